What follows belongs to an exercise in optimizing a design on an open flow for small area and a short achievable clock period; a production flow would make more cautious choices.
At most, simulation tests tie the RTL to the original design; equivalence was not proved.
Runs are listed by start time; runs that overlapped did not see each other's results, and the first one shown may already differ from the original design.
Some runs may be left out. An edit can pass the tests and still lose a function that they never use.
Only the layout flow was run in run 1; the RTL was not checked for function there.
Power and IR drop assume default switching activity.

==> design.v <==
package erx_pkg;
    localparam int WRITE_BIT   = 0;
    localparam int DSTADDR_LSB = 8;
    localparam int DSTADDR_W   = 32;
    localparam int CHIPID_LSB  = 20;
    localparam int CHIPID_W    = 12;
    typedef enum logic [1:0] {
        CH_WRITE = 2'd0,
        CH_READ  = 2'd1,
        CH_RESP  = 2'd2
    } erx_type_e;
    function automatic int clog2(input int value);
        clog2 = 0;
        for (int i = 0; i < 31; i = i + 1) begin
            if ((1 << i) < value) clog2 = i + 1;
        end
    endfunction
endpackage
import erx_pkg::*;
module erx_chfifo
#(
    parameter int PW    = 104,
    parameter int DEPTH = 8
) (
    input  logic                           clk,
    input  logic                           nreset,
    input  logic                           push,
    input  logic [PW-1:0]                  din,
    input  logic                           pop,
    output logic [PW-1:0]                  dout,
    output logic                           empty,
    output logic                           full,
    output logic [$clog2(DEPTH):0]          count
);
    localparam int AW = $clog2(DEPTH);
    logic [PW-1:0] mem [DEPTH];
    logic [AW:0]   wr_ptr;
    logic [AW:0]   rd_ptr;
    logic          do_push;
    logic          do_pop;
    assign empty = (wr_ptr == rd_ptr);
    assign full  = (wr_ptr[AW] != rd_ptr[AW]) && (wr_ptr[AW-1:0] == rd_ptr[AW-1:0]);
    assign count = wr_ptr - rd_ptr;
    assign do_pop  = pop && !empty;
    assign do_push = push && (!full || do_pop);
    assign dout    = mem[rd_ptr[AW-1:0]];
    always_ff @(posedge clk) begin
        if (!nreset) begin
            wr_ptr <= '0;
            rd_ptr <= '0;
        end else begin
            if (do_push) wr_ptr <= wr_ptr + {{AW{1'b0}}, 1'b1};
            if (do_pop)  rd_ptr <= rd_ptr + {{AW{1'b0}}, 1'b1};
        end
    end
    always_ff @(posedge clk) begin
        if (do_push) mem[wr_ptr[AW-1:0]] <= din;
    end
endmodule
import erx_pkg::*;
module erx_dispatch
#(
    parameter int          PW     = 104,
    parameter int          NCH    = 3,
    parameter int          DEPTH  = 8,
    parameter int          MODE   = 0,
    parameter int          ASHIFT = 20,
    parameter logic [11:0] ID     = 12'h800,
    parameter int          AFULL  = 2,
    parameter int          TOW    = 12
) (
    input  logic                clk,
    input  logic                nreset,
    input  logic                rx_access,
    input  logic [PW-1:0]       rx_packet,
    output logic                rx_wait,
    output logic [NCH-1:0]      ch_access,
    output logic [NCH*PW-1:0]   ch_packet,
    input  logic [NCH-1:0]      ch_wait,
    output logic [NCH-1:0]      overflow,
    output logic [15:0]         drop_count,
    output logic [NCH-1:0]      timeout,
    input  logic                clear
);
    localparam int IW         = ($clog2(NCH) < 1) ? 1 : $clog2(NCH);
    localparam int AW         = $clog2(DEPTH);
    localparam int WAIT_LEVEL = DEPTH - AFULL;
    localparam logic [TOW-1:0] TO_MAX = {TOW{1'b1}};
    localparam logic [TOW-1:0] TO_ARM = {{(TOW-1){1'b1}}, 1'b0};
    logic [IW-1:0]  sel;
    logic           sel_ok;
    logic [NCH-1:0] ch_push;
    logic [NCH-1:0] ch_pop;
    logic [NCH-1:0] ch_full;
    logic [NCH-1:0] ch_empty;
    logic [AW:0]    ch_count [NCH];
    logic [NCH-1:0] near_full;
    logic [NCH-1:0] ovf_set;
    logic [NCH-1:0] to_set;
    logic           drop;
    always_comb begin
        sel    = '0;
        sel_ok = 1'b0;
        if (MODE == 0) begin
            sel_ok = 1'b1;
            if (rx_packet[WRITE_BIT])
                sel = IW'(CH_WRITE);
            else if (rx_packet[DSTADDR_LSB + CHIPID_LSB +: CHIPID_W] == ID)
                sel = IW'(CH_RESP);
            else
                sel = IW'(CH_READ);
        end else begin
            sel    = rx_packet[DSTADDR_LSB + ASHIFT +: IW];
            sel_ok = (int'(sel) < NCH);
        end
    end
    genvar k;
    for (k = 0; k < NCH; k++) begin : g_ch
        logic           push_ok;
        logic [AW:0]    cnt_next;
        logic           stall;
        logic [TOW-1:0] stall_cnt;
        assign ch_push[k]   = rx_access && sel_ok && (int'(sel) == k);
        assign ch_pop[k]    = !ch_empty[k] && !ch_wait[k];
        assign ch_access[k] = !ch_empty[k];
        erx_chfifo #(
            .PW    (PW),
            .DEPTH (DEPTH)
        ) u_fifo (
            .clk    (clk),
            .nreset (nreset),
            .push   (ch_push[k]),
            .din    (rx_packet),
            .pop    (ch_pop[k]),
            .dout   (ch_packet[k*PW +: PW]),
            .empty  (ch_empty[k]),
            .full   (ch_full[k]),
            .count  (ch_count[k])
        );
        assign push_ok      = ch_push[k] && (!ch_full[k] || ch_pop[k]);
        assign cnt_next     = ch_count[k] + {{AW{1'b0}}, push_ok} - {{AW{1'b0}}, ch_pop[k]};
        assign near_full[k] = (int'(cnt_next) >= WAIT_LEVEL);
        assign ovf_set[k]   = ch_push[k] && ch_full[k] && !ch_pop[k];
        assign stall     = !ch_empty[k] && ch_wait[k];
        assign to_set[k] = stall && (stall_cnt == TO_ARM);
        always_ff @(posedge clk) begin
            if (!nreset)
                stall_cnt <= '0;
            else if (!stall)
                stall_cnt <= '0;
            else if (stall_cnt != TO_MAX)
                stall_cnt <= stall_cnt + {{(TOW-1){1'b0}}, 1'b1};
        end
    end
    assign drop = (rx_access && !sel_ok) || (|ovf_set);
    always_ff @(posedge clk) begin
        if (!nreset) begin
            rx_wait    <= 1'b0;
            overflow   <= '0;
            timeout    <= '0;
            drop_count <= '0;
        end else begin
            rx_wait  <= |near_full;
            overflow <= (clear ? '0 : overflow) | ovf_set;
            timeout  <= (clear ? '0 : timeout) | to_set;
            if (drop)
                drop_count <= clear ? 16'd1 :
                              (drop_count == 16'hFFFF) ? drop_count : drop_count + 16'd1;
            else if (clear)
                drop_count <= '0;
        end
    end
endmodule
==> run.sh <==
#!/bin/bash
# synth_recipe.tcl (not shown) runs the flow's synth.tcl, then flattens the netlist and writes it again
# the make line also repeats each setting of config.mk as NAME=value (left out here)
make -C /OpenROAD-flow-scripts/flow DESIGN_CONFIG=/design/flow/config.mk WORK_HOME=/design/flow/orfs CLKGATE_MAP_FILE= SYNTH_SCRIPT=/design/flow/synth_recipe.tcl finish
==> config.mk <==
export PLATFORM = sky130hd
export DESIGN_NAME = erx_dispatch
export DESIGN_NICKNAME = erx_dispatch
export VERILOG_FILES = /design/flow/design.v
export SDC_FILE = /design/flow/constraint.sdc
export NUM_CORES = 4
export LEC_CHECK = 0
export CAP_MARGIN = 20
export CORE_MARGIN = 2
export CORE_UTILIZATION = 40
export SLEW_MARGIN = 20
==> constraint.sdc <==
create_clock -name core_clock -period 5.5 [get_ports {clk}]
set_input_delay 1.1000 -clock core_clock [delete_from_list [all_inputs] [get_ports {clk}]]
set_output_delay 1.1000 -clock core_clock [all_outputs]
set_load 0.01 [all_outputs]
==> results of run 1 <==
==> how the worst max path moves through the flow <==
stage,cells past startpoint,to,slack [ps]
finish,5,ch_packet[299],640
global route,5,ch_packet[299],440
CTS,4,ch_packet[245],500
detailed placement,15,rx_wait$_SDFF_PN0_,630
global placement,15,rx_wait$_SDFF_PN0_,560
floorplan,4,g_ch[2].u_fifo.mem[2][0]$_DFFE_PP_,-1460
==> stage by stage <==
stage / setup slack [ps] / TNS (ps) / area, um^2 / total power, mW
floorplan: -1460 / -2242500 / 98100 / 24.1
global placement: 561 / 0 / 108000 / 25.8
detailed placement: 627 / 0 / 108000 / 25.8
CTS: 501 / 0 / 117000 / 44.2
global route: 435 / 0 / 117000 / 45.1
finish: 635 / 0 / 117000 / 43.6
==> worst register-to-register path, stage by stage (launching register included) <==
cell and delay [ps]:
dfxtp_1 540, inv_1 130, ha_1 340, inv_1 110, or4b_2 160, nor2b_1 350, inv_1 150, fa_1 460
fa_1 500, ha_1 140, inv_1 50, fa_1 430, xnor2_1 200, xnor2_1 150, xnor2_1 150, a41oi_1 130
==> power breakdown <==
part	switching [mW]	internal, mW	leakage, nW
Combinational	1.73	1.72	7.96
Sequential	0.0715	21.8	23.3
Clock	7.41	10.9	4.33
Total	9.21	34.4	35.5
==> area by class of cell <==
type                    instances  area, um^2
flip-flops and latches       2588       76800
diodes                          4        10.0
repair buffers                589        6430
fillers                     19561      127000
well taps                    3202        4010
inverters                      33         124
clock buffers                 369        7790
multi-input cells            1352       20500
clock inverters               117        1100
==> per-layer routing <==
layer  vias up  global-route usage  share of wire
met4        14              0.0525          0.024
met1     24559               0.274           0.44
met3       320              0.0379          0.061
met2      1421               0.297           0.47
li1      18966                   -              -
met5         -                   0        0.00039
==> sequential cells by signal, summed over array words and instances (netlist names), named ones only <==
name and cells:
drop_count 16, g_ch.stall_cnt 36, g_ch.u_fifo.mem 2496, g_ch.u_fifo.rd_ptr 12, g_ch.u_fifo.wr_ptr 12, overflow 3
rx_wait 1, timeout 3
==> logic make-up after synthesis <==
family	Yosys count
buffers and inverters	224
XOR/XNOR	57
multiplexers	943
adder cells (fa/ha/maj)	34
flip-flops	2588
AND/OR/NAND/NOR	249
AO/OA/AOI/OAI	69
==> cells in the mapped netlist, types with 6 or more instances <==
cell type,instances
nor2_1,75
or3_1,11
dfxtp_1,92
buf_1,43
o21ai_0,13
a211oi_1,6
edfxtp_1,2496
clkbuf_1,120
nand2_1,43
nor3_1,16
ha_1,25
buf_2,26
mux2_2,312
a21oi_1,27
nand3_1,27
and3_1,11
xor2_1,22
inv_1,33
xnor2_1,34
fa_1,9
mux2i_1,7
and2_1,10
nand2b_1,11
mux4_2,624
nand4_1,25
==> results.ini, run 1 <==
[status]
status = timing/DRC/antenna clean

[worst_setup_path]
reg2reg_slack_ps = 1390
critPathArrivalTime_ps = 3760
cpPeakStageDelay_ps = 720
path_cells = buf_12, buf_12, mux4_2, mux2_2, clkdlybuf4s50_1
cp_max_fo = 32
r2r_start = g_ch[2].u_fifo.wr_ptr[2]$_SDFFE_PN0P_
crit_family = buffers and inverters
critPathSlowestCell = dfxtp_4
critPathRequiredTime_ps = 4400
r2r_end = rx_wait$_SDFF_PN0_
worst-r2r-cell-count = 15
path_common_cell = buf_12
start_kind = flop
worst-path-buf-inv = 3
criticalPathCategory = flop to output port
end_kind = output port

[sta]
final.setup_skew_ps = 79.7
report.final.slew_viol_count = 0
post-route-period-util = 0.884
setup_viol = 0
relSlewSlack = 0.127
hold_violations = 0
rsz0062_at_grt = false
max_freq_mhz = 206
fin_crit_ps = 4860
max_slew.worst_pin.slew_ps = 1310
hold_slack_ps = 455

[grt]
grt_util_all_layers = 0.190
grt_pass1_vias = 47367
grt_max_degree = 127
grt_overflow = 0
antenna_found_initial = 16
grt_pass1_wl_um = 341000

[yosys]
synth_seq_cells = 2588
synth_warnings = 3
syn_avg_cell_area_um2 = 23.5
synth_async_sr_flop_share = 0
syn_area_um2 = 98000
synth_comb_area_leader = multiplexers
yosys.area_share.simple = 0.0128
synthCells = 4164
synthDistinctLibCells = 52
synth_compound_area_frac = 0.00435
seq_area_frac_synth = 0.784
synth_xor_area_frac = 0.00517
synth.area.mux_share = 0.180
yosysTopAreaCell = edfxtp_1
synth_fa_ha_area_frac = 0.00503
synthFlopType = edfxtp_1
synth-edff-count = 2496
ys_top_cells_by_area = edfxtp_1 (76%), mux4_2 (14%), mux2_2 (3.6%)
synth_top_cell_area_share = 0.765

[power_and_ir_drop]
power_leakage_nw = 35.5
ir_worst_vdd_mv = 0.267
powerDensity_nw_per_um2 = 373

[floorplanning]
initial_core_util = 0.402
chipWidth_um = 499
die_y_um = 499
core_area_um2 = 243000
rows = 181
fp.dieArea_um2 = 249000
io_pins = 449

[min_path]
hold_path.class = flop to flop
worst_hold_path.endpoint = timeout[1]$_SDFF_PN0_
hold_depth = 2
hp-start = timeout[1]$_SDFF_PN0_

[route]
wirelength_um = 238000
routed_via_density = 5.49
first_pass_iters = 5
drtIter0Drc = 4162
antenna_left = 0
vias = 45280
drc = 0
wire_per_inst_um = 28.9

[clocking]
cts_hold_buf = 0
cts.repair.resized = 0
cts.root.buffer_cell = clkbuf_16
clk_latency_ps = 950
cts_buffers = 293
htreeDepth = 5
postCtsSetupBuffers = 0
clock-sinks = 2588
cts_tree = done
clock_path_buffers = 4
clkTransAtPathRegs_ps = 60

[final_layout]
areaGrowthSynthToFinish_pct = 19.2
layout_commonest_cell = edfxtp_1
post-route-util = 0.480
drive_above_1_share = 0.294
final_cells = 8254
finalNetCount = 5002
mostFrequentLayoutCells = edfxtp_1 (2,496), mux4_2 (624), clkdlybuf4s50_1 (448), mux2_2 (312), clkbuf_16 (299)

[placement]
hpwl_um = 137000
place_inst = 7764
place.gp.congestion = 0.769
portBuffers = 448

[flow_run]
drv_cap = 0

==> inputs of run 2 (changes only) <==
--- a/design.v
+++ b/design.v
@@ -21,4 +21,6 @@
 #(
-    parameter int PW    = 104,
-    parameter int DEPTH = 8
+    parameter int          PW    = 104,
+    parameter int          DEPTH = 8,
+    parameter logic [PW-1:0] CMASK = '0,
+    parameter logic [PW-1:0] CVAL  = '0
 ) (
@@ -28,31 +30,71 @@
     input  logic [PW-1:0]                  din,
-    input  logic                           pop,
+    input  logic                           wait_i,
     output logic [PW-1:0]                  dout,
-    output logic                           empty,
+    output logic                           valid,
     output logic                           full,
-    output logic [$clog2(DEPTH):0]          count
+    output logic                           pop,
+    output logic                           accept,
+    output logic [$clog2(DEPTH):0]          count_next
 );
-    localparam int AW = $clog2(DEPTH);
-    logic [PW-1:0] mem [DEPTH];
-    logic [AW:0]   wr_ptr;
-    logic [AW:0]   rd_ptr;
-    logic          do_push;
-    logic          do_pop;
-    assign empty = (wr_ptr == rd_ptr);
-    assign full  = (wr_ptr[AW] != rd_ptr[AW]) && (wr_ptr[AW-1:0] == rd_ptr[AW-1:0]);
-    assign count = wr_ptr - rd_ptr;
-    assign do_pop  = pop && !empty;
-    assign do_push = push && (!full || do_pop);
-    assign dout    = mem[rd_ptr[AW-1:0]];
+    localparam int MD = DEPTH - 1;         
+    localparam int CW = $clog2(DEPTH);     
+    logic          hv;                     
+    logic [CW-1:0] cm;                     
+    logic          m_empty;                
+    logic          m_nfull;                
+    logic [MD-1:0] wr_oh;                  
+    logic [MD-1:0] rd_oh;                  
+    logic [MD:0]   hsel;                   
+    logic          to_mem;
+    logic          from_mem;
+    logic          hv_n;
+    logic [CW-1:0] cm_n;
+    logic [MD-1:0] rd_oh_n;
+    assign valid  = hv;
+    assign full   = hv && !m_nfull;
+    assign pop    = hv && !wait_i;
+    assign accept = push && (!full || pop);
+    assign to_mem   = accept && hv && !(pop && m_empty);
+    assign from_mem = pop && !m_empty;
+    assign hv_n     = (hv && !pop) || from_mem || accept;
+    assign cm_n     = cm + CW'(to_mem) - CW'(from_mem);
+    assign rd_oh_n  = from_mem ? {rd_oh[MD-2:0], rd_oh[MD-1]} : rd_oh;
+    assign count_next = {1'b0, cm_n} + (CW+1)'(hv_n);
     always_ff @(posedge clk) begin
         if (!nreset) begin
-            wr_ptr <= '0;
-            rd_ptr <= '0;
+            hv      <= 1'b0;
+            cm      <= '0;
+            m_empty <= 1'b1;
+            m_nfull <= 1'b1;
+            wr_oh   <= MD'(1);
+            rd_oh   <= MD'(1);
+            hsel    <= {1'b1, {MD{1'b0}}};
         end else begin
-            if (do_push) wr_ptr <= wr_ptr + {{AW{1'b0}}, 1'b1};
-            if (do_pop)  rd_ptr <= rd_ptr + {{AW{1'b0}}, 1'b1};
-        end
-    end
-    always_ff @(posedge clk) begin
-        if (do_push) mem[wr_ptr[AW-1:0]] <= din;
+            hv      <= hv_n;
+            cm      <= cm_n;
+            m_empty <= (cm_n == '0);
+            m_nfull <= (cm_n != CW'(MD));
+            rd_oh   <= rd_oh_n;
+            if (to_mem) wr_oh <= {wr_oh[MD-2:0], wr_oh[MD-1]};
+            hsel    <= (cm_n == '0) ? {1'b1, {MD{1'b0}}} : {1'b0, rd_oh_n};
+        end
+    end
+    for (genvar b = 0; b < PW; b++) begin : g_bit
+        if (CMASK[b]) begin : g_const
+            assign dout[b] = CVAL[b];
+        end else begin : g_store
+            logic          h;
+            logic [MD-1:0] m;
+            logic          d;
+            assign d = (din[b] & hsel[MD]) | (|(m & hsel[MD-1:0]));
+            always_ff @(posedge clk) begin
+                if (!hv || !wait_i) h <= d;
+            end
+            for (genvar j = 0; j < MD; j++) begin : g_slot
+                always_ff @(posedge clk) begin
+                    if (wr_oh[j] && (m_nfull || !wait_i)) m[j] <= din[b];
+                end
+            end
+            assign dout[b] = h;
+        end
     end
@@ -94,3 +136,2 @@
     logic [NCH-1:0] ch_full;
-    logic [NCH-1:0] ch_empty;
     logic [AW:0]    ch_count [NCH];
@@ -116,30 +157,44 @@
     end
+    function automatic logic [PW-1:0] const_mask(input int ch);
+        const_mask = '0;
+        if (MODE == 0) begin
+            const_mask[WRITE_BIT] = 1'b1;
+            if (ch == int'(CH_RESP))
+                const_mask[DSTADDR_LSB + CHIPID_LSB +: CHIPID_W] = '1;
+        end
+    endfunction
+    function automatic logic [PW-1:0] const_val(input int ch);
+        const_val = '0;
+        if (MODE == 0) begin
+            const_val[WRITE_BIT] = (ch == int'(CH_WRITE));
+            if (ch == int'(CH_RESP))
+                const_val[DSTADDR_LSB + CHIPID_LSB +: CHIPID_W] = ID;
+        end
+    endfunction
     genvar k;
     for (k = 0; k < NCH; k++) begin : g_ch
-        logic           push_ok;
-        logic [AW:0]    cnt_next;
         logic           stall;
         logic [TOW-1:0] stall_cnt;
-        assign ch_push[k]   = rx_access && sel_ok && (int'(sel) == k);
-        assign ch_pop[k]    = !ch_empty[k] && !ch_wait[k];
-        assign ch_access[k] = !ch_empty[k];
+        assign ch_push[k] = rx_access && sel_ok && (int'(sel) == k);
         erx_chfifo #(
             .PW    (PW),
-            .DEPTH (DEPTH)
+            .DEPTH (DEPTH),
+            .CMASK (const_mask(k)),
+            .CVAL  (const_val(k))
         ) u_fifo (
-            .clk    (clk),
-            .nreset (nreset),
-            .push   (ch_push[k]),
-            .din    (rx_packet),
-            .pop    (ch_pop[k]),
-            .dout   (ch_packet[k*PW +: PW]),
-            .empty  (ch_empty[k]),
-            .full   (ch_full[k]),
-            .count  (ch_count[k])
+            .clk        (clk),
+            .nreset     (nreset),
+            .push       (ch_push[k]),
+            .din        (rx_packet),
+            .wait_i     (ch_wait[k]),
+            .dout       (ch_packet[k*PW +: PW]),
+            .valid      (ch_access[k]),
+            .full       (ch_full[k]),
+            .pop        (ch_pop[k]),
+            .accept     (),
+            .count_next (ch_count[k])
         );
-        assign push_ok      = ch_push[k] && (!ch_full[k] || ch_pop[k]);
-        assign cnt_next     = ch_count[k] + {{AW{1'b0}}, push_ok} - {{AW{1'b0}}, ch_pop[k]};
-        assign near_full[k] = (int'(cnt_next) >= WAIT_LEVEL);
+        assign near_full[k] = (int'(ch_count[k]) >= WAIT_LEVEL);
         assign ovf_set[k]   = ch_push[k] && ch_full[k] && !ch_pop[k];
-        assign stall     = !ch_empty[k] && ch_wait[k];
+        assign stall     = ch_access[k] && ch_wait[k];
         assign to_set[k] = stall && (stall_cnt == TO_ARM);
==> run 2 against run 1 <==
Clock power down 5%; final area decreased by 8.8%; worst hold slack worse by 12 ps; worst setup slack better by 990 ps; clock-buffer cell count fell by 28; critical endpoint is now rx_wait$_SDFF_PN0_.
==> results.ini, run 2 <==
[yosys]
seq_area_frac_synth = 0.810  ; was 0.784
syn_avg_cell_area_um2 = 18.0  ; was 23.5 um^2
syn_area_um2 = 91500  ; was 98,000 um^2
ys_top_cells_by_area = edfxtp_1 (78%), a22oi_1 (9.7%), dfxtp_1 (3.1%)  ; was edfxtp_1 (76%), mux4_2 (14%), mux2_2 (3.6%)
synthDistinctLibCells = 66  ; was 52
synth.area.mux_share = 0.00530  ; was 0.180
yosysTopAreaCell = edfxtp_1  ; unchanged
synthCells = 5082  ; was 4,164
synth_seq_cells = 2516  ; was 2,588
synthTopCellsByCount = edfxtp_1 (2,376), a22oi_1 (1,188), buf_4 (317)  ; was edfxtp_1 (2,496), mux4_2 (624), mux2_2 (312)
synth_fa_ha_area_frac = 0.00325  ; was 0.00503
yosysMostFrequentCell = edfxtp_1  ; unchanged
synth_xor_area_frac = 0.00249  ; was 0.00517
synth_compound_area_frac = 0.103  ; was 0.00435
synthFlopType = edfxtp_1  ; unchanged
synth_top_cell_area_share = 0.780  ; was 0.765
synth_warnings = 5  ; was 3
synth_async_sr_flop_share = 0  ; unchanged
yosys.area_share.simple = 0.0366  ; was 0.0128
synth_comb_area_leader = compound AO/OA/AOI/OAI gates  ; was multiplexers
synth-edff-count = 2376  ; was 2,496

[route]
antenna_left = 0  ; unchanged
wl_met3_um = 20600  ; was 14,500 um
top_layer_used = met5  ; unchanged
routed_via_density = 5.82  ; was 5.49
drc = 0  ; unchanged
drtIter0Drc = 5951  ; was 4,162
wl_met1_um = 101000  ; was 105,000 um
wirelength_um = 259000  ; was 238,000 um
wire_per_inst_um = 30.1  ; was 28.9 um
first_pass_iters = 6  ; was 5
wl_met2_um = 129000  ; was 113,000 um
vias = 50078  ; was 45,280

[power_and_ir_drop]
ir_worst_vdd_mv = 0.364  ; was 0.267 mV
powerDensity_nw_per_um2 = 379  ; was 373 nW/um^2
power_leakage_nw = 33.4  ; was 35.5 nW
power.total_mw = 40.3  ; was 43.6 mW

[final_layout]
drive_above_1_share = 0.111  ; was 0.294
final_cells = 8599  ; was 8,254
num-fill-cells = 18998  ; was 19,561
finalNetCount = 5534  ; was 5,002
multi_input_area_um2 = 14000  ; was 20,500 um^2
largest_register_ffs = 2079  ; was 2,496
post-route-util = 0.468  ; was 0.480
layout_commonest_cell = edfxtp_1  ; unchanged
ff_latch_area_um2 = 74200  ; was 76,800 um^2
areaGrowthSynthToFinish_pct = 16.4  ; was 19.2%
mostFrequentLayoutCells = edfxtp_1 (2,376), a22oi_1 (1,188), clkdlybuf4s50_1 (427), nand4_1 (311), clkbuf_16 (282)  ; was edfxtp_1 (2,496), mux4_2 (624), clkdlybuf4s50_1 (448), mux2_2 (312), clkbuf_16 (299)

[flow_run]
drv_cap = 0  ; unchanged

[clocking]
clock_path_buffers = 4  ; unchanged
cts_hold_buf = 0  ; unchanged
cts_tree = done  ; unchanged
postCtsSetupBuffers = 0  ; unchanged
clk_latency_ps = 960  ; was 950 ps
cts.root.buffer_cell = clkbuf_16  ; unchanged
clkTransAtPathRegs_ps = 60  ; about the same
cts_buffers = 275  ; was 293
clock-sinks = 2516  ; was 2,588
htreeDepth = 5  ; unchanged
cts.repair.resized = 0  ; unchanged

[sta]
fin_crit_ps = 3880  ; was 4860 ps
report.final.slew_viol_count = 0  ; unchanged
final.setup_skew_ps = 91.3  ; was 79.7 ps
relSlewSlack = 0.232  ; was 0.127
tns_ps = 0  ; unchanged
hold_violations = 0  ; unchanged
post-route-period-util = 0.705  ; was 0.884
max_freq_mhz = 258  ; was 206 MHz
max_slew.worst_pin.slew_ps = 1150  ; was 1310 ps
setup_viol = 0  ; unchanged
rsz0062_at_grt = false  ; unchanged

[worst_setup_path]
start_kind = input pin  ; was flop
path_common_cell = buf_4  ; was buf_12
criticalPathCategory = input pin to flop  ; was flop to output port
path_cells = clkdlybuf4s50_1, buf_4, nor4b_1, buf_4, nand3_1, buf_4, nor4b_2, ha_1, fa_1, ha_1, xor2_1, a222oi_1, a41oi_1  ; was buf_12, buf_12, mux4_2, mux2_2, clkdlybuf4s50_1
worst-path-buf-inv = 4  ; was 3
critPathArrivalTime_ps = 4620  ; was 3760 ps
cp_max_fo = 17  ; was 32
critPathSlowestCell = fa_1  ; was dfxtp_4
crit_family = buffers and inverters  ; unchanged
cpPeakStageDelay_ps = 450  ; was 720 ps
critPathRequiredTime_ps = 6240  ; was 4400 ps
end_kind = flop  ; was output port

[floorplanning]
die_y_um = 482  ; was 499 um
fp.dieArea_um2 = 233000  ; was 249,000 um^2
initial_core_util = 0.402  ; about the same
io_pins = 449  ; unchanged
core_area_um2 = 227000  ; was 243,000 um^2
chipWidth_um = 482  ; was 499 um
rows = 175  ; was 181

[grt]
antenna_found_initial = 18  ; was 16
grt_pass1_wl_um = 364000  ; was 341,000 um
grt_util_all_layers = 0.217  ; was 0.190
grt_pass1_vias = 49135  ; was 47,367
grt_overflow = 0  ; unchanged
grt_max_degree = 104  ; was 127

[placement]
hpwl_um = 147000  ; was 137,000 um
place_inst = 8133  ; was 7,764
portBuffers = 433  ; was 448
place.gp.congestion = 0.781  ; was 0.769

[status]
status = timing/DRC/antenna clean  ; unchanged

[min_path]
hold_path.class = flop to flop  ; unchanged

run 2: layout make-up:
class / instances / area share
multi-input combinational: 1957 / 0.131
clock inverter: 121 / 0.00906
antenna: 4 / 0.0000940
sequential: 2516 / 0.697
tap: 3009 / 0.0353
clock buffer: 341 / 0.0687
inverter: 27 / 0.000952
timing repair buffer: 624 / 0.0578
run 2: kinds of logic after synthesis:
logic type | after synthesis
and+or+nand+nor | 582
DFF | 2516
adders and majority gates | 22
other | 2
muxes | 48
buffers and inverters | 622
xor gates and xnor gates | 26
AOI/OAI and AO/OA | 1264
run 2: final timing paths:
path	startpoint	to	slack [ps]	cells after the start
hold / removal	g_ch[1].u_fifo.m_nfull$_SDFF_PN1_	overflow[1]$_SDFF_PN0_	440	1
setup reg to reg	g_ch[1].u_fifo.hsel[7]$_SDFF_PN1_	rx_wait$_SDFF_PN0_	2140	11
setup / recovery	rx_packet[35]	rx_wait$_SDFF_PN0_	1620	13
hold reg to reg	g_ch[1].u_fifo.m_nfull$_SDFF_PN1_	overflow[1]$_SDFF_PN0_	440	1
run 2: routing by layer:
layer | global-route usage | vias to the layer above
met1 | 0.284 | 26014
met3 | 0.0449 | 331
met4 | 0.0704 | 18
li1 | - | 21326
met5 | 0 | -
met2 | 0.363 | 2389
run 2: metrics by stage:
stage | setup slack (ps) | hold WS (ps) | cell area (um^2)
final | 1620 | 443 | 107000
after global placement | 873 | 445 | 98200
after global routing | 1520 | 459 | 107000
after floorplan | 1370 | 426 | 91600
after CTS | 1720 | 436 | 107000
after detailed placement | 756 | 451 | 98200
run 2: where the power goes:
part | internal (mW) | switching, mW | leakage (nW)
sequential | 21.3 | 0.264 | 23.4
clock | 10.1 | 7.19 | 4.07
combinational | 0.601 | 0.876 | 5.89
==> inputs of run 3 (changes only) <==
--- a/design.v
+++ b/design.v
@@ -23,2 +23,3 @@
     parameter int          DEPTH = 8,
+    parameter int          WAIT_LEVEL = 6,
     parameter logic [PW-1:0] CMASK = '0,
@@ -36,10 +37,7 @@
     output logic                           accept,
-    output logic [$clog2(DEPTH):0]          count_next
+    output logic                           near
 );
     localparam int MD = DEPTH - 1;         
-    localparam int CW = $clog2(DEPTH);     
     logic          hv;                     
-    logic [CW-1:0] cm;                     
-    logic          m_empty;                
-    logic          m_nfull;                
+    logic [MD-1:0] cmt;                    
     logic [MD-1:0] wr_oh;                  
@@ -47,17 +45,29 @@
     logic [MD:0]   hsel;                   
+    logic [DEPTH:0] tn;                    
+    logic          m_empty;
     logic          to_mem;
     logic          from_mem;
+    logic          m_inc;
+    logic          m_dec;
+    logic          t_inc;
+    logic          t_dec;
     logic          hv_n;
-    logic [CW-1:0] cm_n;
+    logic [MD-1:0] cmt_n;
     logic [MD-1:0] rd_oh_n;
-    assign valid  = hv;
-    assign full   = hv && !m_nfull;
-    assign pop    = hv && !wait_i;
-    assign accept = push && (!full || pop);
+    assign m_empty = !cmt[0];
+    assign valid   = hv;
+    assign full    = cmt[MD-1];
+    assign pop     = hv && !wait_i;
+    assign accept  = push && (!full || pop);
     assign to_mem   = accept && hv && !(pop && m_empty);
     assign from_mem = pop && !m_empty;
+    assign m_inc    = to_mem && !from_mem;
+    assign m_dec    = from_mem && !to_mem;
     assign hv_n     = (hv && !pop) || from_mem || accept;
-    assign cm_n     = cm + CW'(to_mem) - CW'(from_mem);
+    assign cmt_n    = m_inc ? {cmt[MD-2:0], 1'b1} : m_dec ? {1'b0, cmt[MD-1:1]} : cmt;
     assign rd_oh_n  = from_mem ? {rd_oh[MD-2:0], rd_oh[MD-1]} : rd_oh;
-    assign count_next = {1'b0, cm_n} + (CW+1)'(hv_n);
+    assign tn    = {1'b0, cmt, hv};
+    assign t_inc = accept && !pop;
+    assign t_dec = pop && !accept;
+    assign near  = t_inc ? tn[WAIT_LEVEL-2] : t_dec ? tn[WAIT_LEVEL] : tn[WAIT_LEVEL-1];
     always_ff @(posedge clk) begin
@@ -65,5 +75,3 @@
             hv      <= 1'b0;
-            cm      <= '0;
-            m_empty <= 1'b1;
-            m_nfull <= 1'b1;
+            cmt     <= '0;
             wr_oh   <= MD'(1);
@@ -73,10 +81,14 @@
             hv      <= hv_n;
-            cm      <= cm_n;
-            m_empty <= (cm_n == '0);
-            m_nfull <= (cm_n != CW'(MD));
+            cmt     <= cmt_n;
             rd_oh   <= rd_oh_n;
             if (to_mem) wr_oh <= {wr_oh[MD-2:0], wr_oh[MD-1]};
-            hsel    <= (cm_n == '0) ? {1'b1, {MD{1'b0}}} : {1'b0, rd_oh_n};
-        end
-    end
+            hsel    <= cmt_n[0] ? {1'b0, rd_oh_n} : {1'b1, {MD{1'b0}}};
+        end
+    end
+    logic          load;
+    logic          hold;
+    logic [MD:0]   hs;
+    assign load = !hv || !wait_i;
+    assign hold = !load;
+    assign hs   = hsel & {(MD+1){load}};
     for (genvar b = 0; b < PW; b++) begin : g_bit
@@ -88,9 +100,7 @@
             logic          d;
-            assign d = (din[b] & hsel[MD]) | (|(m & hsel[MD-1:0]));
-            always_ff @(posedge clk) begin
-                if (!hv || !wait_i) h <= d;
-            end
+            assign d = (din[b] & hs[MD]) | (|(m & hs[MD-1:0])) | (h & hold);
+            always_ff @(posedge clk) h <= d;
             for (genvar j = 0; j < MD; j++) begin : g_slot
                 always_ff @(posedge clk) begin
-                    if (wr_oh[j] && (m_nfull || !wait_i)) m[j] <= din[b];
+                    if (wr_oh[j] && (!full || !wait_i)) m[j] <= din[b];
                 end
@@ -136,3 +146,2 @@
     logic [NCH-1:0] ch_full;
-    logic [AW:0]    ch_count [NCH];
     logic [NCH-1:0] near_full;
@@ -181,2 +190,3 @@
             .DEPTH (DEPTH),
+            .WAIT_LEVEL (WAIT_LEVEL),
             .CMASK (const_mask(k)),
@@ -194,5 +204,4 @@
             .accept     (),
-            .count_next (ch_count[k])
+            .near       (near_full[k])
         );
-        assign near_full[k] = (int'(ch_count[k]) >= WAIT_LEVEL);
         assign ovf_set[k]   = ch_push[k] && ch_full[k] && !ch_pop[k];
--- a/config.mk
+++ b/config.mk
@@ -9,3 +9,3 @@
 export CORE_MARGIN = 2
-export CORE_UTILIZATION = 40
+export CORE_UTILIZATION = 60
 export SLEW_MARGIN = 20
==> run 3 against run 2 <==
Sequential share of layout area down 1.2 points; die area down 33%; sequential cell count up 9; clock skew down 68 ps; still clean on timing, DRC and antenna; critical endpoint is now g_ch[1].u_fifo.hsel[0]$_SDFF_PN0_; sequential power down 2%.
==> results.ini, run 3 <==
[status]
status = timing/DRC/antenna clean  ; unchanged

[final_layout]
finalNetCount = 5958  ; was 5,534
layout_commonest_cell = edfxtp_1  ; unchanged
mostFrequentLayoutCells = edfxtp_1 (2,079), a22oi_1 (604), dfxtp_1 (437), clkdlybuf4s50_1 (431), nand3_1 (290)  ; was edfxtp_1 (2,376), a22oi_1 (1,188), clkdlybuf4s50_1 (427), nand4_1 (311), clkbuf_16 (282)
design_area_um2 = 104000  ; was 107,000 um^2
final_cells = 8077  ; was 8,599
drive_above_1_share = 0.0901  ; was 0.111
antenna_cells = 0  ; was 4
largest_register_ffs = 2079  ; unchanged
areaGrowthSynthToFinish_pct = 13.6  ; was 16.4%

[grt]
grt_max_degree = 109  ; was 104
grt_util_all_layers = 0.311  ; was 0.217
grt_pass1_wl_um = 355000  ; was 364,000 um
grt_overflow = 0  ; unchanged
antenna_found_initial = 6  ; was 18
grt_pass1_vias = 51695  ; was 49,135

[sta]
max_slew.worst_pin.slew_ps = 1180  ; was 1150 ps
fin_ws_ps = 1750  ; was 1620 ps
report.final.slew_viol_count = 0  ; unchanged
hold_violations = 0  ; unchanged
setup_viol = 0  ; unchanged
rsz0062_at_grt = false  ; unchanged
post-route-period-util = 0.681  ; was 0.705
max_freq_mhz = 267  ; was 258 MHz
fin_crit_ps = 3750  ; was 3880 ps
tns_ps = 0  ; unchanged
final.setup_skew_ps = 22.9  ; was 91.3 ps
relSlewSlack = 0.211  ; was 0.232

[yosys]
synth_async_sr_flop_share = 0  ; unchanged
yosysMostFrequentCell = edfxtp_1  ; unchanged
synth_warnings = 4  ; was 5
syn_area_um2 = 91700  ; was 91,500 um^2
synth-edff-count = 2079  ; was 2,376
synthCells = 5711  ; was 5,082
yosysTopAreaCell = edfxtp_1  ; unchanged
synthFlopType = edfxtp_1  ; unchanged
seq_area_frac_synth = 0.778  ; was 0.810
synth_seq_cells = 2525  ; was 2,516
synthTopCellsByCount = edfxtp_1 (2,079), a22oi_1 (604), dfxtp_1 (446)  ; was edfxtp_1 (2,376), a22oi_1 (1,188), buf_4 (317)
synthDistinctLibCells = 55  ; was 66
syn_avg_cell_area_um2 = 16.1  ; was 18.0 um^2
synth_top_cell_area_share = 0.681  ; was 0.780
ys_top_cells_by_area = edfxtp_1 (68%), dfxtp_1 (9.7%), a22oi_1 (4.9%)  ; was edfxtp_1 (78%), a22oi_1 (9.7%), dfxtp_1 (3.1%)

[worst_setup_path]
criticalPathCategory = input pin to flop  ; unchanged
cp_max_fo = 18  ; was 17
end_kind = flop  ; unchanged
start_kind = input pin  ; unchanged
critPathRequiredTime_ps = 6220  ; was 6240 ps
critPathArrivalTime_ps = 4470  ; was 4620 ps

[route]
drtIter0Drc = 6376  ; was 5,951
wl_met1_um = 100000  ; was 101,000 um
first_pass_iters = 9  ; was 6
wirelength_um = 245000  ; was 259,000 um
drc = 0  ; unchanged
routed_via_density = 6.60  ; was 5.82
top_layer_used = met5  ; unchanged
wire_per_inst_um = 30.4  ; was 30.1 um
wl_met2_um = 117000  ; was 129,000 um
vias = 53290  ; was 50,078
antenna_left = 0  ; unchanged
wl_met3_um = 22700  ; was 20,600 um

[clocking]
postCtsSetupBuffers = 0  ; unchanged
cts.root.buffer_cell = clkbuf_16  ; unchanged
cts.repair.resized = 0  ; unchanged
cts_tree = done  ; unchanged
clkTransAtPathRegs_ps = 60  ; about the same
clk_latency_ps = 860  ; was 960 ps
clock-sinks = 2525  ; was 2,516
htreeDepth = 4  ; was 5
cts_buffers = 238  ; was 275
cts_hold_buf = 0  ; unchanged
clock_path_buffers = 3  ; was 4

[power_and_ir_drop]
power_leakage_nw = 34.6  ; was 33.4 nW
power.total_mw = 38.7  ; was 40.3 mW
ir_worst_vdd_mv = 0.284  ; was 0.364 mV
powerDensity_nw_per_um2 = 371  ; was 379 nW/um^2

[floorplanning]
io_pins = 449  ; unchanged
die_y_um = 395  ; was 482 um
core_area_um2 = 152000  ; was 227,000 um^2
initial_core_util = 0.603  ; was 0.402
rows = 143  ; was 175
chipWidth_um = 395  ; was 482 um
fp.dieArea_um2 = 156000  ; was 233,000 um^2

[placement]
place.gp.congestion = 0.771  ; was 0.781
preCtsSetupSlack_ps = 968  ; was 756 ps
place_area_um2 = 96400  ; was 98,200 um^2
portBuffers = 433  ; unchanged
place_inst = 7624  ; was 8,133
hpwl_um = 133000  ; was 147,000 um

[flow_run]
drv_cap = 0  ; unchanged

[min_path]
hold_path.class = flop to flop  ; unchanged

run 3: cell types whose count changed after synthesis, sizes merged, moves of 225 or more:
cell	before	now
a222oi	1	226
a22oi	1188	604
dfxtp	140	446
edfxtp	2376	2079
nand3	27	291
nand4	312	48
run 3: stage by stage:
stage                     utilization  hold slack, ps
after floorplan                     -             448
after detailed placement        0.635             449
after CTS                       0.686             461
after global routing            0.686             488
after global placement          0.635             452
final                           0.686             463
run 3: kinds of logic (layout without fill, tap and decap cells):
family,count (synthesis),after routing,synth area share
compound gates,1451,1451,0.121
xor+xnor,22,22,0.00210
fa+ha+maj,13,13,0.00177
buf+inv,706,1029,0.0419
flops,2525,2525,0.778
mux,61,61,0.00666
other cells,2,15,0.0000819
simple gates,931,931,0.0479
run 3: critical path: stages:
cell	delay, ps
clkdlybuf4s50_1	760
nor4b_1	690
a31oi_1	340
and3_1	430
inv_1	110
ha_1	300
nor2_1	80
a211oi_1	220
buf_4	190
nand2b_1	140
nor2_1	70
run 3: path summary, 6_finish.rpt:
path	to	cells after the start	slack [ps]	from
hold reg to reg	timeout[1]$_SDFF_PN0_	2	460	timeout[1]$_SDFF_PN0_
hold / removal	timeout[1]$_SDFF_PN0_	2	460	timeout[1]$_SDFF_PN0_
setup reg to reg	g_ch[2].u_fifo.g_bit[91].g_store.h$_DFF_P_	5	2760	g_ch[2].u_fifo.hv$_SDFF_PN0_
setup / recovery	g_ch[1].u_fifo.hsel[0]$_SDFF_PN0_	11	1750	rx_packet[37]
run 3: per-layer routing:
metal | global-route usage | up-vias
li1 | - | 22929
met1 | 0.449 | 27435
met4 | 0.0767 | 2
met3 | 0.0539 | 316
met5 | 0 | -
met2 | 0.498 | 2608
run 3: area by class of cell:
class / count / area [um^2]
clock buffer: 359 / 6980
clock inverter: 94 / 748
fill: 10273 / 47800
inverter: 25 / 93.8
multi-input combinational: 2493 / 16600
sequential: 2525 / 71400
tap: 2030 / 2540
timing repair buffer: 551 / 5760
run 3: power breakdown:
| group | switching [mW] | leakage [nW] | internal (mW) | total [mW] |
|---|---|---|---|---|
| clock network | 6.91 | 3.83 | 9.18 | 16.1 |
| logic | 0.789 | 7.91 | 0.558 | 1.35 |
| registers | 0.229 | 22.9 | 21.0 | 21.2 |
==> inputs of run 4 (changes only) <==
--- a/design.v
+++ b/design.v
@@ -35,3 +35,3 @@
     output logic                           full,
-    output logic                           pop,
+    output logic                           ovf,
     output logic                           accept,
@@ -46,28 +46,29 @@
     logic [DEPTH:0] tn;                    
-    logic          m_empty;
-    logic          to_mem;
+    logic          pop;
     logic          from_mem;
-    logic          m_inc;
-    logic          m_dec;
-    logic          t_inc;
-    logic          t_dec;
-    logic          hv_n;
-    logic [MD-1:0] cmt_n;
+    logic          acc1;                   
+    logic          to_mem1;                
+    logic          hv_n0, hv_n1;
+    logic [MD-1:0] cmt_n0, cmt_n1, cmt_up, cmt_dn;
+    logic          near0, near1;
     logic [MD-1:0] rd_oh_n;
-    assign m_empty = !cmt[0];
-    assign valid   = hv;
-    assign full    = cmt[MD-1];
-    assign pop     = hv && !wait_i;
-    assign accept  = push && (!full || pop);
-    assign to_mem   = accept && hv && !(pop && m_empty);
-    assign from_mem = pop && !m_empty;
-    assign m_inc    = to_mem && !from_mem;
-    assign m_dec    = from_mem && !to_mem;
-    assign hv_n     = (hv && !pop) || from_mem || accept;
-    assign cmt_n    = m_inc ? {cmt[MD-2:0], 1'b1} : m_dec ? {1'b0, cmt[MD-1:1]} : cmt;
+    assign valid    = hv;
+    assign full     = cmt[MD-1];
+    assign pop      = hv && !wait_i;
+    assign accept   = push && acc1;
+    assign ovf      = push && !acc1;
+    assign from_mem = pop && cmt[0];
+    assign acc1     = !full || pop;
+    assign to_mem1  = acc1 && hv && !(pop && !cmt[0]);
+    assign cmt_up   = {cmt[MD-2:0], 1'b1};
+    assign cmt_dn   = {1'b0, cmt[MD-1:1]};
     assign rd_oh_n  = from_mem ? {rd_oh[MD-2:0], rd_oh[MD-1]} : rd_oh;
+    assign hv_n0  = (hv && !pop) || from_mem;
+    assign hv_n1  = hv_n0 || acc1;
+    assign cmt_n0 = from_mem ? cmt_dn : cmt;
+    assign cmt_n1 = (to_mem1 == from_mem) ? cmt : to_mem1 ? cmt_up : cmt_dn;
     assign tn    = {1'b0, cmt, hv};
-    assign t_inc = accept && !pop;
-    assign t_dec = pop && !accept;
-    assign near  = t_inc ? tn[WAIT_LEVEL-2] : t_dec ? tn[WAIT_LEVEL] : tn[WAIT_LEVEL-1];
+    assign near0 = pop ? tn[WAIT_LEVEL] : tn[WAIT_LEVEL-1];
+    assign near1 = (acc1 == pop) ? tn[WAIT_LEVEL-1] : acc1 ? tn[WAIT_LEVEL-2] : tn[WAIT_LEVEL];
+    assign near  = push ? near1 : near0;
     always_ff @(posedge clk) begin
@@ -80,7 +81,7 @@
         end else begin
-            hv      <= hv_n;
-            cmt     <= cmt_n;
+            hv      <= push ? hv_n1 : hv_n0;
+            cmt     <= push ? cmt_n1 : cmt_n0;
             rd_oh   <= rd_oh_n;
-            if (to_mem) wr_oh <= {wr_oh[MD-2:0], wr_oh[MD-1]};
-            hsel    <= cmt_n[0] ? {1'b0, rd_oh_n} : {1'b1, {MD{1'b0}}};
+            if (push && to_mem1) wr_oh <= {wr_oh[MD-2:0], wr_oh[MD-1]};
+            hsel    <= (push ? cmt_n1[0] : cmt_n0[0]) ? {1'b0, rd_oh_n} : {1'b1, {MD{1'b0}}};
         end
@@ -144,3 +145,2 @@
     logic [NCH-1:0] ch_push;
-    logic [NCH-1:0] ch_pop;
     logic [NCH-1:0] ch_full;
@@ -202,3 +202,3 @@
             .full       (ch_full[k]),
-            .pop        (ch_pop[k]),
+            .ovf        (ovf_set[k]),
             .accept     (),
@@ -206,3 +206,2 @@
         );
-        assign ovf_set[k]   = ch_push[k] && ch_full[k] && !ch_pop[k];
         assign stall     = ch_access[k] && ch_wait[k];
@@ -219,2 +218,4 @@
     assign drop = (rx_access && !sel_ok) || (|ovf_set);
+    logic [15:0] dc_inc;
+    assign dc_inc = (drop_count == 16'hFFFF) ? drop_count : drop_count + 16'd1;
     always_ff @(posedge clk) begin
@@ -230,4 +231,3 @@
             if (drop)
-                drop_count <= clear ? 16'd1 :
-                              (drop_count == 16'hFFFF) ? drop_count : drop_count + 16'd1;
+                drop_count <= clear ? 16'd1 : dc_inc;
             else if (clear)
--- a/config.mk
+++ b/config.mk
@@ -10,2 +10,3 @@
 export CORE_UTILIZATION = 60
+export SETUP_SLACK_MARGIN = 2.3
 export SLEW_MARGIN = 20
==> run 4 against run 3 <==
Combinational power hardly changed; register-to-register slack improved by 60 ps; worst setup slack improved by 600 ps; global-route usage is 0.96 points higher; first-iteration DRC count up 22%; wire length is 1.8% higher; sequential cell count unchanged; worst hold slack better by 1.9 ps; still clean; final cell count fell by 1.8%; via count decreased by 0.35%; sequential share of layout area up 0.52 points; clock-buffer cell count fell by 6.
==> results.ini, run 4 <==
[yosys]
syn_avg_cell_area_um2 = 16.4  ; was 16.1 um^2
synthDistinctLibCells = 65  ; was 55
synthTopCellsByCount = edfxtp_1 (2,079), dfxtp_1 (446), a222oi_1 (440)  ; was edfxtp_1 (2,079), a22oi_1 (604), dfxtp_1 (446)
synth_warnings = 4  ; unchanged
syn_area_um2 = 90800  ; was 91,700 um^2
seq_area_frac_synth = 0.786  ; was 0.778
synth_seq_cells = 2525  ; unchanged
synth-edff-count = 2079  ; unchanged
synthCells = 5553  ; was 5,711
yosysMostFrequentCell = edfxtp_1  ; unchanged
synth_async_sr_flop_share = 0  ; unchanged
synthFlopType = edfxtp_1  ; unchanged
yosysTopAreaCell = edfxtp_1  ; unchanged
synth_top_cell_area_share = 0.687  ; was 0.681
ys_top_cells_by_area = edfxtp_1 (69%), dfxtp_1 (9.8%), a222oi_1 (4.9%)  ; was edfxtp_1 (68%), dfxtp_1 (9.7%), a22oi_1 (4.9%)

[sta]
relSlewSlack = 0.255  ; was 0.211
report.final.slew_viol_count = 0  ; unchanged
max_slew.worst_pin.slew_ps = 1110  ; was 1180 ps
setup_viol = 0  ; unchanged
tns_ps = 0  ; unchanged
fin_crit_ps = 3140  ; was 3750 ps
hold_violations = 0  ; unchanged
rsz0062_at_grt = false  ; unchanged
post-route-period-util = 0.572  ; was 0.681
final.setup_skew_ps = 24.3  ; was 22.9 ps
max_freq_mhz = 318  ; was 267 MHz

[worst_setup_path]
reg2reg_slack_ps = 2820  ; was 2760 ps
critPathArrivalTime_ps = 2040  ; was 4470 ps
worst-r2r-cell-count = 6  ; was 5
start_kind = flop  ; was input pin
r2r_start = g_ch[1].u_fifo.hv$_SDFF_PN0_  ; was g_ch[2].u_fifo.hv$_SDFF_PN0_
critPathSlowestCell = clkdlybuf4s50_1  ; unchanged
path_cells = clkdlybuf4s50_1  ; was clkdlybuf4s50_1, nor4b_1, a31oi_1, and3_1, inv_1, ha_1, nor2_1, a211oi_1, buf_4, nand2b_1, nor2_1
critPathRequiredTime_ps = 4400  ; was 6220 ps
cpPeakStageDelay_ps = 840  ; was 760 ps
cp_max_fo = 2  ; was 18
end_kind = output port  ; was flop
worst-path-buf-inv = 1  ; was 3
r2r_end = g_ch[1].u_fifo.g_bit[4].g_store.h$_DFF_P_  ; was g_ch[2].u_fifo.g_bit[91].g_store.h$_DFF_P_
crit_family = buffers and inverters  ; was simple AND/OR/NAND/NOR gates
criticalPathCategory = flop to output port  ; was input pin to flop

[power_and_ir_drop]
p_sw_frac = 0.205  ; about the same
clockPowerShare = 0.417  ; was 0.416
internal_power_mw = 30.8  ; about the same
pwr-share-comb = 0.034  ; was 0.035
p_sw_mw = 7.94  ; was 7.93 mW
powerDensity_nw_per_um2 = 374  ; was 371 nW/um^2
ir_worst_vdd_mv = 0.353  ; was 0.284 mV
seqPwrFrac = 0.549  ; about the same
power_leakage_nw = 35.0  ; was 34.6 nW

[route]
drc = 0  ; unchanged
wl_met1_um = 99600  ; was 100,000 um
wl_met3_um = 24700  ; was 22,700 um
wire_per_inst_um = 31.5  ; was 30.4 um
top_layer_used = met5  ; unchanged
wl_met2_um = 119000  ; was 117,000 um
antenna_left = 0  ; unchanged
vias = 53106  ; was 53,290
wirelength_um = 250000  ; was 245,000 um
routed_via_density = 6.70  ; was 6.60
first_pass_iters = 7  ; was 9
drtIter0Drc = 7765  ; was 6,376

[floorplanning]
initial_core_util = 0.605  ; was 0.603
core_area_um2 = 150000  ; was 152,000 um^2
chipWidth_um = 393  ; was 395 um
fp.dieArea_um2 = 154000  ; was 156,000 um^2
die_y_um = 393  ; was 395 um
io_pins = 449  ; unchanged
rows = 142  ; was 143

[min_path]
worst_hold_path.endpoint = g_ch[2].u_fifo.g_bit[42].g_store.h$_DFF_P_  ; was timeout[1]$_SDFF_PN0_
hold_depth = 2  ; unchanged
hold_path.class = flop to flop  ; unchanged
hp-start = g_ch[2].u_fifo.g_bit[42].g_store.m[5]$_DFFE_PP_  ; was timeout[1]$_SDFF_PN0_

[placement]
hpwl_um = 134000  ; was 133,000 um
portBuffers = 433  ; unchanged
place_area_um2 = 95500  ; was 96,400 um^2
place.gp.congestion = 0.794  ; was 0.771

[clocking]
cts_hold_buf = 0  ; unchanged
clk_latency_ps = 870  ; was 860 ps
clkTransAtPathRegs_ps = 60  ; about the same
cts_buffers = 239  ; was 238
cts_tree = done  ; unchanged
cts.root.buffer_cell = clkbuf_16  ; unchanged
clock-sinks = 2525  ; unchanged
htreeDepth = 4  ; unchanged
clock_path_buffers = 3  ; unchanged

[grt]
grt_util_all_layers = 0.321  ; was 0.311
grt_overflow = 0  ; unchanged
grt_max_degree = 138  ; was 109
antenna_found_initial = 6  ; unchanged
grt_pass1_wl_um = 357000  ; was 355,000 um
grt_pass1_vias = 51111  ; was 51,695

[final_layout]
mostFrequentLayoutCells = edfxtp_1 (2,079), a222oi_1 (440), dfxtp_1 (436), clkdlybuf4s50_1 (429), a22oi_1 (405)  ; was edfxtp_1 (2,079), a22oi_1 (604), dfxtp_1 (437), clkdlybuf4s50_1 (431), nand3_1 (290)
drive_above_1_share = 0.0922  ; was 0.0901
largest_register_ffs = 2079  ; unchanged
num-fill-cells = 10077  ; was 10,273
finalNetCount = 5811  ; was 5,958
layout_commonest_cell = edfxtp_1  ; unchanged
areaGrowthSynthToFinish_pct = 13.8  ; was 13.6%
post-route-util = 0.688  ; was 0.686
design_area_um2 = 103000  ; was 104,000 um^2

[flow_run]
drv_cap = 0  ; unchanged

[status]
status = timing/DRC/antenna clean  ; unchanged

## run 4: area by class of cell
type / instances / area (um^2) / share of cell area
clock buffers: 353 / 6810 / 0.0659
inverters: 12 / 45.0 / 0.000436
well taps: 2016 / 2520 / 0.0244
repair buffers: 557 / 5780 / 0.0559
multi-input cells: 2358 / 15900 / 0.154
diodes: 6 / 15.0 / 0.000145
clock inverters: 105 / 923 / 0.00893
flip-flops and latches: 2525 / 71400 / 0.691
## run 4: routing by layer
metal	GRT usage	vias up
met5	0	-
met4	0.0979	2
met3	0.0572	350
met2	0.511	2938
met1	0.455	27236
li1	-	22580
## run 4: worst max-delay path by stage
stage                                                     startpoint                                          endpoint  depth (start not counted)
after floorplan                                           ch_wait[0]  g_ch[0].u_fifo.g_bit[100].g_store.m[0]$_DFFE_PP_                          2
after global placement                                 rx_packet[38]                 g_ch[1].u_fifo.hsel[4]$_SDFF_PN0_                          6
after detailed placement                               rx_packet[39]                 g_ch[1].u_fifo.hsel[4]$_SDFF_PN0_                          6
after CTS                 g_ch[2].u_fifo.g_bit[24].g_store.h$_DFF_P_                                    ch_packet[232]                          1
after global routing      g_ch[1].u_fifo.g_bit[98].g_store.h$_DFF_P_                                    ch_packet[202]                          1
final                     g_ch[1].u_fifo.g_bit[98].g_store.h$_DFF_P_                                    ch_packet[202]                          1
## run 4: worst register-to-register path: cells and delay by family, from the launching register on
| family | cells | cell delay, ps |
|---|---|---|
| buf+inv | 1 | 520 |
| simple gates | 3 | 1460 |
| flops | 1 | 390 |
| compound gates | 2 | 260 |
## run 4: repair_timing
| action | 4_1_cts | 5_1_grt |
|---|---|---|
| resized for setup | 1 | 6 |
| setup buffers | 4 | 0 |
| pin swaps | 4 | 0 |
| setup endpoints to repair | 53 | 26 |
| hold endpoints to repair | 0 | 0 |
| gates cloned | 1 | 0 |
## run 4: cell families (layout without fill, tap and decap cells)
group                      after synthesis  in the layout  synth area share
xor gates and xnor gates                17             17           0.00164
muxes                                   48             48           0.00532
and+or+nand+nor                        933            934            0.0476
buffers and inverters                  684           1027            0.0414
adders and majority gates                7              7          0.000964
other                                    2             21         0.0000827
DFF                                   2525           2525             0.786
AOI/OAI and AO/OA                     1337           1337             0.117
## run 4: power by group through the flow
stage	logic, mW	registers, mW	clock network (mW)
floorplan	0.691	21.5	0
CTS	1.32	21.2	16.3
global route	1.42	21.2	17.0
detailed placement	1.31	21.6	0
global placement	1.29	21.6	0
finish	1.32	21.2	16.1
## run 4: stage by stage
| stage | total power, mW | hold WS, ps | std cells | worst slack [ps] |
|---|---|---|---|---|
| 6_report | 38.7 | 465 | 7932 | 2360 |
| 5_1_grt | 39.7 | 482 | 7928 | 2330 |
| 4_1_cts | 38.8 | 464 | 7926 | 2350 |
| 3_5_place_dp | 22.9 | 451 | 7463 | 1120 |
| 3_3_place_gp | 22.9 | 454 | 7463 | 1220 |
| 2_1_floorplan | 22.2 | 443 | 5566 | 2550 |
==> inputs of run 5 (changes only) <==
==> flow/run.sh (new file) <==
#!/bin/bash
# Standard layout, except that the port buffers are plain sky130 buffers
# (buf_2) rather than the delay-cell buffers buffer_ports picks by default.
set -euo pipefail
export BUFFER_PORTS_ARGS="-buffer_cell sky130_fd_sc_hd__buf_2"
bash standard.sh finish > standard.log 2>&1
==> standard.sh (new file) <==
#!/bin/bash
# synth_recipe.tcl (not shown) runs the flow's synth.tcl, then flattens the netlist and writes it again
# the make line also repeats each setting of config.mk as NAME=value (left out here)
make -C /OpenROAD-flow-scripts/flow DESIGN_CONFIG=/design/flow/config.mk WORK_HOME=/design/flow/orfs CLKGATE_MAP_FILE= SYNTH_SCRIPT=/design/flow/synth_recipe.tcl "${@:-finish}"
removed: run.sh
==> run 5 against run 4 <==
Sequential cell count unchanged; maximum frequency increased by 15%; synthesized cell count unchanged; sequential power about the same; combinational power decreased by 15%; worst hold slack got worse by 2.8 ps; final area decreased by 2.7%; register-to-register slack improved by 50 ps; die area unchanged; critical endpoint is now g_ch[1].u_fifo.hsel[4]$_SDFF_PN0_; largest cell class unchanged; largest power group unchanged.
==> results.ini, run 5 <==
[yosys]
synth-edff-count = 2079  ; unchanged
synthTopCellsByCount = edfxtp_1 (2,079), dfxtp_1 (446), a222oi_1 (440)  ; unchanged
syn_area_um2 = 90800  ; unchanged
syn_avg_cell_area_um2 = 16.4  ; unchanged
synth_seq_cells = 2525  ; unchanged
synth_async_sr_flop_share = 0  ; unchanged
ys_top_cells_by_area = edfxtp_1 (69%), dfxtp_1 (9.8%), a222oi_1 (4.9%)  ; unchanged
yosysTopAreaCell = edfxtp_1  ; unchanged
seq_area_frac_synth = 0.786  ; unchanged
synthDistinctLibCells = 65  ; unchanged
synthFlopType = edfxtp_1  ; unchanged
yosysMostFrequentCell = edfxtp_1  ; unchanged
synth_top_cell_area_share = 0.687  ; unchanged
synthCells = 5553  ; unchanged
synth_warnings = 4  ; unchanged

[sta]
post-route-period-util = 0.496  ; was 0.572
setup_viol = 0  ; unchanged
hold_violations = 0  ; unchanged
final.setup_skew_ps = 31.9  ; was 24.3 ps
rsz0062_at_grt = false  ; unchanged
fin_crit_ps = 2730  ; was 3140 ps
max_slew.worst_pin.slew_ps = 1180  ; was 1110 ps
tns_ps = 0  ; unchanged
report.final.slew_viol_count = 0  ; unchanged
relSlewSlack = 0.212  ; was 0.255
max_freq_mhz = 367  ; was 318 MHz

[worst_setup_path]
start_kind = input pin  ; was flop
reg2reg_slack_ps = 2870  ; was 2820 ps
cpPeakStageDelay_ps = 680  ; was 840 ps
crit_end = g_ch[1].u_fifo.hsel[4]$_SDFF_PN0_  ; was ch_packet[202]
end_kind = flop  ; was output port
critPathRequiredTime_ps = 6200  ; was 4400 ps
r2r_start = g_ch[0].u_fifo.hv$_SDFF_PN0_  ; was g_ch[1].u_fifo.hv$_SDFF_PN0_
worst-path-buf-inv = 1  ; unchanged
worst-r2r-cell-count = 5  ; was 6
crit_start = rx_packet[39]  ; was g_ch[1].u_fifo.g_bit[98].g_store.h$_DFF_P_
path_depth = 6  ; was 1
criticalPathCategory = input pin to flop  ; was flop to output port
path_cells = buf_2, nor4b_4, a31o_1, nand3_1, o221ai_2, nor2_1  ; was clkdlybuf4s50_1
critPathSlowestCell = nor4b_4  ; was clkdlybuf4s50_1
crit_family = simple AND/OR/NAND/NOR gates  ; was buffers and inverters
r2r_end = g_ch[0].u_fifo.g_bit[3].g_store.h$_DFF_P_  ; was g_ch[1].u_fifo.g_bit[4].g_store.h$_DFF_P_
critPathArrivalTime_ps = 3430  ; was 2040 ps
cp_max_fo = 17  ; was 2

[flow_run]
drv_cap = 0  ; unchanged

[power_and_ir_drop]
power_leakage_nw = 34.6  ; was 35.0 nW
ir_worst_vdd_mv = 0.292  ; was 0.353 mV
clockPowerShare = 0.416  ; was 0.417
pwr-share-comb = 0.029  ; was 0.034
p_sw_frac = 0.203  ; was 0.205
seqPwrFrac = 0.554  ; was 0.549
powerDensity_nw_per_um2 = 380  ; was 374 nW/um^2
internal_power_mw = 30.4  ; was 30.8 mW
p_sw_mw = 7.77  ; was 7.94 mW

[status]
status = timing/DRC/antenna clean  ; unchanged

[route]
drtIter0Drc = 6749  ; was 7,765
vias = 52002  ; was 53,106
wire_per_inst_um = 30.7  ; was 31.5 um
first_pass_iters = 9  ; was 7
routed_via_density = 6.61  ; was 6.70
antenna_left = 0  ; unchanged
wirelength_um = 242000  ; was 250,000 um
drc = 0  ; unchanged

[grt]
grt_pass1_wl_um = 347000  ; was 357,000 um
grt_pass1_vias = 50930  ; was 51,111
grt_util_all_layers = 0.312  ; was 0.321
antenna_found_initial = 11  ; was 6
grt_overflow = 0  ; unchanged
grt_max_degree = 104  ; was 138

[placement]
place.gp.congestion = 0.790  ; was 0.794
portBuffers = 433  ; unchanged
hpwl_um = 128000  ; was 134,000 um
place_area_um2 = 93000  ; was 95,500 um^2

[final_layout]
num-fill-cells = 10424  ; was 10,077
largest_register_ffs = 2079  ; unchanged
drive_above_1_share = 0.155  ; was 0.0922
areaGrowthSynthToFinish_pct = 10.8  ; was 13.8%
design_area_um2 = 101000  ; was 103,000 um^2
finalNetCount = 5759  ; was 5,811
layout_commonest_cell = edfxtp_1  ; unchanged
mostFrequentLayoutCells = edfxtp_1 (2,079), a222oi_1 (440), dfxtp_1 (437), buf_2 (433), a22oi_1 (405)  ; was edfxtp_1 (2,079), a222oi_1 (440), dfxtp_1 (436), clkdlybuf4s50_1 (429), a22oi_1 (405)

[clocking]
cts_tree = done  ; unchanged
cts_buffers = 238  ; was 239
cts_hold_buf = 0  ; unchanged
cts.root.buffer_cell = clkbuf_16  ; unchanged
cts.repair.resized = 0  ; was 1
htreeDepth = 4  ; unchanged
clock_path_buffers = 3  ; unchanged
clock-sinks = 2525  ; unchanged
postCtsSetupBuffers = 0  ; was 4
clkTransAtPathRegs_ps = 60  ; about the same
clk_latency_ps = 860  ; was 870 ps

[min_path]
hold_path.class = flop to flop  ; unchanged
hold_depth = 2  ; unchanged

[floorplanning]
initial_core_util = 0.605  ; unchanged
core_area_um2 = 150000  ; unchanged
rows = 142  ; unchanged
chipWidth_um = 393  ; unchanged
fp.dieArea_um2 = 154000  ; unchanged
io_pins = 449  ; unchanged
die_y_um = 393  ; unchanged

[run 5: cell counts after synthesis]
Identical to the previous run, type by type.
[run 5: metal layers]
layer / track usage / routed length (um)
met5: 0 / 34
met4: 0.106 / 7370
met1: 0.426 / 94400
met3: 0.0650 / 24300
met2: 0.503 / 116000
[run 5: final cells by class]
type	count	area, um^2	share of cell area
flip-flops and latches	2525	71400	0.710
multi-input cells	2357	15900	0.158
clock buffers	357	6950	0.0690
repair buffers	507	3150	0.0313
well taps	2016	2520	0.0251
clock inverters	95	704	0.00700
inverters	12	45.0	0.000448
diodes	1	2.50	0.0000249
[run 5: worst min-delay path, stage by stage, from the launching register on]
cell and delay, ps:
edfxtp_1 320, a22oi_1 60, nand3_1 70
[run 5: worst min path at each step]
stage,endpoint,from
CTS,g_ch[2].u_fifo.g_bit[19].g_store.h$_DFF_P_,g_ch[2].u_fifo.g_bit[19].g_store.m[3]$_DFFE_PP_
floorplan,g_ch[2].u_fifo.g_bit[14].g_store.h$_DFF_P_,g_ch[2].u_fifo.g_bit[14].g_store.m[5]$_DFFE_PP_
detailed placement,g_ch[2].u_fifo.g_bit[14].g_store.h$_DFF_P_,g_ch[2].u_fifo.g_bit[14].g_store.m[5]$_DFFE_PP_
finish,g_ch[2].u_fifo.g_bit[19].g_store.h$_DFF_P_,g_ch[2].u_fifo.g_bit[19].g_store.m[3]$_DFFE_PP_
global route,g_ch[1].u_fifo.g_bit[13].g_store.h$_DFF_P_,g_ch[1].u_fifo.g_bit[13].g_store.m[0]$_DFFE_PP_
global placement,g_ch[1].u_fifo.g_bit[96].g_store.h$_DFF_P_,g_ch[1].u_fifo.g_bit[96].g_store.m[2]$_DFFE_PP_
[run 5: through the flow]
step           utilization  total power, mW  hold slack (ps)  instances  setup slack [ps]
2_1_floorplan            -             22.2              443       5566              2550
4_1_cts              0.670             38.4              465       7869              2780
6_report             0.670             38.2              462       7870              2770
3_3_place_gp         0.619             22.7              453       7417              1950
5_1_grt              0.670             39.2              493       7869              2590
3_5_place_dp         0.619             22.7              458       7417              1900
[run 5: kinds of logic after synthesis]
group / synth area share
xor gates and xnor gates: 0.00164
AOI/OAI and AO/OA: 0.117
muxes: 0.00532
other: 0.0000827
buffers and inverters: 0.0414
DFF: 0.786
and+or+nand+nor: 0.0476
adders and majority gates: 0.000964
[run 5: power by group through the flow]
stage / Clock [mW] / Combinational (mW) / Sequential (mW)
after floorplan: 0 / 0.691 / 21.5
after global placement: 0 / 1.10 / 21.6
after detailed placement: 0 / 1.12 / 21.6
after CTS: 16.1 / 1.12 / 21.2
after global routing: 16.8 / 1.22 / 21.2
final: 15.9 / 1.12 / 21.2
==> inputs of run 6 (changes only) <==
--- a/design.v
+++ b/design.v
@@ -88,8 +88,4 @@
     end
-    logic          load;
-    logic          hold;
-    logic [MD:0]   hs;
+    logic load;
     assign load = !hv || !wait_i;
-    assign hold = !load;
-    assign hs   = hsel & {(MD+1){load}};
     for (genvar b = 0; b < PW; b++) begin : g_bit
@@ -101,4 +97,6 @@
             logic          d;
-            assign d = (din[b] & hs[MD]) | (|(m & hs[MD-1:0])) | (h & hold);
-            always_ff @(posedge clk) h <= d;
+            assign d = (din[b] & hsel[MD]) | (|(m & hsel[MD-1:0]));
+            always_ff @(posedge clk) begin
+                if (load) h <= d;
+            end
             for (genvar j = 0; j < MD; j++) begin : g_slot
==> run.sh (new file) <==
#!/bin/bash
# synth_recipe.tcl (not shown) runs the flow's synth.tcl, then flattens the netlist and writes it again
# the make line also repeats each setting of config.mk as NAME=value (left out here)
make -C /OpenROAD-flow-scripts/flow DESIGN_CONFIG=/design/flow/config.mk WORK_HOME=/design/flow/orfs CLKGATE_MAP_FILE= SYNTH_SCRIPT=/design/flow/synth_recipe.tcl finish
--- a/config.mk
+++ b/config.mk
@@ -10,3 +10,3 @@
 export CORE_UTILIZATION = 60
-export SETUP_SLACK_MARGIN = 2.3
+export SETUP_SLACK_MARGIN = 2.8
 export SLEW_MARGIN = 20
removed: flow/run.sh
removed: standard.sh
==> run 6 against run 5 <==
Total power down 0.51%; register-to-register slack improved by 160 ps; still clean; non-clock buffer count grew 116; core utilization rose by 1.4 points; highest routed layer unchanged; sequential cell count is the same; worst hold slack got worse by 3.5 ps; final cell count fell by 2.7%; clock skew shrank 0.99 ps; synthesized cell count fell by 7.9%; sequential power barely moved; area after synthesis grew 0.93%.
==> results.ini, run 6 <==
[placement]
place.gp.congestion = 0.800  ; was 0.790
preCtsSetupSlack_ps = 1410  ; was 1900 ps
portBuffers = 433  ; unchanged
place_inst = 7170  ; was 7,417
hpwl_um = 142000  ; was 128,000 um

[status]
status = timing/DRC/antenna clean  ; unchanged

[worst_setup_path]
r2r_end = g_ch[1].u_fifo.g_bit[61].g_store.h$_DFFE_PP_  ; was g_ch[0].u_fifo.g_bit[3].g_store.h$_DFF_P_
cp_max_fo = 1  ; was 17
criticalPathCategory = flop to output port  ; was input pin to flop
path_cells = buf_2  ; was buf_2, nor4b_4, a31o_1, nand3_1, o221ai_2, nor2_1
critPathSlowestCell = edfxtp_1  ; was nor4b_4
crit_family = flip-flops  ; was simple AND/OR/NAND/NOR gates
worst-path-buf-inv = 1  ; unchanged
r2r_start = g_ch[1].u_fifo.hsel[0]$_SDFF_PN0_  ; was g_ch[0].u_fifo.hv$_SDFF_PN0_
worst-r2r-cell-count = 3  ; was 5
reg2reg_slack_ps = 3030  ; was 2870 ps
start_kind = flop  ; was input pin
cpPeakStageDelay_ps = 590  ; was 680 ps
critPathRequiredTime_ps = 4400  ; was 6200 ps
end_kind = output port  ; was flop
critPathArrivalTime_ps = 1640  ; was 3430 ps

[sta]
fin_crit_ps = 2740  ; was 2730 ps
relSlewSlack = 0.224  ; was 0.212
max_freq_mhz = 365  ; was 367 MHz
tns_ps = 0  ; unchanged
setup_viol = 0  ; unchanged
final.setup_skew_ps = 30.9  ; was 31.9 ps
report.final.slew_viol_count = 0  ; unchanged
max_slew.worst_pin.slew_ps = 1160  ; was 1180 ps
post-route-period-util = 0.498  ; was 0.496
rsz0062_at_grt = true  ; was false
hold_violations = 0  ; unchanged
fin_ws_ps = 2760  ; was 2770 ps

[grt]
grt_overflow = 0  ; unchanged
grt_pass1_vias = 48348  ; was 50,930
grt_util_all_layers = 0.323  ; was 0.312
grt_pass1_wl_um = 357000  ; was 347,000 um
antenna_found_initial = 32  ; was 11
grt_max_degree = 104  ; unchanged

[final_layout]
finalNetCount = 5532  ; was 5,759
drive_above_1_share = 0.128  ; was 0.155
final_cells = 7654  ; was 7,870
areaGrowthSynthToFinish_pct = 13.3  ; was 10.8%
layout_commonest_cell = edfxtp_1  ; unchanged
mostFrequentLayoutCells = edfxtp_1 (2,376), a22oi_1 (1,205), nand4_1 (308), clkbuf_16 (246), dlygate4sd2_1 (205)  ; was edfxtp_1 (2,079), a222oi_1 (440), dfxtp_1 (437), buf_2 (433), a22oi_1 (405)
largest_register_ffs = 2079  ; unchanged

[clocking]
cts_buffers = 237  ; was 238
clkTransAtPathRegs_ps = 60  ; about the same
cts_tree = done  ; unchanged
cts.root.buffer_cell = clkbuf_16  ; unchanged
cts_hold_buf = 0  ; unchanged
clk_latency_ps = 850  ; was 860 ps
htreeDepth = 4  ; unchanged
clock-sinks = 2525  ; unchanged
clock_path_buffers = 3  ; unchanged

[min_path]
hp-start = timeout[2]$_SDFF_PN0_  ; was g_ch[2].u_fifo.g_bit[19].g_store.m[3]$_DFFE_PP_
hold_path.class = flop to flop  ; unchanged
worst_hold_path.endpoint = timeout[2]$_SDFF_PN0_  ; was g_ch[2].u_fifo.g_bit[19].g_store.h$_DFF_P_
hold_depth = 1  ; was 2

[yosys]
synth_warnings = 4  ; unchanged
yosysMostFrequentCell = edfxtp_1  ; unchanged
syn_avg_cell_area_um2 = 17.9  ; was 16.4 um^2
syn_area_um2 = 91700  ; was 90,800 um^2
synthTopCellsByCount = edfxtp_1 (2,376), a22oi_1 (1,205), buf_4 (316)  ; was edfxtp_1 (2,079), dfxtp_1 (446), a222oi_1 (440)
synth-edff-count = 2376  ; was 2,079
synthCells = 5112  ; was 5,553
yosysTopAreaCell = edfxtp_1  ; unchanged
synth_async_sr_flop_share = 0  ; unchanged
synthDistinctLibCells = 60  ; was 65
synth_seq_cells = 2525  ; unchanged
seq_area_frac_synth = 0.811  ; was 0.786
ys_top_cells_by_area = edfxtp_1 (78%), a22oi_1 (9.9%), dfxtp_1 (3.3%)  ; was edfxtp_1 (69%), dfxtp_1 (9.8%), a222oi_1 (4.9%)
synth_top_cell_area_share = 0.778  ; was 0.687
synthFlopType = edfxtp_1  ; unchanged

[route]
vias = 50904  ; was 52,002
wire_per_inst_um = 33.5  ; was 30.7 um
first_pass_iters = 5  ; was 9
antenna_left = 0  ; unchanged
drc = 0  ; unchanged
drtIter0Drc = 6747  ; was 6,749
wirelength_um = 257000  ; was 242,000 um
routed_via_density = 6.65  ; was 6.61

[floorplanning]
core_area_um2 = 152000  ; was 150,000 um^2
chipWidth_um = 395  ; was 393 um
fp.dieArea_um2 = 156000  ; was 154,000 um^2
die_y_um = 395  ; was 393 um
rows = 143  ; was 142
io_pins = 449  ; unchanged
initial_core_util = 0.603  ; was 0.605

[power_and_ir_drop]
powerDensity_nw_per_um2 = 366  ; was 380 nW/um^2
power_leakage_nw = 33.5  ; was 34.6 nW
power.total_mw = 38.0  ; was 38.2 mW
ir_worst_vdd_mv = 0.320  ; was 0.292 mV

[flow_run]
drv_cap = 0  ; unchanged

[run 6: cell types whose count changed after synthesis, moves of 101 or more]
| cell | before | now |
|---|---|---|
| edfxtp_1 | 2079 | 2376 |
| nand4_1 | 29 | 308 |
| dfxtp_1 | 446 | 149 |
| a221oi_1 | 101 | 0 |
| a222oi_1 | 440 | 0 |
| nand3_1 | 310 | 29 |
| nand2_1 | 273 | 54 |
| o21ai_0 | 261 | 11 |
| a22oi_1 | 405 | 1205 |
[run 6: power by group]
part / switching, mW / internal [mW] / total (mW)
Combinational: 0.837 / 0.371 / 1.21
Sequential: 0.162 / 21.3 / 21.5
Clock: 6.80 / 8.54 / 15.3
[run 6: worst max path at each step]
stage / startpoint / end / slack [ps] / cells past startpoint
after floorplan: ch_wait[0] / g_ch[0].u_fifo.g_bit[100].g_store.m[0]$_DFFE_PP_ / 2550 / 2
after global placement: rx_packet[33] / drop_count[15]$_SDFFE_PN0P_ / 1470 / 7
after detailed placement: rx_packet[33] / g_ch[2].u_fifo.wr_oh[0]$_SDFFE_PN1P_ / 1410 / 8
after CTS: g_ch[0].u_fifo.g_bit[46].g_store.h$_DFFE_PP_ / ch_packet[46] / 2570 / 1
after global routing: g_ch[0].u_fifo.g_bit[46].g_store.h$_DFFE_PP_ / ch_packet[46] / 2690 / 1
final: g_ch[0].u_fifo.g_bit[46].g_store.h$_DFFE_PP_ / ch_packet[46] / 2760 / 1
[run 6: final cells by class]
class,count,area [um^2]
clock buffer,306,6390
clock inverter,133,835
sequential,2525,74400
fill,10087,48000
multi-input combinational,2011,14200
tap,2030,2540
timing repair buffer,623,5350
inverter,16,60.1
antenna,10,25.0
[run 6: logic make-up after synthesis]
logic type	Yosys count	share of synthesized area
fa+ha+maj	7	0.000956
xor+xnor	21	0.00201
compound gates	1302	0.106
flops	2525	0.811
other cells	2	0.0000819
buf+inv	610	0.0383
mux	48	0.00527
simple gates	597	0.0368
[run 6: per-stage QoR]
step                area [um^2]  hold WS (ps)  utilization
floorplan                 91800           449            -
global placement          96800           454        0.637
detailed placement        96800           460        0.637
CTS                      104000           466        0.682
global route             104000           488        0.684
finish                   104000           458        0.684
[run 6: timing repair]
action / 4_1_cts / 5_1_grt
hold endpoints to repair: 0 / 0
setup buffers: 10 / 4
cloned: 11 / 10
setup endpoints to repair: 893 / 790
gates resized for setup: 627 / 35
pin swaps: 16 / 12
[run 6: metal layers]
metal | wire length, um | track usage | vias up
li1 | - | - | 21421
met1 | 100000 | 0.463 | 26225
met2 | 117000 | 0.484 | 2911
met3 | 29200 | 0.0836 | 343
met4 | 9680 | 0.119 | 4
met5 | 27 | 0 | -
==> inputs of run 7 (changes only) <==
==> flow/run.sh (new file) <==
#!/bin/bash
# Standard layout, except that the port buffers are plain sky130 buffers
# (buf_2) rather than the delay-cell buffers buffer_ports picks by default.
set -euo pipefail
export BUFFER_PORTS_ARGS="-buffer_cell sky130_fd_sc_hd__buf_2"
bash standard.sh finish > standard.log 2>&1
==> standard.sh (new file) <==
#!/bin/bash
# synth_recipe.tcl (not shown) runs the flow's synth.tcl, then flattens the netlist and writes it again
# the make line also repeats each setting of config.mk as NAME=value (left out here)
make -C /OpenROAD-flow-scripts/flow DESIGN_CONFIG=/design/flow/config.mk WORK_HOME=/design/flow/orfs CLKGATE_MAP_FILE= SYNTH_SCRIPT=/design/flow/synth_recipe.tcl "${@:-finish}"
--- a/config.mk
+++ b/config.mk
@@ -10,3 +10,5 @@
 export CORE_UTILIZATION = 60
-export SETUP_SLACK_MARGIN = 2.8
+export CTS_CLUSTER_DIAMETER = 100
+export CTS_CLUSTER_SIZE = 30
+export SETUP_SLACK_MARGIN = 3.0
 export SLEW_MARGIN = 20
removed: run.sh
==> run 7 against run 6 <==
Die area did not move; still clean on timing, DRC and antenna; register-to-register slack got worse by 70 ps; critical path depth is the same; first-iteration DRC count down 2.9%; critical path type unchanged; via count down 3.6%; global-route usage is 1.0 points lower; sequential share of layout area up 5.2 points; clock-buffer cell count decreased by 181; non-clock buffer count down 102; synthesized cell count is the same; largest power group unchanged; largest cell class unchanged.
==> results.ini, run 7 <==
[worst_setup_path]
criticalPathCategory = flop to output port  ; unchanged
r2r_end = g_ch[0].u_fifo.g_bit[81].g_store.m[2]$_DFFE_PP_  ; was g_ch[1].u_fifo.g_bit[61].g_store.h$_DFFE_PP_
cpPeakStageDelay_ps = 580  ; was 590 ps
cp_max_fo = 1  ; unchanged
critPathRequiredTime_ps = 4400  ; about the same
critPathArrivalTime_ps = 1550  ; was 1640 ps
path_depth = 1  ; unchanged
start_kind = flop  ; unchanged
crit_family = flip-flops  ; unchanged
worst-r2r-cell-count = 3  ; unchanged
reg2reg_slack_ps = 2960  ; was 3030 ps
critPathSlowestCell = edfxtp_1  ; unchanged
worst-path-buf-inv = 1  ; unchanged
r2r_start = g_ch[0].u_fifo.cmt[6]$_SDFFE_PN0P_  ; was g_ch[1].u_fifo.hsel[0]$_SDFF_PN0_
path_cells = buf_2  ; unchanged
end_kind = output port  ; unchanged

[final_layout]
final_cells = 7220  ; was 7,654
ff_latch_area_um2 = 74400  ; about the same
finalNetCount = 5274  ; was 5,532
num-fill-cells = 10598  ; was 10,087
multi_input_area_um2 = 14100  ; was 14,200 um^2
largest_register_ffs = 2079  ; unchanged
layout_commonest_cell = edfxtp_1  ; unchanged
mostFrequentLayoutCells = edfxtp_1 (2,376), a22oi_1 (1,205), buf_2 (422), nand4_1 (308), nor2_1 (114)  ; was edfxtp_1 (2,376), a22oi_1 (1,205), nand4_1 (308), clkbuf_16 (246), dlygate4sd2_1 (205)
drive_above_1_share = 0.137  ; was 0.128
areaGrowthSynthToFinish_pct = 5.68  ; was 13.3%

[min_path]
worst_hold_path.endpoint = timeout[0]$_SDFF_PN0_  ; was timeout[2]$_SDFF_PN0_
hp-start = timeout[0]$_SDFF_PN0_  ; was timeout[2]$_SDFF_PN0_
hold_path.class = flop to flop  ; unchanged
hold_depth = 1  ; unchanged

[flow_run]
drv_cap = 0  ; unchanged

[yosys]
synth_top_cell_area_share = 0.778  ; unchanged
ys_top_cells_by_area = edfxtp_1 (78%), a22oi_1 (9.9%), dfxtp_1 (3.3%)  ; unchanged
synth_seq_cells = 2525  ; unchanged
synthDistinctLibCells = 60  ; unchanged
yosysTopAreaCell = edfxtp_1  ; unchanged
syn_avg_cell_area_um2 = 17.9  ; unchanged
synthTopCellsByCount = edfxtp_1 (2,376), a22oi_1 (1,205), buf_4 (316)  ; unchanged
synth_async_sr_flop_share = 0  ; unchanged
seq_area_frac_synth = 0.811  ; unchanged
synth-edff-count = 2376  ; unchanged
yosysMostFrequentCell = edfxtp_1  ; unchanged
synthCells = 5112  ; unchanged
syn_area_um2 = 91700  ; unchanged
synthFlopType = edfxtp_1  ; unchanged
synth_warnings = 4  ; unchanged

[power_and_ir_drop]
power_leakage_nw = 30.3  ; was 33.5 nW
power.total_mw = 31.2  ; was 38.0 mW
powerDensity_nw_per_um2 = 323  ; was 366 nW/um^2
ir_worst_vdd_mv = 0.293  ; was 0.320 mV

[sta]
fin_crit_ps = 2650  ; was 2740 ps
hold_violations = 0  ; unchanged
post-route-period-util = 0.482  ; was 0.498
setup_viol = 0  ; unchanged
relSlewSlack = 0.267  ; was 0.224
max_freq_mhz = 377  ; was 365 MHz
fin_ws_ps = 2850  ; was 2760 ps
max_slew.worst_pin.slew_ps = 1100  ; was 1160 ps
rsz0062_at_grt = true  ; unchanged
final.setup_skew_ps = 37.5  ; was 30.9 ps
report.final.slew_viol_count = 0  ; unchanged
tns_ps = 0  ; unchanged

[clocking]
clock_path_buffers = 3  ; unchanged
clk_latency_ps = 750  ; was 850 ps
clkTransAtPathRegs_ps = 120  ; was 60 ps
cts_hold_buf = 0  ; unchanged
cts.root.buffer_cell = clkbuf_16  ; unchanged
clock-sinks = 2525  ; unchanged
htreeDepth = 3  ; was 4
cts_tree = done  ; unchanged
cts_buffers = 94  ; was 237

[route]
drtIter0Drc = 6550  ; was 6,747
routed_via_density = 6.79  ; was 6.65
drc = 0  ; unchanged
vias = 49047  ; was 50,904
first_pass_iters = 6  ; was 5
wire_per_inst_um = 34.6  ; was 33.5 um
wirelength_um = 250000  ; was 257,000 um
antenna_left = 0  ; unchanged

[floorplanning]
io_pins = 449  ; unchanged
chipWidth_um = 395  ; unchanged
core_area_um2 = 152000  ; unchanged
fp.dieArea_um2 = 156000  ; unchanged
initial_core_util = 0.603  ; unchanged
die_y_um = 395  ; unchanged
rows = 143  ; unchanged

[grt]
grt_pass1_vias = 45711  ; was 48,348
grt_max_degree = 97  ; was 104
grt_pass1_wl_um = 348000  ; was 357,000 um
grt_overflow = 0  ; unchanged
grt_util_all_layers = 0.313  ; was 0.323
antenna_found_initial = 30  ; was 32

[placement]
portBuffers = 433  ; unchanged
hpwl_um = 140000  ; was 142,000 um
preCtsSetupSlack_ps = 1840  ; was 1410 ps
place.gp.congestion = 0.803  ; was 0.800
place_inst = 7071  ; was 7,170

[status]
status = timing/DRC/antenna clean  ; unchanged

[run 7: cell count changes in the layout (fill, tap and decap cells not counted), sizes merged, moves of 49 or more]
cell and change:
dlygate4sd2 -205, clkdlybuf4s15 -49, clkbuf -183, clkdlybuf4s50 -92, clkinv -117, buf +246
[run 7: worst max-delay path by stage]
stage / from / to / slack [ps]
floorplan: ch_wait[0] / g_ch[0].u_fifo.g_bit[100].g_store.m[0]$_DFFE_PP_ / 2550
global placement: rx_packet[39] / g_ch[2].u_fifo.wr_oh[0]$_SDFFE_PN1P_ / 1920
detailed placement: rx_packet[39] / g_ch[2].u_fifo.wr_oh[0]$_SDFFE_PN1P_ / 1840
CTS: g_ch[0].u_fifo.g_bit[76].g_store.h$_DFFE_PP_ / ch_packet[76] / 2780
global route: g_ch[0].u_fifo.g_bit[76].g_store.h$_DFFE_PP_ / ch_packet[76] / 2820
finish: g_ch[0].u_fifo.g_bit[76].g_store.h$_DFFE_PP_ / ch_packet[76] / 2850
[run 7: area by class of cell]
| class | instances | share of cell area |
|---|---|---|
| antenna | 4 | 0.000103 |
| inverter | 16 | 0.000620 |
| tap | 2030 | 0.0262 |
| clock inverter | 1 | 0.000310 |
| sequential | 2525 | 0.769 |
| multi-input combinational | 1998 | 0.146 |
| timing repair buffer | 521 | 0.0324 |
| clock buffer | 125 | 0.0261 |
[run 7: stage by stage]
step	cell area [um^2]	hold WS, ps	utilization
final	96900	474	0.638
after detailed placement	94000	451	0.619
after global placement	94000	443	0.619
after global routing	96900	511	0.638
after CTS	96600	480	0.636
after floorplan	91800	449	-
[run 7: cell families (layout without fill, tap and decap cells)]
logic type                 count (synthesis)  in the layout  share of synthesized area
DFF                                     2525           2525                      0.811
AOI/OAI and AO/OA                       1302           1303                      0.106
buffers and inverters                    610            663                     0.0383
and+or+nand+nor                          597            604                     0.0368
muxes                                     48             48                    0.00527
xor gates and xnor gates                  21             21                    0.00201
adders and majority gates                  7              7                   0.000956
other                                      2             19                  0.0000819
[run 7: metal layers]
layer	vias up	global-route usage	wire, um
met5	-	0	56
met2	2594	0.483	117000
li1	20649	-	-
met1	25548	0.470	102000
met3	246	0.0564	24500
met4	10	0.0761	6920
[run 7: repair_timing]
| item | CTS | global route |
|---|---|---|
| setup endpoints to repair | 245 | 157 |
| resized for setup | 19 | 14 |
| pin swaps | 7 | 6 |
| gates cloned | 5 | 3 |
| setup buffers | 3 | 7 |
[run 7: report_power, final]
part | internal [mW] | switching, mW
Combinational | 0.262 | 0.845
Sequential | 21.3 | 0.140
Clock | 3.27 | 5.43
Total | 24.8 | 6.42
==> inputs of run 8 (changes only) <==
--- a/design.v
+++ b/design.v
@@ -35,3 +35,3 @@
     output logic                           full,
-    output logic                           ovf,
+    output logic                           blocked,
     output logic                           accept,
@@ -58,3 +58,3 @@
     assign accept   = push && acc1;
-    assign ovf      = push && !acc1;
+    assign blocked  = !acc1;
     assign from_mem = pop && cmt[0];
@@ -79,3 +79,2 @@
             rd_oh   <= MD'(1);
-            hsel    <= {1'b1, {MD{1'b0}}};
         end else begin
@@ -85,3 +84,2 @@
             if (push && to_mem1) wr_oh <= {wr_oh[MD-2:0], wr_oh[MD-1]};
-            hsel    <= (push ? cmt_n1[0] : cmt_n0[0]) ? {1'b0, rd_oh_n} : {1'b1, {MD{1'b0}}};
         end
@@ -90,2 +88,3 @@
     assign load = !hv || !wait_i;
+    assign hsel = {!cmt[0], rd_oh & {MD{cmt[0]}}};
     for (genvar b = 0; b < PW; b++) begin : g_bit
@@ -146,2 +145,3 @@
     logic [NCH-1:0] ovf_set;
+    logic [NCH-1:0] ch_blocked;
     logic [NCH-1:0] to_set;
@@ -200,3 +200,3 @@
             .full       (ch_full[k]),
-            .ovf        (ovf_set[k]),
+            .blocked    (ch_blocked[k]),
             .accept     (),
@@ -204,2 +204,3 @@
         );
+        assign ovf_set[k] = ch_push[k] && ch_blocked[k];
         assign stall     = ch_access[k] && ch_wait[k];
@@ -215,3 +216,3 @@
     end
-    assign drop = (rx_access && !sel_ok) || (|ovf_set);
+    assign drop = rx_access && (!sel_ok || ch_blocked[sel]);
     logic [15:0] dc_inc;
==> run 8 against run 7 <==
Still clean; maximum frequency down 2.4%; core utilization rose by 0.65 points; non-clock buffer count up 41; synthesized cell count is 2.9% higher; critical path depth is 3 higher; die area increased by 0.61%; critical path type is now input pin to flop; critical endpoint is now g_ch[2].u_fifo.g_bit[78].g_store.m[4]$_DFFE_PP_.
==> results.ini, run 8 <==
[clocking]
htreeDepth = 3  ; unchanged
clkTransAtPathRegs_ps = 120  ; about the same
cts_hold_buf = 0  ; unchanged
clk_latency_ps = 770  ; was 750 ps
cts_tree = done  ; unchanged
cts_buffers = 93  ; was 94
clock-sinks = 2501  ; was 2,525
cts.root.buffer_cell = clkbuf_16  ; unchanged
clock_path_buffers = 3  ; unchanged

[yosys]
synthDistinctLibCells = 64  ; was 60
seq_area_frac_synth = 0.801  ; was 0.811
ys_top_cells_by_area = edfxtp_1 (77%), o2111ai_1 (2.8%), a221oi_1 (2.8%)  ; was edfxtp_1 (78%), a22oi_1 (9.9%), dfxtp_1 (3.3%)
synth_comb_area_leader = compound AO/OA/AOI/OAI gates  ; unchanged
synth_top_cell_area_share = 0.774  ; was 0.778
syn_avg_cell_area_um2 = 17.5  ; was 17.9 um^2
synth_fa_ha_area_frac = 0.000950  ; was 0.000956
syn_area_um2 = 92200  ; was 91,700 um^2
yosysMostFrequentCell = edfxtp_1  ; unchanged
yosysTopAreaCell = edfxtp_1  ; unchanged
synthTopCellsByCount = edfxtp_1 (2,376), nand2_1 (379), buf_4 (316)  ; was edfxtp_1 (2,376), a22oi_1 (1,205), buf_4 (316)
yosys.area_share.simple = 0.0318  ; was 0.0368
synth_seq_cells = 2501  ; was 2,525
synth_async_sr_flop_share = 0  ; unchanged
synthCells = 5258  ; was 5,112
synth_compound_area_frac = 0.117  ; was 0.106
synth-edff-count = 2376  ; unchanged
synth_xor_area_frac = 0.00180  ; was 0.00201
synth_warnings = 4  ; unchanged
synthFlopType = edfxtp_1  ; unchanged
synth.area.mux_share = 0.00499  ; was 0.00527

[floorplanning]
die_y_um = 396  ; was 395 um
core_area_um2 = 152000  ; about the same
rows = 143  ; unchanged
chipWidth_um = 396  ; was 395 um
initial_core_util = 0.606  ; was 0.603
io_pins = 449  ; unchanged
fp.dieArea_um2 = 157000  ; was 156,000 um^2

[power_and_ir_drop]
power_leakage_nw = 31.1  ; was 30.3 nW
clockPowerShare = 0.283  ; was 0.279
p_sw_mw = 6.32  ; was 6.42 mW
seqPwrFrac = 0.688  ; was 0.686
internal_power_mw = 24.6  ; was 24.8 mW
pwr-share-comb = 0.029  ; was 0.035
p_sw_frac = 0.205  ; about the same
ir_worst_vdd_mv = 0.367  ; was 0.293 mV
powerDensity_nw_per_um2 = 315  ; was 323 nW/um^2

[grt]
grt_util_all_layers = 0.346  ; was 0.313
grt_overflow = 0  ; unchanged
grt_pass1_wl_um = 380000  ; was 348,000 um
grt_pass1_vias = 48524  ; was 45,711
antenna_found_initial = 30  ; unchanged
grt_max_degree = 104  ; was 97

[sta]
rsz0062_at_grt = true  ; unchanged
report.final.slew_viol_count = 0  ; unchanged
relSlewSlack = 0.204  ; was 0.267
max_freq_mhz = 368  ; was 377 MHz
max_slew.worst_pin.slew_ps = 1190  ; was 1100 ps
post-route-period-util = 0.493  ; was 0.482
fin_crit_ps = 2710  ; was 2650 ps
final.setup_skew_ps = 22.8  ; was 37.5 ps
setup_viol = 0  ; unchanged
hold_violations = 0  ; unchanged
tns_ps = 0  ; unchanged

[worst_setup_path]
critPathRequiredTime_ps = 5910  ; was 4400 ps
start_kind = input pin  ; was flop
cpPeakStageDelay_ps = 780  ; was 580 ps
end_kind = flop  ; was output port
cp_max_fo = 54  ; was 1
critPathArrivalTime_ps = 3120  ; was 1550 ps
critPathSlowestCell = and2_4  ; was edfxtp_1
path_cells = buf_2, nand2_1, and2_4, buf_12  ; was buf_2
criticalPathCategory = input pin to flop  ; was flop to output port

[route]
first_pass_iters = 8  ; was 6
antenna_left = 0  ; unchanged
vias = 51903  ; was 49,047
wirelength_um = 275000  ; was 250,000 um
drc = 0  ; unchanged
routed_via_density = 7.02  ; was 6.79
wire_per_inst_um = 37.2  ; was 34.6 um
drtIter0Drc = 6825  ; was 6,550

[final_layout]
finalNetCount = 5451  ; was 5,274
largest_register_ffs = 2079  ; unchanged
ff_latch_area_um2 = 73900  ; was 74,400 um^2
post-route-util = 0.644  ; was 0.638
multi_input_area_um2 = 15000  ; was 14,100 um^2
layout_commonest_cell = edfxtp_1  ; unchanged
num-fill-cells = 10629  ; was 10,598
areaGrowthSynthToFinish_pct = 6.34  ; was 5.68%
mostFrequentLayoutCells = edfxtp_1 (2,376), buf_2 (420), nand2_1 (375), a22oi_1 (299)  ; was edfxtp_1 (2,376), a22oi_1 (1,205), buf_2 (422), nand4_1 (308), nor2_1 (114)
drive_above_1_share = 0.146  ; was 0.137

[placement]
place.gp.congestion = 0.815  ; was 0.803
portBuffers = 433  ; unchanged
hpwl_um = 141000  ; was 140,000 um

[flow_run]
drv_cap = 0  ; unchanged

[status]
status = timing/DRC/antenna clean  ; unchanged

[min_path]
hold_path.class = flop to flop  ; unchanged

[run 8: cell types whose count changed after synthesis, moves of 11 or more]
cell | previous run | this run
buf_1 | 24 | 52
dfxtp_1 | 149 | 125
nor4_1 | 1 | 12
nand4_1 | 308 | 20
nor2_1 | 114 | 75
a221oi_1 | 0 | 297
and2_1 | 25 | 46
nand2_1 | 54 | 379
o2111ai_1 | 2 | 298
a22o_1 | 2 | 297
nor3_1 | 9 | 21
a22oi_1 | 1205 | 299
inv_1 | 15 | 120
[run 8: worst paths after layout]
check | cells past startpoint | endpoint | slack [ps] | startpoint
setup / recovery | 4 | g_ch[2].u_fifo.g_bit[78].g_store.m[4]$_DFFE_PP_ | 2790 | ch_wait[2]
hold / removal | 2 | overflow[0]$_SDFF_PN0_ | 470 | overflow[0]$_SDFF_PN0_
setup reg to reg | 3 | g_ch[2].u_fifo.g_bit[78].g_store.m[4]$_DFFE_PP_ | 2870 | g_ch[2].u_fifo.cmt[6]$_SDFFE_PN0P_
hold reg to reg | 2 | overflow[0]$_SDFF_PN0_ | 470 | overflow[0]$_SDFF_PN0_
[run 8: cell families after synthesis]
logic type	after synthesis
flops	2501
xor+xnor	19
mux	46
other cells	2
fa+ha+maj	7
simple gates	648
compound gates	1300
buf+inv	735
[run 8: per-stage QoR]
step | instance area, um^2 | power [mW] | hold WS (ps) | std cells | worst slack [ps]
2_1_floorplan | 92500 | 22.1 | 438 | 5271 | 2550
3_3_place_gp | 95000 | 22.6 | 453 | 7232 | 1880
3_5_place_dp | 95000 | 22.6 | 456 | 7232 | 1880
4_1_cts | 97900 | 31.0 | 474 | 7375 | 2820
5_1_grt | 98100 | 31.6 | 507 | 7389 | 2830
6_report | 98100 | 30.9 | 472 | 7395 | 2790
[run 8: what timing repair did]
action / CTS / global route
cloned: 17 / 2
gates resized for setup: 39 / 20
endpoints found under the setup margin: 446 / 241
pin swaps: 18 / 4
setup buffers: 11 / 5
[run 8: final cells by class]
| cell class | count | area share |
|---|---|---|
| diodes | 12 | 0.000306 |
| clock buffers | 109 | 0.0248 |
| clock inverters | 6 | 0.000944 |
| inverters | 121 | 0.00463 |
| multi-input cells | 2054 | 0.153 |
| flip-flops and latches | 2501 | 0.754 |
| well taps | 2030 | 0.0259 |
| repair buffers | 562 | 0.0372 |
[run 8: power by group through the flow]
| stage | sequential [mW] | clock (mW) | combinational [mW] |
|---|---|---|---|
| after floorplan | 21.6 | 0 | 0.511 |
| after global placement | 21.7 | 0 | 0.857 |
| after detailed placement | 21.7 | 0 | 0.870 |
| after CTS | 21.3 | 8.80 | 0.884 |
| after global routing | 21.3 | 9.37 | 0.950 |
| final | 21.3 | 8.74 | 0.892 |
[run 8: critical path: cells and delay by family]
family        cells  cell delay (ps)
simple gates      2             1200
buf+inv           2              530
[run 8: per-layer routing]
metal | GRT usage | wire length, um | up-vias
met5 | 0 | 137 | -
met1 | 0.501 | 107000 | 27192
met2 | 0.548 | 130000 | 3169
li1 | - | - | 21113
met4 | 0.104 | 9170 | 22
met3 | 0.0564 | 28500 | 407
==> inputs of run 9 (changes only) <==
--- a/config.mk
+++ b/config.mk
@@ -9,5 +9,5 @@
 export CORE_MARGIN = 2
-export CORE_UTILIZATION = 60
-export CTS_CLUSTER_DIAMETER = 100
-export CTS_CLUSTER_SIZE = 30
+export CORE_UTILIZATION = 70
+export CTS_CLUSTER_DIAMETER = 80
+export CTS_CLUSTER_SIZE = 24
 export SETUP_SLACK_MARGIN = 3.0
==> run 9 against run 8 <==
Area after synthesis unchanged; first-iteration DRC count is 35% higher; worst hold slack worse by 15 ps; critical path depth is the same; global-route usage rose by 4.6 points; core utilization rose by 11 points; die area fell by 14%; wire length decreased by 2.2%; largest cell class unchanged.
==> results.ini, run 9 <==
[power_and_ir_drop]
powerDensity_nw_per_um2 = 325  ; was 315 nW/um^2
ir_worst_vdd_mv = 0.285  ; was 0.367 mV
power_leakage_nw = 31.5  ; was 31.1 nW

[route]
vias = 53388  ; was 51,903
drc = 0  ; unchanged
antenna_left = 0  ; unchanged
routed_via_density = 7.44  ; was 7.02
wire_per_inst_um = 37.5  ; was 37.2 um
drtIter0Drc = 9189  ; was 6,825
wirelength_um = 269000  ; was 275,000 um
first_pass_iters = 6  ; was 8

[worst_setup_path]
start_kind = input pin  ; unchanged
path_cells = buf_2, nand2_2, and2_4, buf_12  ; was buf_2, nand2_1, and2_4, buf_12
crit_end = g_ch[1].u_fifo.g_bit[67].g_store.m[0]$_DFFE_PP_  ; was g_ch[2].u_fifo.g_bit[78].g_store.m[4]$_DFFE_PP_
r2r_start = g_ch[1].u_fifo.cmt[6]$_SDFFE_PN0P_  ; was g_ch[2].u_fifo.cmt[6]$_SDFFE_PN0P_
r2r_end = g_ch[1].u_fifo.g_bit[67].g_store.m[0]$_DFFE_PP_  ; was g_ch[2].u_fifo.g_bit[78].g_store.m[4]$_DFFE_PP_
worst-r2r-cell-count = 3  ; unchanged
path_depth = 4  ; unchanged
crit_start = ch_wait[1]  ; was ch_wait[2]
end_kind = flop  ; unchanged
cp_max_fo = 73  ; was 54
critPathSlowestCell = and2_4  ; unchanged
criticalPathCategory = input pin to flop  ; unchanged
crit_family = simple AND/OR/NAND/NOR gates  ; unchanged
worst-path-buf-inv = 2  ; unchanged
cpPeakStageDelay_ps = 660  ; was 780 ps
critPathRequiredTime_ps = 5920  ; was 5910 ps
critPathArrivalTime_ps = 3090  ; was 3120 ps
reg2reg_slack_ps = 2900  ; was 2870 ps

[floorplanning]
initial_core_util = 0.703  ; was 0.606
io_pins = 449  ; unchanged
die_y_um = 367  ; was 396 um
rows = 133  ; was 143
core_area_um2 = 131000  ; was 152,000 um^2
fp.dieArea_um2 = 135000  ; was 157,000 um^2
chipWidth_um = 367  ; was 396 um

[placement]
place.gp.congestion = 0.848  ; was 0.815
place_area_um2 = 94600  ; was 95,000 um^2
portBuffers = 433  ; unchanged
hpwl_um = 134000  ; was 141,000 um

[yosys]
synthCells = 5258  ; unchanged
seq_area_frac_synth = 0.801  ; unchanged
synthDistinctLibCells = 64  ; unchanged
syn_avg_cell_area_um2 = 17.5  ; unchanged
ys_top_cells_by_area = edfxtp_1 (77%), o2111ai_1 (2.8%), a221oi_1 (2.8%)  ; unchanged
synth_async_sr_flop_share = 0  ; unchanged
yosysTopAreaCell = edfxtp_1  ; unchanged
synth-edff-count = 2376  ; unchanged
synthFlopType = edfxtp_1  ; unchanged
synth_warnings = 4  ; unchanged
synth_top_cell_area_share = 0.774  ; unchanged
yosysMostFrequentCell = edfxtp_1  ; unchanged
synthTopCellsByCount = edfxtp_1 (2,376), nand2_1 (379), buf_4 (316)  ; unchanged
syn_area_um2 = 92200  ; unchanged
synth_seq_cells = 2501  ; unchanged

[final_layout]
design_area_um2 = 98600  ; was 98,100 um^2
post-route-util = 0.752  ; was 0.644
layout_commonest_cell = edfxtp_1  ; unchanged
largest_register_ffs = 2079  ; unchanged
mostFrequentLayoutCells = edfxtp_1 (2,376), buf_2 (425), nand2_1 (375), a22oi_1 (299), o2111ai_1 (298)  ; was edfxtp_1 (2,376), buf_2 (420), nand2_1 (375), a22oi_1 (299)
areaGrowthSynthToFinish_pct = 6.94  ; was 6.34%
finalNetCount = 5478  ; was 5,451
drive_above_1_share = 0.152  ; was 0.146

[clocking]
cts_buffers = 117  ; was 93
cts_tree = done  ; unchanged
cts.root.buffer_cell = clkbuf_16  ; unchanged
clock_path_buffers = 3  ; unchanged
cts_hold_buf = 0  ; unchanged
htreeDepth = 3  ; unchanged
clkTransAtPathRegs_ps = 90  ; was 120 ps
clk_latency_ps = 790  ; was 770 ps
clock-sinks = 2501  ; unchanged

[sta]
setup_viol = 0  ; unchanged
max_freq_mhz = 374  ; was 368 MHz
post-route-period-util = 0.486  ; was 0.493
final.setup_skew_ps = 23.8  ; was 22.8 ps
fin_crit_ps = 2670  ; was 2710 ps
tns_ps = 0  ; unchanged
max_slew.worst_pin.slew_ps = 1130  ; was 1190 ps
rsz0062_at_grt = true  ; unchanged
relSlewSlack = 0.244  ; was 0.204
report.final.slew_viol_count = 0  ; unchanged
hold_violations = 0  ; unchanged

[status]
status = timing/DRC/antenna clean  ; unchanged

[min_path]
hold_path.class = flop to flop  ; unchanged

[flow_run]
drv_cap = 0  ; unchanged

[grt]
grt_util_all_layers = 0.393  ; was 0.346
antenna_found_initial = 30  ; unchanged
grt_pass1_vias = 49723  ; was 48,524
grt_overflow = 0  ; unchanged
grt_max_degree = 74  ; was 104
grt_pass1_wl_um = 371000  ; was 380,000 um

## run 9: cell counts after synthesis
No cell type changed its count.
## run 9: per-stage QoR
step	power, mW	hold WS, ps	setup slack (ps)	instances
2_1_floorplan	22.1	438	2550	5271
3_3_place_gp	22.5	434	1960	6948
3_5_place_dp	22.6	441	1960	6948
4_1_cts	32.0	464	2840	7142
5_1_grt	32.7	494	2820	7159
6_report	32.0	456	2830	7172
## run 9: repair_timing
| item | 4_1_cts | 5_1_grt |
|---|---|---|
| gates cloned | 22 | 6 |
| setup endpoints to repair | 538 | 428 |
| pin swaps | 22 | 6 |
| setup buffers | 16 | 4 |
| resized for setup | 28 | 14 |
| hold endpoints to repair | 0 | 0 |
## run 9: power by group
group          internal (mW)  switching [mW]
Combinational          0.232           0.661
Clock                   4.22            5.63
Sequential              21.1           0.151
## run 9: cells by family after synthesis
| family | after synthesis | share of synthesized area |
|---|---|---|
| other | 2 | 0.0000814 |
| xor gates and xnor gates | 19 | 0.00180 |
| buffers and inverters | 735 | 0.0429 |
| adders and majority gates | 7 | 0.000950 |
| DFF | 2501 | 0.801 |
| muxes | 46 | 0.00499 |
| AOI/OAI and AO/OA | 1300 | 0.117 |
| and+or+nand+nor | 648 | 0.0318 |
## run 9: worst register-to-register path: stages (launching register included)
cell     delay [ps]
dfxtp_1         400
nand2_2         460
and2_4          670
buf_12          580
## run 9: worst min-delay path by stage
stage / slack [ps] / to / startpoint / cells past startpoint
4_1_cts: 460 / timeout[0]$_SDFF_PN0_ / timeout[0]$_SDFF_PN0_ / 2
3_3_place_gp: 430 / timeout[1]$_SDFF_PN0_ / timeout[1]$_SDFF_PN0_ / 2
2_1_floorplan: 440 / g_ch[0].stall_cnt[6]$_SDFFE_PN0P_ / g_ch[0].stall_cnt[6]$_SDFFE_PN0P_ / 1
5_1_grt: 490 / timeout[0]$_SDFF_PN0_ / timeout[0]$_SDFF_PN0_ / 2
6_report: 460 / timeout[1]$_SDFF_PN0_ / timeout[1]$_SDFF_PN0_ / 2
3_5_place_dp: 440 / timeout[0]$_SDFF_PN0_ / timeout[0]$_SDFF_PN0_ / 2
## run 9: metal layers
metal,share of wire,GRT usage
met1,0.34,0.543
met2,0.46,0.612
met3,0.14,0.0873
met4,0.053,0.174
met5,0.00055,0
## run 9: cell type report
cell class	count	area, um^2
antenna	20	50.0
clock buffer	137	3060
clock inverter	19	303
fill	7672	32500
inverter	121	454
multi-input combinational	2063	15000
sequential	2501	73900
tap	1755	2200
timing repair buffer	556	3640
==> inputs of run 10 (changes only) <==
--- a/design.v
+++ b/design.v
@@ -79,2 +79,3 @@
             rd_oh   <= MD'(1);
+            hsel    <= {1'b1, {MD{1'b0}}};
         end else begin
@@ -84,2 +85,3 @@
             if (push && to_mem1) wr_oh <= {wr_oh[MD-2:0], wr_oh[MD-1]};
+            hsel    <= (push ? cmt_n1[0] : cmt_n0[0]) ? {1'b0, rd_oh_n} : {1'b1, {MD{1'b0}}};
         end
@@ -88,3 +90,2 @@
     assign load = !hv || !wait_i;
-    assign hsel = {!cmt[0], rd_oh & {MD{cmt[0]}}};
     for (genvar b = 0; b < PW; b++) begin : g_bit
--- a/config.mk
+++ b/config.mk
@@ -9,6 +9,6 @@
 export CORE_MARGIN = 2
-export CORE_UTILIZATION = 70
+export CORE_UTILIZATION = 60
 export CTS_CLUSTER_DIAMETER = 80
 export CTS_CLUSTER_SIZE = 24
-export SETUP_SLACK_MARGIN = 3.0
+export SETUP_SLACK_MARGIN = 3.5
 export SLEW_MARGIN = 20
==> run 10 against run 9 <==
Still clean; wire length is 5.8% lower; combinational power up 24%; clock-buffer cell count rose by 23; die area grew 16%; final cell count increased by 3.4%; sequential power is essentially flat; non-clock buffer count increased by 25; clock power up 5%; critical endpoint is now ch_packet[45]; highest routed layer unchanged.
==> results.ini, run 10 <==
[yosys]
synth_warnings = 4  ; unchanged
syn_area_um2 = 91900  ; was 92,200 um^2
synthCells = 5157  ; was 5,258
ys_top_cells_by_area = edfxtp_1 (78%), a22oi_1 (9.8%), dfxtp_1 (3.2%)  ; was edfxtp_1 (77%), o2111ai_1 (2.8%), a221oi_1 (2.8%)
synth-edff-count = 2376  ; unchanged
synthTopCellsByCount = edfxtp_1 (2,376), a22oi_1 (1,201), buf_4 (315)  ; was edfxtp_1 (2,376), nand2_1 (379), buf_4 (316)
synthDistinctLibCells = 57  ; was 64
seq_area_frac_synth = 0.809  ; was 0.801
synth_async_sr_flop_share = 0  ; unchanged
yosysMostFrequentCell = edfxtp_1  ; unchanged
synthFlopType = edfxtp_1  ; unchanged
yosysTopAreaCell = edfxtp_1  ; unchanged
synth_seq_cells = 2525  ; was 2,501
synth_top_cell_area_share = 0.777  ; was 0.774
syn_avg_cell_area_um2 = 17.8  ; was 17.5 um^2

[route]
antenna_left = 0  ; unchanged
wirelength_um = 253000  ; was 269,000 um
routed_via_density = 6.83  ; was 7.44
wire_per_inst_um = 34.1  ; was 37.5 um
vias = 50643  ; was 53,388
drc = 0  ; unchanged
first_pass_iters = 5  ; was 6
drtIter0Drc = 6791  ; was 9,189

[worst_setup_path]
critPathSlowestCell = edfxtp_1  ; was and2_4
crit_family = flip-flops  ; was simple AND/OR/NAND/NOR gates
critPathArrivalTime_ps = 1570  ; was 3090 ps
path_cells = buf_2  ; was buf_2, nand2_2, and2_4, buf_12
path_depth = 1  ; was 4
r2r_start = g_ch[0].u_fifo.hv$_SDFF_PN0_  ; was g_ch[1].u_fifo.cmt[6]$_SDFFE_PN0P_
reg2reg_slack_ps = 3450  ; was 2900 ps
critPathRequiredTime_ps = 4400  ; was 5920 ps
cp_max_fo = 1  ; was 73
r2r_end = drop_count[11]$_SDFFE_PN0P_  ; was g_ch[1].u_fifo.g_bit[67].g_store.m[0]$_DFFE_PP_
end_kind = output port  ; was flop
worst-path-buf-inv = 1  ; was 2
crit_start = g_ch[0].u_fifo.g_bit[45].g_store.h$_DFFE_PP_  ; was ch_wait[1]
worst-r2r-cell-count = 7  ; was 3
crit_end = ch_packet[45]  ; was g_ch[1].u_fifo.g_bit[67].g_store.m[0]$_DFFE_PP_
start_kind = flop  ; was input pin
cpPeakStageDelay_ps = 570  ; was 660 ps
criticalPathCategory = flop to output port  ; was input pin to flop

[sta]
report.final.slew_viol_count = 0  ; unchanged
final.setup_skew_ps = 23.5  ; was 23.8 ps
max_freq_mhz = 374  ; about the same
post-route-period-util = 0.486  ; about the same
tns_ps = 0  ; unchanged
rsz0062_at_grt = true  ; unchanged
max_slew.worst_pin.slew_ps = 968  ; was 1130 ps
hold_violations = 0  ; unchanged
relSlewSlack = 0.354  ; was 0.244
fin_crit_ps = 2670  ; about the same
setup_viol = 0  ; unchanged

[power_and_ir_drop]
p_sw_mw = 6.69  ; was 6.44 mW
seqPwrFrac = 0.653  ; was 0.664
powerDensity_nw_per_um2 = 326  ; was 325 nW/um^2
ir_worst_vdd_mv = 0.282  ; was 0.285 mV
p_sw_frac = 0.204  ; was 0.201
pwr-share-comb = 0.034  ; was 0.028
power_leakage_nw = 31.5  ; about the same
clockPowerShare = 0.313  ; was 0.308
internal_power_mw = 26.1  ; was 25.6 mW
power.total_mw = 32.8  ; was 32.0 mW

[floorplanning]
io_pins = 449  ; unchanged
initial_core_util = 0.605  ; was 0.703
rows = 143  ; was 133
fp.dieArea_um2 = 156000  ; was 135,000 um^2
core_area_um2 = 152000  ; was 131,000 um^2
die_y_um = 395  ; was 367 um
chipWidth_um = 395  ; was 367 um

[final_layout]
drive_above_1_share = 0.178  ; was 0.152
layout_commonest_cell = edfxtp_1  ; unchanged
largest_register_ffs = 2079  ; unchanged
mostFrequentLayoutCells = edfxtp_1 (2,376), a22oi_1 (1,197), buf_2 (339), nand4_1 (313), clkbuf_16 (126)  ; was edfxtp_1 (2,376), buf_2 (425), nand2_1 (375), a22oi_1 (299), o2111ai_1 (298)
areaGrowthSynthToFinish_pct = 9.42  ; was 6.94%
finalNetCount = 5439  ; was 5,478

[clocking]
htreeDepth = 3  ; unchanged
cts.root.buffer_cell = clkbuf_16  ; unchanged
clock_path_buffers = 3  ; unchanged
cts_buffers = 119  ; was 117
clock-sinks = 2525  ; was 2,501
clkTransAtPathRegs_ps = 90  ; about the same
clk_latency_ps = 770  ; was 790 ps
cts_tree = done  ; unchanged

[grt]
grt_pass1_vias = 46891  ; was 49,723
grt_max_degree = 68  ; was 74
antenna_found_initial = 10  ; was 30
grt_pass1_wl_um = 350000  ; was 371,000 um
grt_util_all_layers = 0.312  ; was 0.393
grt_overflow = 0  ; unchanged

[placement]
portBuffers = 433  ; unchanged
hpwl_um = 132000  ; was 134,000 um
place.gp.congestion = 0.836  ; was 0.848

[flow_run]
drv_cap = 0  ; unchanged

[status]
status = timing/DRC/antenna clean  ; unchanged

[min_path]
hold_path.class = flop to flop  ; unchanged

[run 10: cell count changes after synthesis, moves of 24 or more]
cell | before | now
o2111ai_1 | 298 | 4
dfxtp_1 | 125 | 149
a22oi_1 | 299 | 1201
inv_1 | 120 | 15
a22o_1 | 297 | 0
nand2_1 | 379 | 75
nand4_1 | 20 | 313
buf_1 | 52 | 23
a221oi_1 | 297 | 0
[run 10: layout make-up]
class	instances	area (um^2)
sequential	2525	74500
fill	10321	51400
multi-input combinational	2079	15100
timing repair buffer	581	4730
clock buffer	160	3270
tap	2030	2540
clock inverter	22	307
inverter	15	56.3
antenna	4	10.0
[run 10: power groups by stage]
| stage | clock network (mW) | logic, mW | registers [mW] |
|---|---|---|---|
| final | 10.3 | 1.11 | 21.4 |
| after detailed placement | 0 | 1.02 | 21.9 |
| after CTS | 10.3 | 1.08 | 21.4 |
| after floorplan | 0 | 0.555 | 21.8 |
| after global placement | 0 | 1.01 | 21.9 |
| after global routing | 11.0 | 1.18 | 21.4 |
[run 10: cells by family after synthesis]
group | after synthesis | share of synthesized area
XOR/XNOR | 20 | 0.00191
adder cells (fa/ha/maj) | 7 | 0.000953
AND/OR/NAND/NOR | 617 | 0.0380
buffers and inverters | 615 | 0.0381
AO/OA/AOI/OAI | 1326 | 0.107
multiplexers | 45 | 0.00499
flip-flops | 2525 | 0.809
other | 2 | 0.0000818
[run 10: per-stage QoR]
stage	setup slack, ps	std cells	utilization	hold WS, ps	cell area (um^2)
final	2830	7416	0.662	479	101000
after global routing	2820	7412	0.662	492	100000
after detailed placement	1950	7103	0.621	455	94300
after CTS	2810	7363	0.655	473	99500
after global placement	1970	7103	0.621	458	94300
after floorplan	2760	5170	-	449	92300
[run 10: metal layers]
metal | vias up | track usage | part of all wire
li1 | 21187 | - | -
met1 | 26429 | 0.470 | 0.41
met2 | 2764 | 0.493 | 0.48
met3 | 261 | 0.0440 | 0.097
met4 | 2 | 0.0699 | 0.022
met5 | - | 0 | 0.000051
[run 10: how the worst min path moves through the flow]
| stage | startpoint | endpoint | slack [ps] | cells past startpoint |
|---|---|---|---|---|
| global placement | overflow[0]$_SDFF_PN0_ | overflow[0]$_SDFF_PN0_ | 460 | 2 |
| CTS | g_ch[2].u_fifo.rd_oh[6]$_SDFF_PN0_ | g_ch[2].u_fifo.hsel[0]$_SDFF_PN0_ | 470 | 2 |
| global route | rx_packet[28] | g_ch[0].u_fifo.g_bit[28].g_store.m[4]$_DFFE_PP_ | 490 | 1 |
| finish | g_ch[2].u_fifo.rd_oh[6]$_SDFF_PN0_ | g_ch[2].u_fifo.hsel[0]$_SDFF_PN0_ | 480 | 2 |
| floorplan | g_ch[0].u_fifo.cmt[2]$_SDFFE_PN0P_ | g_ch[0].u_fifo.cmt[2]$_SDFFE_PN0P_ | 450 | 2 |
| detailed placement | g_ch[2].u_fifo.rd_oh[6]$_SDFF_PN0_ | g_ch[2].u_fifo.hsel[0]$_SDFF_PN0_ | 450 | 2 |
[run 10: what timing repair did]
action | CTS | global route
hold buffers | 0 | 0
gates resized for setup | 218 | 125
endpoints found under the setup margin | 1846 | 1182
setup buffers | 47 | 28
pin swaps | 21 | 43
gates cloned | 31 | 21
==> inputs of run 11 (changes only) <==
==> flow/run.sh (replaced) <==
#!/bin/bash
# Standard layout with two changes: the port buffers are plain sky130
# buffers (buf_2) rather than the delay-cell buffers buffer_ports picks by
# default, and the resizer may swap a cell for one of another footprint
# (MATCH_CELL_FOOTPRINT=0), so it can really upsize cells on slow paths.
set -euo pipefail
export BUFFER_PORTS_ARGS="-buffer_cell sky130_fd_sc_hd__buf_2"
bash standard.sh MATCH_CELL_FOOTPRINT=0 finish > standard.log 2>&1
==> run 11 against run 10 <==
Maximum frequency about the same; first-iteration DRC count decreased by 13%; sequential share of layout area increased by 0.11 points; final cell count is 0.20% higher; sequential cell count is the same; global-route usage decreased by 0.38 points; wire length is 2.4% lower; combinational power about the same; core utilization is 0.10 points lower; non-clock buffer count is 25 higher.
==> results.ini, run 11 <==
[final_layout]
num-fill-cells = 10310  ; was 10,321
design_area_um2 = 100000  ; was 101,000 um^2
mostFrequentLayoutCells = edfxtp_1 (2,376), a22oi_1 (1,195), buf_2 (346), nand4_1 (313), clkbuf_16 (129)  ; was edfxtp_1 (2,376), a22oi_1 (1,197), buf_2 (339), nand4_1 (313), clkbuf_16 (126)
drive_above_1_share = 0.177  ; was 0.178
finalNetCount = 5448  ; was 5,439
areaGrowthSynthToFinish_pct = 9.25  ; was 9.42%
layout_commonest_cell = edfxtp_1  ; unchanged
largest_register_ffs = 2079  ; unchanged

[sta]
fin_ws_ps = 2830  ; about the same
tns_ps = 0  ; unchanged
setup_viol = 0  ; unchanged
relSlewSlack = 0.420  ; was 0.354
rsz0062_at_grt = true  ; unchanged
max_freq_mhz = 374  ; about the same
post-route-period-util = 0.486  ; about the same
hold_violations = 0  ; unchanged
fin_crit_ps = 2670  ; about the same
final.setup_skew_ps = 18.1  ; was 23.5 ps
report.final.slew_viol_count = 0  ; unchanged
max_slew.worst_pin.slew_ps = 870  ; was 968 ps

[grt]
grt_max_degree = 97  ; was 68
grt_overflow = 0  ; unchanged
grt_pass1_vias = 46913  ; was 46,891
grt_pass1_wl_um = 347000  ; was 350,000 um
grt_util_all_layers = 0.308  ; was 0.312
antenna_found_initial = 10  ; unchanged

[yosys]
synth-edff-count = 2376  ; unchanged
syn_area_um2 = 91900  ; unchanged
yosysTopAreaCell = edfxtp_1  ; unchanged
syn_avg_cell_area_um2 = 17.8  ; unchanged
synth_async_sr_flop_share = 0  ; unchanged
synth_warnings = 4  ; unchanged
seq_area_frac_synth = 0.809  ; unchanged
synthDistinctLibCells = 57  ; unchanged
synthTopCellsByCount = edfxtp_1 (2,376), a22oi_1 (1,201), buf_4 (315)  ; unchanged
synthFlopType = edfxtp_1  ; unchanged
synth_seq_cells = 2525  ; unchanged
yosysMostFrequentCell = edfxtp_1  ; unchanged
ys_top_cells_by_area = edfxtp_1 (78%), a22oi_1 (9.8%), dfxtp_1 (3.2%)  ; unchanged
synth_top_cell_area_share = 0.777  ; unchanged
synthCells = 5157  ; unchanged

[clocking]
htreeDepth = 3  ; unchanged
clkTransAtPathRegs_ps = 90  ; about the same
clk_latency_ps = 770  ; about the same
clock_path_buffers = 3  ; unchanged
cts_hold_buf = 0  ; unchanged
clock-sinks = 2525  ; unchanged
cts_buffers = 119  ; unchanged
cts.root.buffer_cell = clkbuf_16  ; unchanged
cts_tree = done  ; unchanged

[floorplanning]
die_y_um = 395  ; unchanged
core_area_um2 = 152000  ; unchanged
chipWidth_um = 395  ; unchanged
rows = 143  ; unchanged
initial_core_util = 0.605  ; unchanged
fp.dieArea_um2 = 156000  ; unchanged
io_pins = 449  ; unchanged

[placement]
preCtsSetupSlack_ps = 1990  ; was 1950 ps
place.gp.congestion = 0.822  ; was 0.836
hpwl_um = 129000  ; was 132,000 um
portBuffers = 433  ; unchanged
place_area_um2 = 94300  ; about the same

[power_and_ir_drop]
power.total_mw = 32.6  ; was 32.8 mW
power_leakage_nw = 31.5  ; about the same
powerDensity_nw_per_um2 = 324  ; was 326 nW/um^2
ir_worst_vdd_mv = 0.267  ; was 0.282 mV

[flow_run]
drv_cap = 0  ; unchanged

[route]
drtIter0Drc = 5938  ; was 6,791
wirelength_um = 247000  ; was 253,000 um
vias = 50072  ; was 50,643
antenna_left = 0  ; unchanged
wire_per_inst_um = 33.3  ; was 34.1 um
drc = 0  ; unchanged
routed_via_density = 6.74  ; was 6.83
first_pass_iters = 6  ; was 5

[worst_setup_path]
worst-r2r-cell-count = 6  ; was 7
worst-path-buf-inv = 1  ; unchanged
cpPeakStageDelay_ps = 600  ; was 570 ps
critPathRequiredTime_ps = 4400  ; about the same
r2r_start = drop_count[3]$_SDFFE_PN0P_  ; was g_ch[0].u_fifo.hv$_SDFF_PN0_
r2r_end = drop_count[8]$_SDFFE_PN0P_  ; was drop_count[11]$_SDFFE_PN0P_
crit_start = g_ch[0].u_fifo.g_bit[32].g_store.h$_DFFE_PP_  ; was g_ch[0].u_fifo.g_bit[45].g_store.h$_DFFE_PP_
cp_max_fo = 1  ; unchanged
critPathArrivalTime_ps = 1570  ; about the same
reg2reg_slack_ps = 3400  ; was 3450 ps
start_kind = flop  ; unchanged
path_cells = buf_2  ; unchanged
criticalPathCategory = flop to output port  ; unchanged
end_kind = output port  ; unchanged
crit_family = flip-flops  ; unchanged
critPathSlowestCell = edfxtp_1  ; unchanged

[min_path]
worst_hold_path.endpoint = g_ch[2].u_fifo.rd_oh[3]$_SDFF_PN0_  ; was g_ch[2].u_fifo.hsel[0]$_SDFF_PN0_
hold_depth = 2  ; unchanged
hp-start = g_ch[2].u_fifo.rd_oh[2]$_SDFF_PN0_  ; was g_ch[2].u_fifo.rd_oh[6]$_SDFF_PN0_
hold_path.class = flop to flop  ; unchanged

[status]
status = timing/DRC/antenna clean  ; unchanged

==> run 11: cell type report <==
cell class,count,area [um^2],area share
multi-input cells,2063,14900,0.149
diodes,7,17.5,0.000175
inverters,15,56.3,0.000561
clock inverters,29,293,0.00292
repair buffers,606,4810,0.0479
well taps,2030,2540,0.0253
flip-flops and latches,2525,74500,0.742
clock buffers,156,3210,0.0320
==> run 11: logic make-up (layout without fill, tap and decap cells) <==
family	after synthesis	count (layout)	share of synthesized area
AO/OA/AOI/OAI	1326	1328	0.107
XOR/XNOR	20	20	0.00191
adder cells (fa/ha/maj)	7	7	0.000953
buffers and inverters	615	806	0.0381
flip-flops	2525	2525	0.809
multiplexers	45	47	0.00499
other	2	22	0.0000818
AND/OR/NAND/NOR	617	646	0.0380
==> run 11: timing repair <==
action | in CTS | in global routing
gates cloned | 27 | 12
resized for setup | 204 | 121
pin swaps | 17 | 27
setup endpoints to repair | 1664 | 1220
setup buffers | 41 | 53
==> run 11: metrics by stage <==
| stage | util | std cells | hold slack, ps |
|---|---|---|---|
| 2_1_floorplan | - | 5170 | 449 |
| 3_3_place_gp | 0.621 | 7106 | 451 |
| 3_5_place_dp | 0.621 | 7106 | 455 |
| 4_1_cts | 0.653 | 7359 | 465 |
| 5_1_grt | 0.661 | 7425 | 508 |
| 6_report | 0.661 | 7431 | 477 |
==> run 11: layer usage <==
layer	vias to the layer above	share of wire	GRT usage	wire [um]
li1	21215	-	-	-
met1	26216	0.41	0.454	101000
met2	2409	0.49	0.496	120000
met3	230	0.085	0.0485	21100
met4	2	0.019	0.0638	4660
met5	-	0.000053	0	13
==> run 11: worst max path at each step <==
| stage | endpoint | cells past startpoint |
|---|---|---|
| floorplan | drop_count[6]$_SDFFE_PN0P_ | 6 |
| global route | ch_packet[37] | 1 |
| finish | ch_packet[32] | 1 |
| global placement | drop_count[6]$_SDFFE_PN0P_ | 6 |
| CTS | ch_packet[39] | 1 |
| detailed placement | g_ch[2].u_fifo.wr_oh[2]$_SDFFE_PN0P_ | 6 |
==> run 11: report_power, final <==
part	switching [mW]	internal (mW)
logic	0.766	0.311
registers	0.158	21.3
clock network	5.71	4.34
==> inputs of run 12 (changes only) <==
--- a/design.v
+++ b/design.v
@@ -35,3 +35,3 @@
     output logic                           full,
-    output logic                           blocked,
+    output logic                           ovf,
     output logic                           accept,
@@ -58,3 +58,3 @@
     assign accept   = push && acc1;
-    assign blocked  = !acc1;
+    assign ovf      = push && !acc1;
     assign from_mem = pop && cmt[0];
@@ -146,3 +146,2 @@
     logic [NCH-1:0] ovf_set;
-    logic [NCH-1:0] ch_blocked;
     logic [NCH-1:0] to_set;
@@ -201,3 +200,3 @@
             .full       (ch_full[k]),
-            .blocked    (ch_blocked[k]),
+            .ovf        (ovf_set[k]),
             .accept     (),
@@ -205,3 +204,2 @@
         );
-        assign ovf_set[k] = ch_push[k] && ch_blocked[k];
         assign stall     = ch_access[k] && ch_wait[k];
@@ -217,3 +215,3 @@
     end
-    assign drop = rx_access && (!sel_ok || ch_blocked[sel]);
+    assign drop = (rx_access && !sel_ok) || (|ovf_set);
     logic [15:0] dc_inc;
--- a/config.mk
+++ b/config.mk
@@ -10,5 +10,5 @@
 export CORE_UTILIZATION = 60
-export CTS_CLUSTER_DIAMETER = 80
-export CTS_CLUSTER_SIZE = 24
-export SETUP_SLACK_MARGIN = 3.5
+export CTS_CLUSTER_DIAMETER = 100
+export CTS_CLUSTER_SIZE = 30
+export SETUP_SLACK_MARGIN = 3.0
 export SLEW_MARGIN = 20
==> run 12 against run 11 <==
Largest cell class unchanged; still clean on timing, DRC and antenna; core utilization decreased by 2.3 points; non-clock buffer count fell by 85; die area down 0.22%; highest routed layer unchanged; global-route usage up 0.46 points; final area is 3.5% lower; worst setup slack better by 25 ps; critical path type unchanged; total power down 4.1%.
==> results.ini, run 12 <==
[sta]
post-route-period-util = 0.482  ; was 0.486
max_freq_mhz = 377  ; was 374 MHz
rsz0062_at_grt = true  ; unchanged
hold_violations = 0  ; unchanged
final.setup_skew_ps = 37.5  ; was 18.1 ps
setup_viol = 0  ; unchanged
relSlewSlack = 0.267  ; was 0.420
max_slew.worst_pin.slew_ps = 1100  ; was 870 ps
fin_crit_ps = 2650  ; was 2670 ps
report.final.slew_viol_count = 0  ; unchanged
fin_ws_ps = 2850  ; was 2830 ps
tns_ps = 0  ; unchanged

[route]
vias = 49047  ; was 50,072
antenna_left = 0  ; unchanged
drc = 0  ; unchanged
first_pass_iters = 6  ; unchanged
wire_per_inst_um = 34.6  ; was 33.3 um
wirelength_um = 250000  ; was 247,000 um
routed_via_density = 6.79  ; was 6.74
drtIter0Drc = 6550  ; was 5,938

[final_layout]
drive_above_1_share = 0.137  ; was 0.177
finalNetCount = 5274  ; was 5,448
areaGrowthSynthToFinish_pct = 5.68  ; was 9.25%
final_cells = 7220  ; was 7,431
layout_commonest_cell = edfxtp_1  ; unchanged
largest_register_ffs = 2079  ; unchanged
design_area_um2 = 96900  ; was 100,000 um^2
mostFrequentLayoutCells = edfxtp_1 (2,376), a22oi_1 (1,205), buf_2 (422), nand4_1 (308), nor2_1 (114)  ; was edfxtp_1 (2,376), a22oi_1 (1,195), buf_2 (346), nand4_1 (313), clkbuf_16 (129)

[worst_setup_path]
criticalPathCategory = flop to output port  ; unchanged
cp_max_fo = 1  ; unchanged
critPathArrivalTime_ps = 1550  ; was 1570 ps
path_cells = buf_2  ; unchanged
end_kind = output port  ; unchanged
cpPeakStageDelay_ps = 580  ; was 600 ps
worst-path-buf-inv = 1  ; unchanged
crit_family = flip-flops  ; unchanged
start_kind = flop  ; unchanged
critPathRequiredTime_ps = 4400  ; about the same
critPathSlowestCell = edfxtp_1  ; unchanged

[floorplanning]
io_pins = 449  ; unchanged
fp.dieArea_um2 = 156000  ; about the same
core_area_um2 = 152000  ; unchanged
chipWidth_um = 395  ; about the same
initial_core_util = 0.603  ; was 0.605
rows = 143  ; unchanged
die_y_um = 395  ; about the same

[clocking]
clock_path_buffers = 3  ; unchanged
htreeDepth = 3  ; unchanged
cts.root.buffer_cell = clkbuf_16  ; unchanged
clkTransAtPathRegs_ps = 120  ; was 90 ps
cts_buffers = 94  ; was 119
cts_tree = done  ; unchanged
clk_latency_ps = 750  ; was 770 ps
cts_hold_buf = 0  ; unchanged
clock-sinks = 2525  ; unchanged

[placement]
place_inst = 7071  ; was 7,106
preCtsSetupSlack_ps = 1840  ; was 1990 ps
hpwl_um = 140000  ; was 129,000 um
place.gp.congestion = 0.803  ; was 0.822
place_area_um2 = 94000  ; was 94,300 um^2
portBuffers = 433  ; unchanged

[grt]
antenna_found_initial = 30  ; was 10
grt_max_degree = 97  ; unchanged
grt_pass1_vias = 45711  ; was 46,913
grt_pass1_wl_um = 348000  ; was 347,000 um
grt_overflow = 0  ; unchanged
grt_util_all_layers = 0.313  ; was 0.308

[yosys]
synth_seq_cells = 2525  ; unchanged
syn_avg_cell_area_um2 = 17.9  ; was 17.8 um^2
synthTopCellsByCount = edfxtp_1 (2,376), a22oi_1 (1,205), buf_4 (316)  ; was edfxtp_1 (2,376), a22oi_1 (1,201), buf_4 (315)
synth-edff-count = 2376  ; unchanged
seq_area_frac_synth = 0.811  ; was 0.809
yosysMostFrequentCell = edfxtp_1  ; unchanged
synthFlopType = edfxtp_1  ; unchanged
synth_async_sr_flop_share = 0  ; unchanged
yosysTopAreaCell = edfxtp_1  ; unchanged
synth_top_cell_area_share = 0.778  ; was 0.777
ys_top_cells_by_area = edfxtp_1 (78%), a22oi_1 (9.9%), dfxtp_1 (3.3%)  ; was edfxtp_1 (78%), a22oi_1 (9.8%), dfxtp_1 (3.2%)
synthCells = 5112  ; was 5,157
synth_warnings = 4  ; unchanged
synthDistinctLibCells = 60  ; was 57
syn_area_um2 = 91700  ; was 91,900 um^2

[min_path]
hold_path.class = flop to flop  ; unchanged

[power_and_ir_drop]
power_leakage_nw = 30.3  ; was 31.5 nW
powerDensity_nw_per_um2 = 323  ; was 324 nW/um^2
ir_worst_vdd_mv = 0.293  ; was 0.267 mV
power.total_mw = 31.2  ; was 32.6 mW

[status]
status = timing/DRC/antenna clean  ; unchanged

[flow_run]
drv_cap = 0  ; unchanged

## run 12: changes by cell type after synthesis, sizes merged, moves of 5 or more
cell	previous run	this run
nand2	75	54
a21oi	52	43
buf	340	345
nor3	17	11
clkbuf	260	249
o31ai	11	5
a31oi	12	7
or4	12	7
nor2	91	114
## run 12: final cells by class
type / count / area, um^2
Sequential cell: 2525 / 74400
Tap cell: 2030 / 2540
Antenna cell: 4 / 10.0
Fill cell: 10598 / 55000
Inverter: 16 / 60.1
Timing Repair Buffer: 521 / 3140
Clock inverter: 1 / 30.0
Multi-Input combinational cell: 1998 / 14100
Clock buffer: 125 / 2530
## run 12: layer usage
layer,share of wire,GRT usage,up-vias
li1,-,-,20649
met1,0.41,0.470,25548
met2,0.47,0.483,2594
met3,0.098,0.0564,246
met4,0.028,0.0761,10
met5,0.00022,0,-
## run 12: report_power, final
part	internal, mW	leakage (nW)	switching [mW]
clock network	3.27	1.24	5.43
registers	21.3	23.5	0.140
logic	0.262	5.54	0.845
total	24.8	30.3	6.42
## run 12: cells by family after synthesis
logic type,after synthesis,share of synthesized area
fa+ha+maj,7,0.000956
flops,2525,0.811
simple gates,597,0.0368
xor+xnor,21,0.00201
mux,48,0.00527
compound gates,1302,0.106
buf+inv,610,0.0383
other cells,2,0.0000819
## run 12: what timing repair did
action                                 CTS  global route
setup buffers                            3             7
pin swaps                                7             6
resized for setup                       19            14
endpoints found under the hold margin    0             0
cloned                                   5             3
setup endpoints to repair              245           157
## run 12: worst paths after layout
| check | to | startpoint | cells past startpoint | slack (ps) |
|---|---|---|---|---|
| min | timeout[0]$_SDFF_PN0_ | timeout[0]$_SDFF_PN0_ | 1 | 470 |
| max reg2reg | g_ch[0].u_fifo.g_bit[81].g_store.m[2]$_DFFE_PP_ | g_ch[0].u_fifo.cmt[6]$_SDFFE_PN0P_ | 3 | 2960 |
| max | ch_packet[76] | g_ch[0].u_fifo.g_bit[76].g_store.h$_DFFE_PP_ | 1 | 2850 |
| min reg2reg | timeout[0]$_SDFF_PN0_ | timeout[0]$_SDFF_PN0_ | 1 | 470 |
## run 12: through the flow
stage                     utilization  hold WS (ps)
after floorplan                     -           449
after global placement          0.619           443
after detailed placement        0.619           451
after CTS                       0.636           480
after global routing            0.638           511
final                           0.638           474
==> inputs of run 13 (changes only) <==
--- a/design.v
+++ b/design.v
@@ -88,4 +88,8 @@
     end
-    logic load;
+    logic          load;
+    logic          hold;
+    logic [MD:0]   hs;
     assign load = !hv || !wait_i;
+    assign hold = !load;
+    assign hs   = hsel & {(MD+1){load}};
     for (genvar b = 0; b < PW; b++) begin : g_bit
@@ -97,6 +101,4 @@
             logic          d;
-            assign d = (din[b] & hsel[MD]) | (|(m & hsel[MD-1:0]));
-            always_ff @(posedge clk) begin
-                if (load) h <= d;
-            end
+            assign d = (din[b] & hs[MD]) | (|(m & hs[MD-1:0])) | (h & hold);
+            always_ff @(posedge clk) h <= d;
             for (genvar j = 0; j < MD; j++) begin : g_slot
==> run 13 against run 12 <==
Worst setup slack gained 110 ps; clock power rose by 2.6%; clock skew is 9.8 ps lower; worst hold slack worse by 4.1 ps; critical endpoint is now g_ch[0].u_fifo.g_bit[25].g_store.m[4]$_DFFE_PP_; sequential share of layout area fell by 2.7 points; highest routed layer unchanged; total power about the same; wire length increased by 1.6%; sequential power is essentially flat; non-clock buffer count increased by 11; still clean on timing, DRC and antenna; sequential cell count unchanged; die area down 0.91%; largest cell class unchanged.
==> results.ini, run 13 <==
[floorplanning]
fp.dieArea_um2 = 154000  ; was 156,000 um^2
rows = 142  ; was 143
die_y_um = 393  ; was 395 um
core_area_um2 = 150000  ; was 152,000 um^2
chipWidth_um = 393  ; was 395 um
io_pins = 449  ; unchanged
initial_core_util = 0.605  ; was 0.603

[sta]
rsz0062_at_grt = true  ; unchanged
report.final.slew_viol_count = 0  ; unchanged
post-route-period-util = 0.462  ; was 0.482
fin_crit_ps = 2540  ; was 2650 ps
tns_ps = 0  ; unchanged
final.setup_skew_ps = 27.7  ; was 37.5 ps
max_slew.worst_pin.slew_ps = 1230  ; was 1100 ps
hold_slack_ps = 470  ; was 474 ps
relSlewSlack = 0.181  ; was 0.267
hold_violations = 0  ; unchanged
setup_viol = 0  ; unchanged
fin_ws_ps = 2960  ; was 2850 ps
max_freq_mhz = 393  ; was 377 MHz

[yosys]
synthTopCellsByCount = edfxtp_1 (2,079), dfxtp_1 (446), a222oi_1 (440)  ; was edfxtp_1 (2,376), a22oi_1 (1,205), buf_4 (316)
yosysMostFrequentCell = edfxtp_1  ; unchanged
yosysTopAreaCell = edfxtp_1  ; unchanged
synth-edff-count = 2079  ; was 2,376
seq_area_frac_synth = 0.786  ; was 0.811
syn_avg_cell_area_um2 = 16.4  ; was 17.9 um^2
syn_area_um2 = 90800  ; was 91,700 um^2
synth_seq_cells = 2525  ; unchanged
synthDistinctLibCells = 65  ; was 60
synth_async_sr_flop_share = 0  ; unchanged
synth_warnings = 4  ; unchanged
synthFlopType = edfxtp_1  ; unchanged
synthCells = 5553  ; was 5,112
ys_top_cells_by_area = edfxtp_1 (69%), dfxtp_1 (9.8%), a222oi_1 (4.9%)  ; was edfxtp_1 (78%), a22oi_1 (9.9%), dfxtp_1 (3.3%)
synth_top_cell_area_share = 0.687  ; was 0.778

[final_layout]
finalNetCount = 5661  ; was 5,274
largest_register_ffs = 2079  ; unchanged
mostFrequentLayoutCells = edfxtp_1 (2,079), a222oi_1 (440), buf_2 (428), a22oi_1 (405), dfxtp_1 (370)  ; was edfxtp_1 (2,376), a22oi_1 (1,205), buf_2 (422), nand4_1 (308), nor2_1 (114)
layout_commonest_cell = edfxtp_1  ; unchanged
drive_above_1_share = 0.143  ; was 0.137
final_cells = 7638  ; was 7,220
areaGrowthSynthToFinish_pct = 6.14  ; was 5.68%
design_area_um2 = 96400  ; was 96,900 um^2
post-route-util = 0.642  ; was 0.638

[clocking]
clock-sinks = 2525  ; unchanged
clk_latency_ps = 750  ; about the same
htreeDepth = 3  ; unchanged
clkTransAtPathRegs_ps = 110  ; was 120 ps
cts_buffers = 94  ; unchanged
cts_tree = done  ; unchanged
clock_path_buffers = 3  ; unchanged
cts.root.buffer_cell = clkbuf_16  ; unchanged
cts_hold_buf = 0  ; unchanged

[placement]
place_inst = 7426  ; was 7,071
place.gp.congestion = 0.785  ; was 0.803
preCtsSetupSlack_ps = 1700  ; was 1840 ps
hpwl_um = 132000  ; was 140,000 um
place_area_um2 = 93100  ; was 94,000 um^2
portBuffers = 433  ; unchanged

[flow_run]
drv_cap = 0  ; unchanged

[route]
antenna_left = 0  ; unchanged
routed_via_density = 6.79  ; about the same
first_pass_iters = 8  ; was 6
vias = 51876  ; was 49,047
wirelength_um = 254000  ; was 250,000 um
drc = 0  ; unchanged
wire_per_inst_um = 33.2  ; was 34.6 um
drtIter0Drc = 7631  ; was 6,550

[status]
status = timing/DRC/antenna clean  ; unchanged

[worst_setup_path]
cp_max_fo = 43  ; was 1
critPathArrivalTime_ps = 2960  ; was 1550 ps
cpPeakStageDelay_ps = 890  ; was 580 ps
critPathRequiredTime_ps = 5910  ; was 4400 ps
start_kind = input pin  ; was flop
path_cells = buf_2, nand2_1, and2_4, buf_4  ; was buf_2
end_kind = flop  ; was output port
criticalPathCategory = input pin to flop  ; was flop to output port
critPathSlowestCell = and2_4  ; was edfxtp_1

[grt]
grt_max_degree = 88  ; was 97
grt_util_all_layers = 0.321  ; was 0.313
antenna_found_initial = 17  ; was 30
grt_pass1_vias = 49028  ; was 45,711
grt_overflow = 0  ; unchanged
grt_pass1_wl_um = 355000  ; was 348,000 um

[power_and_ir_drop]
power.total_mw = 31.2  ; about the same
powerDensity_nw_per_um2 = 324  ; was 323 nW/um^2
power_leakage_nw = 32.5  ; was 30.3 nW
ir_worst_vdd_mv = 0.281  ; was 0.293 mV

[min_path]
hold_path.class = flop to flop  ; unchanged

run 13: changes by cell type in the layout (fill, tap and decap cells not counted), sizes merged, moves of 30 or more:
cell    before   now
and2        31    61
a22oi     1205   405
nand3       29   310
a221oi       0   101
dfxtp      149   446
nand4      310    31
nand2       54   273
clkbuf     128   173
edfxtp    2376  2079
a222oi       0   440
nor2       114   215
o21ai       17   266
run 13: where the power goes:
group          switching, mW  internal [mW]  leakage, nW
combinational          0.803          0.341         8.26
clock                   5.53           3.40         1.31
sequential             0.203           21.0         22.9
run 13: logic make-up (layout without fill, tap and decap cells):
kind of cell | Yosys count | after routing | synth area share
multiplexers | 48 | 48 | 0.00532
other | 2 | 17 | 0.0000827
buffers and inverters | 684 | 717 | 0.0414
adder cells (fa/ha/maj) | 7 | 7 | 0.000964
flip-flops | 2525 | 2525 | 0.786
AO/OA/AOI/OAI | 1337 | 1338 | 0.117
XOR/XNOR | 17 | 17 | 0.00164
AND/OR/NAND/NOR | 933 | 953 | 0.0476
run 13: cell type report:
cell class                 instances  area, um^2
antenna                            2        5.00
multi-input combinational       2378       16100
sequential                      2525       71500
clock inverter                     5        72.6
fill                           10868       53700
tap                             2016        2520
inverter                          12        45.0
clock buffer                     168        2690
timing repair buffer             532        3430
run 13: worst paths after layout:
check                                                   from                                               to  slack [ps]  cells past startpoint
max                                               ch_wait[0]  g_ch[0].u_fifo.g_bit[25].g_store.m[4]$_DFFE_PP_        2960                      4
min          g_ch[2].u_fifo.g_bit[89].g_store.m[3]$_DFFE_PP_       g_ch[2].u_fifo.g_bit[89].g_store.h$_DFF_P_         470                      2
max reg2reg                     g_ch[1].u_fifo.hv$_SDFF_PN0_       g_ch[1].u_fifo.g_bit[14].g_store.h$_DFF_P_        3050                      6
min reg2reg  g_ch[2].u_fifo.g_bit[89].g_store.m[3]$_DFFE_PP_       g_ch[2].u_fifo.g_bit[89].g_store.h$_DFF_P_         470                      2
run 13: critical path, delay by kind of cell:
| family | cells | cell delay [ps] |
|---|---|---|
| buffers and inverters | 2 | 680 |
| and+or+nand+nor | 2 | 1130 |
run 13: per-layer routing:
metal / GRT usage / vias up / share of wire
met5: 0 / - / 0.00026
met4: 0.0724 / 10 / 0.021
met3: 0.0568 / 268 / 0.11
met2: 0.515 / 2737 / 0.48
met1: 0.463 / 26740 / 0.40
li1: - / 22121 / -
run 13: repair_timing:
item | in CTS | in global routing
hold endpoints to repair | 0 | 0
endpoints found under the setup margin | 422 | 240
resized for setup | 77 | 20
pin swaps | 17 | 12
setup buffers | 9 | 7
cloned | 13 | 8
==> inputs of run 14 (changes only) <==
--- a/design.v
+++ b/design.v
@@ -88,8 +88,4 @@
     end
-    logic          load;
-    logic          hold;
-    logic [MD:0]   hs;
+    logic load;
     assign load = !hv || !wait_i;
-    assign hold = !load;
-    assign hs   = hsel & {(MD+1){load}};
     for (genvar b = 0; b < PW; b++) begin : g_bit
@@ -101,4 +97,6 @@
             logic          d;
-            assign d = (din[b] & hs[MD]) | (|(m & hs[MD-1:0])) | (h & hold);
-            always_ff @(posedge clk) h <= d;
+            assign d = (din[b] & hsel[MD]) | (|(m & hsel[MD-1:0]));
+            always_ff @(posedge clk) begin
+                if (load) h <= d;
+            end
             for (genvar j = 0; j < MD; j++) begin : g_slot
==> flow/run.sh (replaced) <==
#!/bin/bash
# Standard layout, except that the port buffers are plain sky130 buffers
# (buf_2) rather than the delay-cell buffers buffer_ports picks by default.
set -euo pipefail
export BUFFER_PORTS_ARGS="-buffer_cell sky130_fd_sc_hd__buf_2"
bash standard.sh finish > standard.log 2>&1
--- a/config.mk
+++ b/config.mk
@@ -8,2 +8,3 @@
 export CAP_MARGIN = 20
+export CORE_ASPECT_RATIO = 0.5
 export CORE_MARGIN = 2
==> run 14 against run 13 <==
Still clean on timing, DRC and antenna; register-to-register slack got worse by 80 ps; final cell count decreased by 5.5%; synthesized cell count decreased by 7.9%; critical endpoint is now g_ch[2].u_fifo.g_bit[90].g_store.m[0]$_DFFE_PP_; largest cell class unchanged; largest power group unchanged.
==> results.ini, run 14 <==
[final_layout]
drive_above_1_share = 0.136  ; was 0.143
finalNetCount = 5266  ; was 5,661
num-fill-cells = 10652  ; was 10,868
areaGrowthSynthToFinish_pct = 5.76  ; was 6.14%
mostFrequentLayoutCells = edfxtp_1 (2,376), a22oi_1 (1,205), buf_2 (419), nand4_1 (308), nor2_1 (114)  ; was edfxtp_1 (2,079), a222oi_1 (440), buf_2 (428), a22oi_1 (405), dfxtp_1 (370)
layout_commonest_cell = edfxtp_1  ; unchanged
ff_latch_area_um2 = 74400  ; was 71,500 um^2
design_area_um2 = 96900  ; was 96,400 um^2
multi_input_area_um2 = 14100  ; was 16,100 um^2
largest_register_ffs = 2079  ; unchanged

[yosys]
synth_async_sr_flop_share = 0  ; unchanged
seq_area_frac_synth = 0.811  ; was 0.786
synthTopCellsByCount = edfxtp_1 (2,376), a22oi_1 (1,205), buf_4 (316)  ; was edfxtp_1 (2,079), dfxtp_1 (446), a222oi_1 (440)
yosysMostFrequentCell = edfxtp_1  ; unchanged
syn_avg_cell_area_um2 = 17.9  ; was 16.4 um^2
syn_area_um2 = 91700  ; was 90,800 um^2
synthCells = 5112  ; was 5,553
synth_seq_cells = 2525  ; unchanged
synth-edff-count = 2376  ; was 2,079
synthFlopType = edfxtp_1  ; unchanged
ys_top_cells_by_area = edfxtp_1 (78%), a22oi_1 (9.9%), dfxtp_1 (3.3%)  ; was edfxtp_1 (69%), dfxtp_1 (9.8%), a222oi_1 (4.9%)
synth_warnings = 4  ; unchanged
synthDistinctLibCells = 60  ; was 65
yosysTopAreaCell = edfxtp_1  ; unchanged
synth_top_cell_area_share = 0.778  ; was 0.687

[placement]
place_area_um2 = 93900  ; was 93,100 um^2
place.gp.congestion = 0.821  ; was 0.785
hpwl_um = 142000  ; was 132,000 um
portBuffers = 433  ; unchanged

[clocking]
cts_tree = done  ; unchanged
cts_buffers = 94  ; unchanged
clk_latency_ps = 740  ; was 750 ps
htreeDepth = 3  ; unchanged
clock_path_buffers = 3  ; unchanged
clkTransAtPathRegs_ps = 110  ; about the same
cts.root.buffer_cell = clkbuf_16  ; unchanged
clock-sinks = 2525  ; unchanged

[sta]
relSlewSlack = 0.236  ; was 0.181
post-route-period-util = 0.472  ; was 0.462
max_slew.worst_pin.slew_ps = 1150  ; was 1230 ps
setup_viol = 0  ; unchanged
final.setup_skew_ps = 31.3  ; was 27.7 ps
max_freq_mhz = 385  ; was 393 MHz
hold_slack_ps = 502  ; was 470 ps
rsz0062_at_grt = true  ; unchanged
hold_violations = 0  ; unchanged
tns_ps = 0  ; unchanged
report.final.slew_viol_count = 0  ; unchanged
fin_crit_ps = 2590  ; was 2540 ps

[min_path]
hold_path.class = flop to flop  ; unchanged

[worst_setup_path]
critPathSlowestCell = and2_4  ; unchanged
criticalPathCategory = input pin to flop  ; unchanged
cp_max_fo = 53  ; was 43
critPathArrivalTime_ps = 3010  ; was 2960 ps
critPathRequiredTime_ps = 5910  ; about the same
start_kind = input pin  ; unchanged
path_cells = buf_2, nand2_1, and2_4, buf_4  ; unchanged
end_kind = flop  ; unchanged
cpPeakStageDelay_ps = 820  ; was 890 ps

[route]
vias = 49497  ; was 51,876
wire_per_inst_um = 35.0  ; was 33.2 um
wirelength_um = 252000  ; was 254,000 um
routed_via_density = 6.86  ; was 6.79
first_pass_iters = 5  ; was 8
antenna_left = 0  ; unchanged
drtIter0Drc = 7116  ; was 7,631
drc = 0  ; unchanged

[status]
status = timing/DRC/antenna clean  ; unchanged

[floorplanning]
core_area_um2 = 152000  ; was 150,000 um^2
rows = 101  ; was 142
initial_core_util = 0.604  ; was 0.605
chipWidth_um = 557  ; was 393 um
io_pins = 449  ; unchanged
die_y_um = 280  ; was 393 um
fp.dieArea_um2 = 156000  ; was 154,000 um^2

[grt]
grt_max_degree = 83  ; was 88
grt_overflow = 0  ; unchanged
grt_pass1_wl_um = 348000  ; was 355,000 um
grt_util_all_layers = 0.316  ; was 0.321
antenna_found_initial = 35  ; was 17
grt_pass1_vias = 47138  ; was 49,028

[power_and_ir_drop]
clockPowerShare = 0.282  ; was 0.286
p_sw_frac = 0.207  ; was 0.209
p_sw_mw = 6.48  ; was 6.54 mW
seqPwrFrac = 0.683  ; was 0.677
ir_worst_vdd_mv = 0.229  ; was 0.281 mV
powerDensity_nw_per_um2 = 324  ; about the same
internal_power_mw = 24.9  ; was 24.7 mW
pwr-share-comb = 0.035  ; was 0.037
power_leakage_nw = 30.3  ; was 32.5 nW

[flow_run]
drv_cap = 0  ; unchanged

==> run 14: changes by cell type in the layout (fill, tap and decap cells not counted), sizes merged, moves of 13 or more <==
cell and change:
o21ai -250, nand4 +278, a221oi -101, nor2 -101, clkbuf -25, edfxtp +297, a222oi -440, dfxtp -297
buf -13, nand2 -219, nand3 -281, a221o -27, and2 -33, a22oi +800
==> run 14: area by class of cell <==
class,instances,share of cell area
multi-input cells,1993,0.145
inverters,16,0.000620
clock buffers,144,0.0269
well taps,2008,0.0259
diodes,10,0.000258
repair buffers,518,0.0329
flip-flops and latches,2525,0.768
clock inverters,1,0.000310
==> run 14: metrics by stage <==
step                      std cells  power (mW)  worst slack [ps]  utilization
after CTS                      7194        31.4              2900        0.637
final                          7215        31.4              2910        0.639
after global placement         7040        22.9              1710        0.619
after global routing           7207        32.1              2860        0.639
after detailed placement       7040        22.9              1660        0.619
after floorplan                5125        22.3              2550            -
==> run 14: power by group through the flow <==
stage,clock (mW),sequential (mW),combinational [mW]
after global routing,9.54,21.5,1.16
after global placement,0,21.9,1.05
after floorplan,0,21.8,0.532
after detailed placement,0,21.9,1.07
after CTS,8.93,21.4,1.08
final,8.84,21.4,1.10
==> run 14: layer usage <==
metal / global-route usage / part of all wire / vias up
met2: 0.478 / 0.46 / 2597
met5: 0 / 0.00020 / -
met1: 0.466 / 0.40 / 26028
met3: 0.0888 / 0.12 / 217
li1: - / - / 20647
met4: 0.0587 / 0.019 / 8
==> run 14: worst paths after layout <==
| kind | start | end | slack [ps] | cells after the start |
|---|---|---|---|---|
| hold reg to reg | timeout[2]$_SDFF_PN0_ | timeout[2]$_SDFF_PN0_ | 500 | 1 |
| hold / removal | timeout[2]$_SDFF_PN0_ | timeout[2]$_SDFF_PN0_ | 500 | 1 |
| setup reg to reg | g_ch[2].u_fifo.cmt[6]$_SDFFE_PN0P_ | g_ch[2].u_fifo.g_bit[90].g_store.m[0]$_DFFE_PP_ | 2970 | 3 |
| setup / recovery | ch_wait[2] | g_ch[2].u_fifo.g_bit[90].g_store.m[0]$_DFFE_PP_ | 2910 | 4 |
==> run 14: cell families after synthesis <==
kind of cell             count (synthesis)  share of synthesized area
buffers and inverters                  610                     0.0383
multiplexers                            48                    0.00527
adder cells (fa/ha/maj)                  7                   0.000956
XOR/XNOR                                21                    0.00201
AO/OA/AOI/OAI                         1302                      0.106
flip-flops                            2525                      0.811
AND/OR/NAND/NOR                        597                     0.0368
other                                    2                  0.0000819
==> run 14: worst max-delay path: cells and delay by family <==
| kind | cells | cell delay (ps) |
|---|---|---|
| buffers and inverters | 2 | 600 |
| AND/OR/NAND/NOR | 2 | 1230 |
==> run 14: repair_timing <==
| action | CTS | global route |
|---|---|---|
| gates resized for setup | 24 | 17 |
| hold endpoints to repair | 0 | 0 |
| setup endpoints to repair | 137 | 336 |
| cloned | 1 | 2 |
| pin swaps | 3 | 7 |
| hold buffers | 0 | 0 |
| setup buffers | 8 | 7 |
==> inputs of run 15 (changes only) <==
--- a/design.v
+++ b/design.v
@@ -88,4 +88,8 @@
     end
-    logic load;
+    logic          load;
+    logic          hold;
+    logic [MD:0]   hs;
     assign load = !hv || !wait_i;
+    assign hold = !load;
+    assign hs   = hsel & {(MD+1){load}};
     for (genvar b = 0; b < PW; b++) begin : g_bit
@@ -97,6 +101,4 @@
             logic          d;
-            assign d = (din[b] & hsel[MD]) | (|(m & hsel[MD-1:0]));
-            always_ff @(posedge clk) begin
-                if (load) h <= d;
-            end
+            assign d = (din[b] & hs[MD]) | (|(m & hs[MD-1:0])) | (h & hold);
+            always_ff @(posedge clk) h <= d;
             for (genvar j = 0; j < MD; j++) begin : g_slot
==> flow/run.sh (replaced) <==
#!/bin/bash
# Standard layout with these changes: the port buffers are plain sky130
# buffers (buf_2) rather than the delay-cell buffers buffer_ports picks by
# default; the resizer may swap a cell for one of another footprint
# (MATCH_CELL_FOOTPRINT=0); and during the post-placement repair
# (resize step) nets are limited to a fanout of 24, so that high-fanout
# enable and select nets are rebuilt as buffer trees.
set -euo pipefail
here=$(cd "$(dirname "$0")" && pwd)
export BUFFER_PORTS_ARGS="-buffer_cell sky130_fd_sc_hd__buf_2"
export PRE_RESIZE_TCL="$here/pre_resize.tcl"
export POST_RESIZE_TCL="$here/post_resize.tcl"
bash standard.sh MATCH_CELL_FOOTPRINT=0 finish > standard.log 2>&1
==> flow/post_resize.tcl (new file) <==
# Lift the fanout cap again for the rest of the flow.
set_max_fanout 10000 [current_design]
==> flow/pre_resize.tcl (new file) <==
# Cap fanout while the resizer repairs the placed design, so that the
# high-fanout write-enable and select nets get balanced buffer trees.
set_max_fanout 24 [current_design]
--- a/config.mk
+++ b/config.mk
@@ -8,3 +8,2 @@
 export CAP_MARGIN = 20
-export CORE_ASPECT_RATIO = 0.5
 export CORE_MARGIN = 2
==> run 15 against run 14 <==
Combinational power grew 7%; wire length grew 8.3%; largest power group unchanged; highest routed layer unchanged; die area shrank 1.0%; via count grew 8.9%; total power shrank 0.18%; still clean.
==> results.ini, run 15 <==
[route]
routed_via_density = 6.86  ; about the same
first_pass_iters = 10  ; was 5
wirelength_um = 273000  ; was 252,000 um
drc = 0  ; unchanged
vias = 53916  ; was 49,497
drtIter0Drc = 8483  ; was 7,116
wire_per_inst_um = 34.8  ; was 35.0 um
antenna_left = 0  ; unchanged

[yosys]
synth_async_sr_flop_share = 0  ; unchanged
synth_seq_cells = 2525  ; unchanged
synth-edff-count = 2079  ; was 2,376
synthTopCellsByCount = edfxtp_1 (2,079), dfxtp_1 (446), a222oi_1 (440)  ; was edfxtp_1 (2,376), a22oi_1 (1,205), buf_4 (316)
synth_top_cell_area_share = 0.687  ; was 0.778
yosysTopAreaCell = edfxtp_1  ; unchanged
yosysMostFrequentCell = edfxtp_1  ; unchanged
ys_top_cells_by_area = edfxtp_1 (69%), dfxtp_1 (9.8%), a222oi_1 (4.9%)  ; was edfxtp_1 (78%), a22oi_1 (9.9%), dfxtp_1 (3.3%)
seq_area_frac_synth = 0.786  ; was 0.811
syn_area_um2 = 90800  ; was 91,700 um^2
synthCells = 5553  ; was 5,112
syn_avg_cell_area_um2 = 16.4  ; was 17.9 um^2
synth_warnings = 4  ; unchanged
synthFlopType = edfxtp_1  ; unchanged
synthDistinctLibCells = 65  ; was 60

[power_and_ir_drop]
power_leakage_nw = 33.9  ; was 30.3 nW
power.total_mw = 31.3  ; was 31.4 mW
ir_worst_vdd_mv = 0.257  ; was 0.229 mV
powerDensity_nw_per_um2 = 317  ; was 324 nW/um^2

[sta]
rsz0062_at_grt = true  ; unchanged
max_freq_mhz = 395  ; was 385 MHz
setup_viol = 0  ; unchanged
fin_crit_ps = 2530  ; was 2590 ps
hold_violations = 0  ; unchanged
max_slew.worst_pin.slew_ps = 1130  ; was 1150 ps
final.setup_skew_ps = 25.7  ; was 31.3 ps
report.final.slew_viol_count = 0  ; unchanged
fin_ws_ps = 2970  ; was 2910 ps
post-route-period-util = 0.461  ; was 0.472
relSlewSlack = 0.244  ; was 0.236

[final_layout]
design_area_um2 = 98900  ; was 96,900 um^2
largest_register_ffs = 2079  ; unchanged
num-fill-cells = 10600  ; was 10,652
finalNetCount = 5870  ; was 5,266
drive_above_1_share = 0.174  ; was 0.136
layout_commonest_cell = edfxtp_1  ; unchanged
mostFrequentLayoutCells = edfxtp_1 (2,079), buf_2 (442), a222oi_1 (440), a22oi_1 (405), dfxtp_1 (364)  ; was edfxtp_1 (2,376), a22oi_1 (1,205), buf_2 (419), nand4_1 (308), nor2_1 (114)
areaGrowthSynthToFinish_pct = 8.87  ; was 5.76%
post-route-util = 0.659  ; was 0.639

[grt]
antenna_found_initial = 13  ; was 35
grt_pass1_wl_um = 380000  ; was 348,000 um
grt_max_degree = 32  ; was 83
grt_pass1_vias = 50332  ; was 47,138
grt_overflow = 0  ; unchanged
grt_util_all_layers = 0.349  ; was 0.316

[placement]
place_area_um2 = 94400  ; was 93,900 um^2
hpwl_um = 173000  ; was 142,000 um
place.gp.congestion = 0.785  ; was 0.821
portBuffers = 433  ; unchanged
preCtsSetupSlack_ps = -2110  ; was 1660 ps

[flow_run]
drv_cap = 0  ; unchanged

[clocking]
cts_buffers = 94  ; unchanged
clock-sinks = 2525  ; unchanged
clock_path_buffers = 3  ; unchanged
cts.root.buffer_cell = clkbuf_16  ; unchanged
clk_latency_ps = 760  ; was 740 ps
htreeDepth = 3  ; unchanged
cts_tree = done  ; unchanged
clkTransAtPathRegs_ps = 110  ; about the same

[floorplanning]
io_pins = 449  ; unchanged
core_area_um2 = 150000  ; was 152,000 um^2
initial_core_util = 0.605  ; was 0.604
fp.dieArea_um2 = 154000  ; was 156,000 um^2
chipWidth_um = 393  ; was 557 um
rows = 142  ; was 101
die_y_um = 393  ; was 280 um

[min_path]
hold_path.class = flop to flop  ; unchanged

[worst_setup_path]
criticalPathCategory = input pin to flop  ; unchanged
start_kind = input pin  ; unchanged
critPathArrivalTime_ps = 3250  ; was 3010 ps
critPathRequiredTime_ps = 6210  ; was 5910 ps
cp_max_fo = 24  ; was 53
end_kind = flop  ; unchanged

[status]
status = timing/DRC/antenna clean  ; unchanged

run 15: cell count changes after synthesis, sizes merged, moves of 20 or more:
cell,previous run,this run
a221o,0,27
a221oi,0,101
a222oi,0,440
a22oi,1205,405
buf,345,365
clkbuf,249,307
dfxtp,149,446
edfxtp,2376,2079
nand2,54,273
nand3,29,310
nand4,309,31
nor2,114,215
o21ai,16,265
run 15: cell type report:
type | instances | area, um^2 | area share
antenna | 11 | 27.5 | 0.000278
clock buffer | 171 | 2680 | 0.0271
clock inverter | 5 | 72.6 | 0.000734
inverter | 12 | 45.0 | 0.000456
multi-input combinational | 2358 | 16000 | 0.162
sequential | 2525 | 71500 | 0.723
tap | 2016 | 2520 | 0.0255
timing repair buffer | 761 | 5990 | 0.0605
run 15: worst paths after layout:
kind,from,to,slack [ps],depth (start not counted)
hold / removal,g_ch[0].u_fifo.g_bit[91].g_store.m[2]$_DFFE_PP_,g_ch[0].u_fifo.g_bit[91].g_store.h$_DFF_P_,460,2
hold reg to reg,g_ch[0].u_fifo.g_bit[91].g_store.m[2]$_DFFE_PP_,g_ch[0].u_fifo.g_bit[91].g_store.h$_DFF_P_,460,2
setup / recovery,ch_wait[2],g_ch[2].u_fifo.g_bit[61].g_store.h$_DFF_P_,2970,9
setup reg to reg,g_ch[2].u_fifo.hsel[1]$_SDFF_PN0_,g_ch[2].u_fifo.g_bit[48].g_store.h$_DFF_P_,3010,8
run 15: critical path, stage by stage:
cell and delay [ps]:
clkbuf_4 160, nand2_4 80, buf_8 220, buf_12 200
and2_4 350, buf_12 270, buf_4 450, a22oi_1 180
nand3_1 110
run 15: routing by layer:
| metal | GRT usage | vias up | wire length, um |
|---|---|---|---|
| met5 | 0 | - | 101 |
| met4 | 0.133 | 16 | 11500 |
| met3 | 0.0725 | 391 | 30800 |
| met2 | 0.548 | 3144 | 127000 |
| met1 | 0.486 | 27816 | 104000 |
| li1 | - | 22549 | - |
run 15: cell families (layout without fill, tap and decap cells):
| logic type | Yosys count | in the layout | synth area share |
|---|---|---|---|
| adder cells (fa/ha/maj) | 7 | 7 | 0.000964 |
| AO/OA/AOI/OAI | 1337 | 1338 | 0.117 |
| XOR/XNOR | 17 | 17 | 0.00164 |
| buffers and inverters | 684 | 949 | 0.0414 |
| flip-flops | 2525 | 2525 | 0.786 |
| multiplexers | 48 | 48 | 0.00532 |
| AND/OR/NAND/NOR | 933 | 933 | 0.0476 |
| other | 2 | 26 | 0.0000827 |
run 15: metrics by stage:
| stage | cells | setup TNS (ps) | hold slack [ps] |
|---|---|---|---|
| 5_1_grt | 7848 | 0 | 490 |
| 4_1_cts | 7831 | 0 | 471 |
| 6_report | 7859 | 0 | 462 |
| 2_1_floorplan | 5566 | 0 | 443 |
| 3_3_place_gp | 7426 | 0 | 448 |
| 3_5_place_dp | 7637 | -161910 | 461 |
run 15: what timing repair did:
item	4_1_cts	5_1_grt
cloned	2	5
hold endpoints to repair	0	0
pin swaps	11	20
resized for setup	540	215
setup buffers	16	12
endpoints found under the setup margin	1752	1022
hold buffers	0	0
run 15: where the power goes:
| group | total, mW | switching (mW) | internal (mW) |
|---|---|---|---|
| clock network | 8.96 | 5.57 | 3.38 |
| logic | 1.18 | 0.818 | 0.362 |
| registers | 21.2 | 0.206 | 21.0 |
| total | 31.3 | 6.59 | 24.7 |
==> inputs of run 16 (changes only) <==
==> flow/run.sh (replaced) <==
#!/bin/bash
# Standard layout with two changes: the port buffers are plain sky130
# buffers (buf_2) rather than the delay-cell buffers buffer_ports picks by
# default, and the resizer may swap a cell for one of another footprint
# (MATCH_CELL_FOOTPRINT=0), so it can really upsize cells on slow paths.
set -euo pipefail
export BUFFER_PORTS_ARGS="-buffer_cell sky130_fd_sc_hd__buf_2"
bash standard.sh MATCH_CELL_FOOTPRINT=0 finish > standard.log 2>&1
--- a/config.mk
+++ b/config.mk
@@ -12,3 +12,3 @@
 export CTS_CLUSTER_SIZE = 30
-export SETUP_SLACK_MARGIN = 3.0
+export SETUP_SLACK_MARGIN = 3.2
 export SLEW_MARGIN = 20
removed: flow/post_resize.tcl
removed: flow/pre_resize.tcl
==> run 16 against run 15 <==
Still clean on timing, DRC and antenna; highest routed layer unchanged; wire length grew 3.3%; clock skew grew 5.1 ps; worst hold slack gained 11 ps.
==> results.ini, run 16 <==
[status]
status = timing/DRC/antenna clean  ; unchanged

[placement]
preCtsSetupSlack_ps = 1870  ; was -2110 ps
place_inst = 7433  ; was 7,637
place_area_um2 = 93100  ; was 94,400 um^2
portBuffers = 433  ; unchanged
hpwl_um = 135000  ; was 173,000 um
place.gp.congestion = 0.789  ; was 0.785

[route]
antenna_left = 0  ; unchanged
drtIter0Drc = 9646  ; was 8,483
routed_via_density = 7.05  ; was 6.86
wire_per_inst_um = 36.4  ; was 34.8 um
first_pass_iters = 9  ; was 10
vias = 54645  ; was 53,916
drc = 0  ; unchanged
wirelength_um = 282000  ; was 273,000 um

[yosys]
synthFlopType = edfxtp_1  ; unchanged
synth_seq_cells = 2525  ; unchanged
synth_top_cell_area_share = 0.687  ; unchanged
synth_warnings = 4  ; unchanged
synth-edff-count = 2079  ; unchanged
synthCells = 5553  ; unchanged
synthDistinctLibCells = 65  ; unchanged
ys_top_cells_by_area = edfxtp_1 (69%), dfxtp_1 (9.8%), a222oi_1 (4.9%)  ; unchanged
yosysTopAreaCell = edfxtp_1  ; unchanged
synthTopCellsByCount = edfxtp_1 (2,079), dfxtp_1 (446), a222oi_1 (440)  ; unchanged
yosysMostFrequentCell = edfxtp_1  ; unchanged
syn_area_um2 = 90800  ; unchanged
seq_area_frac_synth = 0.786  ; unchanged
syn_avg_cell_area_um2 = 16.4  ; unchanged
synth_async_sr_flop_share = 0  ; unchanged

[sta]
max_slew.worst_pin.slew_ps = 1170  ; was 1130 ps
rsz0062_at_grt = true  ; unchanged
post-route-period-util = 0.446  ; was 0.461
fin_crit_ps = 2450  ; was 2530 ps
hold_violations = 0  ; unchanged
relSlewSlack = 0.217  ; was 0.244
tns_ps = 0  ; unchanged
max_freq_mhz = 408  ; was 395 MHz
setup_viol = 0  ; unchanged
report.final.slew_viol_count = 0  ; unchanged
final.setup_skew_ps = 30.9  ; was 25.7 ps
hold_slack_ps = 473  ; was 462 ps
fin_ws_ps = 3050  ; was 2970 ps

[floorplanning]
initial_core_util = 0.605  ; unchanged
fp.dieArea_um2 = 154000  ; unchanged
core_area_um2 = 150000  ; unchanged
chipWidth_um = 393  ; unchanged
io_pins = 449  ; unchanged
rows = 142  ; unchanged
die_y_um = 393  ; unchanged

[grt]
grt_util_all_layers = 0.353  ; was 0.349
grt_max_degree = 132  ; was 32
antenna_found_initial = 22  ; was 13
grt_pass1_vias = 50127  ; was 50,332
grt_pass1_wl_um = 382000  ; was 380,000 um
grt_overflow = 0  ; unchanged

[power_and_ir_drop]
p_sw_mw = 6.68  ; was 6.59 mW
seqPwrFrac = 0.671  ; was 0.676
powerDensity_nw_per_um2 = 316  ; was 317 nW/um^2
clockPowerShare = 0.285  ; was 0.286
ir_worst_vdd_mv = 0.271  ; was 0.257 mV
power.total_mw = 31.6  ; was 31.3 mW
p_sw_frac = 0.211  ; about the same
pwr-share-comb = 0.044  ; was 0.038
internal_power_mw = 25.0  ; was 24.7 mW
power_leakage_nw = 33.7  ; was 33.9 nW

[clocking]
cts_hold_buf = 0  ; unchanged
cts.root.buffer_cell = clkbuf_16  ; unchanged
clock-sinks = 2525  ; unchanged
clk_latency_ps = 760  ; about the same
cts_buffers = 94  ; unchanged
clkTransAtPathRegs_ps = 120  ; was 110 ps
cts_tree = done  ; unchanged
clock_path_buffers = 3  ; unchanged
htreeDepth = 3  ; unchanged

[final_layout]
num-fill-cells = 10430  ; was 10,600
largest_register_ffs = 2079  ; unchanged
mostFrequentLayoutCells = edfxtp_1 (2,079), a222oi_1 (440), a22oi_1 (405), buf_6 (346), nand3_1 (309)  ; was edfxtp_1 (2,079), buf_2 (442), a222oi_1 (440), a22oi_1 (405), dfxtp_1 (364)
finalNetCount = 5758  ; was 5,870
layout_commonest_cell = edfxtp_1  ; unchanged
drive_above_1_share = 0.204  ; was 0.174
design_area_um2 = 100000  ; was 98,900 um^2
final_cells = 7748  ; was 7,859
areaGrowthSynthToFinish_pct = 10.2  ; was 8.87%
post-route-util = 0.666  ; was 0.659

[worst_setup_path]
cp_max_fo = 28  ; was 24
critPathArrivalTime_ps = 2860  ; was 3250 ps
end_kind = flop  ; unchanged
critPathRequiredTime_ps = 5910  ; was 6210 ps
criticalPathCategory = input pin to flop  ; unchanged
start_kind = input pin  ; unchanged

[flow_run]
drv_cap = 0  ; unchanged

[min_path]
hold_path.class = flop to flop  ; unchanged

[run 16: cell types whose count changed in the layout (fill, tap and decap cells not counted), sizes merged]
| cell | before | now |
|---|---|---|
| clkbuf | 225 | 169 |
| and2 | 41 | 89 |
| nand2 | 273 | 274 |
| inv | 15 | 16 |
| buf | 694 | 597 |
| dlymetal6s2s | 9 | 0 |
| clkdlybuf4s50 | 4 | 0 |
| diode | 11 | 16 |
[run 16: cell families after synthesis]
kind of cell | Yosys count | share of synthesized area
AOI/OAI and AO/OA | 1337 | 0.117
adders and majority gates | 7 | 0.000964
buffers and inverters | 684 | 0.0414
and+or+nand+nor | 933 | 0.0476
muxes | 48 | 0.00532
DFF | 2525 | 0.786
xor gates and xnor gates | 17 | 0.00164
other | 2 | 0.0000827
[run 16: final cells by class]
class / instances / area [um^2] / area share
antenna: 16 / 40.0 / 0.000400
sequential: 2525 / 72100 / 0.720
clock inverter: 6 / 62.6 / 0.000625
multi-input combinational: 2407 / 16400 / 0.164
inverter: 12 / 45.0 / 0.000450
clock buffer: 166 / 2710 / 0.0271
timing repair buffer: 600 / 6190 / 0.0618
tap: 2016 / 2520 / 0.0252
[run 16: path summary, 6_finish.rpt]
check | startpoint | to | slack [ps] | cells after the start
max | ch_wait[0] | g_ch[0].u_fifo.g_bit[53].g_store.m[3]$_DFFE_PP_ | 3050 | 4
min | timeout[0]$_SDFF_PN0_ | timeout[0]$_SDFF_PN0_ | 470 | 2
max reg2reg | g_ch[2].u_fifo.cmt[6]$_SDFFE_PN0P_ | g_ch[2].u_fifo.g_bit[71].g_store.m[6]$_DFFE_PP_ | 3160 | 3
min reg2reg | timeout[0]$_SDFF_PN0_ | timeout[0]$_SDFF_PN0_ | 470 | 2
[run 16: power groups by stage]
stage          combinational, mW  sequential [mW]  clock [mW]
2_1_floorplan              0.695             21.5           0
3_3_place_gp                1.10             21.6           0
3_5_place_dp                1.12             21.6           0
4_1_cts                     1.35             21.2        9.06
5_1_grt                     1.48             21.2        9.69
6_report                    1.38             21.2        9.02
[run 16: what timing repair did]
action,CTS,global route
gates resized for setup,935,57
endpoints found under the setup margin,1029,809
pin swaps,28,26
setup buffers,39,38
cloned,37,13
endpoints found under the hold margin,0,0
[run 16: worst max-delay path, stage by stage]
cell	delay, ps
clkbuf_4	230
nand2_8	250
and2_4	640
buf_4	520
[run 16: layer usage]
metal	global-route usage	up-vias	wire, um
met5	0	-	34
met4	0.0853	6	7530
met3	0.0769	337	37500
met2	0.557	3684	131000
met1	0.506	28225	106000
li1	-	22393	-
==> inputs of run 17 (changes only) <==
--- a/design.v
+++ b/design.v
@@ -44,2 +44,4 @@
     logic [MD-1:0] rd_oh;                  
+    logic [MD-1:0] wr_nf;                  
+    logic [MD-1:0] wr_f;                   
     logic [MD:0]   hsel;                   
@@ -54,2 +56,4 @@
     logic [MD-1:0] rd_oh_n;
+    logic [MD-1:0] wr_oh_n;
+    logic          full_n;
     assign valid    = hv;
@@ -65,2 +69,3 @@
     assign rd_oh_n  = from_mem ? {rd_oh[MD-2:0], rd_oh[MD-1]} : rd_oh;
+    assign wr_oh_n  = (push && to_mem1) ? {wr_oh[MD-2:0], wr_oh[MD-1]} : wr_oh;
     assign hv_n0  = (hv && !pop) || from_mem;
@@ -73,2 +78,3 @@
     assign near  = push ? near1 : near0;
+    assign full_n = push ? cmt_n1[MD-1] : cmt_n0[MD-1];
     always_ff @(posedge clk) begin
@@ -79,2 +85,4 @@
             rd_oh   <= MD'(1);
+            wr_nf   <= MD'(1);
+            wr_f    <= '0;
             hsel    <= {1'b1, {MD{1'b0}}};
@@ -84,3 +92,5 @@
             rd_oh   <= rd_oh_n;
-            if (push && to_mem1) wr_oh <= {wr_oh[MD-2:0], wr_oh[MD-1]};
+            wr_oh   <= wr_oh_n;
+            wr_nf   <= full_n ? '0 : wr_oh_n;
+            wr_f    <= full_n ? wr_oh_n : '0;
             hsel    <= (push ? cmt_n1[0] : cmt_n0[0]) ? {1'b0, rd_oh_n} : {1'b1, {MD{1'b0}}};
@@ -93,3 +103,3 @@
     assign hold = !load;
-    assign hs   = hsel & {(MD+1){load}};
+    assign hs   = {hsel[MD] & load, hsel[MD-1:0] & {MD{!wait_i}}};
     for (genvar b = 0; b < PW; b++) begin : g_bit
@@ -105,3 +115,3 @@
                 always_ff @(posedge clk) begin
-                    if (wr_oh[j] && (!full || !wait_i)) m[j] <= din[b];
+                    if (wr_nf[j] || (wr_f[j] && !wait_i)) m[j] <= din[b];
                 end
--- a/config.mk
+++ b/config.mk
@@ -12,3 +12,3 @@
 export CTS_CLUSTER_SIZE = 30
-export SETUP_SLACK_MARGIN = 3.2
+export SETUP_SLACK_MARGIN = 3.0
 export SLEW_MARGIN = 20
==> run 17 against run 16 <==
Clock-buffer cell count rose by 1; clock power about the same; non-clock buffer count down 36; highest routed layer unchanged.
==> results.ini, run 17 <==
[worst_setup_path]
cp_max_fo = 72  ; was 28
critPathSlowestCell = a21o_4  ; was and2_4
path_cells = clkbuf_4, clkinvlp_4, buf_4, a21o_4, buf_16  ; was clkbuf_4, nand2_8, and2_4, buf_4
criticalPathCategory = input pin to flop  ; unchanged
end_kind = flop  ; unchanged
critPathArrivalTime_ps = 3050  ; was 2860 ps
worst-r2r-cell-count = 5  ; was 3
reg2reg_slack_ps = 3320  ; was 3160 ps
r2r_end = g_ch[0].u_fifo.hsel[2]$_SDFF_PN0_  ; was g_ch[2].u_fifo.g_bit[71].g_store.m[6]$_DFFE_PP_
start_kind = input pin  ; unchanged
critPathRequiredTime_ps = 5900  ; was 5910 ps
r2r_start = g_ch[0].u_fifo.hv$_SDFF_PN0_  ; was g_ch[2].u_fifo.cmt[6]$_SDFFE_PN0P_
cpPeakStageDelay_ps = 550  ; was 640 ps

[clocking]
cts.root.buffer_cell = clkbuf_16  ; unchanged
cts_tree = done  ; unchanged
cts_hold_buf = 0  ; unchanged
clk_latency_ps = 770  ; was 760 ps
clkTransAtPathRegs_ps = 120  ; about the same
htreeDepth = 3  ; unchanged
cts_buffers = 95  ; was 94
clock-sinks = 2567  ; was 2,525
clock_path_buffers = 3  ; unchanged

[route]
antenna_left = 0  ; unchanged
vias = 52492  ; was 54,645
drtIter0Drc = 6533  ; was 9,646
wirelength_um = 258000  ; was 282,000 um
drc = 0  ; unchanged
first_pass_iters = 5  ; was 9
routed_via_density = 6.77  ; was 7.05
wire_per_inst_um = 33.3  ; was 36.4 um

[yosys]
synthTopCellsByCount = edfxtp_1 (2,079), a22oi_1 (610), dfxtp_1 (488)  ; was edfxtp_1 (2,079), dfxtp_1 (446), a222oi_1 (440)
yosysTopAreaCell = edfxtp_1  ; unchanged
synthFlopType = edfxtp_1  ; unchanged
synth_seq_cells = 2567  ; was 2,525
synthCells = 5590  ; was 5,553
synth_async_sr_flop_share = 0  ; unchanged
synthDistinctLibCells = 73  ; was 65
ys_top_cells_by_area = edfxtp_1 (68%), dfxtp_1 (11%), a22oi_1 (5.0%)  ; was edfxtp_1 (69%), dfxtp_1 (9.8%), a222oi_1 (4.9%)
synth-edff-count = 2079  ; unchanged
syn_area_um2 = 92400  ; was 90,800 um^2
synth_top_cell_area_share = 0.676  ; was 0.687
syn_avg_cell_area_um2 = 16.5  ; was 16.4 um^2
seq_area_frac_synth = 0.782  ; was 0.786
synth_warnings = 4  ; unchanged
yosysMostFrequentCell = edfxtp_1  ; unchanged

[power_and_ir_drop]
powerDensity_nw_per_um2 = 320  ; was 316 nW/um^2
power_leakage_nw = 32.2  ; was 33.7 nW
ir_worst_vdd_mv = 0.294  ; was 0.271 mV
power.total_mw = 31.6  ; about the same

[floorplanning]
die_y_um = 396  ; was 393 um
chipWidth_um = 396  ; was 393 um
initial_core_util = 0.606  ; was 0.605
fp.dieArea_um2 = 157000  ; was 154,000 um^2
core_area_um2 = 152000  ; was 150,000 um^2
io_pins = 449  ; unchanged
rows = 143  ; was 142

[final_layout]
finalNetCount = 5755  ; was 5,758
post-route-util = 0.647  ; was 0.666
layout_commonest_cell = edfxtp_1  ; unchanged
areaGrowthSynthToFinish_pct = 6.83  ; was 10.2%
drive_above_1_share = 0.156  ; was 0.204
design_area_um2 = 98700  ; was 100,000 um^2
mostFrequentLayoutCells = edfxtp_1 (2,079), a22oi_1 (610), buf_2 (412), dfxtp_1 (372), nand2_1 (357)  ; was edfxtp_1 (2,079), a222oi_1 (440), a22oi_1 (405), buf_6 (346), nand3_1 (309)
largest_register_ffs = 2079  ; unchanged
num-fill-cells = 10728  ; was 10,430

[sta]
max_slew.worst_pin.slew_ps = 1160  ; was 1170 ps
final.setup_skew_ps = 25.9  ; was 30.9 ps
tns_ps = 0  ; unchanged
relSlewSlack = 0.229  ; was 0.217
report.final.slew_viol_count = 0  ; unchanged
hold_violations = 0  ; unchanged
post-route-period-util = 0.483  ; was 0.446
rsz0062_at_grt = true  ; unchanged
max_freq_mhz = 376  ; was 408 MHz
fin_crit_ps = 2660  ; was 2450 ps
setup_viol = 0  ; unchanged

[placement]
portBuffers = 433  ; unchanged
place.gp.congestion = 0.785  ; was 0.789
place_area_um2 = 95200  ; was 93,100 um^2
hpwl_um = 138000  ; was 135,000 um

[min_path]
hp-start = timeout[1]$_SDFF_PN0_  ; was timeout[0]$_SDFF_PN0_
hold_path.class = flop to flop  ; unchanged
hold_depth = 1  ; was 2
worst_hold_path.endpoint = timeout[1]$_SDFF_PN0_  ; was timeout[0]$_SDFF_PN0_

[grt]
grt_util_all_layers = 0.322  ; was 0.353
grt_pass1_vias = 49177  ; was 50,127
grt_overflow = 0  ; unchanged
grt_pass1_wl_um = 364000  ; was 382,000 um
antenna_found_initial = 18  ; was 22
grt_max_degree = 104  ; was 132

[status]
status = timing/DRC/antenna clean  ; unchanged

[flow_run]
drv_cap = 0  ; unchanged

[run 17: cell count changes after synthesis, moves of 32 or more]
| cell | before | now |
|---|---|---|
| a22oi_1 | 405 | 610 |
| a22o_1 | 7 | 299 |
| nand2_1 | 273 | 358 |
| a222oi_1 | 440 | 0 |
| nand3_1 | 310 | 28 |
| nand4_1 | 29 | 311 |
| nor2b_1 | 6 | 58 |
| and2_1 | 40 | 8 |
| dfxtp_1 | 446 | 488 |
| a21oi_1 | 46 | 10 |
| a221oi_1 | 101 | 297 |
| clkbuf_1 | 307 | 257 |
| o21ai_0 | 261 | 7 |
| nor2_1 | 214 | 108 |
[run 17: logic make-up after synthesis]
group	synth area share
simple gates	0.0514
other cells	0.0000813
mux	0.00648
compound gates	0.117
flops	0.782
fa+ha+maj	0.000948
buf+inv	0.0401
xor+xnor	0.00199
[run 17: worst max-delay path by stage]
stage / start / endpoint / slack [ps]
2_1_floorplan: ch_wait[1] / g_ch[1].u_fifo.g_bit[100].g_store.m[0]$_DFFE_PP_ / 2580
4_1_cts: ch_wait[0] / g_ch[0].u_fifo.g_bit[53].g_store.m[4]$_DFFE_PP_ / 2900
3_5_place_dp: ch_wait[1] / g_ch[1].u_fifo.g_bit[42].g_store.m[0]$_DFFE_PP_ / 1660
5_1_grt: ch_wait[0] / g_ch[0].u_fifo.g_bit[91].g_store.m[2]$_DFFE_PP_ / 2840
3_3_place_gp: ch_wait[1] / g_ch[1].u_fifo.g_bit[42].g_store.m[0]$_DFFE_PP_ / 1680
6_report: ch_wait[0] / g_ch[0].u_fifo.g_bit[80].g_store.m[4]$_DFFE_PP_ / 2840
[run 17: area by class of cell]
cell class / count / area, um^2 / area share
Clock buffer: 167 / 2710 / 0.0275
Antenna cell: 8 / 20.0 / 0.000203
Clock inverter: 4 / 50.0 / 0.000507
Tap cell: 2030 / 2540 / 0.0257
Timing Repair Buffer: 564 / 3830 / 0.0388
Sequential cell: 2567 / 72400 / 0.734
Inverter: 23 / 93.8 / 0.000951
Multi-Input combinational cell: 2386 / 17000 / 0.172
[run 17: where the power goes]
| part | total, mW | internal, mW | leakage (nW) | switching (mW) |
|---|---|---|---|---|
| Clock | 9.04 | 3.42 | 1.31 | 5.62 |
| Combinational | 1.04 | 0.290 | 7.68 | 0.754 |
| Sequential | 21.5 | 21.3 | 23.2 | 0.238 |
[run 17: critical path: cells and delay by family]
kind            cells  cell delay, ps
compound gates      1             550
buf+inv             4            1160
[run 17: what timing repair did]
| item | in CTS | in global routing |
|---|---|---|
| setup endpoints to repair | 801 | 752 |
| pin swaps | 12 | 1 |
| cloned | 10 | 2 |
| setup buffers | 21 | 3 |
| gates resized for setup | 154 | 42 |
[run 17: per-layer routing]
| metal | routed length (um) | vias up | global-route usage |
|---|---|---|---|
| met5 | 90 | - | 0 |
| met4 | 6200 | 12 | 0.0735 |
| met3 | 24200 | 336 | 0.0523 |
| met2 | 120000 | 2651 | 0.506 |
| met1 | 107000 | 27318 | 0.480 |
| li1 | - | 22175 | - |
[run 17: through the flow]
step | worst slack [ps] | cells | hold WS [ps]
3_5_place_dp | 1660 | 7534 | 453
2_1_floorplan | 2580 | 5603 | 456
5_1_grt | 2840 | 7744 | 497
3_3_place_gp | 1680 | 7534 | 436
4_1_cts | 2900 | 7736 | 482
6_report | 2840 | 7749 | 471

[static timing again, ports no longer ideal]
Ports are ideal in the flow. The routed layouts listed here were re-timed in OpenROAD. Step 1, drivers: a clkbuf_16 drives clk and a buf_2 each remaining input, both assumed. Step 2, shift: input delay + t, output delay - t, t = (earliest + latest rising clock arrival at the registers) / 2. This alone moves slack from input paths to output paths. a / b / c = ideal / step 1 / step 2; a / b = the first two.
| run | t, ns | setup WS [ns] | worst setup path after step 2 | clock arrival spread, ns | worst register clock-pin slew, ns |
|---|---|---|---|---|---|
| run 1 | 0.996 | 0.635 / 0.549 / 0.593 | input to register | 0.080 / 0.081 | 0.07 / 0.07 |
| run 2 | 0.980 | 1.623 / 1.693 / 0.714 | input to register | 0.141 / 0.141 | 0.07 / 0.07 |
| run 3 | 0.933 | 1.755 / 1.816 / 0.883 | input to register | 0.027 / 0.027 | 0.07 / 0.07 |
| run 4 | 0.941 | 2.356 / 2.266 / 1.515 | input to register | 0.032 / 0.031 | 0.07 / 0.07 |
| run 5 | 0.923 | 2.772 / 2.725 / 1.906 | input to register | 0.034 / 0.034 | 0.07 / 0.07 |
| run 6 | 0.922 | 2.762 / 2.676 / 1.939 | input to register | 0.035 / 0.035 | 0.07 / 0.07 |
| run 7 | 0.821 | 2.851 / 2.759 / 2.139 | input to register | 0.039 / 0.039 | 0.12 / 0.12 |
| run 8 | 0.847 | 2.786 / 2.762 / 2.013 | input to register | 0.033 / 0.033 | 0.12 / 0.12 |
| run 9 | 0.870 | 2.829 / 2.769 / 2.029 | input to register | 0.030 / 0.030 | 0.10 / 0.10 |
| run 10 | 0.851 | 2.826 / 2.739 / 2.450 | input to register | 0.028 / 0.028 | 0.10 / 0.10 |
| run 11 | 0.853 | 2.825 / 2.733 / 2.487 | input to register | 0.032 / 0.032 | 0.10 / 0.10 |
| run 12 | 0.821 | 2.851 / 2.759 / 2.139 | input to register | 0.039 / 0.039 | 0.12 / 0.12 |
| run 13 | 0.835 | 2.958 / 2.942 / 2.196 | input to register | 0.035 / 0.035 | 0.12 / 0.12 |
| run 14 | 0.818 | 2.905 / 2.857 / 2.075 | input to register | 0.041 / 0.041 | 0.12 / 0.12 |
| run 15 | 0.843 | 2.967 / 2.927 / 2.177 | input to register | 0.039 / 0.039 | 0.12 / 0.12 |
| run 16 | 0.835 | 3.049 / 2.997 / 2.278 | input to register | 0.037 / 0.037 | 0.12 / 0.12 |
| run 17 | 0.833 | 2.844 / 2.882 / 2.049 | input to register | 0.035 / 0.034 | 0.12 / 0.12 |
After both steps setup and hold are still met in every run listed. The setup slack of run 2, which loses most, moves by +0.070 ns with the drivers and by -0.909 ns with both steps.
